Background: an optimization exercise with open tools, aiming at small area, a short achievable clock period and few clock cycles per item. Do not read the settings as production practice.
At most, simulation tests tie the RTL to the original design; equivalence was not proved.
Runs are listed by start time; runs that overlapped did not see each other's results, and the first one shown may already differ from the original design.
The series may have gaps, and a smaller design here may also do less where the tests do not look.
For runs 2 to 4, 9 and 10, only the layout was checked, not whether the RTL still works.

[design/flow/constraint.sdc]
create_clock -name core_clock -period 36.0 [get_ports {clk}]
set_input_delay 7.2000 -clock core_clock [delete_from_list [all_inputs] [get_ports {clk}]]
set_output_delay 7.2000 -clock core_clock [all_outputs]
set_load 0.01 [all_outputs]
[design/flow/design.v]
module fmul_pipe #(
    parameter int EXP_W = 8,
    parameter int MAN_W = 23,
    parameter int TAG_W = 4
) (
    input  logic                   clk,
    input  logic                   rst,
    input  logic                   in_valid,
    output logic                   in_ready,
    input  logic [EXP_W+MAN_W:0]   in_a,
    input  logic [EXP_W+MAN_W:0]   in_b,
    input  logic [1:0]             in_rm,
    input  logic [TAG_W-1:0]       in_tag,
    output logic                   out_valid,
    input  logic                   out_ready,
    output logic [EXP_W+MAN_W:0]   out_res,
    output logic [4:0]             out_flags,
    output logic [TAG_W-1:0]       out_tag
);
    localparam int DW = 1 + EXP_W + MAN_W;
    localparam int EW = EXP_W + 3;
    localparam int MW = MAN_W + 1;
    localparam int PW = 2 * MW;
    localparam logic signed [EW-1:0] BIAS   = EW'((1 << (EXP_W - 1)) - 1);
    localparam logic signed [EW-1:0] EMAX   = EW'((1 << EXP_W) - 1);
    localparam logic signed [EW-1:0] SH_MAX = EW'(MAN_W + 3);
    localparam logic signed [EW-1:0] ONE    = EW'(1);
    localparam logic [1:0] RM_RNE = 2'd0;
    localparam logic [1:0] RM_RTZ = 2'd1;
    localparam logic [1:0] RM_RUP = 2'd2;
    function automatic logic round_up(input logic [1:0] rm, input logic sign,
                                      input logic lsb, input logic g, input logic r,
                                      input logic s);
        logic inc;
        case (rm)
            RM_RNE:  inc = g & (r | s | lsb);
            RM_RTZ:  inc = 1'b0;
            RM_RUP:  inc = ~sign & (g | r | s);
            default: inc = sign & (g | r | s);
        endcase
        round_up = inc;
    endfunction
    function automatic logic [DW-1:0] sat_overflow(input logic [1:0] rm, input logic sign);
        logic to_inf;
        to_inf = (rm == RM_RNE) || (rm == RM_RUP && !sign) || (rm == 2'd3 && sign);
        if (to_inf)
            sat_overflow = {sign, {EXP_W{1'b1}}, {MAN_W{1'b0}}};
        else
            sat_overflow = {sign, {(EXP_W - 1){1'b1}}, 1'b0, {MAN_W{1'b1}}};
    endfunction
    function automatic logic signed [EW-1:0] lzc(input logic [PW-1:0] v);
        logic signed [EW-1:0] n;
        logic found;
        n = '0;
        found = 1'b0;
        for (int i = PW - 1; i >= 0; i--) begin
            if (!found && !v[i])
                n = n + ONE;
            else
                found = 1'b1;
        end
        lzc = n;
    endfunction
    logic stall, adv;
    logic out_valid_q;
    assign stall    = out_valid_q & ~out_ready;
    assign adv      = ~stall;
    assign in_ready = adv;
    logic                   sa, sb;
    logic [EXP_W-1:0]       ea, eb;
    logic [MAN_W-1:0]       fa, fb;
    logic                   a_nan, b_nan, a_inf, b_inf, a_zero, b_zero;
    logic signed [EW-1:0]   ea_x, eb_x;
    logic                   vld_p1_d, sign_p1_d, spec_p1_d;
    logic [DW-1:0]          spec_res_p1_d;
    logic [4:0]             spec_flags_p1_d;
    logic [MW-1:0]          ma_p1_d, mb_p1_d;
    logic signed [EW-1:0]   exp_p1_d;
    logic                   vld_p1_q, sign_p1_q, spec_p1_q;
    logic [DW-1:0]          spec_res_p1_q;
    logic [4:0]             spec_flags_p1_q;
    logic [MW-1:0]          ma_p1_q, mb_p1_q;
    logic signed [EW-1:0]   exp_p1_q;
    logic [1:0]             rm_p1_q;
    logic [TAG_W-1:0]       tag_p1_q;
    assign {sa, ea, fa} = in_a;
    assign {sb, eb, fb} = in_b;
    always_comb begin
        a_nan  = (ea == '1) && (fa != '0);
        b_nan  = (eb == '1) && (fb != '0);
        a_inf  = (ea == '1) && (fa == '0);
        b_inf  = (eb == '1) && (fb == '0);
        a_zero = (ea == '0) && (fa == '0);
        b_zero = (eb == '0) && (fb == '0);
        vld_p1_d        = in_valid;
        sign_p1_d       = sa ^ sb;
        spec_p1_d       = 1'b1;
        spec_res_p1_d   = '0;
        spec_flags_p1_d = '0;
        if (a_nan || b_nan || (a_inf && b_zero) || (a_zero && b_inf)) begin
            spec_res_p1_d   = {1'b0, {EXP_W{1'b1}}, 1'b1, {(MAN_W - 1){1'b0}}};
            spec_flags_p1_d = 5'b00100;
        end else if (a_inf || b_inf) begin
            spec_res_p1_d   = {sa ^ sb, {EXP_W{1'b1}}, {MAN_W{1'b0}}};
        end else if (a_zero || b_zero) begin
            spec_res_p1_d   = {sa ^ sb, {(DW - 1){1'b0}}};
            spec_flags_p1_d = 5'b00001;
        end else begin
            spec_p1_d       = 1'b0;
        end
        ma_p1_d  = {ea != '0, fa};
        mb_p1_d  = {eb != '0, fb};
        ea_x     = (ea == '0) ? ONE : $signed({3'b000, ea});
        eb_x     = (eb == '0) ? ONE : $signed({3'b000, eb});
        exp_p1_d = ea_x + eb_x - BIAS;
    end
    always_ff @(posedge clk or posedge rst) begin
        if (rst) begin
            vld_p1_q <= 1'b0;
        end else if (adv) begin
            vld_p1_q <= vld_p1_d;
        end
    end
    always_ff @(posedge clk) begin
        if (adv) begin
            sign_p1_q       <= sign_p1_d;
            spec_p1_q       <= spec_p1_d;
            spec_res_p1_q   <= spec_res_p1_d;
            spec_flags_p1_q <= spec_flags_p1_d;
            ma_p1_q         <= ma_p1_d;
            mb_p1_q         <= mb_p1_d;
            exp_p1_q        <= exp_p1_d;
            rm_p1_q         <= in_rm;
            tag_p1_q        <= in_tag;
        end
    end
    logic [PW-1:0]          prod_p2_d;
    logic                   vld_p2_q, sign_p2_q, spec_p2_q;
    logic [DW-1:0]          spec_res_p2_q;
    logic [4:0]             spec_flags_p2_q;
    logic [PW-1:0]          prod_p2_q;
    logic signed [EW-1:0]   exp_p2_q;
    logic [1:0]             rm_p2_q;
    logic [TAG_W-1:0]       tag_p2_q;
    always_comb begin
        prod_p2_d = PW'(ma_p1_q) * PW'(mb_p1_q);
    end
    always_ff @(posedge clk or posedge rst) begin
        if (rst) begin
            vld_p2_q <= 1'b0;
        end else if (adv) begin
            vld_p2_q <= vld_p1_q;
        end
    end
    always_ff @(posedge clk) begin
        if (adv) begin
            sign_p2_q       <= sign_p1_q;
            spec_p2_q       <= spec_p1_q;
            spec_res_p2_q   <= spec_res_p1_q;
            spec_flags_p2_q <= spec_flags_p1_q;
            prod_p2_q       <= prod_p2_d;
            exp_p2_q        <= exp_p1_q;
            rm_p2_q         <= rm_p1_q;
            tag_p2_q        <= tag_p1_q;
        end
    end
    logic signed [EW-1:0]   lz, e_norm, sh, e_pre, e_post;
    logic [PW-1:0]          norm, shifted;
    logic                   tiny, lost, g, r, s, inc, inexact, ovf;
    logic [MW-1:0]          mant;
    logic [MW:0]            mant_r;
    logic [MAN_W-1:0]       frac;
    logic [DW-1:0]          out_res_d, out_res_q;
    logic [4:0]             out_flags_d, out_flags_q;
    logic [TAG_W-1:0]       out_tag_q;
    always_comb begin
        lz      = lzc(prod_p2_q);
        e_norm  = exp_p2_q + ONE - lz;
        norm    = prod_p2_q << lz;
        tiny    = (e_norm < ONE);
        sh      = ONE - e_norm;
        shifted = norm;
        lost    = 1'b0;
        if (tiny) begin
            if (sh >= SH_MAX) begin
                shifted = '0;
                lost    = |norm;
            end else begin
                shifted = norm >> sh;
                lost    = |(norm & ~({PW{1'b1}} << sh));
            end
        end
        mant   = shifted[PW-1:MW];
        g      = shifted[MW-1];
        r      = shifted[MW-2];
        s      = (|shifted[MW-3:0]) | lost;
        inc    = round_up(rm_p2_q, sign_p2_q, mant[0], g, r, s);
        mant_r = {1'b0, mant} + (MW + 1)'(inc);
        e_pre  = tiny ? '0 : e_norm;
        e_post = e_pre;
        frac   = mant_r[MAN_W-1:0];
        if (mant_r[MW]) begin
            e_post = e_pre + ONE;
            frac   = mant_r[MAN_W:1];
        end else if (tiny && mant_r[MAN_W]) begin
            e_post = ONE;
        end
        inexact = g | r | s;
        ovf     = (e_post >= EMAX);
        if (spec_p2_q) begin
            out_res_d   = spec_res_p2_q;
            out_flags_d = spec_flags_p2_q;
        end else if (ovf) begin
            out_res_d   = sat_overflow(rm_p2_q, sign_p2_q);
            out_flags_d = 5'b10010;
        end else begin
            out_res_d   = {sign_p2_q, e_post[EXP_W-1:0], frac};
            out_flags_d = {1'b0, tiny & inexact, 1'b0, inexact, e_post == '0};
        end
    end
    always_ff @(posedge clk or posedge rst) begin
        if (rst) begin
            out_valid_q <= 1'b0;
            out_res_q   <= '0;
            out_flags_q <= '0;
            out_tag_q   <= '0;
        end else if (adv) begin
            out_valid_q <= vld_p2_q;
            out_res_q   <= out_res_d;
            out_flags_q <= out_flags_d;
            out_tag_q   <= tag_p2_q;
        end
    end
    assign out_valid = out_valid_q;
    assign out_res   = out_res_q;
    assign out_flags = out_flags_q;
    assign out_tag   = out_tag_q;
endmodule
[design/flow/config.mk]
export PLATFORM = sky130hd
export DESIGN_NAME = fmul_pipe
export DESIGN_NICKNAME = fmul_pipe
export VERILOG_FILES = /design/flow/design.v
export SDC_FILE = /design/flow/constraint.sdc
export NUM_CORES = 4
export LEC_CHECK = 0
export CAP_MARGIN = 20
export CORE_MARGIN = 2
export CORE_UTILIZATION = 40
export SLEW_MARGIN = 20
[design/flow/run.sh]
#!/bin/bash
# synth_recipe.tcl (not shown) runs the flow's synth.tcl, then flattens the netlist and writes it again
# the make line also repeats each setting of config.mk as NAME=value (left out here)
make -C /OpenROAD-flow-scripts/flow DESIGN_CONFIG=/design/flow/config.mk WORK_HOME=/design/flow/orfs CLKGATE_MAP_FILE= SYNTH_SCRIPT=/design/flow/synth_recipe.tcl finish
==> metrics.md, run 1 <==
| Metric | Value |
|---|---|
| Sequential fraction of the synthesis area | `approximately an eighth` |
| Clock Path Buffers | `2` |
| Clock skew | `0.0202 ns` |
| Ratio of cells with drive above 1 in the final layout | `9.89%` |
| Slack of the critical path | `1.51 ns` |
| Clock latency (worst-skew pair) | `0.47 ns` |
| Crit. path cell count | `187` |
| Die area | `113000 µm²` |
| Post-synth top area share | `a little over a fifth` |
| Max Cap Violations | `0` |
| Worst R2R Path Depth | `187` |
| Synth unique cells | `119` |
| Post-synthesis cell count | `roughly 5400` |
| R2R Path Start | `prod_p2_q[46]` |
| Final critical-path required period | `34.49 ns` |
| WS Path Type | `register to register` |
| Area leader, netlist | `fa_1` |
| Flop-to-flop setup slack | `around 1.5 ns` |
| Vias in the first global route | `39400` |
| Area grow syn2layout | `11.8%` |
| CTS clk-pin slew, worst paths | `0.08 ns` |
| Syn nets | `slightly above 6000` |
| Synth area leaders | `fa_1 (22%), edfxtp_1 (9.5%), ha_1 (7.3%)` |
| Crit path top cell by count | `ha_1` |
| CP max FO | `9` |
| Setup WS pre-CTS | `-0.840 ns` |
| H-tree Lvls | `4` |
| Port Buffers | `116` |
| Core Footprint | `109000 µm²` |
| Slew HR | `roughly an eighth` |
| Via count | `40000` |
| TritonCTS clock tree | `built` |
| Most numerous cell in the Yosys netlist | `nand2_1` |
| Crit path DAT | `between 30 and 40 ns` |
| Top FF cell, synth | `edfxtp_1` |
| Pin count of the biggest net entering global routing | `85` |
| Period utilization | `95.8%` |
| # setup viols final | `0` |
| Final ANT Viol Nets | `0` |
| Gpl congestion | `~0.97` |
| CTS Sinks | `184` |
| Remaining routing DRC violations | `0` |
| Initial Utilization | `about two fifths` |
| Site Rows | `approximately 120` |
| GR Overflow Total | `0` |
| DP HPWL | `115 mm` |
| Crit path largest cell delay | `about 0.54 ns` |
| Total GRT Usage | `25.9%` |
| Crit-path leading delay family | `adder cells` |
| Endpoints failing hold | `0` |
| Top Ports | `117` |
| Run status | `finished clean` |
| Setup crit end kind | `register` |
| Crit path from | `prod_p2_q[46]` |
| Total CTS buffers | `17` |
| Worst Setup Start Kind | `register` |
| Worst Path Buf+Inv | `6` |
| Synth top cells by count | `nand2_1 (741), inv_1 (599), fa_1 (484)` |
| Synthesized area per cell | `8.19 µm²` |
| Cell Area, Synth | `44200 µm²` |
| CP max stage cell | `or4_4` |
| Final wirelength | `between 100 and 150 mm` |
| #FFs+latches synth | `approximately 180` |
| Die X | `336 µm` |
| Worst Tran Pin Value | `about 1.3 ns` |
| Async S/R FF share, synth | `23.9%` |
| Iteration-0 DRC Markers | `approximately 3300` |
| CP Capture Point | `out_res_q[4]` |
| # nets final | `roughly 6300` |
| Routed length per instance | `21.3 µm` |
| Worst r2r dst | `out_res_q[4]` |
| F_max | `between 20 and 30 MHz` |
| Synth warn | `1` |
| Vias/cell | `5.73` |
| First-pass GRT wire length | `229 mm` |
| DRT Pass-1 Iters | `6` |
| Clk root buf | `clkbuf_16` |
| EDFF count, synth | `140` |
| Max-slew violations | `0` |
| Die height | `336 µm` |
| Initial antenna violation count | `3` |
| # fillers | `roughly 11000` |
| Hold/Removal Path Class | `register to register` |
| CP required | `36.36 ns` |
-- metal layers --
metal	routed length (µm)	vias up	global-route usage [%]
met3	8920	219	2.85
met1	66600	19800	36.0
li1	-	18500	-
met4	3710	0	6.91
met5	0	-	0
met2	69100	1381	42.7
-- logic make-up (layout without fill, tap and decap cells) --
family,Yosys count,in the layout,share of synthesized area (%)
AOI/OAI and AO/OA,992,992,15.1
xor gates and xnor gates,350,350,8.39
adders and majority gates,748,748,29.4
buffers and inverters,893,988,7.68
DFF,184,184,12.0
muxes,220,220,5.68
other,0,3,0
and+or+nand+nor,2007,2007,21.8
-- state kept, by name, indices dropped and copies added, names as in the netlist, 3 cells and up --
| register | flops |
|---|---|
| prod_p2_q | 48 |
| spec_res_p2_q | 3 |
| tag_p2_q | 4 |
| out_flags_q | 5 |
| exp_p2_q | 10 |
| exp_p1_q | 10 |
| mb_p1_q | 24 |
| out_tag_q | 4 |
| ma_p1_q | 24 |
| tag_p1_q | 4 |
| out_res_q | 32 |
| spec_res_p1_q | 3 |
-- how the worst min path moves through the flow --
stage,to,slack [ns],depth (start not counted),start
after floorplan,exp_p2_q[0],0.40,0,exp_p1_q[0]
after global routing,exp_p2_q[7],0.43,0,exp_p1_q[7]
after detailed placement,exp_p2_q[7],0.41,0,exp_p1_q[7]
after CTS,exp_p2_q[7],0.42,0,exp_p1_q[7]
after global placement,tag_p2_q[2],0.40,0,tag_p1_q[2]
final,rm_p2_q[0],0.42,0,rm_p1_q[0]
-- stage by stage --
| stage | utilization, % | instances | hold slack, ns | instance area (µm²) | setup TNS (ns) |
|---|---|---|---|---|---|
| final | 45.2 | 6968 | 0.424 | 49400 | 0 |
| after global routing | 45.2 | 6966 | 0.431 | 49300 | -4.90 |
| after CTS | 44.3 | 6928 | 0.420 | 48300 | 0 |
| after detailed placement | 43.6 | 6894 | 0.406 | 47600 | -24.40 |
| after global placement | 43.6 | 6893 | 0.401 | 47600 | 0 |
| after floorplan | - | 5394 | 0.400 | 44200 | 0 |
-- area by class of cell --
| type | instances | area (µm²) | share of cell area [%] |
|---|---|---|---|
| clock buffer | 18 | 429 | 0.870 |
| multi-input combinational | 4317 | 36300 | 73.6 |
| tap | 1476 | 1850 | 3.74 |
| inverter | 606 | 2280 | 4.63 |
| antenna | 3 | 7.51 | 0.0152 |
| clock inverter | 14 | 160 | 0.324 |
| timing repair buffer | 350 | 2990 | 6.05 |
| sequential | 184 | 5310 | 10.7 |
-- layout by cell type (no fill, tap or decap), types with 75 or more instances in the layout --
cell,netlist,layout
xor2_1,79,75
ha_1,259,237
o21ai_0,171,151
nand2_1,741,733
inv_1,599,594
edfxtp_1,140,140
and2_1,236,234
nor3_1,127,125
buf_4,2,223
mux2i_1,162,157
a21oi_1,256,248
fa_1,484,484
nor2_1,393,386
xnor2_1,223,212
nand3_1,131,129
clkdlybuf4s50_1,0,116
-- what timing repair did --
action	4_1_cts	5_1_grt
pin swaps	1	65
setup buffers	2	36
hold buffers	0	0
endpoints found under the setup margin	34	35
hold endpoints to repair	0	0
cloned	0	1
resized for setup	21	143
Testbench counts, summed over its fixed seeds: cycles 32,024, items 32,000.
Power of run 1 is left out: the tool's default activity adds up to more than one toggle a clock period on the data nets, which glitch-free logic cannot reach.
==> run 2, diff against run 1 <==
==> design/flow/design.v (replaced) <==
module fmul_pipe (
    input  logic        clk,
    input  logic        rst,
    input  logic        in_valid,
    output logic        in_ready,
    input  logic [31:0] in_a,
    input  logic [31:0] in_b,
    input  logic [1:0]  in_rm,
    input  logic [3:0]  in_tag,
    output logic        out_valid,
    input  logic        out_ready,
    output logic [31:0] out_res,
    output logic [4:0]  out_flags,
    output logic [3:0]  out_tag
);
    logic v0_q, v1_q, ov_q, sv_q, rdy_q;
    logic en, out_free;
    assign en       = ~sv_q;
    assign out_free = ~ov_q | out_ready;
    assign in_ready = rdy_q;
    logic [31:0] a0_q, b0_q;
    logic [1:0]  rm0_q;
    logic [3:0]  tag0_q;
    always_ff @(posedge clk) begin
        if (en) begin
            a0_q   <= in_a;
            b0_q   <= in_b;
            rm0_q  <= in_rm;
            tag0_q <= in_tag;
        end
    end
    logic        sa, sb;
    logic [7:0]  ea, eb;
    logic [22:0] fa, fb;
    logic        a_sub, b_sub, a_fz, b_fz, a_emax, b_emax;
    logic [1:0]  kind_d;
    logic [23:0] mx, my, mxn;
    logic [4:0]  lz;
    logic [47:0] prod, pr0, pr1;
    logic signed [9:0] e_d;
    function automatic logic [4:0] lzc24(input logic [23:0] v);
        logic [31:0] w;
        logic [15:0] v1;
        logic [15:0] c1;
        logic [7:0]  v2;
        logic [15:0] c2;
        logic [3:0]  v3;
        logic [11:0] c3;
        logic [1:0]  v4;
        logic [7:0]  c4;
        logic [4:0]  c5;
        w = {v, 8'hFF};
        for (int i = 0; i < 16; i++) begin
            v1[i] = w[2*i+1] | w[2*i];
            c1[i] = ~w[2*i+1];
        end
        for (int i = 0; i < 8; i++) begin
            v2[i] = v1[2*i+1] | v1[2*i];
            c2[2*i +: 2] = v1[2*i+1] ? {1'b0, c1[2*i+1]} : {1'b1, c1[2*i]};
        end
        for (int i = 0; i < 4; i++) begin
            v3[i] = v2[2*i+1] | v2[2*i];
            c3[3*i +: 3] = v2[2*i+1] ? {1'b0, c2[2*(2*i+1) +: 2]} : {1'b1, c2[2*(2*i) +: 2]};
        end
        for (int i = 0; i < 2; i++) begin
            v4[i] = v3[2*i+1] | v3[2*i];
            c4[4*i +: 4] = v3[2*i+1] ? {1'b0, c3[3*(2*i+1) +: 3]} : {1'b1, c3[3*(2*i) +: 3]};
        end
        c5 = v4[1] ? {1'b0, c4[7:4]} : {1'b1, c4[3:0]};
        lzc24 = c5;
    endfunction
    always_comb begin
        {sa, ea, fa} = a0_q;
        {sb, eb, fb} = b0_q;
        a_sub  = (ea == 8'd0);
        b_sub  = (eb == 8'd0);
        a_fz   = (fa == 23'd0);
        b_fz   = (fb == 23'd0);
        a_emax = (ea == 8'hFF);
        b_emax = (eb == 8'hFF);
        if ((a_emax && !a_fz) || (b_emax && !b_fz) ||
            (a_emax && b_sub && b_fz) || (b_emax && a_sub && a_fz))
            kind_d = 2'd3;
        else if (a_emax || b_emax)
            kind_d = 2'd2;
        else if ((a_sub && a_fz) || (b_sub && b_fz))
            kind_d = 2'd1;
        else
            kind_d = 2'd0;
        mx  = a_sub ? {1'b0, fa} : {~b_sub, fb};
        my  = a_sub ? {1'b1 & ~b_sub, fb} : {1'b1, fa};
        lz  = lzc24(mx);
        mxn = mx << lz;
        prod = pr0 + pr1;
        e_d = $signed({2'b00, a_sub ? 8'd1 : ea}) + $signed({2'b00, b_sub ? 8'd1 : eb})
              - 10'sd127 - $signed({5'b00000, lz});
    end
    fmul_mul24 u_mul (.a(mxn), .b(my), .r0(pr0), .r1(pr1));
    logic [25:0] p1_q;
    logic        st1_q;
    logic signed [9:0] e1_q;
    logic        s1_q;
    logic [1:0]  kind1_q, rm1_q;
    logic [3:0]  tag1_q;
    always_ff @(posedge clk) begin
        if (en) begin
            p1_q    <= prod[47:22];
            st1_q   <= |prod[21:0];
            e1_q    <= e_d;
            s1_q    <= sa ^ sb;
            kind1_q <= kind_d;
            rm1_q   <= rm0_q;
            tag1_q  <= tag0_q;
        end
    end
    logic [24:0] x, xs;
    logic        s0, lost, tiny, g, rs, inc, inexact, ovf, to_inf;
    logic [23:0] mant;
    logic [24:0] mant_r;
    logic signed [9:0] en_e, sh, e_post;
    logic [31:0] res_d;
    logic [4:0]  flags_d;
    always_comb begin
        if (p1_q[25]) begin
            x    = p1_q[25:1];
            s0   = p1_q[0] | st1_q;
            en_e = e1_q + 10'sd1;
        end else begin
            x    = p1_q[24:0];
            s0   = st1_q;
            en_e = e1_q;
        end
        tiny = (en_e < 10'sd1);
        sh   = 10'sd1 - en_e;
        xs   = x;
        lost = 1'b0;
        if (tiny) begin
            if (sh >= 10'sd25) begin
                xs   = '0;
                lost = |x;
            end else begin
                xs   = x >> sh[4:0];
                lost = |(x & ~({25{1'b1}} << sh[4:0]));
            end
        end
        mant    = xs[24:1];
        g       = xs[0];
        rs      = s0 | lost;
        case (rm1_q)
            2'd0:    inc = g & (rs | mant[0]);
            2'd1:    inc = 1'b0;
            2'd2:    inc = ~s1_q & (g | rs);
            default: inc = s1_q & (g | rs);
        endcase
        mant_r  = {1'b0, mant} + 25'(inc);
        inexact = g | rs;
        if (tiny)
            e_post = {9'd0, mant_r[23]};
        else
            e_post = en_e + {9'd0, mant_r[24]};
        ovf    = (e_post >= 10'sd255);
        to_inf = (rm1_q == 2'd0) || (rm1_q == 2'd2 && !s1_q) || (rm1_q == 2'd3 && s1_q);
        case (kind1_q)
            2'd3: begin
                res_d   = 32'h7FC00000;
                flags_d = 5'b00100;
            end
            2'd2: begin
                res_d   = {s1_q, 8'hFF, 23'd0};
                flags_d = 5'b00000;
            end
            2'd1: begin
                res_d   = {s1_q, 31'd0};
                flags_d = 5'b00001;
            end
            default: begin
                if (ovf) begin
                    res_d   = to_inf ? {s1_q, 8'hFF, 23'd0} : {s1_q, 8'hFE, 23'h7FFFFF};
                    flags_d = 5'b10010;
                end else begin
                    res_d   = {s1_q, e_post[7:0], mant_r[22:0]};
                    flags_d = {1'b0, tiny & inexact, 1'b0, inexact, e_post[7:0] == 8'd0};
                end
            end
        endcase
    end
    logic [40:0] o_q, k_q;
    always_ff @(posedge clk) begin
        if (en)
            k_q <= {res_d, flags_d, tag1_q};
        if (out_free)
            o_q <= sv_q ? k_q : {res_d, flags_d, tag1_q};
    end
    always_ff @(posedge clk or posedge rst) begin
        if (rst)
            rdy_q <= 1'b1;
        else
            rdy_q <= out_free | ~(sv_q | v1_q);
    end
    always_ff @(posedge clk or posedge rst) begin
        if (rst) begin
            v0_q <= 1'b0;
            v1_q <= 1'b0;
            ov_q <= 1'b0;
            sv_q <= 1'b0;
        end else begin
            if (en) begin
                v0_q <= in_valid;
                v1_q <= v0_q;
            end
            if (sv_q) begin
                if (out_free) begin
                    ov_q <= 1'b1;
                    sv_q <= 1'b0;
                end
            end else if (out_free) begin
                ov_q <= v1_q;
            end else begin
                sv_q <= v1_q;
            end
        end
    end
    assign out_valid = ov_q;
    assign {out_res, out_flags, out_tag} = o_q;
endmodule
module fmul_mul24 (
    input  logic [23:0] a,
    input  logic [23:0] b,
    output logic [47:0] r0,
    output logic [47:0] r1
);
    logic [26:0] bx;
    assign bx = {2'b0, b, 1'b0};
    logic one0, two0, neg0;
    logic [24:0] pp0;
    assign one0 = bx[1] ^ bx[0];
    assign two0 = (bx[2] & ~bx[1] & ~bx[0]) | (~bx[2] & bx[1] & bx[0]);
    assign neg0 = bx[2];
    assign pp0 = (({1'b0, a} & {25{one0}}) | ({a, 1'b0} & {25{two0}})) ^ {25{neg0}};
    logic one1, two1, neg1;
    logic [24:0] pp1;
    assign one1 = bx[3] ^ bx[2];
    assign two1 = (bx[4] & ~bx[3] & ~bx[2]) | (~bx[4] & bx[3] & bx[2]);
    assign neg1 = bx[4];
    assign pp1 = (({1'b0, a} & {25{one1}}) | ({a, 1'b0} & {25{two1}})) ^ {25{neg1}};
    logic one2, two2, neg2;
    logic [24:0] pp2;
    assign one2 = bx[5] ^ bx[4];
    assign two2 = (bx[6] & ~bx[5] & ~bx[4]) | (~bx[6] & bx[5] & bx[4]);
    assign neg2 = bx[6];
    assign pp2 = (({1'b0, a} & {25{one2}}) | ({a, 1'b0} & {25{two2}})) ^ {25{neg2}};
    logic one3, two3, neg3;
    logic [24:0] pp3;
    assign one3 = bx[7] ^ bx[6];
    assign two3 = (bx[8] & ~bx[7] & ~bx[6]) | (~bx[8] & bx[7] & bx[6]);
    assign neg3 = bx[8];
    assign pp3 = (({1'b0, a} & {25{one3}}) | ({a, 1'b0} & {25{two3}})) ^ {25{neg3}};
    logic one4, two4, neg4;
    logic [24:0] pp4;
    assign one4 = bx[9] ^ bx[8];
    assign two4 = (bx[10] & ~bx[9] & ~bx[8]) | (~bx[10] & bx[9] & bx[8]);
    assign neg4 = bx[10];
    assign pp4 = (({1'b0, a} & {25{one4}}) | ({a, 1'b0} & {25{two4}})) ^ {25{neg4}};
    logic one5, two5, neg5;
    logic [24:0] pp5;
    assign one5 = bx[11] ^ bx[10];
    assign two5 = (bx[12] & ~bx[11] & ~bx[10]) | (~bx[12] & bx[11] & bx[10]);
    assign neg5 = bx[12];
    assign pp5 = (({1'b0, a} & {25{one5}}) | ({a, 1'b0} & {25{two5}})) ^ {25{neg5}};
    logic one6, two6, neg6;
    logic [24:0] pp6;
    assign one6 = bx[13] ^ bx[12];
    assign two6 = (bx[14] & ~bx[13] & ~bx[12]) | (~bx[14] & bx[13] & bx[12]);
    assign neg6 = bx[14];
    assign pp6 = (({1'b0, a} & {25{one6}}) | ({a, 1'b0} & {25{two6}})) ^ {25{neg6}};
    logic one7, two7, neg7;
    logic [24:0] pp7;
    assign one7 = bx[15] ^ bx[14];
    assign two7 = (bx[16] & ~bx[15] & ~bx[14]) | (~bx[16] & bx[15] & bx[14]);
    assign neg7 = bx[16];
    assign pp7 = (({1'b0, a} & {25{one7}}) | ({a, 1'b0} & {25{two7}})) ^ {25{neg7}};
    logic one8, two8, neg8;
    logic [24:0] pp8;
    assign one8 = bx[17] ^ bx[16];
    assign two8 = (bx[18] & ~bx[17] & ~bx[16]) | (~bx[18] & bx[17] & bx[16]);
    assign neg8 = bx[18];
    assign pp8 = (({1'b0, a} & {25{one8}}) | ({a, 1'b0} & {25{two8}})) ^ {25{neg8}};
    logic one9, two9, neg9;
    logic [24:0] pp9;
    assign one9 = bx[19] ^ bx[18];
    assign two9 = (bx[20] & ~bx[19] & ~bx[18]) | (~bx[20] & bx[19] & bx[18]);
    assign neg9 = bx[20];
    assign pp9 = (({1'b0, a} & {25{one9}}) | ({a, 1'b0} & {25{two9}})) ^ {25{neg9}};
    logic one10, two10, neg10;
    logic [24:0] pp10;
    assign one10 = bx[21] ^ bx[20];
    assign two10 = (bx[22] & ~bx[21] & ~bx[20]) | (~bx[22] & bx[21] & bx[20]);
    assign neg10 = bx[22];
    assign pp10 = (({1'b0, a} & {25{one10}}) | ({a, 1'b0} & {25{two10}})) ^ {25{neg10}};
    logic one11, two11, neg11;
    logic [24:0] pp11;
    assign one11 = bx[23] ^ bx[22];
    assign two11 = (bx[24] & ~bx[23] & ~bx[22]) | (~bx[24] & bx[23] & bx[22]);
    assign neg11 = bx[24];
    assign pp11 = (({1'b0, a} & {25{one11}}) | ({a, 1'b0} & {25{two11}})) ^ {25{neg11}};
    logic one12, two12, neg12;
    logic [24:0] pp12;
    assign one12 = bx[25] ^ bx[24];
    assign two12 = (bx[26] & ~bx[25] & ~bx[24]) | (~bx[26] & bx[25] & bx[24]);
    assign neg12 = 1'b0;
    assign pp12 = (({1'b0, a} & {25{one12}}) | ({a, 1'b0} & {25{two12}})) ^ {25{neg12}};
    logic s0, c0;
    assign s0 = ~neg0 ^ pp1[23];
    assign c0 = ~neg0 & pp1[23];
    logic s1, c1;
    assign s1 = pp1[24] ^ pp2[22];
    assign c1 = pp1[24] & pp2[22];
    logic s2, c2;
    assign s2 = pp0[16] ^ pp1[14];
    assign c2 = pp0[16] & pp1[14];
    logic s3, c3;
    assign s3 = pp0[17] ^ pp1[15];
    assign c3 = pp0[17] & pp1[15];
    logic s4, c4;
    assign s4 = pp0[18] ^ pp1[16] ^ pp2[14];
    assign c4 = (pp0[18] & pp1[16]) | (pp2[14] & (pp0[18] ^ pp1[16]));
    logic s5, c5;
    assign s5 = pp3[12] ^ pp4[10];
    assign c5 = pp3[12] & pp4[10];
    logic s6, c6;
    assign s6 = pp0[19] ^ pp1[17] ^ pp2[15];
    assign c6 = (pp0[19] & pp1[17]) | (pp2[15] & (pp0[19] ^ pp1[17]));
    logic s7, c7;
    assign s7 = pp3[13] ^ pp4[11];
    assign c7 = pp3[13] & pp4[11];
    logic s8, c8;
    assign s8 = pp0[20] ^ pp1[18] ^ pp2[16];
    assign c8 = (pp0[20] & pp1[18]) | (pp2[16] & (pp0[20] ^ pp1[18]));
    logic s9, c9;
    assign s9 = pp3[14] ^ pp4[12] ^ pp5[10];
    assign c9 = (pp3[14] & pp4[12]) | (pp5[10] & (pp3[14] ^ pp4[12]));
    logic s10, c10;
    assign s10 = pp6[8] ^ pp7[6];
    assign c10 = pp6[8] & pp7[6];
    logic s11, c11;
    assign s11 = pp0[21] ^ pp1[19] ^ pp2[17];
    assign c11 = (pp0[21] & pp1[19]) | (pp2[17] & (pp0[21] ^ pp1[19]));
    logic s12, c12;
    assign s12 = pp3[15] ^ pp4[13] ^ pp5[11];
    assign c12 = (pp3[15] & pp4[13]) | (pp5[11] & (pp3[15] ^ pp4[13]));
    logic s13, c13;
    assign s13 = pp6[9] ^ pp7[7];
    assign c13 = pp6[9] & pp7[7];
    logic s14, c14;
    assign s14 = pp0[22] ^ pp1[20] ^ pp2[18];
    assign c14 = (pp0[22] & pp1[20]) | (pp2[18] & (pp0[22] ^ pp1[20]));
    logic s15, c15;
    assign s15 = pp3[16] ^ pp4[14] ^ pp5[12];
    assign c15 = (pp3[16] & pp4[14]) | (pp5[12] & (pp3[16] ^ pp4[14]));
    logic s16, c16;
    assign s16 = pp6[10] ^ pp7[8] ^ pp8[6];
    assign c16 = (pp6[10] & pp7[8]) | (pp8[6] & (pp6[10] ^ pp7[8]));
    logic s17, c17;
    assign s17 = pp9[4] ^ pp10[2];
    assign c17 = pp9[4] & pp10[2];
    logic s18, c18;
    assign s18 = pp0[23] ^ pp1[21] ^ pp2[19];
    assign c18 = (pp0[23] & pp1[21]) | (pp2[19] & (pp0[23] ^ pp1[21]));
    logic s19, c19;
    assign s19 = pp3[17] ^ pp4[15] ^ pp5[13];
    assign c19 = (pp3[17] & pp4[15]) | (pp5[13] & (pp3[17] ^ pp4[15]));
    logic s20, c20;
    assign s20 = pp6[11] ^ pp7[9] ^ pp8[7];
    assign c20 = (pp6[11] & pp7[9]) | (pp8[7] & (pp6[11] ^ pp7[9]));
    logic s21, c21;
    assign s21 = pp9[5] ^ pp10[3];
    assign c21 = pp9[5] & pp10[3];
    logic s22, c22;
    assign s22 = pp0[24] ^ pp1[22] ^ pp2[20];
    assign c22 = (pp0[24] & pp1[22]) | (pp2[20] & (pp0[24] ^ pp1[22]));
    logic s23, c23;
    assign s23 = pp3[18] ^ pp4[16] ^ pp5[14];
    assign c23 = (pp3[18] & pp4[16]) | (pp5[14] & (pp3[18] ^ pp4[16]));
    logic s24, c24;
    assign s24 = pp6[12] ^ pp7[10] ^ pp8[8];
    assign c24 = (pp6[12] & pp7[10]) | (pp8[8] & (pp6[12] ^ pp7[10]));
    logic s25, c25;
    assign s25 = pp9[6] ^ pp10[4] ^ pp11[2];
    assign c25 = (pp9[6] & pp10[4]) | (pp11[2] & (pp9[6] ^ pp10[4]));
    logic s26, c26;
    assign s26 = s0 ^ pp2[21] ^ pp3[19];
    assign c26 = (s0 & pp2[21]) | (pp3[19] & (s0 ^ pp2[21]));
    logic s27, c27;
    assign s27 = pp4[17] ^ pp5[15] ^ pp6[13];
    assign c27 = (pp4[17] & pp5[15]) | (pp6[13] & (pp4[17] ^ pp5[15]));
    logic s28, c28;
    assign s28 = pp7[11] ^ pp8[9] ^ pp9[7];
    assign c28 = (pp7[11] & pp8[9]) | (pp9[7] & (pp7[11] ^ pp8[9]));
    logic s29, c29;
    assign s29 = pp10[5] ^ pp11[3] ^ pp12[1];
    assign c29 = (pp10[5] & pp11[3]) | (pp12[1] & (pp10[5] ^ pp11[3]));
    logic s30, c30;
    assign s30 = c0 ^ s1 ^ pp3[20];
    assign c30 = (c0 & s1) | (pp3[20] & (c0 ^ s1));
    logic s31, c31;
    assign s31 = pp4[18] ^ pp5[16] ^ pp6[14];
    assign c31 = (pp4[18] & pp5[16]) | (pp6[14] & (pp4[18] ^ pp5[16]));
    logic s32, c32;
    assign s32 = pp7[12] ^ pp8[10] ^ pp9[8];
    assign c32 = (pp7[12] & pp8[10]) | (pp9[8] & (pp7[12] ^ pp8[10]));
    logic s33, c33;
    assign s33 = pp10[6] ^ pp11[4] ^ pp12[2];
    assign c33 = (pp10[6] & pp11[4]) | (pp12[2] & (pp10[6] ^ pp11[4]));
    logic s34, c34;
    assign s34 = c1 ^ ~neg1 ^ pp2[23];
    assign c34 = (c1 & ~neg1) | (pp2[23] & (c1 ^ ~neg1));
    logic s35, c35;
    assign s35 = pp3[21] ^ pp4[19] ^ pp5[17];
    assign c35 = (pp3[21] & pp4[19]) | (pp5[17] & (pp3[21] ^ pp4[19]));
    logic s36, c36;
    assign s36 = pp6[15] ^ pp7[13] ^ pp8[11];
    assign c36 = (pp6[15] & pp7[13]) | (pp8[11] & (pp6[15] ^ pp7[13]));
    logic s37, c37;
    assign s37 = pp9[9] ^ pp10[7] ^ pp11[5];
    assign c37 = (pp9[9] & pp10[7]) | (pp11[5] & (pp9[9] ^ pp10[7]));
    logic s38, c38;
    assign s38 = pp2[24] ^ pp3[22] ^ pp4[20];
    assign c38 = (pp2[24] & pp3[22]) | (pp4[20] & (pp2[24] ^ pp3[22]));
    logic s39, c39;
    assign s39 = pp5[18] ^ pp6[16] ^ pp7[14];
    assign c39 = (pp5[18] & pp6[16]) | (pp7[14] & (pp5[18] ^ pp6[16]));
    logic s40, c40;
    assign s40 = pp8[12] ^ pp9[10] ^ pp10[8];
    assign c40 = (pp8[12] & pp9[10]) | (pp10[8] & (pp8[12] ^ pp9[10]));
    logic s41, c41;
    assign s41 = pp11[6] ^ pp12[4];
    assign c41 = pp11[6] & pp12[4];
    logic s42, c42;
    assign s42 = ~neg2 ^ pp3[23] ^ pp4[21];
    assign c42 = (~neg2 & pp3[23]) | (pp4[21] & (~neg2 ^ pp3[23]));
    logic s43, c43;
    assign s43 = pp5[19] ^ pp6[17] ^ pp7[15];
    assign c43 = (pp5[19] & pp6[17]) | (pp7[15] & (pp5[19] ^ pp6[17]));
    logic s44, c44;
    assign s44 = pp8[13] ^ pp9[11] ^ pp10[9];
    assign c44 = (pp8[13] & pp9[11]) | (pp10[9] & (pp8[13] ^ pp9[11]));
    logic s45, c45;
    assign s45 = pp3[24] ^ pp4[22] ^ pp5[20];
    assign c45 = (pp3[24] & pp4[22]) | (pp5[20] & (pp3[24] ^ pp4[22]));
    logic s46, c46;
    assign s46 = pp6[18] ^ pp7[16] ^ pp8[14];
    assign c46 = (pp6[18] & pp7[16]) | (pp8[14] & (pp6[18] ^ pp7[16]));
    logic s47, c47;
    assign s47 = pp9[12] ^ pp10[10];
    assign c47 = pp9[12] & pp10[10];
    logic s48, c48;
    assign s48 = ~neg3 ^ pp4[23] ^ pp5[21];
    assign c48 = (~neg3 & pp4[23]) | (pp5[21] & (~neg3 ^ pp4[23]));
    logic s49, c49;
    assign s49 = pp6[19] ^ pp7[17] ^ pp8[15];
    assign c49 = (pp6[19] & pp7[17]) | (pp8[15] & (pp6[19] ^ pp7[17]));
    logic s50, c50;
    assign s50 = pp4[24] ^ pp5[22] ^ pp6[20];
    assign c50 = (pp4[24] & pp5[22]) | (pp6[20] & (pp4[24] ^ pp5[22]));
    logic s51, c51;
    assign s51 = pp7[18] ^ pp8[16];
    assign c51 = pp7[18] & pp8[16];
    logic s52, c52;
    assign s52 = ~neg4 ^ pp5[23] ^ pp6[21];
    assign c52 = (~neg4 & pp5[23]) | (pp6[21] & (~neg4 ^ pp5[23]));
    logic s53, c53;
    assign s53 = pp5[24] ^ pp6[22];
    assign c53 = pp5[24] & pp6[22];
    logic s54, c54;
    assign s54 = pp0[10] ^ pp1[8];
    assign c54 = pp0[10] & pp1[8];
    logic s55, c55;
    assign s55 = pp0[11] ^ pp1[9];
    assign c55 = pp0[11] & pp1[9];
    logic s56, c56;
    assign s56 = pp0[12] ^ pp1[10] ^ pp2[8];
    assign c56 = (pp0[12] & pp1[10]) | (pp2[8] & (pp0[12] ^ pp1[10]));
    logic s57, c57;
    assign s57 = pp3[6] ^ pp4[4];
    assign c57 = pp3[6] & pp4[4];
    logic s58, c58;
    assign s58 = pp0[13] ^ pp1[11] ^ pp2[9];
    assign c58 = (pp0[13] & pp1[11]) | (pp2[9] & (pp0[13] ^ pp1[11]));
    logic s59, c59;
    assign s59 = pp3[7] ^ pp4[5];
    assign c59 = pp3[7] & pp4[5];
    logic s60, c60;
    assign s60 = pp0[14] ^ pp1[12] ^ pp2[10];
    assign c60 = (pp0[14] & pp1[12]) | (pp2[10] & (pp0[14] ^ pp1[12]));
    logic s61, c61;
    assign s61 = pp3[8] ^ pp4[6] ^ pp5[4];
    assign c61 = (pp3[8] & pp4[6]) | (pp5[4] & (pp3[8] ^ pp4[6]));
    logic s62, c62;
    assign s62 = pp6[2] ^ pp7[0];
    assign c62 = pp6[2] & pp7[0];
    logic s63, c63;
    assign s63 = pp0[15] ^ pp1[13] ^ pp2[11];
    assign c63 = (pp0[15] & pp1[13]) | (pp2[11] & (pp0[15] ^ pp1[13]));
    logic s64, c64;
    assign s64 = pp3[9] ^ pp4[7] ^ pp5[5];
    assign c64 = (pp3[9] & pp4[7]) | (pp5[5] & (pp3[9] ^ pp4[7]));
    logic s65, c65;
    assign s65 = pp6[3] ^ pp7[1];
    assign c65 = pp6[3] & pp7[1];
    logic s66, c66;
    assign s66 = s2 ^ pp2[12] ^ pp3[10];
    assign c66 = (s2 & pp2[12]) | (pp3[10] & (s2 ^ pp2[12]));
    logic s67, c67;
    assign s67 = pp4[8] ^ pp5[6] ^ pp6[4];
    assign c67 = (pp4[8] & pp5[6]) | (pp6[4] & (pp4[8] ^ pp5[6]));
    logic s68, c68;
    assign s68 = pp7[2] ^ pp8[0] ^ neg8;
    assign c68 = (pp7[2] & pp8[0]) | (neg8 & (pp7[2] ^ pp8[0]));
    logic s69, c69;
    assign s69 = c2 ^ s3 ^ pp2[13];
    assign c69 = (c2 & s3) | (pp2[13] & (c2 ^ s3));
    logic s70, c70;
    assign s70 = pp3[11] ^ pp4[9] ^ pp5[7];
    assign c70 = (pp3[11] & pp4[9]) | (pp5[7] & (pp3[11] ^ pp4[9]));
    logic s71, c71;
    assign s71 = pp6[5] ^ pp7[3] ^ pp8[1];
    assign c71 = (pp6[5] & pp7[3]) | (pp8[1] & (pp6[5] ^ pp7[3]));
    logic s72, c72;
    assign s72 = c3 ^ s4 ^ s5;
    assign c72 = (c3 & s4) | (s5 & (c3 ^ s4));
    logic s73, c73;
    assign s73 = pp5[8] ^ pp6[6] ^ pp7[4];
    assign c73 = (pp5[8] & pp6[6]) | (pp7[4] & (pp5[8] ^ pp6[6]));
    logic s74, c74;
    assign s74 = pp8[2] ^ pp9[0] ^ neg9;
    assign c74 = (pp8[2] & pp9[0]) | (neg9 & (pp8[2] ^ pp9[0]));
    logic s75, c75;
    assign s75 = c4 ^ c5 ^ s6;
    assign c75 = (c4 & c5) | (s6 & (c4 ^ c5));
    logic s76, c76;
    assign s76 = s7 ^ pp5[9] ^ pp6[7];
    assign c76 = (s7 & pp5[9]) | (pp6[7] & (s7 ^ pp5[9]));
    logic s77, c77;
    assign s77 = pp7[5] ^ pp8[3] ^ pp9[1];
    assign c77 = (pp7[5] & pp8[3]) | (pp9[1] & (pp7[5] ^ pp8[3]));
    logic s78, c78;
    assign s78 = c6 ^ c7 ^ s8;
    assign c78 = (c6 & c7) | (s8 & (c6 ^ c7));
    logic s79, c79;
    assign s79 = s9 ^ s10 ^ pp8[4];
    assign c79 = (s9 & s10) | (pp8[4] & (s9 ^ s10));
    logic s80, c80;
    assign s80 = pp9[2] ^ pp10[0] ^ neg10;
    assign c80 = (pp9[2] & pp10[0]) | (neg10 & (pp9[2] ^ pp10[0]));
    logic s81, c81;
    assign s81 = c8 ^ c9 ^ c10;
    assign c81 = (c8 & c9) | (c10 & (c8 ^ c9));
    logic s82, c82;
    assign s82 = s11 ^ s12 ^ s13;
    assign c82 = (s11 & s12) | (s13 & (s11 ^ s12));
    logic s83, c83;
    assign s83 = pp8[5] ^ pp9[3] ^ pp10[1];
    assign c83 = (pp8[5] & pp9[3]) | (pp10[1] & (pp8[5] ^ pp9[3]));
    logic s84, c84;
    assign s84 = c11 ^ c12 ^ c13;
    assign c84 = (c11 & c12) | (c13 & (c11 ^ c12));
    logic s85, c85;
    assign s85 = s14 ^ s15 ^ s16;
    assign c85 = (s14 & s15) | (s16 & (s14 ^ s15));
    logic s86, c86;
    assign s86 = s17 ^ pp11[0] ^ neg11;
    assign c86 = (s17 & pp11[0]) | (neg11 & (s17 ^ pp11[0]));
    logic s87, c87;
    assign s87 = c14 ^ c15 ^ c16;
    assign c87 = (c14 & c15) | (c16 & (c14 ^ c15));
    logic s88, c88;
    assign s88 = c17 ^ s18 ^ s19;
    assign c88 = (c17 & s18) | (s19 & (c17 ^ s18));
    logic s89, c89;
    assign s89 = s20 ^ s21 ^ pp11[1];
    assign c89 = (s20 & s21) | (pp11[1] & (s20 ^ s21));
    logic s90, c90;
    assign s90 = c18 ^ c19 ^ c20;
    assign c90 = (c18 & c19) | (c20 & (c18 ^ c19));
    logic s91, c91;
    assign s91 = c21 ^ s22 ^ s23;
    assign c91 = (c21 & s22) | (s23 & (c21 ^ s22));
    logic s92, c92;
    assign s92 = s24 ^ s25 ^ pp12[0];
    assign c92 = (s24 & s25) | (pp12[0] & (s24 ^ s25));
    logic s93, c93;
    assign s93 = c22 ^ c23 ^ c24;
    assign c93 = (c22 & c23) | (c24 & (c22 ^ c23));
    logic s94, c94;
    assign s94 = c25 ^ s26 ^ s27;
    assign c94 = (c25 & s26) | (s27 & (c25 ^ s26));
    logic s95, c95;
    assign s95 = s28 ^ s29 ^ 1'b1;
    assign c95 = (s28 & s29) | (1'b1 & (s28 ^ s29));
    logic s96, c96;
    assign s96 = c26 ^ c27 ^ c28;
    assign c96 = (c26 & c27) | (c28 & (c26 ^ c27));
    logic s97, c97;
    assign s97 = c29 ^ s30 ^ s31;
    assign c97 = (c29 & s30) | (s31 & (c29 ^ s30));
    logic s98, c98;
    assign s98 = s32 ^ s33 ^ 1'b1;
    assign c98 = (s32 & s33) | (1'b1 & (s32 ^ s33));
    logic s99, c99;
    assign s99 = c30 ^ c31 ^ c32;
    assign c99 = (c30 & c31) | (c32 & (c30 ^ c31));
    logic s100, c100;
    assign s100 = c33 ^ s34 ^ s35;
    assign c100 = (c33 & s34) | (s35 & (c33 ^ s34));
    logic s101, c101;
    assign s101 = s36 ^ s37 ^ pp12[3];
    assign c101 = (s36 & s37) | (pp12[3] & (s36 ^ s37));
    logic s102, c102;
    assign s102 = c34 ^ c35 ^ c36;
    assign c102 = (c34 & c35) | (c36 & (c34 ^ c35));
    logic s103, c103;
    assign s103 = c37 ^ s38 ^ s39;
    assign c103 = (c37 & s38) | (s39 & (c37 ^ s38));
    logic s104, c104;
    assign s104 = s40 ^ s41 ^ 1'b1;
    assign c104 = (s40 & s41) | (1'b1 & (s40 ^ s41));
    logic s105, c105;
    assign s105 = c38 ^ c39 ^ c40;
    assign c105 = (c38 & c39) | (c40 & (c38 ^ c39));
    logic s106, c106;
    assign s106 = c41 ^ s42 ^ s43;
    assign c106 = (c41 & s42) | (s43 & (c41 ^ s42));
    logic s107, c107;
    assign s107 = s44 ^ pp11[7] ^ pp12[5];
    assign c107 = (s44 & pp11[7]) | (pp12[5] & (s44 ^ pp11[7]));
    logic s108, c108;
    assign s108 = c42 ^ c43 ^ c44;
    assign c108 = (c42 & c43) | (c44 & (c42 ^ c43));
    logic s109, c109;
    assign s109 = s45 ^ s46 ^ s47;
    assign c109 = (s45 & s46) | (s47 & (s45 ^ s46));
    logic s110, c110;
    assign s110 = pp11[8] ^ pp12[6] ^ 1'b1;
    assign c110 = (pp11[8] & pp12[6]) | (1'b1 & (pp11[8] ^ pp12[6]));
    logic s111, c111;
    assign s111 = c45 ^ c46 ^ c47;
    assign c111 = (c45 & c46) | (c47 & (c45 ^ c46));
    logic s112, c112;
    assign s112 = s48 ^ s49 ^ pp9[13];
    assign c112 = (s48 & s49) | (pp9[13] & (s48 ^ s49));
    logic s113, c113;
    assign s113 = pp10[11] ^ pp11[9] ^ pp12[7];
    assign c113 = (pp10[11] & pp11[9]) | (pp12[7] & (pp10[11] ^ pp11[9]));
    logic s114, c114;
    assign s114 = c48 ^ c49 ^ s50;
    assign c114 = (c48 & c49) | (s50 & (c48 ^ c49));
    logic s115, c115;
    assign s115 = s51 ^ pp9[14] ^ pp10[12];
    assign c115 = (s51 & pp9[14]) | (pp10[12] & (s51 ^ pp9[14]));
    logic s116, c116;
    assign s116 = pp11[10] ^ pp12[8] ^ 1'b1;
    assign c116 = (pp11[10] & pp12[8]) | (1'b1 & (pp11[10] ^ pp12[8]));
    logic s117, c117;
    assign s117 = c50 ^ c51 ^ s52;
    assign c117 = (c50 & c51) | (s52 & (c50 ^ c51));
    logic s118, c118;
    assign s118 = pp7[19] ^ pp8[17] ^ pp9[15];
    assign c118 = (pp7[19] & pp8[17]) | (pp9[15] & (pp7[19] ^ pp8[17]));
    logic s119, c119;
    assign s119 = pp10[13] ^ pp11[11] ^ pp12[9];
    assign c119 = (pp10[13] & pp11[11]) | (pp12[9] & (pp10[13] ^ pp11[11]));
    logic s120, c120;
    assign s120 = c52 ^ s53 ^ pp7[20];
    assign c120 = (c52 & s53) | (pp7[20] & (c52 ^ s53));
    logic s121, c121;
    assign s121 = pp8[18] ^ pp9[16] ^ pp10[14];
    assign c121 = (pp8[18] & pp9[16]) | (pp10[14] & (pp8[18] ^ pp9[16]));
    logic s122, c122;
    assign s122 = pp11[12] ^ pp12[10] ^ 1'b1;
    assign c122 = (pp11[12] & pp12[10]) | (1'b1 & (pp11[12] ^ pp12[10]));
    logic s123, c123;
    assign s123 = c53 ^ ~neg5 ^ pp6[23];
    assign c123 = (c53 & ~neg5) | (pp6[23] & (c53 ^ ~neg5));
    logic s124, c124;
    assign s124 = pp7[21] ^ pp8[19] ^ pp9[17];
    assign c124 = (pp7[21] & pp8[19]) | (pp9[17] & (pp7[21] ^ pp8[19]));
    logic s125, c125;
    assign s125 = pp10[15] ^ pp11[13] ^ pp12[11];
    assign c125 = (pp10[15] & pp11[13]) | (pp12[11] & (pp10[15] ^ pp11[13]));
    logic s126, c126;
    assign s126 = pp6[24] ^ pp7[22] ^ pp8[20];
    assign c126 = (pp6[24] & pp7[22]) | (pp8[20] & (pp6[24] ^ pp7[22]));
    logic s127, c127;
    assign s127 = pp9[18] ^ pp10[16] ^ pp11[14];
    assign c127 = (pp9[18] & pp10[16]) | (pp11[14] & (pp9[18] ^ pp10[16]));
    logic s128, c128;
    assign s128 = pp12[12] ^ 1'b1;
    assign c128 = pp12[12] & 1'b1;
    logic s129, c129;
    assign s129 = ~neg6 ^ pp7[23] ^ pp8[21];
    assign c129 = (~neg6 & pp7[23]) | (pp8[21] & (~neg6 ^ pp7[23]));
    logic s130, c130;
    assign s130 = pp9[19] ^ pp10[17] ^ pp11[15];
    assign c130 = (pp9[19] & pp10[17]) | (pp11[15] & (pp9[19] ^ pp10[17]));
    logic s131, c131;
    assign s131 = pp7[24] ^ pp8[22] ^ pp9[20];
    assign c131 = (pp7[24] & pp8[22]) | (pp9[20] & (pp7[24] ^ pp8[22]));
    logic s132, c132;
    assign s132 = pp10[18] ^ pp11[16];
    assign c132 = pp10[18] & pp11[16];
    logic s133, c133;
    assign s133 = ~neg7 ^ pp8[23] ^ pp9[21];
    assign c133 = (~neg7 & pp8[23]) | (pp9[21] & (~neg7 ^ pp8[23]));
    logic s134, c134;
    assign s134 = pp8[24] ^ pp9[22];
    assign c134 = pp8[24] & pp9[22];
    logic s135, c135;
    assign s135 = pp0[6] ^ pp1[4];
    assign c135 = pp0[6] & pp1[4];
    logic s136, c136;
    assign s136 = pp0[7] ^ pp1[5];
    assign c136 = pp0[7] & pp1[5];
    logic s137, c137;
    assign s137 = pp0[8] ^ pp1[6] ^ pp2[4];
    assign c137 = (pp0[8] & pp1[6]) | (pp2[4] & (pp0[8] ^ pp1[6]));
    logic s138, c138;
    assign s138 = pp3[2] ^ pp4[0];
    assign c138 = pp3[2] & pp4[0];
    logic s139, c139;
    assign s139 = pp0[9] ^ pp1[7] ^ pp2[5];
    assign c139 = (pp0[9] & pp1[7]) | (pp2[5] & (pp0[9] ^ pp1[7]));
    logic s140, c140;
    assign s140 = pp3[3] ^ pp4[1];
    assign c140 = pp3[3] & pp4[1];
    logic s141, c141;
    assign s141 = s54 ^ pp2[6] ^ pp3[4];
    assign c141 = (s54 & pp2[6]) | (pp3[4] & (s54 ^ pp2[6]));
    logic s142, c142;
    assign s142 = pp4[2] ^ pp5[0] ^ neg5;
    assign c142 = (pp4[2] & pp5[0]) | (neg5 & (pp4[2] ^ pp5[0]));
    logic s143, c143;
    assign s143 = c54 ^ s55 ^ pp2[7];
    assign c143 = (c54 & s55) | (pp2[7] & (c54 ^ s55));
    logic s144, c144;
    assign s144 = pp3[5] ^ pp4[3] ^ pp5[1];
    assign c144 = (pp3[5] & pp4[3]) | (pp5[1] & (pp3[5] ^ pp4[3]));
    logic s145, c145;
    assign s145 = c55 ^ s56 ^ s57;
    assign c145 = (c55 & s56) | (s57 & (c55 ^ s56));
    logic s146, c146;
    assign s146 = pp5[2] ^ pp6[0] ^ neg6;
    assign c146 = (pp5[2] & pp6[0]) | (neg6 & (pp5[2] ^ pp6[0]));
    logic s147, c147;
    assign s147 = c56 ^ c57 ^ s58;
    assign c147 = (c56 & c57) | (s58 & (c56 ^ c57));
    logic s148, c148;
    assign s148 = s59 ^ pp5[3] ^ pp6[1];
    assign c148 = (s59 & pp5[3]) | (pp6[1] & (s59 ^ pp5[3]));
    logic s149, c149;
    assign s149 = c58 ^ c59 ^ s60;
    assign c149 = (c58 & c59) | (s60 & (c58 ^ c59));
    logic s150, c150;
    assign s150 = s61 ^ s62 ^ neg7;
    assign c150 = (s61 & s62) | (neg7 & (s61 ^ s62));
    logic s151, c151;
    assign s151 = c60 ^ c61 ^ c62;
    assign c151 = (c60 & c61) | (c62 & (c60 ^ c61));
    logic s152, c152;
    assign s152 = s63 ^ s64 ^ s65;
    assign c152 = (s63 & s64) | (s65 & (s63 ^ s64));
    logic s153, c153;
    assign s153 = c63 ^ c64 ^ c65;
    assign c153 = (c63 & c64) | (c65 & (c63 ^ c64));
    logic s154, c154;
    assign s154 = s66 ^ s67 ^ s68;
    assign c154 = (s66 & s67) | (s68 & (s66 ^ s67));
    logic s155, c155;
    assign s155 = c66 ^ c67 ^ c68;
    assign c155 = (c66 & c67) | (c68 & (c66 ^ c67));
    logic s156, c156;
    assign s156 = s69 ^ s70 ^ s71;
    assign c156 = (s69 & s70) | (s71 & (s69 ^ s70));
    logic s157, c157;
    assign s157 = c69 ^ c70 ^ c71;
    assign c157 = (c69 & c70) | (c71 & (c69 ^ c70));
    logic s158, c158;
    assign s158 = s72 ^ s73 ^ s74;
    assign c158 = (s72 & s73) | (s74 & (s72 ^ s73));
    logic s159, c159;
    assign s159 = c72 ^ c73 ^ c74;
    assign c159 = (c72 & c73) | (c74 & (c72 ^ c73));
    logic s160, c160;
    assign s160 = s75 ^ s76 ^ s77;
    assign c160 = (s75 & s76) | (s77 & (s75 ^ s76));
    logic s161, c161;
    assign s161 = c75 ^ c76 ^ c77;
    assign c161 = (c75 & c76) | (c77 & (c75 ^ c76));
    logic s162, c162;
    assign s162 = s78 ^ s79 ^ s80;
    assign c162 = (s78 & s79) | (s80 & (s78 ^ s79));
    logic s163, c163;
    assign s163 = c78 ^ c79 ^ c80;
    assign c163 = (c78 & c79) | (c80 & (c78 ^ c79));
    logic s164, c164;
    assign s164 = s81 ^ s82 ^ s83;
    assign c164 = (s81 & s82) | (s83 & (s81 ^ s82));
    logic s165, c165;
    assign s165 = c81 ^ c82 ^ c83;
    assign c165 = (c81 & c82) | (c83 & (c81 ^ c82));
    logic s166, c166;
    assign s166 = s84 ^ s85 ^ s86;
    assign c166 = (s84 & s85) | (s86 & (s84 ^ s85));
    logic s167, c167;
    assign s167 = c84 ^ c85 ^ c86;
    assign c167 = (c84 & c85) | (c86 & (c84 ^ c85));
    logic s168, c168;
    assign s168 = s87 ^ s88 ^ s89;
    assign c168 = (s87 & s88) | (s89 & (s87 ^ s88));
    logic s169, c169;
    assign s169 = c87 ^ c88 ^ c89;
    assign c169 = (c87 & c88) | (c89 & (c87 ^ c88));
    logic s170, c170;
    assign s170 = s90 ^ s91 ^ s92;
    assign c170 = (s90 & s91) | (s92 & (s90 ^ s91));
    logic s171, c171;
    assign s171 = c90 ^ c91 ^ c92;
    assign c171 = (c90 & c91) | (c92 & (c90 ^ c91));
    logic s172, c172;
    assign s172 = s93 ^ s94 ^ s95;
    assign c172 = (s93 & s94) | (s95 & (s93 ^ s94));
    logic s173, c173;
    assign s173 = c93 ^ c94 ^ c95;
    assign c173 = (c93 & c94) | (c95 & (c93 ^ c94));
    logic s174, c174;
    assign s174 = s96 ^ s97 ^ s98;
    assign c174 = (s96 & s97) | (s98 & (s96 ^ s97));
    logic s175, c175;
    assign s175 = c96 ^ c97 ^ c98;
    assign c175 = (c96 & c97) | (c98 & (c96 ^ c97));
    logic s176, c176;
    assign s176 = s99 ^ s100 ^ s101;
    assign c176 = (s99 & s100) | (s101 & (s99 ^ s100));
    logic s177, c177;
    assign s177 = c99 ^ c100 ^ c101;
    assign c177 = (c99 & c100) | (c101 & (c99 ^ c100));
    logic s178, c178;
    assign s178 = s102 ^ s103 ^ s104;
    assign c178 = (s102 & s103) | (s104 & (s102 ^ s103));
    logic s179, c179;
    assign s179 = c102 ^ c103 ^ c104;
    assign c179 = (c102 & c103) | (c104 & (c102 ^ c103));
    logic s180, c180;
    assign s180 = s105 ^ s106 ^ s107;
    assign c180 = (s105 & s106) | (s107 & (s105 ^ s106));
    logic s181, c181;
    assign s181 = c105 ^ c106 ^ c107;
    assign c181 = (c105 & c106) | (c107 & (c105 ^ c106));
    logic s182, c182;
    assign s182 = s108 ^ s109 ^ s110;
    assign c182 = (s108 & s109) | (s110 & (s108 ^ s109));
    logic s183, c183;
    assign s183 = c108 ^ c109 ^ c110;
    assign c183 = (c108 & c109) | (c110 & (c108 ^ c109));
    logic s184, c184;
    assign s184 = s111 ^ s112 ^ s113;
    assign c184 = (s111 & s112) | (s113 & (s111 ^ s112));
    logic s185, c185;
    assign s185 = c111 ^ c112 ^ c113;
    assign c185 = (c111 & c112) | (c113 & (c111 ^ c112));
    logic s186, c186;
    assign s186 = s114 ^ s115 ^ s116;
    assign c186 = (s114 & s115) | (s116 & (s114 ^ s115));
    logic s187, c187;
    assign s187 = c114 ^ c115 ^ c116;
    assign c187 = (c114 & c115) | (c116 & (c114 ^ c115));
    logic s188, c188;
    assign s188 = s117 ^ s118 ^ s119;
    assign c188 = (s117 & s118) | (s119 & (s117 ^ s118));
    logic s189, c189;
    assign s189 = c117 ^ c118 ^ c119;
    assign c189 = (c117 & c118) | (c119 & (c117 ^ c118));
    logic s190, c190;
    assign s190 = s120 ^ s121 ^ s122;
    assign c190 = (s120 & s121) | (s122 & (s120 ^ s121));
    logic s191, c191;
    assign s191 = c120 ^ c121 ^ c122;
    assign c191 = (c120 & c121) | (c122 & (c120 ^ c121));
    logic s192, c192;
    assign s192 = s123 ^ s124 ^ s125;
    assign c192 = (s123 & s124) | (s125 & (s123 ^ s124));
    logic s193, c193;
    assign s193 = c123 ^ c124 ^ c125;
    assign c193 = (c123 & c124) | (c125 & (c123 ^ c124));
    logic s194, c194;
    assign s194 = s126 ^ s127 ^ s128;
    assign c194 = (s126 & s127) | (s128 & (s126 ^ s127));
    logic s195, c195;
    assign s195 = c126 ^ c127 ^ c128;
    assign c195 = (c126 & c127) | (c128 & (c126 ^ c127));
    logic s196, c196;
    assign s196 = s129 ^ s130 ^ pp12[13];
    assign c196 = (s129 & s130) | (pp12[13] & (s129 ^ s130));
    logic s197, c197;
    assign s197 = c129 ^ c130 ^ s131;
    assign c197 = (c129 & c130) | (s131 & (c129 ^ c130));
    logic s198, c198;
    assign s198 = s132 ^ pp12[14] ^ 1'b1;
    assign c198 = (s132 & pp12[14]) | (1'b1 & (s132 ^ pp12[14]));
    logic s199, c199;
    assign s199 = c131 ^ c132 ^ s133;
    assign c199 = (c131 & c132) | (s133 & (c131 ^ c132));
    logic s200, c200;
    assign s200 = pp10[19] ^ pp11[17] ^ pp12[15];
    assign c200 = (pp10[19] & pp11[17]) | (pp12[15] & (pp10[19] ^ pp11[17]));
    logic s201, c201;
    assign s201 = c133 ^ s134 ^ pp10[20];
    assign c201 = (c133 & s134) | (pp10[20] & (c133 ^ s134));
    logic s202, c202;
    assign s202 = pp11[18] ^ pp12[16] ^ 1'b1;
    assign c202 = (pp11[18] & pp12[16]) | (1'b1 & (pp11[18] ^ pp12[16]));
    logic s203, c203;
    assign s203 = c134 ^ ~neg8 ^ pp9[23];
    assign c203 = (c134 & ~neg8) | (pp9[23] & (c134 ^ ~neg8));
    logic s204, c204;
    assign s204 = pp10[21] ^ pp11[19] ^ pp12[17];
    assign c204 = (pp10[21] & pp11[19]) | (pp12[17] & (pp10[21] ^ pp11[19]));
    logic s205, c205;
    assign s205 = pp9[24] ^ pp10[22] ^ pp11[20];
    assign c205 = (pp9[24] & pp10[22]) | (pp11[20] & (pp9[24] ^ pp10[22]));
    logic s206, c206;
    assign s206 = pp12[18] ^ 1'b1;
    assign c206 = pp12[18] & 1'b1;
    logic s207, c207;
    assign s207 = ~neg9 ^ pp10[23] ^ pp11[21];
    assign c207 = (~neg9 & pp10[23]) | (pp11[21] & (~neg9 ^ pp10[23]));
    logic s208, c208;
    assign s208 = pp10[24] ^ pp11[22];
    assign c208 = pp10[24] & pp11[22];
    logic s209, c209;
    assign s209 = pp0[4] ^ pp1[2];
    assign c209 = pp0[4] & pp1[2];
    logic s210, c210;
    assign s210 = pp0[5] ^ pp1[3];
    assign c210 = pp0[5] & pp1[3];
    logic s211, c211;
    assign s211 = s135 ^ pp2[2] ^ pp3[0];
    assign c211 = (s135 & pp2[2]) | (pp3[0] & (s135 ^ pp2[2]));
    logic s212, c212;
    assign s212 = c135 ^ s136 ^ pp2[3];
    assign c212 = (c135 & s136) | (pp2[3] & (c135 ^ s136));
    logic s213, c213;
    assign s213 = c136 ^ s137 ^ s138;
    assign c213 = (c136 & s137) | (s138 & (c136 ^ s137));
    logic s214, c214;
    assign s214 = c137 ^ c138 ^ s139;
    assign c214 = (c137 & c138) | (s139 & (c137 ^ c138));
    logic s215, c215;
    assign s215 = c139 ^ c140 ^ s141;
    assign c215 = (c139 & c140) | (s141 & (c139 ^ c140));
    logic s216, c216;
    assign s216 = c141 ^ c142 ^ s143;
    assign c216 = (c141 & c142) | (s143 & (c141 ^ c142));
    logic s217, c217;
    assign s217 = c143 ^ c144 ^ s145;
    assign c217 = (c143 & c144) | (s145 & (c143 ^ c144));
    logic s218, c218;
    assign s218 = c145 ^ c146 ^ s147;
    assign c218 = (c145 & c146) | (s147 & (c145 ^ c146));
    logic s219, c219;
    assign s219 = c147 ^ c148 ^ s149;
    assign c219 = (c147 & c148) | (s149 & (c147 ^ c148));
    logic s220, c220;
    assign s220 = c149 ^ c150 ^ s151;
    assign c220 = (c149 & c150) | (s151 & (c149 ^ c150));
    logic s221, c221;
    assign s221 = c151 ^ c152 ^ s153;
    assign c221 = (c151 & c152) | (s153 & (c151 ^ c152));
    logic s222, c222;
    assign s222 = c153 ^ c154 ^ s155;
    assign c222 = (c153 & c154) | (s155 & (c153 ^ c154));
    logic s223, c223;
    assign s223 = c155 ^ c156 ^ s157;
    assign c223 = (c155 & c156) | (s157 & (c155 ^ c156));
    logic s224, c224;
    assign s224 = c157 ^ c158 ^ s159;
    assign c224 = (c157 & c158) | (s159 & (c157 ^ c158));
    logic s225, c225;
    assign s225 = c159 ^ c160 ^ s161;
    assign c225 = (c159 & c160) | (s161 & (c159 ^ c160));
    logic s226, c226;
    assign s226 = c161 ^ c162 ^ s163;
    assign c226 = (c161 & c162) | (s163 & (c161 ^ c162));
    logic s227, c227;
    assign s227 = c163 ^ c164 ^ s165;
    assign c227 = (c163 & c164) | (s165 & (c163 ^ c164));
    logic s228, c228;
    assign s228 = c165 ^ c166 ^ s167;
    assign c228 = (c165 & c166) | (s167 & (c165 ^ c166));
    logic s229, c229;
    assign s229 = c167 ^ c168 ^ s169;
    assign c229 = (c167 & c168) | (s169 & (c167 ^ c168));
    logic s230, c230;
    assign s230 = c169 ^ c170 ^ s171;
    assign c230 = (c169 & c170) | (s171 & (c169 ^ c170));
    logic s231, c231;
    assign s231 = c171 ^ c172 ^ s173;
    assign c231 = (c171 & c172) | (s173 & (c171 ^ c172));
    logic s232, c232;
    assign s232 = c173 ^ c174 ^ s175;
    assign c232 = (c173 & c174) | (s175 & (c173 ^ c174));
    logic s233, c233;
    assign s233 = c175 ^ c176 ^ s177;
    assign c233 = (c175 & c176) | (s177 & (c175 ^ c176));
    logic s234, c234;
    assign s234 = c177 ^ c178 ^ s179;
    assign c234 = (c177 & c178) | (s179 & (c177 ^ c178));
    logic s235, c235;
    assign s235 = c179 ^ c180 ^ s181;
    assign c235 = (c179 & c180) | (s181 & (c179 ^ c180));
    logic s236, c236;
    assign s236 = c181 ^ c182 ^ s183;
    assign c236 = (c181 & c182) | (s183 & (c181 ^ c182));
    logic s237, c237;
    assign s237 = c183 ^ c184 ^ s185;
    assign c237 = (c183 & c184) | (s185 & (c183 ^ c184));
    logic s238, c238;
    assign s238 = c185 ^ c186 ^ s187;
    assign c238 = (c185 & c186) | (s187 & (c185 ^ c186));
    logic s239, c239;
    assign s239 = c187 ^ c188 ^ s189;
    assign c239 = (c187 & c188) | (s189 & (c187 ^ c188));
    logic s240, c240;
    assign s240 = c189 ^ c190 ^ s191;
    assign c240 = (c189 & c190) | (s191 & (c189 ^ c190));
    logic s241, c241;
    assign s241 = c191 ^ c192 ^ s193;
    assign c241 = (c191 & c192) | (s193 & (c191 ^ c192));
    logic s242, c242;
    assign s242 = c193 ^ c194 ^ s195;
    assign c242 = (c193 & c194) | (s195 & (c193 ^ c194));
    logic s243, c243;
    assign s243 = c195 ^ c196 ^ s197;
    assign c243 = (c195 & c196) | (s197 & (c195 ^ c196));
    logic s244, c244;
    assign s244 = c197 ^ c198 ^ s199;
    assign c244 = (c197 & c198) | (s199 & (c197 ^ c198));
    logic s245, c245;
    assign s245 = c199 ^ c200 ^ s201;
    assign c245 = (c199 & c200) | (s201 & (c199 ^ c200));
    logic s246, c246;
    assign s246 = c201 ^ c202 ^ s203;
    assign c246 = (c201 & c202) | (s203 & (c201 ^ c202));
    logic s247, c247;
    assign s247 = c203 ^ c204 ^ s205;
    assign c247 = (c203 & c204) | (s205 & (c203 ^ c204));
    logic s248, c248;
    assign s248 = c205 ^ c206 ^ s207;
    assign c248 = (c205 & c206) | (s207 & (c205 ^ c206));
    logic s249, c249;
    assign s249 = c207 ^ s208 ^ pp12[20];
    assign c249 = (c207 & s208) | (pp12[20] & (c207 ^ s208));
    logic s250, c250;
    assign s250 = c208 ^ ~neg10 ^ pp11[23];
    assign c250 = (c208 & ~neg10) | (pp11[23] & (c208 ^ ~neg10));
    logic s251, c251;
    assign s251 = pp11[24] ^ pp12[22];
    assign c251 = pp11[24] & pp12[22];
    logic s252, c252;
    assign s252 = pp0[2] ^ pp1[0];
    assign c252 = pp0[2] & pp1[0];
    logic s253, c253;
    assign s253 = pp0[3] ^ pp1[1];
    assign c253 = pp0[3] & pp1[1];
    logic s254, c254;
    assign s254 = s209 ^ pp2[0] ^ neg2;
    assign c254 = (s209 & pp2[0]) | (neg2 & (s209 ^ pp2[0]));
    logic s255, c255;
    assign s255 = c209 ^ s210 ^ pp2[1];
    assign c255 = (c209 & s210) | (pp2[1] & (c209 ^ s210));
    logic s256, c256;
    assign s256 = c210 ^ s211 ^ neg3;
    assign c256 = (c210 & s211) | (neg3 & (c210 ^ s211));
    logic s257, c257;
    assign s257 = c211 ^ s212 ^ pp3[1];
    assign c257 = (c211 & s212) | (pp3[1] & (c211 ^ s212));
    logic s258, c258;
    assign s258 = c212 ^ s213 ^ neg4;
    assign c258 = (c212 & s213) | (neg4 & (c212 ^ s213));
    logic s259, c259;
    assign s259 = c213 ^ s214 ^ s140;
    assign c259 = (c213 & s214) | (s140 & (c213 ^ s214));
    logic s260, c260;
    assign s260 = c214 ^ s215 ^ s142;
    assign c260 = (c214 & s215) | (s142 & (c214 ^ s215));
    logic s261, c261;
    assign s261 = c215 ^ s216 ^ s144;
    assign c261 = (c215 & s216) | (s144 & (c215 ^ s216));
    logic s262, c262;
    assign s262 = c216 ^ s217 ^ s146;
    assign c262 = (c216 & s217) | (s146 & (c216 ^ s217));
    logic s263, c263;
    assign s263 = c217 ^ s218 ^ s148;
    assign c263 = (c217 & s218) | (s148 & (c217 ^ s218));
    logic s264, c264;
    assign s264 = c218 ^ s219 ^ s150;
    assign c264 = (c218 & s219) | (s150 & (c218 ^ s219));
    logic s265, c265;
    assign s265 = c219 ^ s220 ^ s152;
    assign c265 = (c219 & s220) | (s152 & (c219 ^ s220));
    logic s266, c266;
    assign s266 = c220 ^ s221 ^ s154;
    assign c266 = (c220 & s221) | (s154 & (c220 ^ s221));
    logic s267, c267;
    assign s267 = c221 ^ s222 ^ s156;
    assign c267 = (c221 & s222) | (s156 & (c221 ^ s222));
    logic s268, c268;
    assign s268 = c222 ^ s223 ^ s158;
    assign c268 = (c222 & s223) | (s158 & (c222 ^ s223));
    logic s269, c269;
    assign s269 = c223 ^ s224 ^ s160;
    assign c269 = (c223 & s224) | (s160 & (c223 ^ s224));
    logic s270, c270;
    assign s270 = c224 ^ s225 ^ s162;
    assign c270 = (c224 & s225) | (s162 & (c224 ^ s225));
    logic s271, c271;
    assign s271 = c225 ^ s226 ^ s164;
    assign c271 = (c225 & s226) | (s164 & (c225 ^ s226));
    logic s272, c272;
    assign s272 = c226 ^ s227 ^ s166;
    assign c272 = (c226 & s227) | (s166 & (c226 ^ s227));
    logic s273, c273;
    assign s273 = c227 ^ s228 ^ s168;
    assign c273 = (c227 & s228) | (s168 & (c227 ^ s228));
    logic s274, c274;
    assign s274 = c228 ^ s229 ^ s170;
    assign c274 = (c228 & s229) | (s170 & (c228 ^ s229));
    logic s275, c275;
    assign s275 = c229 ^ s230 ^ s172;
    assign c275 = (c229 & s230) | (s172 & (c229 ^ s230));
    logic s276, c276;
    assign s276 = c230 ^ s231 ^ s174;
    assign c276 = (c230 & s231) | (s174 & (c230 ^ s231));
    logic s277, c277;
    assign s277 = c231 ^ s232 ^ s176;
    assign c277 = (c231 & s232) | (s176 & (c231 ^ s232));
    logic s278, c278;
    assign s278 = c232 ^ s233 ^ s178;
    assign c278 = (c232 & s233) | (s178 & (c232 ^ s233));
    logic s279, c279;
    assign s279 = c233 ^ s234 ^ s180;
    assign c279 = (c233 & s234) | (s180 & (c233 ^ s234));
    logic s280, c280;
    assign s280 = c234 ^ s235 ^ s182;
    assign c280 = (c234 & s235) | (s182 & (c234 ^ s235));
    logic s281, c281;
    assign s281 = c235 ^ s236 ^ s184;
    assign c281 = (c235 & s236) | (s184 & (c235 ^ s236));
    logic s282, c282;
    assign s282 = c236 ^ s237 ^ s186;
    assign c282 = (c236 & s237) | (s186 & (c236 ^ s237));
    logic s283, c283;
    assign s283 = c237 ^ s238 ^ s188;
    assign c283 = (c237 & s238) | (s188 & (c237 ^ s238));
    logic s284, c284;
    assign s284 = c238 ^ s239 ^ s190;
    assign c284 = (c238 & s239) | (s190 & (c238 ^ s239));
    logic s285, c285;
    assign s285 = c239 ^ s240 ^ s192;
    assign c285 = (c239 & s240) | (s192 & (c239 ^ s240));
    logic s286, c286;
    assign s286 = c240 ^ s241 ^ s194;
    assign c286 = (c240 & s241) | (s194 & (c240 ^ s241));
    logic s287, c287;
    assign s287 = c241 ^ s242 ^ s196;
    assign c287 = (c241 & s242) | (s196 & (c241 ^ s242));
    logic s288, c288;
    assign s288 = c242 ^ s243 ^ s198;
    assign c288 = (c242 & s243) | (s198 & (c242 ^ s243));
    logic s289, c289;
    assign s289 = c243 ^ s244 ^ s200;
    assign c289 = (c243 & s244) | (s200 & (c243 ^ s244));
    logic s290, c290;
    assign s290 = c244 ^ s245 ^ s202;
    assign c290 = (c244 & s245) | (s202 & (c244 ^ s245));
    logic s291, c291;
    assign s291 = c245 ^ s246 ^ s204;
    assign c291 = (c245 & s246) | (s204 & (c245 ^ s246));
    logic s292, c292;
    assign s292 = c246 ^ s247 ^ s206;
    assign c292 = (c246 & s247) | (s206 & (c246 ^ s247));
    logic s293, c293;
    assign s293 = c247 ^ s248 ^ pp12[19];
    assign c293 = (c247 & s248) | (pp12[19] & (c247 ^ s248));
    logic s294, c294;
    assign s294 = c248 ^ s249 ^ 1'b1;
    assign c294 = (c248 & s249) | (1'b1 & (c248 ^ s249));
    logic s295, c295;
    assign s295 = c249 ^ s250 ^ pp12[21];
    assign c295 = (c249 & s250) | (pp12[21] & (c249 ^ s250));
    logic s296, c296;
    assign s296 = c250 ^ s251 ^ 1'b1;
    assign c296 = (c250 & s251) | (1'b1 & (c250 ^ s251));
    logic s297, c297;
    assign s297 = c251 ^ ~neg11 ^ pp12[23];
    assign c297 = (c251 & ~neg11) | (pp12[23] & (c251 ^ ~neg11));
    assign r0[0] = pp0[0];
    assign r1[0] = neg0;
    assign r0[1] = pp0[1];
    assign r1[1] = 1'b0;
    assign r0[2] = s252;
    assign r1[2] = neg1;
    assign r0[3] = c252;
    assign r1[3] = s253;
    assign r0[4] = c253;
    assign r1[4] = s254;
    assign r0[5] = c254;
    assign r1[5] = s255;
    assign r0[6] = c255;
    assign r1[6] = s256;
    assign r0[7] = c256;
    assign r1[7] = s257;
    assign r0[8] = c257;
    assign r1[8] = s258;
    assign r0[9] = c258;
    assign r1[9] = s259;
    assign r0[10] = c259;
    assign r1[10] = s260;
    assign r0[11] = c260;
    assign r1[11] = s261;
    assign r0[12] = c261;
    assign r1[12] = s262;
    assign r0[13] = c262;
    assign r1[13] = s263;
    assign r0[14] = c263;
    assign r1[14] = s264;
    assign r0[15] = c264;
    assign r1[15] = s265;
    assign r0[16] = c265;
    assign r1[16] = s266;
    assign r0[17] = c266;
    assign r1[17] = s267;
    assign r0[18] = c267;
    assign r1[18] = s268;
    assign r0[19] = c268;
    assign r1[19] = s269;
    assign r0[20] = c269;
    assign r1[20] = s270;
    assign r0[21] = c270;
    assign r1[21] = s271;
    assign r0[22] = c271;
    assign r1[22] = s272;
    assign r0[23] = c272;
    assign r1[23] = s273;
    assign r0[24] = c273;
    assign r1[24] = s274;
    assign r0[25] = c274;
    assign r1[25] = s275;
    assign r0[26] = c275;
    assign r1[26] = s276;
    assign r0[27] = c276;
    assign r1[27] = s277;
    assign r0[28] = c277;
    assign r1[28] = s278;
    assign r0[29] = c278;
    assign r1[29] = s279;
    assign r0[30] = c279;
    assign r1[30] = s280;
    assign r0[31] = c280;
    assign r1[31] = s281;
    assign r0[32] = c281;
    assign r1[32] = s282;
    assign r0[33] = c282;
    assign r1[33] = s283;
    assign r0[34] = c283;
    assign r1[34] = s284;
    assign r0[35] = c284;
    assign r1[35] = s285;
    assign r0[36] = c285;
    assign r1[36] = s286;
    assign r0[37] = c286;
    assign r1[37] = s287;
    assign r0[38] = c287;
    assign r1[38] = s288;
    assign r0[39] = c288;
    assign r1[39] = s289;
    assign r0[40] = c289;
    assign r1[40] = s290;
    assign r0[41] = c290;
    assign r1[41] = s291;
    assign r0[42] = c291;
    assign r1[42] = s292;
    assign r0[43] = c292;
    assign r1[43] = s293;
    assign r0[44] = c293;
    assign r1[44] = s294;
    assign r0[45] = c294;
    assign r1[45] = s295;
    assign r0[46] = c295;
    assign r1[46] = s296;
    assign r0[47] = c296;
    assign r1[47] = s297;
endmodule
--- a/design/flow/config.mk
+++ b/design/flow/config.mk
@@ -5,6 +5,7 @@
 export SDC_FILE = /design/flow/constraint.sdc
 export NUM_CORES = 4
 export LEC_CHECK = 0
+export ABC_AREA = 1
 export CAP_MARGIN = 20
 export CORE_MARGIN = 2
 export CORE_UTILIZATION = 40
==> metrics.md, run 2 <==
| Metric | Value |
|---|---|
| Die area | `74100 µm² (was 113000 µm²)` |
| # nets final | `4178 (was 6293)` |
| Crit path from | `a0_q[30] (was prod_p2_q[46])` |
| DRT Pass-1 Iters | `5 (was 6)` |
| Synth area leaders | `fa_1 (17%), edfxtp_1 (16%), xor2_1 (9.6%) (was fa_1 (22%), edfxtp_1 (9.5%), ha_1 (7.3%))` |
| Most numerous cell in the Yosys netlist | `nand2_1 (unchanged)` |
| Total CTS buffers | `23 (was 17)` |
| Pin count of the biggest net entering global routing | `93 (was 85)` |
| Total GRT Usage | `24.7% (was 25.9%)` |
| H-tree Lvls | `1 (was 4)` |
| Worst Tran Pin Value | `1.14 ns (was 1.30 ns)` |
| Crit path largest cell delay | `0.78 ns (was 0.54 ns)` |
| CP max FO | `92 (was 9)` |
| Initial antenna violation count | `0 (was 3)` |
| Remaining routing DRC violations | `0 (unchanged)` |
| Iteration-0 DRC Markers | `2517 (was 3270)` |
| Crit path top cell by count | `inv_1 (was ha_1)` |
| Largest regs | `k_q (41), o_q (41) (was prod_p2_q (48), out_res_q (32))` |
| TritonCTS clock tree | `built (unchanged)` |
| #FFs+latches synth | `203 (was 184)` |
| EDFF count, synth | `157 (was 140)` |
| Hold/Removal Path Class | `register to register (unchanged)` |
| Most used routing layer | `met2 (unchanged)` |
| # setup viols final | `0 (unchanged)` |
| CP max stage cell | `nor2_1 (was or4_4)` |
| CP required | `36.29 ns (was 36.36 ns)` |
| Final wirelength | `92.9 mm (was 148 mm)` |
| Final TNS setup | `0 ns (unchanged)` |
| Slew HR | `24.0% (was 13.2%)` |
| Sequential fraction of the synthesis area | `19.7% (was 12.0%)` |
| Met2 usage in global routing | `40.1% (was 42.7%)` |
| RSZ-0062 raised after global routing | `no` |
| Die X | `272 µm (was 336 µm)` |
| Async S/R FF share, synth | `2.46% (was 23.9%)` |
| Die height | `272 µm (was 336 µm)` |
| Endpoints failing hold | `0 (unchanged)` |
| PostCTS Resize Cnt | `0 (was 21)` |
| Hold_buf cts | `0 (unchanged)` |
| Post-synth top area share | `17.2% (was 21.9%)` |
| Area leader, netlist | `fa_1 (unchanged)` |
| Clock Path Buffers | `3 (was 2)` |
| F_max | `93.4 MHz (was 29.0 MHz)` |
| DP HPWL | `67.8 mm (was 115 mm)` |
| Synth top cells by count | `nand2_1 (672), inv_1 (646), xor2_1 (315) (was nand2_1 (741), inv_1 (599), fa_1 (484))` |
| CTS clk-pin slew, worst paths | `0.06 ns (was 0.08 ns)` |
| Diodes inserted | `0 (was 3)` |
| Crit-path leading delay family | `simple AND/OR/NAND/NOR gates (was adder cells)` |
| Met1 Use GR | `32.6% (was 36.0%)` |
| Clock skew | `0.0427 ns (was 0.0202 ns)` |
| Worst Path Buf+Inv | `8 (was 6)` |
| Worst Setup Start Kind | `register (unchanged)` |
| Crit path DAT | `11.00 ns (was 34.84 ns)` |
| Routed length per instance | `19.7 µm (was 21.3 µm)` |
| Vias in the first global route | `25000 (was 39400)` |
| Clock latency (worst-skew pair) | `0.56 ns (was 0.47 ns)` |
| Hold wc startpoint | `rm0_q[1] (was rm_p1_q[0])` |
| WS Path Type | `register to register (unchanged)` |
| Final ANT Viol Nets | `0 (unchanged)` |
| Period utilization | `29.7% (was 95.8%)` |
| Fin util | `44.0% (was 45.2%)` |
| Post-synthesis cell count | `3741 (was 5394)` |
| # fillers | `7313 (was 10900)` |
| Gpl congestion | `0.981 (was 0.966)` |
| Site Rows | `98 (was 121)` |
| GR Overflow Total | `0 (unchanged)` |
| Top Ports | `117 (unchanged)` |
| Cell Area, Synth | `28800 µm² (was 44200 µm²)` |
| Met3 track demand over resource | `4.68% (was 2.85%)` |
| Commonest non-fill, non-tap cell in the layout | `nand2_1 (unchanged)` |
| Post-CTS setup buffer count | `0 (was 2)` |
| Max-slew violations | `0 (unchanged)` |
| CTS Sinks | `203 (was 184)` |
| Initial Utilization | `40.3% (was 40.5%)` |
| Most frequent cells in the layout | `nand2_1 (672), inv_1 (645), xor2_1 (315), fa_1 (248), nor2_1 (245) (was nand2_1 (733), inv_1 (594), fa_1 (484), nor2_1 (386), a21oi_1 (248))` |
| Final critical-path required period | `10.71 ns (was 34.49 ns)` |
| Synth warn | `1 (unchanged)` |
| Port Buffers | `116 (unchanged)` |
| Top FF cell, synth | `edfxtp_1 (unchanged)` |
| Synth unique cells | `67 (was 119)` |
| Vias/cell | `5.44 (was 5.73)` |
| Syn nets | `4180 (was 6211)` |
| First-pass GRT wire length | `144 mm (was 229 mm)` |
| Clk root buf | `clkbuf_16 (unchanged)` |
| Core Footprint | `71400 µm² (was 109000 µm²)` |
| Synthesized area per cell | `7.70 µm² (was 8.19 µm²)` |
| Setup crit end kind | `register (unchanged)` |
| Via count | `25600 (was 40000)` |
| Run status | `finished clean (unchanged)` |
| Area grow syn2layout | `8.96% (was 11.8%)` |
| R2R Path Start | `a0_q[30] (was prod_p2_q[46])` |
| Max Cap Violations | `0 (unchanged)` |
| Ratio of cells with drive above 1 in the final layout | `8.55% (was 9.89%)` |
==> run 2: cell count changes after synthesis, moves of 103 or more <==
cell,before,now
fa_1,484,248
xor2_1,79,315
and2_1,236,1
xnor2_1,223,23
o22ai_1,44,198
mux2i_1,162,13
clkbuf_1,246,103
nor2_1,393,250
ha_1,259,117
a21oi_1,256,115
nor3_1,127,24
==> run 2: final cells by class <==
class / count / area (µm²) / share of cell area (%)
multi-input combinational: 2663 / 19600 / 62.6
sequential: 203 / 5660 / 18.0
inverter: 675 / 2540 / 8.08
timing repair buffer: 173 / 1590 / 5.06
tap: 950 / 1190 / 3.79
clock buffer: 24 / 579 / 1.85
clock inverter: 18 / 183 / 0.582
==> run 2: logic make-up (layout without fill, tap and decap cells) <==
family,after synthesis,after routing,share of synthesized area (%)
AO/OA/AOI/OAI,757,757,17.0
XOR/XNOR,340,340,10.4
adder cells (fa/ha/maj),365,365,22.3
buffers and inverters,875,890,12.5
flip-flops,203,203,19.7
multiplexers,13,13,0.452
AND/OR/NAND/NOR,1188,1188,17.7
==> run 2: through the flow <==
stage	hold slack (ns)	setup WS [ns]	area, µm²	cells
3_5_place_dp	0.405	25.45	30600	4664
2_1_floorplan	0.400	27.54	28800	3741
6_report	0.386	25.29	31400	4706
5_1_grt	0.415	24.51	31400	4706
4_1_cts	0.379	25.44	31400	4706
3_3_place_gp	0.402	25.65	30600	4664
==> run 2: worst paths after layout <==
kind                                 end  slack, ns  depth (start not counted)
min in group asynchronous           ov_q       6.83                          2
max in group asynchronous          rdy_q      28.93                          2
worst min-delay path            rm1_q[1]       0.39                          0
worst max register to register  p1_q[20]      25.29                         36
worst min register to register  rm1_q[1]       0.39                          0
worst max-delay path            p1_q[20]      25.29                         36
==> run 2: worst reg2reg max path: cells and delay by family, from the launching register on <==
family / cells / cell delay [ns]
xor gates and xnor gates: 2 / 0.31
and+or+nand+nor: 13 / 3.83
buffers and inverters: 8 / 1.53
DFF: 1 / 0.38
AOI/OAI and AO/OA: 7 / 1.64
adders and majority gates: 6 / 2.79
==> run 2: per-layer routing <==
layer / up-vias / routed length (µm)
met2: 1150 / 41800
met3: 302 / 7770
li1: 12100 / -
met4: 0 / 4140
met5: - / 0
met1: 12000 / 39200
Power of run 2 is left out for the same reason.
==> run 3, diff against run 2 <==
--- a/design/flow/design.v
+++ b/design/flow/design.v
@@ -29,15 +29,6 @@
             tag0_q <= in_tag;
         end
     end
-    logic        sa, sb;
-    logic [7:0]  ea, eb;
-    logic [22:0] fa, fb;
-    logic        a_sub, b_sub, a_fz, b_fz, a_emax, b_emax;
-    logic [1:0]  kind_d;
-    logic [23:0] mx, my, mxn;
-    logic [4:0]  lz;
-    logic [47:0] prod, pr0, pr1;
-    logic signed [9:0] e_d;
     function automatic logic [4:0] lzc24(input logic [23:0] v);
         logic [31:0] w;
         logic [15:0] v1;
@@ -48,7 +39,6 @@
         logic [11:0] c3;
         logic [1:0]  v4;
         logic [7:0]  c4;
-        logic [4:0]  c5;
         w = {v, 8'hFF};
         for (int i = 0; i < 16; i++) begin
             v1[i] = w[2*i+1] | w[2*i];
@@ -66,9 +56,29 @@
             v4[i] = v3[2*i+1] | v3[2*i];
             c4[4*i +: 4] = v3[2*i+1] ? {1'b0, c3[3*(2*i+1) +: 3]} : {1'b1, c3[3*(2*i) +: 3]};
         end
-        c5 = v4[1] ? {1'b0, c4[7:4]} : {1'b1, c4[3:0]};
-        lzc24 = c5;
+        lzc24 = v4[1] ? {1'b0, c4[7:4]} : {1'b1, c4[3:0]};
+    endfunction
+    function automatic logic [4:0] tzc24(input logic [23:0] v);
+        logic [23:0] r;
+        for (int i = 0; i < 24; i++)
+            r[i] = v[23-i];
+        tzc24 = lzc24(r);
     endfunction
+    logic        sa, sb;
+    logic [7:0]  ea, eb;
+    logic [22:0] fa, fb;
+    logic        a_sub, b_sub, a_fz, b_fz, a_emax, b_emax;
+    logic [1:0]  kind_d;
+    logic [23:0] ma, mb;
+    logic [47:0] pr0, pr1, prod;
+    logic [4:0]  lzx;
+    logic [5:0]  tzp;
+    logic signed [9:0] ex, sft, thr, tt, ebase_d;
+    logic [5:0]  t;
+    logic        stx_d;
+    logic [49:0] w32;
+    logic [40:0] w16;
+    logic [32:0] w8_d;
     always_comb begin
         {sa, ea, fa} = a0_q;
         {sb, eb, fb} = b0_q;
@@ -87,78 +97,88 @@
             kind_d = 2'd1;
         else
             kind_d = 2'd0;
-        mx  = a_sub ? {1'b0, fa} : {~b_sub, fb};
-        my  = a_sub ? {1'b1 & ~b_sub, fb} : {1'b1, fa};
-        lz  = lzc24(mx);
-        mxn = mx << lz;
+        ma = {~a_sub, fa};
+        mb = {~b_sub, fb};
+        lzx = a_sub ? lzc24(ma) : (b_sub ? lzc24(mb) : 5'd0);
+        tzp = {1'b0, tzc24(ma)} + {1'b0, tzc24(mb)};
+        ex  = $signed({2'b00, a_sub ? 8'd1 : ea}) + $signed({2'b00, b_sub ? 8'd1 : eb}) - 10'sd127;
+        if (ex < 10'sd0)
+            sft = ex;
+        else if (ex < $signed({5'd0, lzx}))
+            sft = ex;
+        else
+            sft = $signed({5'd0, lzx});
+        ebase_d = ex - $signed({5'd0, lzx});
+        thr   = 10'sd22 - sft;
+        stx_d = $signed({4'd0, tzp}) < thr;
+        tt = 10'sd24 - sft;
+        t  = (tt > 10'sd63) ? 6'd63 : tt[5:0];
         prod = pr0 + pr1;
-        e_d = $signed({2'b00, a_sub ? 8'd1 : ea}) + $signed({2'b00, b_sub ? 8'd1 : eb})
-              - 10'sd127 - $signed({5'b00000, lz});
+        w32  = t[5] ? {32'd0, prod[47:30]} : {prod, 2'b00};
+        w16  = t[4] ? {7'd0, w32[49:16]} : w32[40:0];
+        w8_d = t[3] ? w16[40:8] : w16[32:0];
     end
-    fmul_mul24 u_mul (.a(mxn), .b(my), .r0(pr0), .r1(pr1));
-    logic [25:0] p1_q;
-    logic        st1_q;
-    logic signed [9:0] e1_q;
+    fmul_mul24 u_mul (.a(ma), .b(mb), .r0(pr0), .r1(pr1));
+    logic [32:0] w8_q;
+    logic [2:0]  t1_q;
+    logic        stx1_q;
+    logic signed [9:0] eb1_q;
     logic        s1_q;
     logic [1:0]  kind1_q, rm1_q;
     logic [3:0]  tag1_q;
     always_ff @(posedge clk) begin
         if (en) begin
-            p1_q    <= prod[47:22];
-            st1_q   <= |prod[21:0];
-            e1_q    <= e_d;
+            w8_q    <= w8_d;
+            t1_q    <= t[2:0];
+            stx1_q  <= stx_d;
+            eb1_q   <= ebase_d;
             s1_q    <= sa ^ sb;
             kind1_q <= kind_d;
             rm1_q   <= rm0_q;
             tag1_q  <= tag0_q;
         end
     end
-    logic [24:0] x, xs;
-    logic        s0, lost, tiny, g, rs, inc, inexact, ovf, to_inf;
+    logic [28:0] w4;
+    logic [26:0] w2;
+    logic [25:0] w;
+    logic        nrm, tiny, g, st, inc, inexact, ovf, to_inf, cy;
     logic [23:0] mant;
     logic [24:0] mant_r;
-    logic signed [9:0] en_e, sh, e_post;
+    logic [9:0]  e_pre, e_pre1;
+    logic [7:0]  e_out;
     logic [31:0] res_d;
     logic [4:0]  flags_d;
     always_comb begin
-        if (p1_q[25]) begin
-            x    = p1_q[25:1];
-            s0   = p1_q[0] | st1_q;
-            en_e = e1_q + 10'sd1;
+        w4 = t1_q[2] ? w8_q[32:4] : w8_q[28:0];
+        w2 = t1_q[1] ? w4[28:2] : w4[26:0];
+        w  = t1_q[0] ? w2[26:1] : w2[25:0];
+        nrm  = (eb1_q > 10'sd0) && !w[25];
+        tiny = (eb1_q < 10'sd0) || (eb1_q == 10'sd0 && !w[25]);
+        if (nrm) begin
+            mant = w[24:1];
+            g    = w[0];
+            st   = stx1_q;
         end else begin
-            x    = p1_q[24:0];
-            s0   = st1_q;
-            en_e = e1_q;
-        end
-        tiny = (en_e < 10'sd1);
-        sh   = 10'sd1 - en_e;
-        xs   = x;
-        lost = 1'b0;
-        if (tiny) begin
-            if (sh >= 10'sd25) begin
-                xs   = '0;
-                lost = |x;
-            end else begin
-                xs   = x >> sh[4:0];
-                lost = |(x & ~({25{1'b1}} << sh[4:0]));
-            end
+            mant = w[25:2];
+            g    = w[1];
+            st   = w[0] | stx1_q;
         end
-        mant    = xs[24:1];
-        g       = xs[0];
-        rs      = s0 | lost;
         case (rm1_q)
-            2'd0:    inc = g & (rs | mant[0]);
+            2'd0:    inc = g & (st | mant[0]);
             2'd1:    inc = 1'b0;
-            2'd2:    inc = ~s1_q & (g | rs);
-            default: inc = s1_q & (g | rs);
+            2'd2:    inc = ~s1_q & (g | st);
+            default: inc = s1_q & (g | st);
         endcase
         mant_r  = {1'b0, mant} + 25'(inc);
-        inexact = g | rs;
+        inexact = g | st;
+        cy      = mant_r[24];
+        e_pre  = eb1_q + {9'd0, w[25]};
+        e_pre1 = e_pre + 10'd1;
         if (tiny)
-            e_post = {9'd0, mant_r[23]};
+            e_out = {7'd0, mant_r[23]};
         else
-            e_post = en_e + {9'd0, mant_r[24]};
-        ovf    = (e_post >= 10'sd255);
+            e_out = cy ? e_pre1[7:0] : e_pre[7:0];
+        ovf    = !tiny && (((e_pre >= 10'd255) || (cy && e_pre == 10'd254)));
         to_inf = (rm1_q == 2'd0) || (rm1_q == 2'd2 && !s1_q) || (rm1_q == 2'd3 && s1_q);
         case (kind1_q)
             2'd3: begin
@@ -178,8 +198,8 @@
                     res_d   = to_inf ? {s1_q, 8'hFF, 23'd0} : {s1_q, 8'hFE, 23'h7FFFFF};
                     flags_d = 5'b10010;
                 end else begin
-                    res_d   = {s1_q, e_post[7:0], mant_r[22:0]};
-                    flags_d = {1'b0, tiny & inexact, 1'b0, inexact, e_post[7:0] == 8'd0};
+                    res_d   = {s1_q, e_out, mant_r[22:0]};
+                    flags_d = {1'b0, tiny & inexact, 1'b0, inexact, e_out == 8'd0};
                 end
             end
         endcase
--- a/design/flow/config.mk
+++ b/design/flow/config.mk
@@ -5,7 +5,6 @@
 export SDC_FILE = /design/flow/constraint.sdc
 export NUM_CORES = 4
 export LEC_CHECK = 0
-export ABC_AREA = 1
 export CAP_MARGIN = 20
 export CORE_MARGIN = 2
 export CORE_UTILIZATION = 40
==> metrics.md, run 3 <==
| Metric | Value |
|---|---|
| Hold path depth | `0 (unchanged)` |
| F_max | `106 MHz (was 93.4 MHz)` |
| Syn nets | `5051 (was 4180)` |
| Crit path top cell by count | `fa_1 (was inv_1)` |
| Most numerous cell in the Yosys netlist | `nand2_1 (unchanged)` |
| Worst Tran Pin Value | `1.13 ns (was 1.14 ns)` |
| Max Cap Violations | `0 (unchanged)` |
| EDFF count, synth | `167 (was 157)` |
| GR Overflow Total | `0 (unchanged)` |
| Largest regs | `k_q (41), o_q (41), w8_q (33) (was k_q (41), o_q (41))` |
| Top FF cell, synth | `edfxtp_1 (unchanged)` |
| Commonest non-fill, non-tap cell in the layout | `nand2_1 (unchanged)` |
| Core Footprint | `85300 µm² (was 71400 µm²)` |
| Die height | `297 µm (was 272 µm)` |
| Post-synthesis cell count | `4602 (was 3741)` |
| #FFs+latches synth | `213 (was 203)` |
| Clock skew | `0.0276 ns (was 0.0427 ns)` |
| First-pass GRT wire length | `188 mm (was 144 mm)` |
| Total CTS buffers | `28 (was 23)` |
| Final critical-path required period | `9.41 ns (was 10.71 ns)` |
| Diodes inserted | `0 (unchanged)` |
| Port Buffers | `116 (unchanged)` |
| H-tree Lvls | `1 (unchanged)` |
| Hold path endpoint | `tag1_q[0] (was rm1_q[1])` |
| Remaining routing DRC violations | `0 (unchanged)` |
| CP max FO | `51 (was 92)` |
| Synth unique cells | `107 (was 67)` |
| Hold/Removal Path Class | `register to register (unchanged)` |
| Via count | `33300 (was 25600)` |
| Synth warn | `1 (unchanged)` |
| Final ANT Viol Nets | `0 (unchanged)` |
| Worst R2R Path Depth | `28 (was 36)` |
| Setup crit end kind | `register (unchanged)` |
| Pin count of the biggest net entering global routing | `151 (was 93)` |
| Cell Area, Synth | `34400 µm² (was 28800 µm²)` |
| Routed length per instance | `22.2 µm (was 19.7 µm)` |
| Site Rows | `107 (was 98)` |
| # setup viols final | `0 (unchanged)` |
| Area grow syn2layout | `7.11% (was 8.96%)` |
| Final TNS setup | `0 ns (unchanged)` |
| Top Ports | `117 (unchanged)` |
| CTS clk-pin slew, worst paths | `0.06 ns (about the same)` |
| Vias in the first global route | `30600 (was 25000)` |
| Clk root buf | `clkbuf_16 (unchanged)` |
| Post-synth top area share | `14.6% (was 17.2%)` |
| Total GRT Usage | `27.1% (was 24.7%)` |
| Hold_buf cts | `0 (unchanged)` |
| CTS Sinks | `213 (was 203)` |
| Worst r2r dst | `w8_q[1] (was p1_q[20])` |
| # fillers | `8624 (was 7313)` |
| Most frequent cells in the layout | `nand2_1 (609), o21ai_0 (490), nor2_1 (408), a21oi_1 (369), inv_1 (329) (was nand2_1 (672), inv_1 (645), xor2_1 (315), fa_1 (248), nor2_1 (245))` |
| Sequential fraction of the synthesis area | `17.3% (was 19.7%)` |
| Initial antenna violation count | `1 (was 0)` |
| Period utilization | `26.1% (was 29.7%)` |
| WS Path Type | `register to register (unchanged)` |
| Die X | `297 µm (was 272 µm)` |
| Worst Setup Start Kind | `register (unchanged)` |
| Max-slew violations | `0 (unchanged)` |
| Vias/cell | `6.01 (was 5.44)` |
| R2R Path Start | `b0_q[7] (was a0_q[30])` |
| TritonCTS clock tree | `built (unchanged)` |
| Hold wc startpoint | `tag0_q[0] (was rm0_q[1])` |
| Synthesized area per cell | `7.48 µm² (was 7.70 µm²)` |
| Crit-path leading delay family | `adder cells (was simple AND/OR/NAND/NOR gates)` |
| Area leader, netlist | `edfxtp_1 (was fa_1)` |
| Synth top cells by count | `nand2_1 (610), o21ai_0 (490), nor2_1 (411) (was nand2_1 (672), inv_1 (646), xor2_1 (315))` |
| Gpl congestion | `0.986 (was 0.981)` |
| CP required | `36.41 ns (was 36.29 ns)` |
| Slew HR | `24.3% (was 24.0%)` |
| Flop-to-flop setup slack | `26.59 ns (was 25.29 ns)` |
| DP HPWL | `88.1 mm (was 67.8 mm)` |
| Synth area leaders | `edfxtp_1 (15%), fa_1 (14%), o21ai_0 (7.1%) (was fa_1 (17%), edfxtp_1 (16%), xor2_1 (9.6%))` |
| Initial Utilization | `40.4% (was 40.3%)` |
| Worst Path Buf+Inv | `6 (was 8)` |
| Async S/R FF share, synth | `2.35% (was 2.46%)` |
| Die area | `88400 µm² (was 74100 µm²)` |
| Crit path largest cell delay | `1.02 ns (was 0.78 ns)` |
| RSZ-0062 raised after global routing | `no (unchanged)` |
| Run status | `finished clean (unchanged)` |
| Ratio of cells with drive above 1 in the final layout | `5.71% (was 8.55%)` |
| CP max stage cell | `edfxtp_1 (was nor2_1)` |
| Crit path DAT | `9.82 ns (was 11.00 ns)` |
| Endpoints failing hold | `0 (unchanged)` |
| Clock latency (worst-skew pair) | `0.59 ns (was 0.56 ns)` |
| DRT Pass-1 Iters | `8 (was 5)` |
| PostCTS Resize Cnt | `0 (unchanged)` |
| Final wirelength | `123 mm (was 92.9 mm)` |
| Area of the multi-input gates | `25400 µm² (was 19600 µm²)` |
| Post-CTS setup buffer count | `0 (unchanged)` |
| FF/Latch Area | `5960 µm² (was 5660 µm²)` |
| Iteration-0 DRC Markers | `3377 (was 2517)` |
| # nets final | `4821 (was 4178)` |
| Clock Path Buffers | `3 (unchanged)` |
==> run 3: changes by cell type in the layout (fill, tap and decap cells not counted), sizes merged, moves of 44 or more <==
cell,delta
a21oi,+256
xor2,-267
a211oi,+72
nor2,+142
inv,-336
o22ai,-141
nand2,-98
o21ai,+211
a221oi,+56
mux2i,+46
o211ai,+64
xnor2,+44
maj3,+108
==> run 3: through the flow <==
step / cell area, µm² / instances / hold WS (ns) / setup slack [ns] / utilization [%]
final: 36900 / 5538 / 0.420 / 26.59 / 43.2
after global routing: 36900 / 5538 / 0.429 / 25.83 / 43.2
after CTS: 36900 / 5538 / 0.422 / 26.84 / 43.2
after detailed placement: 35900 / 5486 / 0.407 / 26.88 / 42.1
after global placement: 35900 / 5486 / 0.405 / 27.02 / 42.1
after floorplan: 34400 / 4602 / 0.400 / 27.33 / -
==> run 3: layout make-up <==
class,count,area share (%)
multi-input combinational,3579,68.8
sequential,213,16.2
timing repair buffer,211,5.12
tap,1144,3.88
inverter,339,3.46
clock buffer,33,2.12
clock inverter,19,0.495
==> run 3: logic make-up after synthesis <==
| kind of cell | share of synthesized area (%) |
|---|---|
| flip-flops | 17.3 |
| AND/OR/NAND/NOR | 17.8 |
| adder cells (fa/ha/maj) | 22.2 |
| multiplexers | 4.08 |
| XOR/XNOR | 3.02 |
| buffers and inverters | 9.09 |
| AO/OA/AOI/OAI | 26.5 |
==> run 3: worst max path at each step <==
stage / startpoint / end / slack, ns / cells past startpoint
after floorplan: out_ready / o_q[0] / 27.33 / 1
after global placement: b0_q[7] / w8_q[1] / 27.02 / 27
after detailed placement: b0_q[7] / w8_q[1] / 26.88 / 28
after CTS: b0_q[7] / w8_q[1] / 26.84 / 28
after global routing: b0_q[7] / w8_q[1] / 25.83 / 27
final: b0_q[7] / w8_q[1] / 26.59 / 28
==> run 3: per-layer routing <==
layer  global-route usage [%]  part of all wire [%]  up-vias
met2                     43.5                    45     1520
met3                     4.08                   8.7      274
li1                         -                     -    15700
met5                        0                 0.024        -
met1                     36.2                    42    15800
met4                     11.7                   4.8        2
Power of run 3 is left out for the same reason.
==> run 4, diff against run 3 <==
--- a/design/flow/config.mk
+++ b/design/flow/config.mk
@@ -5,7 +5,8 @@
 export SDC_FILE = /design/flow/constraint.sdc
 export NUM_CORES = 4
 export LEC_CHECK = 0
+export ABC_AREA = 1
 export CAP_MARGIN = 20
 export CORE_MARGIN = 2
-export CORE_UTILIZATION = 40
+export CORE_UTILIZATION = 65
 export SLEW_MARGIN = 20
==> metrics.md, run 4 <==
| Metric | Value |
|---|---|
| Final wirelength | `90.5 mm (was 123 mm)` |
| DRT Pass-1 Iters | `12 (was 8)` |
| Post-synthesis cell count | `3504 (was 4602)` |
| Iteration-0 DRC Markers | `3673 (was 3377)` |
| Synth top cells by count | `nand2_1 (621), inv_1 (526), xor2_1 (346) (was nand2_1 (610), o21ai_0 (490), nor2_1 (411))` |
| WS Path Type | `register to primary output (was register to register)` |
| # nets final | `3937 (was 4821)` |
| Pin count of the biggest net entering global routing | `86 (was 151)` |
| Worst R2R Path Depth | `30 (was 28)` |
| Post-CTS setup buffer count | `0 (unchanged)` |
| Crit. path cell count | `1 (was 28)` |
| GR Overflow Total | `0 (unchanged)` |
| Hold_buf cts | `0 (unchanged)` |
| Placed insts | `4001 (was 5486)` |
| Met1 Use GR | `51.6% (was 36.2%)` |
| Clock latency (worst-skew pair) | `0.54 ns (was 0.59 ns)` |
| Endpoints failing hold | `0 (unchanged)` |
| Largest regs | `k_q (41), o_q (41), w8_q (33) (unchanged)` |
| # setup viols final | `0 (unchanged)` |
| Crit path DAT | `1.59 ns (was 9.82 ns)` |
| Max Cap Violations | `0 (unchanged)` |
| Final critical-path required period | `8.79 ns (was 9.41 ns)` |
| CP required | `28.80 ns (was 36.41 ns)` |
| CP max FO | `1 (was 51)` |
| Slew HR | `21.6% (was 24.3%)` |
| Met3 track demand over resource | `13.1% (was 4.08%)` |
| Post-synth top area share | `18.2% (was 14.6%)` |
| Async S/R FF share, synth | `2.35% (unchanged)` |
| F_max | `114 MHz (was 106 MHz)` |
| Most frequent cells in the layout | `nand2_1 (621), inv_1 (525), xor2_1 (346), o22ai_1 (276), fa_1 (247) (was nand2_1 (609), o21ai_0 (490), nor2_1 (408), a21oi_1 (369), inv_1 (329))` |
| Run status | `finished clean (unchanged)` |
| #FFs+latches synth | `213 (unchanged)` |
| Port Buffers | `116 (unchanged)` |
| Via count | `25900 (was 33300)` |
| PostCTS Resize Cnt | `0 (unchanged)` |
| Synth area leaders | `edfxtp_1 (18%), fa_1 (18%), xor2_1 (11%) (was edfxtp_1 (15%), fa_1 (14%), o21ai_0 (7.1%))` |
| Core Footprint | `41900 µm² (was 85300 µm²)` |
| Synthesized area per cell | `7.88 µm² (was 7.48 µm²)` |
| Ratio of cells with drive above 1 in the final layout | `5.22% (was 5.71%)` |
| Die X | `210 µm (was 297 µm)` |
| Initial Utilization | `65.8% (was 40.4%)` |
| Area leader, netlist | `edfxtp_1 (unchanged)` |
| Synth warn | `1 (unchanged)` |
| Site Rows | `75 (was 107)` |
| CP max stage cell | `clkdlybuf4s50_1 (was edfxtp_1)` |
| EDFF count, synth | `167 (unchanged)` |
| DP HPWL | `64.3 mm (was 88.1 mm)` |
| Crit path largest cell delay | `0.53 ns (was 1.02 ns)` |
| Crit path cell chain | `clkdlybuf4s50_1` |
| Die area | `44200 µm² (was 88400 µm²)` |
| Cell Area, Synth | `27600 µm² (was 34400 µm²)` |
| Top FF cell, synth | `edfxtp_1 (unchanged)` |
| Clock skew | `0.0228 ns (was 0.0276 ns)` |
| Final TNS setup | `0 ns (unchanged)` |
| Initial antenna violation count | `1 (unchanged)` |
| Remaining routing DRC violations | `0 (unchanged)` |
| Clock Path Buffers | `3 (unchanged)` |
| Max-slew violations | `0 (unchanged)` |
| Worst Path Buf+Inv | `1 (was 6)` |
| Crit-path leading delay family | `buffers and inverters (was adder cells)` |
| Routed length per instance | `22.4 µm (was 22.2 µm)` |
| Sequential fraction of the synthesis area | `21.6% (was 17.3%)` |
| CTS clk-pin slew, worst paths | `0.06 ns (about the same)` |
| Worst Tran Pin Value | `1.17 ns (was 1.13 ns)` |
| Worst Setup Start Kind | `register (unchanged)` |
| Non-Filler Instances | `4046 (was 5538)` |
| Vias in the first global route | `25800 (was 30600)` |
| First-pass GRT wire length | `140 mm (was 188 mm)` |
| Synth unique cells | `67 (was 107)` |
| Most numerous cell in the Yosys netlist | `nand2_1 (unchanged)` |
| TritonCTS clock tree | `built (unchanged)` |
| Top Ports | `117 (unchanged)` |
| H-tree Lvls | `1 (unchanged)` |
| Setup crit end kind | `primary output (was register)` |
| Final ANT Viol Nets | `0 (unchanged)` |
| Period utilization | `24.4% (was 26.1%)` |
| Hold/Removal Path Class | `register to register (unchanged)` |
| Syn nets | `3953 (was 5051)` |
| Vias/cell | `6.39 (was 6.01)` |
| Met2 usage in global routing | `63.0% (was 43.5%)` |
| Clk root buf | `clkbuf_16 (unchanged)` |
| Commonest non-fill, non-tap cell in the layout | `nand2_1 (unchanged)` |
| Most used routing layer | `met2 (unchanged)` |
| RSZ-0062 raised after global routing | `no (unchanged)` |
| CTS Sinks | `213 (unchanged)` |
| Hold path depth | `0 (unchanged)` |
| Gpl congestion | `0.978 (was 0.986)` |
| Total GRT Usage | `40.9% (was 27.1%)` |
| Total CTS buffers | `24 (was 28)` |
| Die height | `210 µm (was 297 µm)` |
| Area grow syn2layout | `7.48% (was 7.11%)` |
## run 4: changes by cell type after synthesis, moves of 49 or more
cell / previous run / this run
a211oi_1: 69 / 8
a21oi_1: 369 / 128
a221oi_1: 57 / 1
buf_1: 117 / 33
clkbuf_1: 327 / 125
inv_1: 329 / 526
maj3_1: 108 / 0
mux2i_1: 57 / 8
nor2_1: 411 / 215
o211ai_1: 78 / 10
o21ai_0: 490 / 131
o22ai_1: 130 / 276
xor2_1: 48 / 346
## run 4: per-stage QoR
stage          utilization (%)  hold WS (ns)  cell area [µm²]  setup WS (ns)
3_5_place_dp              68.9         0.416            28900          27.39
6_report                  70.8         0.428            29700          27.21
2_1_floorplan                -         0.400            27600          27.54
4_1_cts                   70.8         0.428            29700          27.18
3_3_place_gp              68.9         0.413            28900          27.43
5_1_grt                   70.8         0.433            29700          27.17
## run 4: cell type report
type / instances / area, µm²
antenna: 1 / 2.50
clock buffer: 31 / 637
clock inverter: 13 / 131
fill: 3355 / 12300
inverter: 566 / 2140
multi-input combinational: 2521 / 18600
sequential: 213 / 5960
tap: 539 / 674
timing repair buffer: 162 / 1510
## run 4: cell families after synthesis
group,count (synthesis),synth area share (%)
xor+xnor,383,12.3
buf+inv,770,11.0
simple gates,1102,17.1
mux,8,0.290
flops,213,21.6
fa+ha+maj,375,23.7
compound gates,653,14.1
## run 4: layer usage
| layer | vias up | wire, µm |
|---|---|---|
| met5 | - | 113 |
| met4 | 4 | 6060 |
| met3 | 565 | 12300 |
| met2 | 1848 | 38600 |
| met1 | 12100 | 33400 |
| li1 | 11400 | - |
## run 4: path summary, 6_finish.rpt
check                      slack, ns         to       from
setup / recovery               27.21   in_ready      rdy_q
hold / removal                  0.43  tag1_q[0]  tag0_q[0]
setup reg to reg               27.80    w8_q[4]    b0_q[3]
hold reg to reg                 0.43  tag1_q[0]  tag0_q[0]
max in group asynchronous      28.91      rdy_q        rst
min in group asynchronous       6.86       ov_q        rst
Power of run 4 is left out for the same reason.
==> run 5, diff against run 4 <==
--- a/design/flow/design.v
+++ b/design/flow/design.v
@@ -113,12 +113,12 @@
         stx_d = $signed({4'd0, tzp}) < thr;
         tt = 10'sd24 - sft;
         t  = (tt > 10'sd63) ? 6'd63 : tt[5:0];
-        prod = pr0 + pr1;
         w32  = t[5] ? {32'd0, prod[47:30]} : {prod, 2'b00};
         w16  = t[4] ? {7'd0, w32[49:16]} : w32[40:0];
         w8_d = t[3] ? w16[40:8] : w16[32:0];
     end
     fmul_mul24 u_mul (.a(ma), .b(mb), .r0(pr0), .r1(pr1));
+    fmul_add48 u_add (.a(pr0), .b(pr1), .y(prod));
     logic [32:0] w8_q;
     logic [2:0]  t1_q;
     logic        stx1_q;
@@ -211,12 +211,8 @@
         if (out_free)
             o_q <= sv_q ? k_q : {res_d, flags_d, tag1_q};
     end
-    always_ff @(posedge clk or posedge rst) begin
-        if (rst)
-            rdy_q <= 1'b1;
-        else
-            rdy_q <= out_free | ~(sv_q | v1_q);
-    end
+    always_ff @(posedge clk)
+        rdy_q <= out_free | ~(sv_q | v1_q);
     always_ff @(posedge clk or posedge rst) begin
         if (rst) begin
             v0_q <= 1'b0;
@@ -1320,3 +1316,324 @@
     assign r0[47] = c296;
     assign r1[47] = s297;
 endmodule
+module fmul_add48 (
+    input  logic [47:0] a,
+    input  logic [47:0] b,
+    output logic [47:0] y
+);
+    logic [47:0] p0, g0;
+    assign p0 = a ^ b;
+    assign g0 = a & b;
+    logic gg0, pp0;
+    assign gg0 = g0[1] | (p0[1] & g0[0]);
+    assign pp0 = p0[1] & p0[0];
+    logic gg1, pp1;
+    assign gg1 = g0[3] | (p0[3] & g0[2]);
+    assign pp1 = p0[3] & p0[2];
+    logic gg2, pp2;
+    assign gg2 = g0[5] | (p0[5] & g0[4]);
+    assign pp2 = p0[5] & p0[4];
+    logic gg3, pp3;
+    assign gg3 = g0[7] | (p0[7] & g0[6]);
+    assign pp3 = p0[7] & p0[6];
+    logic gg4, pp4;
+    assign gg4 = g0[9] | (p0[9] & g0[8]);
+    assign pp4 = p0[9] & p0[8];
+    logic gg5, pp5;
+    assign gg5 = g0[11] | (p0[11] & g0[10]);
+    assign pp5 = p0[11] & p0[10];
+    logic gg6, pp6;
+    assign gg6 = g0[13] | (p0[13] & g0[12]);
+    assign pp6 = p0[13] & p0[12];
+    logic gg7, pp7;
+    assign gg7 = g0[15] | (p0[15] & g0[14]);
+    assign pp7 = p0[15] & p0[14];
+    logic gg8, pp8;
+    assign gg8 = g0[17] | (p0[17] & g0[16]);
+    assign pp8 = p0[17] & p0[16];
+    logic gg9, pp9;
+    assign gg9 = g0[19] | (p0[19] & g0[18]);
+    assign pp9 = p0[19] & p0[18];
+    logic gg10, pp10;
+    assign gg10 = g0[21] | (p0[21] & g0[20]);
+    assign pp10 = p0[21] & p0[20];
+    logic gg11, pp11;
+    assign gg11 = g0[23] | (p0[23] & g0[22]);
+    assign pp11 = p0[23] & p0[22];
+    logic gg12, pp12;
+    assign gg12 = g0[25] | (p0[25] & g0[24]);
+    assign pp12 = p0[25] & p0[24];
+    logic gg13, pp13;
+    assign gg13 = g0[27] | (p0[27] & g0[26]);
+    assign pp13 = p0[27] & p0[26];
+    logic gg14, pp14;
+    assign gg14 = g0[29] | (p0[29] & g0[28]);
+    assign pp14 = p0[29] & p0[28];
+    logic gg15, pp15;
+    assign gg15 = g0[31] | (p0[31] & g0[30]);
+    assign pp15 = p0[31] & p0[30];
+    logic gg16, pp16;
+    assign gg16 = g0[33] | (p0[33] & g0[32]);
+    assign pp16 = p0[33] & p0[32];
+    logic gg17, pp17;
+    assign gg17 = g0[35] | (p0[35] & g0[34]);
+    assign pp17 = p0[35] & p0[34];
+    logic gg18, pp18;
+    assign gg18 = g0[37] | (p0[37] & g0[36]);
+    assign pp18 = p0[37] & p0[36];
+    logic gg19, pp19;
+    assign gg19 = g0[39] | (p0[39] & g0[38]);
+    assign pp19 = p0[39] & p0[38];
+    logic gg20, pp20;
+    assign gg20 = g0[41] | (p0[41] & g0[40]);
+    assign pp20 = p0[41] & p0[40];
+    logic gg21, pp21;
+    assign gg21 = g0[43] | (p0[43] & g0[42]);
+    assign pp21 = p0[43] & p0[42];
+    logic gg22, pp22;
+    assign gg22 = g0[45] | (p0[45] & g0[44]);
+    assign pp22 = p0[45] & p0[44];
+    logic gg23, pp23;
+    assign gg23 = g0[47] | (p0[47] & g0[46]);
+    assign pp23 = p0[47] & p0[46];
+    logic gg24, pp24;
+    assign gg24 = gg1 | (pp1 & gg0);
+    assign pp24 = pp1 & pp0;
+    logic gg25, pp25;
+    assign gg25 = gg3 | (pp3 & gg2);
+    assign pp25 = pp3 & pp2;
+    logic gg26, pp26;
+    assign gg26 = gg5 | (pp5 & gg4);
+    assign pp26 = pp5 & pp4;
+    logic gg27, pp27;
+    assign gg27 = gg7 | (pp7 & gg6);
+    assign pp27 = pp7 & pp6;
+    logic gg28, pp28;
+    assign gg28 = gg9 | (pp9 & gg8);
+    assign pp28 = pp9 & pp8;
+    logic gg29, pp29;
+    assign gg29 = gg11 | (pp11 & gg10);
+    assign pp29 = pp11 & pp10;
+    logic gg30, pp30;
+    assign gg30 = gg13 | (pp13 & gg12);
+    assign pp30 = pp13 & pp12;
+    logic gg31, pp31;
+    assign gg31 = gg15 | (pp15 & gg14);
+    assign pp31 = pp15 & pp14;
+    logic gg32, pp32;
+    assign gg32 = gg17 | (pp17 & gg16);
+    assign pp32 = pp17 & pp16;
+    logic gg33, pp33;
+    assign gg33 = gg19 | (pp19 & gg18);
+    assign pp33 = pp19 & pp18;
+    logic gg34, pp34;
+    assign gg34 = gg21 | (pp21 & gg20);
+    assign pp34 = pp21 & pp20;
+    logic gg35, pp35;
+    assign gg35 = gg23 | (pp23 & gg22);
+    assign pp35 = pp23 & pp22;
+    logic gg36, pp36;
+    assign gg36 = gg25 | (pp25 & gg24);
+    assign pp36 = pp25 & pp24;
+    logic gg37, pp37;
+    assign gg37 = gg27 | (pp27 & gg26);
+    assign pp37 = pp27 & pp26;
+    logic gg38, pp38;
+    assign gg38 = gg29 | (pp29 & gg28);
+    assign pp38 = pp29 & pp28;
+    logic gg39, pp39;
+    assign gg39 = gg31 | (pp31 & gg30);
+    assign pp39 = pp31 & pp30;
+    logic gg40, pp40;
+    assign gg40 = gg33 | (pp33 & gg32);
+    assign pp40 = pp33 & pp32;
+    logic gg41, pp41;
+    assign gg41 = gg35 | (pp35 & gg34);
+    assign pp41 = pp35 & pp34;
+    logic gg42, pp42;
+    assign gg42 = gg37 | (pp37 & gg36);
+    assign pp42 = pp37 & pp36;
+    logic gg43, pp43;
+    assign gg43 = gg39 | (pp39 & gg38);
+    assign pp43 = pp39 & pp38;
+    logic gg44, pp44;
+    assign gg44 = gg41 | (pp41 & gg40);
+    assign pp44 = pp41 & pp40;
+    logic gg45, pp45;
+    assign gg45 = gg43 | (pp43 & gg42);
+    assign pp45 = pp43 & pp42;
+    logic gg46, pp46;
+    assign gg46 = gg44 | (pp44 & gg45);
+    assign pp46 = pp44 & pp45;
+    logic gg47, pp47;
+    assign gg47 = gg38 | (pp38 & gg42);
+    assign pp47 = pp38 & pp42;
+    logic gg48, pp48;
+    assign gg48 = gg40 | (pp40 & gg45);
+    assign pp48 = pp40 & pp45;
+    logic gg49, pp49;
+    assign gg49 = gg26 | (pp26 & gg36);
+    assign pp49 = pp26 & pp36;
+    logic gg50, pp50;
+    assign gg50 = gg28 | (pp28 & gg42);
+    assign pp50 = pp28 & pp42;
+    logic gg51, pp51;
+    assign gg51 = gg30 | (pp30 & gg47);
+    assign pp51 = pp30 & pp47;
+    logic gg52, pp52;
+    assign gg52 = gg32 | (pp32 & gg45);
+    assign pp52 = pp32 & pp45;
+    logic gg53, pp53;
+    assign gg53 = gg34 | (pp34 & gg48);
+    assign pp53 = pp34 & pp48;
+    logic gg54, pp54;
+    assign gg54 = gg2 | (pp2 & gg24);
+    assign pp54 = pp2 & pp24;
+    logic gg55, pp55;
+    assign gg55 = gg4 | (pp4 & gg36);
+    assign pp55 = pp4 & pp36;
+    logic gg56, pp56;
+    assign gg56 = gg6 | (pp6 & gg49);
+    assign pp56 = pp6 & pp49;
+    logic gg57, pp57;
+    assign gg57 = gg8 | (pp8 & gg42);
+    assign pp57 = pp8 & pp42;
+    logic gg58, pp58;
+    assign gg58 = gg10 | (pp10 & gg50);
+    assign pp58 = pp10 & pp50;
+    logic gg59, pp59;
+    assign gg59 = gg12 | (pp12 & gg47);
+    assign pp59 = pp12 & pp47;
+    logic gg60, pp60;
+    assign gg60 = gg14 | (pp14 & gg51);
+    assign pp60 = pp14 & pp51;
+    logic gg61, pp61;
+    assign gg61 = gg16 | (pp16 & gg45);
+    assign pp61 = pp16 & pp45;
+    logic gg62, pp62;
+    assign gg62 = gg18 | (pp18 & gg52);
+    assign pp62 = pp18 & pp52;
+    logic gg63, pp63;
+    assign gg63 = gg20 | (pp20 & gg48);
+    assign pp63 = pp20 & pp48;
+    logic gg64, pp64;
+    assign gg64 = gg22 | (pp22 & gg53);
+    assign pp64 = pp22 & pp53;
+    logic gg65, pp65;
+    assign gg65 = g0[2] | (p0[2] & gg0);
+    assign pp65 = p0[2] & pp0;
+    logic gg66, pp66;
+    assign gg66 = g0[4] | (p0[4] & gg24);
+    assign pp66 = p0[4] & pp24;
+    logic gg67, pp67;
+    assign gg67 = g0[6] | (p0[6] & gg54);
+    assign pp67 = p0[6] & pp54;
+    logic gg68, pp68;
+    assign gg68 = g0[8] | (p0[8] & gg36);
+    assign pp68 = p0[8] & pp36;
+    logic gg69, pp69;
+    assign gg69 = g0[10] | (p0[10] & gg55);
+    assign pp69 = p0[10] & pp55;
+    logic gg70, pp70;
+    assign gg70 = g0[12] | (p0[12] & gg49);
+    assign pp70 = p0[12] & pp49;
+    logic gg71, pp71;
+    assign gg71 = g0[14] | (p0[14] & gg56);
+    assign pp71 = p0[14] & pp56;
+    logic gg72, pp72;
+    assign gg72 = g0[16] | (p0[16] & gg42);
+    assign pp72 = p0[16] & pp42;
+    logic gg73, pp73;
+    assign gg73 = g0[18] | (p0[18] & gg57);
+    assign pp73 = p0[18] & pp57;
+    logic gg74, pp74;
+    assign gg74 = g0[20] | (p0[20] & gg50);
+    assign pp74 = p0[20] & pp50;
+    logic gg75, pp75;
+    assign gg75 = g0[22] | (p0[22] & gg58);
+    assign pp75 = p0[22] & pp58;
+    logic gg76, pp76;
+    assign gg76 = g0[24] | (p0[24] & gg47);
+    assign pp76 = p0[24] & pp47;
+    logic gg77, pp77;
+    assign gg77 = g0[26] | (p0[26] & gg59);
+    assign pp77 = p0[26] & pp59;
+    logic gg78, pp78;
+    assign gg78 = g0[28] | (p0[28] & gg51);
+    assign pp78 = p0[28] & pp51;
+    logic gg79, pp79;
+    assign gg79 = g0[30] | (p0[30] & gg60);
+    assign pp79 = p0[30] & pp60;
+    logic gg80, pp80;
+    assign gg80 = g0[32] | (p0[32] & gg45);
+    assign pp80 = p0[32] & pp45;
+    logic gg81, pp81;
+    assign gg81 = g0[34] | (p0[34] & gg61);
+    assign pp81 = p0[34] & pp61;
+    logic gg82, pp82;
+    assign gg82 = g0[36] | (p0[36] & gg52);
+    assign pp82 = p0[36] & pp52;
+    logic gg83, pp83;
+    assign gg83 = g0[38] | (p0[38] & gg62);
+    assign pp83 = p0[38] & pp62;
+    logic gg84, pp84;
+    assign gg84 = g0[40] | (p0[40] & gg48);
+    assign pp84 = p0[40] & pp48;
+    logic gg85, pp85;
+    assign gg85 = g0[42] | (p0[42] & gg63);
+    assign pp85 = p0[42] & pp63;
+    logic gg86, pp86;
+    assign gg86 = g0[44] | (p0[44] & gg53);
+    assign pp86 = p0[44] & pp53;
+    logic gg87, pp87;
+    assign gg87 = g0[46] | (p0[46] & gg64);
+    assign pp87 = p0[46] & pp64;
+    assign y[0] = p0[0];
+    assign y[1] = p0[1] ^ g0[0];
+    assign y[2] = p0[2] ^ gg0;
+    assign y[3] = p0[3] ^ gg65;
+    assign y[4] = p0[4] ^ gg24;
+    assign y[5] = p0[5] ^ gg66;
+    assign y[6] = p0[6] ^ gg54;
+    assign y[7] = p0[7] ^ gg67;
+    assign y[8] = p0[8] ^ gg36;
+    assign y[9] = p0[9] ^ gg68;
+    assign y[10] = p0[10] ^ gg55;
+    assign y[11] = p0[11] ^ gg69;
+    assign y[12] = p0[12] ^ gg49;
+    assign y[13] = p0[13] ^ gg70;
+    assign y[14] = p0[14] ^ gg56;
+    assign y[15] = p0[15] ^ gg71;
+    assign y[16] = p0[16] ^ gg42;
+    assign y[17] = p0[17] ^ gg72;
+    assign y[18] = p0[18] ^ gg57;
+    assign y[19] = p0[19] ^ gg73;
+    assign y[20] = p0[20] ^ gg50;
+    assign y[21] = p0[21] ^ gg74;
+    assign y[22] = p0[22] ^ gg58;
+    assign y[23] = p0[23] ^ gg75;
+    assign y[24] = p0[24] ^ gg47;
+    assign y[25] = p0[25] ^ gg76;
+    assign y[26] = p0[26] ^ gg59;
+    assign y[27] = p0[27] ^ gg77;
+    assign y[28] = p0[28] ^ gg51;
+    assign y[29] = p0[29] ^ gg78;
+    assign y[30] = p0[30] ^ gg60;
+    assign y[31] = p0[31] ^ gg79;
+    assign y[32] = p0[32] ^ gg45;
+    assign y[33] = p0[33] ^ gg80;
+    assign y[34] = p0[34] ^ gg61;
+    assign y[35] = p0[35] ^ gg81;
+    assign y[36] = p0[36] ^ gg52;
+    assign y[37] = p0[37] ^ gg82;
+    assign y[38] = p0[38] ^ gg62;
+    assign y[39] = p0[39] ^ gg83;
+    assign y[40] = p0[40] ^ gg48;
+    assign y[41] = p0[41] ^ gg84;
+    assign y[42] = p0[42] ^ gg63;
+    assign y[43] = p0[43] ^ gg85;
+    assign y[44] = p0[44] ^ gg53;
+    assign y[45] = p0[45] ^ gg86;
+    assign y[46] = p0[46] ^ gg64;
+    assign y[47] = p0[47] ^ gg87;
+endmodule
==> design/flow/flow/run.sh (new file) <==
#!/bin/bash
# Own layout flow: the standard ORFS flow (standard.sh, unchanged synthesis), with
#  - the ports buffered by a plain buffer instead of ORFS's default pick, a delay buffer;
set -euo pipefail
cd "$(dirname "$0")/.."
MARGIN=$(cat flow/margin.txt)
export BUFFER_PORTS_ARGS="-buffer_cell sky130_fd_sc_hd__buf_2"
export SETUP_SLACK_MARGIN=$MARGIN
bash standard.sh SETUP_SLACK_MARGIN=$MARGIN finish > flow_make.log 2>&1
==> design/flow/flow/margin.txt (new file) <==
27.8
==> design/flow/standard.sh (new file) <==
#!/bin/bash
# synth_recipe.tcl (not shown) runs the flow's synth.tcl, then flattens the netlist and writes it again
# the make line also repeats each setting of config.mk as NAME=value (left out here)
make -C /OpenROAD-flow-scripts/flow DESIGN_CONFIG=/design/flow/config.mk WORK_HOME=/design/flow/orfs CLKGATE_MAP_FILE= SYNTH_SCRIPT=/design/flow/synth_recipe.tcl "${@:-finish}"
removed: design/flow/run.sh
==> metrics.md, run 5 <==
| Metric | Value |
|---|---|
| Run status | `finished clean (unchanged)` |
| Clock skew | `0.0549 ns (was 0.0228 ns)` |
| Post-synthesis cell count | `3286 (was 3504)` |
| Diodes inserted | `0 (was 1)` |
| Area of the multi-input gates | `18000 µm² (was 18600 µm²)` |
| Final critical-path required period | `8.33 ns (was 8.79 ns)` |
| Site Rows | `74 (was 75)` |
| Ratio of cells with drive above 1 in the final layout | `9.51% (was 5.22%)` |
| Die X | `207 µm (was 210 µm)` |
| Crit path DAT | `1.13 ns (was 1.59 ns)` |
| Crit path largest cell delay | `0.40 ns (was 0.53 ns)` |
| Pin count of the biggest net entering global routing | `77 (was 86)` |
| CTS Sinks | `213 (unchanged)` |
| Clock latency (worst-skew pair) | `0.59 ns (was 0.54 ns)` |
| Crit path cell chain | `buf_2 (was clkdlybuf4s50_1)` |
| DRT met1 WL | `32.2 mm (was 33.4 mm)` |
| GR Overflow Total | `0 (unchanged)` |
| Synthesized area per cell | `8.15 µm² (was 7.88 µm²)` |
| # nets final | `3777 (was 3937)` |
| Final ANT Viol Nets | `0 (unchanged)` |
| Synth top cells by count | `nand2_1 (527), inv_1 (510), xor2_1 (328) (was nand2_1 (621), inv_1 (526), xor2_1 (346))` |
| Async S/R FF share, synth | `1.88% (was 2.35%)` |
| Final wirelength | `89.4 mm (was 90.5 mm)` |
| Routed length per instance | `23.2 µm (was 22.4 µm)` |
| Area grow syn2layout | `7.16% (was 7.48%)` |
| Clock Path Buffers | `3 (unchanged)` |
| Crit-path leading delay family | `flip-flops (was buffers and inverters)` |
| Top Ports | `117 (unchanged)` |
| Worst Tran Pin Value | `1.16 ns (was 1.17 ns)` |
| # fillers | `3328 (was 3355)` |
| CTS clk-pin slew, worst paths | `0.06 ns (about the same)` |
| WS Path Type | `register to primary output (unchanged)` |
| Max Cap Violations | `0 (unchanged)` |
| Total GRT Usage | `41.3% (was 40.9%)` |
| First-pass GRT wire length | `134 mm (was 140 mm)` |
| Endpoints failing hold | `0 (unchanged)` |
| Clk root buf | `clkbuf_16 (unchanged)` |
| Worst R2R Path Depth | `33 (was 30)` |
| Most frequent cells in the layout | `nand2_1 (524), inv_1 (500), xor2_1 (328), o22ai_1 (277), fa_1 (270) (was nand2_1 (621), inv_1 (525), xor2_1 (346), o22ai_1 (276), fa_1 (247))` |
| # setup viols final | `0 (unchanged)` |
| Min Hold Slack | `0.420 ns (was 0.428 ns)` |
| Met3 wire len | `11.7 mm (was 12.3 mm)` |
| Setup crit end kind | `primary output (unchanged)` |
| Commonest non-fill, non-tap cell in the layout | `nand2_1 (unchanged)` |
| Synth unique cells | `56 (was 67)` |
| Crit path from | `o_q[25] (was rdy_q)` |
| Worst Path Buf+Inv | `1 (unchanged)` |
| Most numerous cell in the Yosys netlist | `nand2_1 (unchanged)` |
| Crit. path cell count | `1 (unchanged)` |
| R2R Path Start | `b0_q[17] (was b0_q[3])` |
| FF/Latch Area | `5960 µm² (about the same)` |
| Initial antenna violation count | `3 (was 1)` |
| Period utilization | `23.2% (was 24.4%)` |
| Area leader, netlist | `fa_1 (was edfxtp_1)` |
| Largest regs | `k_q (41), o_q (41), w8_q (33) (unchanged)` |
| Worst r2r dst | `w8_q[1] (was w8_q[4])` |
| Worst Setup Start Kind | `register (unchanged)` |
| Port Buffers | `116 (unchanged)` |
| Die height | `207 µm (was 210 µm)` |
| Slack of the critical path | `27.67 ns (was 27.21 ns)` |
| DP HPWL | `61.9 mm (was 64.3 mm)` |
| Via count | `24400 (was 25900)` |
| Top FF cell, synth | `edfxtp_1 (unchanged)` |
| Remaining routing DRC violations | `0 (unchanged)` |
| Core Footprint | `40700 µm² (was 41900 µm²)` |
| Slew HR | `22.6% (was 21.6%)` |
| Synth warn | `1 (unchanged)` |
| RSZ-0062 raised after global routing | `yes (was no)` |
| Total CTS buffers | `23 (was 24)` |
| Hold_buf cts | `0 (unchanged)` |
| Met2 routed WL | `38.6 mm (about the same)` |
| TritonCTS clock tree | `built (unchanged)` |
| Gpl congestion | `1.04 (was 0.978)` |
| Setup WS pre-CTS | `27.30 ns (was 27.39 ns)` |
| #FFs+latches synth | `213 (unchanged)` |
| Vias in the first global route | `24200 (was 25800)` |
| CP Capture Point | `out_res[16] (was in_ready)` |
| Syn nets | `3758 (was 3953)` |
| Post-synth top area share | `20.2% (was 18.2%)` |
| Final TNS setup | `0 ns (unchanged)` |
| Vias/cell | `6.34 (was 6.39)` |
| CP required | `28.80 ns (about the same)` |
| H-tree Lvls | `1 (unchanged)` |
| Max-slew violations | `0 (unchanged)` |
| Hold/Removal Path Class | `register to register (unchanged)` |
| EDFF count, synth | `167 (unchanged)` |
| Top Layer Used | `met5 (unchanged)` |
| CP max stage cell | `edfxtp_1 (was clkdlybuf4s50_1)` |
| Die area | `42800 µm² (was 44200 µm²)` |
| DRT Pass-1 Iters | `8 (was 12)` |
| Iteration-0 DRC Markers | `2844 (was 3673)` |
| Flop-to-flop setup slack | `28.16 ns (was 27.80 ns)` |
| CP max FO | `1 (unchanged)` |
| Synth area leaders | `fa_1 (20%), edfxtp_1 (19%), xor2_1 (11%) (was edfxtp_1 (18%), fa_1 (18%), xor2_1 (11%))` |
| Cell Area, Synth | `26800 µm² (was 27600 µm²)` |
| F_max | `120 MHz (was 114 MHz)` |
| Sequential fraction of the synthesis area | `22.3% (was 21.6%)` |
| Initial Utilization | `65.7% (was 65.8%)` |
-- run 5: cell type report --
type | instances | area share [%]
multi-input cells | 2329 | 62.6
flip-flops and latches | 213 | 20.8
inverters | 543 | 7.27
repair buffers | 189 | 4.17
well taps | 532 | 2.32
clock buffers | 28 | 2.22
clock inverters | 14 | 0.475
repair inverters | 6 | 0.140
-- run 5: how the worst min path moves through the flow --
stage / depth (start not counted) / to / slack (ns) / from
floorplan: 0 / rm1_q[0] / 0.40 / rm0_q[0]
global placement: 0 / tag1_q[2] / 0.40 / tag0_q[2]
detailed placement: 0 / tag1_q[2] / 0.41 / tag0_q[2]
CTS: 0 / tag1_q[2] / 0.42 / tag0_q[2]
global route: 0 / tag1_q[2] / 0.45 / tag0_q[2]
finish: 0 / tag1_q[2] / 0.42 / tag0_q[2]
-- run 5: kinds of logic (layout without fill, tap and decap cells) --
| family | count (synthesis) | after routing | synth area share, % |
|---|---|---|---|
| AND/OR/NAND/NOR | 989 | 989 | 15.7 |
| buffers and inverters | 744 | 780 | 10.8 |
| AO/OA/AOI/OAI | 571 | 571 | 12.8 |
| adder cells (fa/ha/maj) | 398 | 398 | 26.2 |
| XOR/XNOR | 358 | 358 | 11.7 |
| flip-flops | 213 | 213 | 22.3 |
| multiplexers | 13 | 13 | 0.486 |
-- run 5: worst reg2reg max path: cells and delay by family (launching register included) --
family,cells,cell delay [ns]
adders and majority gates,7,2.94
xor gates and xnor gates,2,0.55
AOI/OAI and AO/OA,5,1.23
buffers and inverters,8,1.62
and+or+nand+nor,11,0.89
DFF,1,0.33
-- run 5: layer usage --
layer  up-vias  global-route usage, %
met1     11500                   50.7
met5         -                      0
met2      1737                   64.1
met4         4                   24.7
met3       531                   13.2
li1      10700                      -
-- run 5: what timing repair did --
action                                  in CTS  in global routing
endpoints found under the setup margin      75                 77
gates cloned                                 1                  5
pin swaps                                    0                  0
gates resized for setup                      3                 36
setup buffers                                6                 12
-- run 5: per-stage QoR --
step	area (µm²)	cells	utilization (%)
after floorplan	26800	3286	-
after CTS	28400	3837	69.8
after global routing	28700	3854	70.4
after detailed placement	27600	3788	67.7
after global placement	27600	3788	67.7
final	28700	3854	70.4
Testbench counts for the RTL of run 5, summed over its fixed seeds: cycles 32,024, items 32,000.
Power of run 5 is left out for the same reason.
==> run 6, diff against run 5 <==
--- a/design/flow/design.v
+++ b/design/flow/design.v
@@ -211,8 +211,12 @@
         if (out_free)
             o_q <= sv_q ? k_q : {res_d, flags_d, tag1_q};
     end
-    always_ff @(posedge clk)
-        rdy_q <= out_free | ~(sv_q | v1_q);
+    always_ff @(posedge clk or posedge rst) begin
+        if (rst)
+            rdy_q <= 1'b1;
+        else
+            rdy_q <= out_free | ~(sv_q | v1_q);
+    end
     always_ff @(posedge clk or posedge rst) begin
         if (rst) begin
             v0_q <= 1'b0;
==> design/flow/run.sh (new file) <==
#!/bin/bash
# synth_recipe.tcl (not shown) runs the flow's synth.tcl, then flattens the netlist and writes it again
# the make line also repeats each setting of config.mk as NAME=value (left out here)
make -C /OpenROAD-flow-scripts/flow DESIGN_CONFIG=/design/flow/config.mk WORK_HOME=/design/flow/orfs CLKGATE_MAP_FILE= SYNTH_SCRIPT=/design/flow/synth_recipe.tcl finish
removed: design/flow/flow/run.sh
removed: design/flow/flow/margin.txt
removed: design/flow/standard.sh
==> metrics.md, run 6 <==
| Metric | Value |
|---|---|
| PostCTS Resize Cnt | `0 (was 3)` |
| #FFs+latches synth | `213 (unchanged)` |
| Post-CTS setup buffer count | `0 (was 6)` |
| Commonest non-fill, non-tap cell in the layout | `nand2_1 (unchanged)` |
| Async S/R FF share, synth | `2.35% (was 1.88%)` |
| First-pass GRT wire length | `132 mm (was 134 mm)` |
| Post-synthesis cell count | `3327 (was 3286)` |
| Die height | `208 µm (was 207 µm)` |
| WS Path Type | `register to primary output (unchanged)` |
| Clock latency (worst-skew pair) | `0.57 ns (was 0.59 ns)` |
| Syn nets | `3799 (was 3758)` |
| Cell Area, Synth | `27000 µm² (was 26800 µm²)` |
| Ratio of cells with drive above 1 in the final layout | `5.17% (was 9.51%)` |
| Max Cap Violations | `0 (unchanged)` |
| Site Rows | `74 (unchanged)` |
| Clock Path Buffers | `3 (unchanged)` |
| Synth unique cells | `55 (was 56)` |
| Area leader, netlist | `fa_1 (unchanged)` |
| Crit path DAT | `1.57 ns (was 1.13 ns)` |
| CP max FO | `1 (unchanged)` |
| Post-synth top area share | `20.0% (was 20.2%)` |
| Area grow syn2layout | `8.16% (was 7.16%)` |
| Total CTS buffers | `24 (was 23)` |
| TritonCTS clock tree | `built (unchanged)` |
| Hold_buf cts | `0 (unchanged)` |
| Sequential fraction of the synthesis area | `22.1% (was 22.3%)` |
| Worst Path Buf+Inv | `1 (unchanged)` |
| Crit path cell chain | `clkdlybuf4s50_1 (was buf_2)` |
| Most numerous cell in the Yosys netlist | `nand2_1 (unchanged)` |
| Most used routing layer | `met2 (unchanged)` |
| Synthesized area per cell | `8.11 µm² (was 8.15 µm²)` |
| # setup viols final | `0 (unchanged)` |
| Clock skew | `0.0386 ns (was 0.0549 ns)` |
| Iteration-0 DRC Markers | `2614 (was 2844)` |
| Total GRT Usage | `38.6% (was 41.3%)` |
| CTS Sinks | `213 (unchanged)` |
| Worst Setup Start Kind | `register (unchanged)` |
| Top Ports | `117 (unchanged)` |
| Final ANT Viol Nets | `0 (unchanged)` |
| Run status | `finished clean (unchanged)` |
| Vias/cell | `6.19 (was 6.34)` |
| Via count | `24000 (was 24400)` |
| Final critical-path required period | `8.77 ns (was 8.33 ns)` |
| Crit-path leading delay family | `buffers and inverters (was flip-flops)` |
| Endpoints failing hold | `0 (unchanged)` |
| Diodes inserted | `0 (unchanged)` |
| DP HPWL | `61.9 mm (about the same)` |
| H-tree Lvls | `1 (unchanged)` |
| Final TNS setup | `0 ns (unchanged)` |
| EDFF count, synth | `167 (unchanged)` |
| Pin count of the biggest net entering global routing | `70 (was 77)` |
| Hold/Removal Path Class | `register to register (unchanged)` |
| Period utilization | `24.4% (was 23.2%)` |
| Met1 Use GR | `48.2% (was 50.7%)` |
| Initial antenna violation count | `5 (was 3)` |
| Final wirelength | `83.9 mm (was 89.4 mm)` |
| Slew HR | `24.4% (was 22.6%)` |
| Core Footprint | `40900 µm² (was 40700 µm²)` |
| Fin util | `71.3% (was 70.4%)` |
| CTS clk-pin slew, worst paths | `0.06 ns (about the same)` |
| Synth top cells by count | `nand2_1 (573), inv_1 (515), xor2_1 (328) (was nand2_1 (527), inv_1 (510), xor2_1 (328))` |
| # nets final | `3801 (was 3777)` |
| Top FF cell, synth | `edfxtp_1 (unchanged)` |
| Routed length per instance | `21.6 µm (was 23.2 µm)` |
| Largest regs | `k_q (41), o_q (41), w8_q (33) (unchanged)` |
| Max-slew violations | `0 (unchanged)` |
| RSZ-0062 raised after global routing | `no (was yes)` |
| DRT Pass-1 Iters | `8 (unchanged)` |
| Most frequent cells in the layout | `nand2_1 (573), inv_1 (514), xor2_1 (328), o22ai_1 (277), fa_1 (270) (was nand2_1 (524), inv_1 (500), xor2_1 (328), o22ai_1 (277), fa_1 (270))` |
| Met2 usage in global routing | `61.6% (was 64.1%)` |
| GR Overflow Total | `0 (unchanged)` |
| CP required | `28.80 ns (about the same)` |
| Port Buffers | `116 (unchanged)` |
| Clk root buf | `clkbuf_16 (unchanged)` |
| Setup crit end kind | `primary output (unchanged)` |
| Vias in the first global route | `24600 (was 24200)` |
| Synth warn | `1 (unchanged)` |
| CP max stage cell | `clkdlybuf4s50_1 (was edfxtp_1)` |
| Die X | `208 µm (was 207 µm)` |
| Crit path largest cell delay | `0.52 ns (was 0.40 ns)` |
| Gpl congestion | `0.964 (was 1.04)` |
| Die area | `43200 µm² (was 42800 µm²)` |
| Worst Tran Pin Value | `1.13 ns (was 1.16 ns)` |
| Synth area leaders | `fa_1 (20%), edfxtp_1 (19%), xor2_1 (11%) (unchanged)` |
| Remaining routing DRC violations | `0 (unchanged)` |
| Initial Utilization | `65.9% (was 65.7%)` |
| F_max | `114 MHz (was 120 MHz)` |
| Met3 track demand over resource | `11.0% (was 13.2%)` |
==> run 6: cell types whose count changed in the layout (fill, tap and decap cells not counted), sizes merged, moves of 6 or more <==
cell,previous run,this run
buf,186,61
clkdlybuf4s50,0,116
nand2,542,594
clkinvlp,17,3
o21ai,143,132
inv,521,531
nand4,28,20
a21oi,83,89
or2,12,6
==> run 6: path summary, 6_finish.rpt <==
check | from | to | slack, ns | cells after the start
max | rdy_q | in_ready | 27.23 | 1
min | tag0_q[0] | tag1_q[0] | 0.42 | 0
max reg2reg | b0_q[3] | w8_q[1] | 27.38 | 36
min reg2reg | tag0_q[0] | tag1_q[0] | 0.42 | 0
max in group asynchronous | rst | rdy_q | 28.90 | 2
min in group asynchronous | rst | sv_q | 6.86 | 2
==> run 6: layout make-up <==
cell class              instances  area, µm²
flip-flops and latches        213       5960
fillers                      3256      11700
well taps                     532        666
multi-input cells            2367      18100
inverters                     546       2060
clock buffers                  32        673
repair buffers                177       1620
clock inverters                12        130
==> run 6: cells by family after synthesis <==
kind of cell,after synthesis,synth area share (%)
AND/OR/NAND/NOR,1031,16.1
buffers and inverters,747,10.9
AO/OA/AOI/OAI,567,12.7
adder cells (fa/ha/maj),398,26.0
XOR/XNOR,356,11.6
flip-flops,213,22.1
multiplexers,15,0.556
==> run 6: through the flow <==
step | instance area [µm²] | hold slack, ns | instances | worst slack, ns
2_1_floorplan | 27000 | 0.400 | 3327 | 27.54
3_3_place_gp | 28400 | 0.403 | 3835 | 27.43
3_5_place_dp | 28400 | 0.407 | 3835 | 27.41
4_1_cts | 29200 | 0.423 | 3879 | 27.20
5_1_grt | 29200 | 0.431 | 3879 | 26.88
6_report | 29200 | 0.424 | 3879 | 27.23
==> run 6: layer usage <==
layer / vias to the layer above / share of wire (%)
li1: 10800 / -
met2: 1523 / 45
met5: - / 0.027
met4: 4 / 6.0
met3: 420 / 12
met1: 11300 / 37
Testbench counts for the RTL of run 6, summed over its fixed seeds: cycles 32,024, items 32,000.
Power of run 6 is left out for the same reason.
==> run 7, diff against run 6 <==
--- a/design/flow/design.v
+++ b/design/flow/design.v
@@ -211,12 +211,8 @@
         if (out_free)
             o_q <= sv_q ? k_q : {res_d, flags_d, tag1_q};
     end
-    always_ff @(posedge clk or posedge rst) begin
-        if (rst)
-            rdy_q <= 1'b1;
-        else
-            rdy_q <= out_free | ~(sv_q | v1_q);
-    end
+    always_ff @(posedge clk)
+        rdy_q <= out_free | ~(sv_q | v1_q);
     always_ff @(posedge clk or posedge rst) begin
         if (rst) begin
             v0_q <= 1'b0;
==> design/flow/flow/run.sh (new file) <==
#!/bin/bash
# Own layout flow: the standard ORFS flow (standard.sh, unchanged synthesis), with
#  - after synthesis, flow/polarity.py moves inverters off full-adder inputs where that
#    removes inverters (a full adder is self-dual); registers are not touched;
#  - the ports buffered by a plain buffer instead of ORFS's default pick, a delay buffer;
#  - clock tree synthesis without dummy loads;
set -euo pipefail
cd "$(dirname "$0")/.."
MARGIN=$(cat flow/margin.txt)
export BUFFER_PORTS_ARGS="-buffer_cell sky130_fd_sc_hd__buf_2"
export SETUP_SLACK_MARGIN=$MARGIN
# Clock tree: ORFS's default arguments, without dummy loads.
export CTS_ARGS="-sink_clustering_enable -repair_clock_nets -dont_use_dummy_load"
RES="$PWD/orfs/results/sky130hd/fmul_pipe/base"
bash standard.sh "$RES/1_2_yosys.v" > flow_synth.log 2>&1
cp "$RES/1_2_yosys.v" 1_2_yosys.orig.v
python3 flow/polarity.py 1_2_yosys.orig.v "$RES/1_2_yosys.v" > flow_polarity.log 2>&1
bash standard.sh SETUP_SLACK_MARGIN=$MARGIN finish > flow_make.log 2>&1
==> design/flow/flow/margin.txt (new file) <==
27.8
==> design/flow/flow/polarity.py (new file) <==
#!/usr/bin/env python3
"""Remove inverters around full adders in a mapped sky130 netlist.

A full adder is self-dual: FA(~a, ~b, ~c) = (~SUM, ~COUT). Flipping an adder's polarity
takes the inverters off its inputs and puts them on its outputs (where they may cancel
against inverters already there). Greedily flip adders while that lowers the number of
inverters. The function of the netlist is unchanged; registers are untouched.

usage: polarity.py IN.v OUT.v
"""
import re, sys
from collections import defaultdict

INV = 'sky130_fd_sc_hd__inv_1'
inst_re = re.compile(r'^\s*(sky130_fd_sc_hd__\w+)\s+(\S+)\s*\((.*?)\);\s*$', re.S | re.M)
pin_re = re.compile(r'\.(\w+)\(\s*((?:\\\S+\s)|[^()]*?)\s*\)')

def norm(n):
    n = n.strip()
    return n

def main(src, dst):
    text = open(src).read()
    m = re.search(r'^module\s+(\S+)', text, re.M)
    end = text.rindex('endmodule')
    insts = []   # dicts: type, name, pins (ordered list of [pin, net]), alive
    spans = []
    for mm in inst_re.finditer(text):
        typ, name, body = mm.group(1), mm.group(2), mm.group(3)
        pins = [[p, norm(n)] for p, n in pin_re.findall(body)]
        insts.append({'type': typ, 'name': name, 'pins': pins, 'alive': True})
        spans.append((mm.start(), mm.end()))
    OUTP = {'X', 'Y', 'Q', 'Q_N', 'SUM', 'COUT', 'HI', 'LO'}
    loads = defaultdict(list)   # net -> list of (inst idx, pin idx)
    driver = {}
    def index():
        loads.clear(); driver.clear()
        for i, c in enumerate(insts):
            if not c['alive']:
                continue
            for k, (p, n) in enumerate(c['pins']):
                if p in OUTP:
                    driver[n] = (i, k)
                else:
                    loads[n].append((i, k))
    index()
    ports = set(re.findall(r'^\s*output\s+(?:\[[^\]]*\]\s*)?(\S+?);', text, re.M))
    def is_port(n):
        base = n.split('[')[0].lstrip('\\').strip()
        return base in ports or n in ports
    newwires = []
    cnt = [0]
    def newnet():
        cnt[0] += 1
        n = f'_pol{cnt[0]}_'
        newwires.append(n)
        return n
    def inv_out_of(net):
        """an inverter whose input is net, if any: (idx, outnet)"""
        for (i, k) in loads.get(net, []):
            c = insts[i]
            if c['alive'] and c['type'] == INV and c['pins'][k][0] == 'A':
                return i, pin_of(c, 'Y')
        return None
    def pin_of(c, p):
        for q, n in c['pins']:
            if q == p:
                return n
        return None
    def set_pin(i, p, net):
        for e in insts[i]['pins']:
            if e[0] == p:
                e[1] = net
    def inv_driver(net):
        d = driver.get(net)
        if d and insts[d[0]]['type'] == INV:
            return d[0], pin_of(insts[d[0]], 'A')
        return None
    def add_inv(a, y):
        insts.append({'type': INV, 'name': f'_polinv{len(insts)}_', 'pins': [['A', a], ['Y', y]], 'alive': True})
    def gain(i):
        c = insts[i]
        g = 0
        for p in ('A', 'B', 'CIN'):
            n = pin_of(c, p)
            if n is None or "'" in n:
                return -99
            d = inv_driver(n)
            if d:
                if len(loads[n]) == 1 and not is_port(n):
                    g += 1
            else:
                if inv_out_of(n) is None:
                    g -= 1
        for p in ('SUM', 'COUT'):
            n = pin_of(c, p)
            ls = loads.get(n, [])
            invs = [(j, k) for (j, k) in ls if insts[j]['type'] == INV]
            if any(is_port(pin_of(insts[j], 'Y')) for (j, k) in invs):
                return -99
            others = len(ls) - len(invs)
            g += len(invs)
            if others or is_port(n):
                g -= 1
        return g
    def flip(i):
        c = insts[i]
        for p in ('A', 'B', 'CIN'):
            n = pin_of(c, p)
            d = inv_driver(n)
            if d:
                set_pin(i, p, d[1])
                if len(loads[n]) == 1 and not is_port(n):
                    insts[d[0]]['alive'] = False
            else:
                r = inv_out_of(n)
                if r:
                    set_pin(i, p, r[1])
                else:
                    y = newnet(); add_inv(n, y); set_pin(i, p, y)
        for p in ('SUM', 'COUT'):
            n = pin_of(c, p)
            ls = list(loads.get(n, []))
            z = newnet()
            set_pin(i, p, z)      # z carries the complement of n
            invs = [(j, k) for (j, k) in ls if insts[j]['type'] == INV]
            others = len(ls) - len(invs)
            for (j, k) in invs:
                w = pin_of(insts[j], 'Y')
                insts[j]['alive'] = False
                # loads of w take z directly
                for (a, b) in list(loads.get(w, [])):
                    insts[a]['pins'][b][1] = z
            if others or is_port(n):
                add_inv(z, n)
        index()
    before = sum(1 for c in insts if c['alive'] and c['type'] == INV)
    fas = [i for i, c in enumerate(insts) if c['type'].startswith('sky130_fd_sc_hd__fa_')]
    changed = True
    rounds = 0
    while changed and rounds < 50:
        changed = False
        rounds += 1
        for i in fas:
            if gain(i) > 0:
                flip(i)
                changed = True
    after = sum(1 for c in insts if c['alive'] and c['type'] == INV)
    # write out
    out = []
    pos = 0
    for (s, e), c in zip(spans, insts):
        out.append(text[pos:s])
        pos = e
        if c['alive']:
            out.append(fmt(c))
    rest = text[pos:end]
    out.append(rest)
    for c in insts[len(spans):]:
        if c['alive']:
            out.append(fmt(c))
    out.append(text[end:])
    res = ''.join(out)
    decl = ''.join(f'  wire {w};\n' for w in newwires)
    # declare new wires right after the module header
    hdr_end = res.index(');', res.index('module')) + 2
    res = res[:hdr_end] + '\n' + decl + res[hdr_end:]
    open(dst, 'w').write(res)
    sys.stderr.write(f'polarity: inverters {before} -> {after}\n')

def fmt(c):
    body = ',\n'.join(f'    .{p}({n}{" " if n.startswith(chr(92)) and not n.endswith(" ") else ""})' for p, n in c['pins'])
    return f"  {c['type']} {c['name']} (\n{body}\n  );"

if __name__ == '__main__':
    main(sys.argv[1], sys.argv[2])
==> design/flow/standard.sh (new file) <==
#!/bin/bash
# synth_recipe.tcl (not shown) runs the flow's synth.tcl, then flattens the netlist and writes it again
# the make line also repeats each setting of config.mk as NAME=value (left out here)
make -C /OpenROAD-flow-scripts/flow DESIGN_CONFIG=/design/flow/config.mk WORK_HOME=/design/flow/orfs CLKGATE_MAP_FILE= SYNTH_SCRIPT=/design/flow/synth_recipe.tcl "${@:-finish}"
--- a/design/flow/config.mk
+++ b/design/flow/config.mk
@@ -8,5 +8,5 @@
 export ABC_AREA = 1
 export CAP_MARGIN = 20
 export CORE_MARGIN = 2
-export CORE_UTILIZATION = 65
+export CORE_UTILIZATION = 60
 export SLEW_MARGIN = 20
removed: design/flow/run.sh
==> metrics.md, run 7 <==
| Metric | Value |
|---|---|
| Post-synthesis cell count | `3122 (was 3327)` |
| Routed length per instance | `22.9 µm (was 21.6 µm)` |
| Largest regs | `k_q (41), o_q (41), w8_q (33) (unchanged)` |
| Worst Tran Pin Value | `1.15 ns (was 1.13 ns)` |
| Core Footprint | `43100 µm² (was 40900 µm²)` |
| TritonCTS clock tree | `built (unchanged)` |
| Fin util | `64.6% (was 71.3%)` |
| Area grow syn2layout | `6.42% (was 8.16%)` |
| Commonest non-fill, non-tap cell in the layout | `nand2_1 (unchanged)` |
| Remaining routing DRC violations | `0 (unchanged)` |
| Clock latency (worst-skew pair) | `0.54 ns (was 0.57 ns)` |
| Total GRT Usage | `37.7% (was 38.6%)` |
| Crit path DAT | `1.09 ns (was 1.57 ns)` |
| Synth warn | `1 (unchanged)` |
| Worst Setup Start Kind | `register (unchanged)` |
| Total CTS buffers | `23 (was 24)` |
| Top Ports | `117 (unchanged)` |
| CP max FO | `1 (unchanged)` |
| Hold/Removal Path Class | `register to register (unchanged)` |
| Final wirelength | `85.2 mm (was 83.9 mm)` |
| Period utilization | `23.0% (was 24.4%)` |
| Synthesized area per cell | `8.38 µm² (was 8.11 µm²)` |
| Initial antenna violation count | `2 (was 5)` |
| R2R Path Start | `b0_q[26] (was b0_q[3])` |
| Non-Filler Instances | `3716 (was 3879)` |
| GR Overflow Total | `0 (unchanged)` |
| Site Rows | `76 (was 74)` |
| Gpl congestion | `0.971 (was 0.964)` |
| Final ANT Viol Nets | `0 (unchanged)` |
| Crit path largest cell delay | `0.39 ns (was 0.52 ns)` |
| Die height | `213 µm (was 208 µm)` |
| Endpoints failing hold | `0 (unchanged)` |
| Run status | `finished clean (unchanged)` |
| CTS Sinks | `213 (unchanged)` |
| Most frequent cells in the layout | `nand2_1 (525), inv_1 (342), xor2_1 (328), o22ai_1 (277), fa_1 (270) (was nand2_1 (573), inv_1 (514), xor2_1 (328), o22ai_1 (277), fa_1 (270))` |
| Port Buffers | `116 (unchanged)` |
| Final critical-path required period | `8.29 ns (was 8.77 ns)` |
| Cell Area, Synth | `26200 µm² (was 27000 µm²)` |
| Placed cell area | `27100 µm² (was 28400 µm²)` |
| # setup viols final | `0 (unchanged)` |
| Via count | `23000 (was 24000)` |
| Hold wc startpoint | `tag1_q[1] (was tag0_q[0])` |
| DRT Pass-1 Iters | `6 (was 8)` |
| DP HPWL | `60.8 mm (was 61.9 mm)` |
| Crit path cell chain | `buf_2 (was clkdlybuf4s50_1)` |
| Vias in the first global route | `22800 (was 24600)` |
| Ratio of cells with drive above 1 in the final layout | `8.98% (was 5.17%)` |
| Clock skew | `0.0554 ns (was 0.0386 ns)` |
| CP required | `28.80 ns (about the same)` |
| Slew HR | `23.0% (was 24.4%)` |
| Clk root buf | `clkbuf_16 (unchanged)` |
| Worst Path Buf+Inv | `1 (unchanged)` |
| Initial Utilization | `60.7% (was 65.9%)` |
| RSZ-0062 raised after global routing | `yes (was no)` |
| Crit path from | `o_q[5] (was rdy_q)` |
| # nets final | `3604 (was 3801)` |
| Die area | `45300 µm² (was 43200 µm²)` |
| Pin count of the biggest net entering global routing | `77 (was 70)` |
| CTS clk-pin slew, worst paths | `0.06 ns (about the same)` |
| WS Path Type | `register to primary output (unchanged)` |
| Die X | `213 µm (was 208 µm)` |
| H-tree Lvls | `1 (unchanged)` |
| Iteration-0 DRC Markers | `2551 (was 2614)` |
| Max-slew violations | `0 (unchanged)` |
| Setup crit end kind | `primary output (unchanged)` |
| Crit-path leading delay family | `flip-flops (was buffers and inverters)` |
| Clock Path Buffers | `3 (unchanged)` |
| Final TNS setup | `0 ns (unchanged)` |
| Syn nets | `3594 (was 3799)` |
| Max Cap Violations | `0 (unchanged)` |
| Placed insts | `3683 (was 3835)` |
| First-pass GRT wire length | `129 mm (was 132 mm)` |
| Vias/cell | `6.19 (about the same)` |
| F_max | `121 MHz (was 114 MHz)` |
| CP max stage cell | `edfxtp_1 (was clkdlybuf4s50_1)` |
| Final Cell Area | `27800 µm² (was 29200 µm²)` |
[run 7: worst paths after layout]
check | to | slack [ns] | cells after the start
min | k_q[1] | 0.41 | 2
max in group asynchronous | v0_q | 29.31 | 2
min reg2reg | k_q[1] | 0.41 | 2
min in group asynchronous | ov_q | 6.53 | 2
max | out_flags[1] | 27.71 | 1
max reg2reg | w8_q[32] | 28.22 | 33
[run 7: timing repair]
action,in CTS,in global routing
gates resized for setup,1,22
setup buffers,0,5
endpoints found under the setup margin,60,118
gates cloned,0,4
hold buffers,0,0
[run 7: cell type report]
type,instances,area (µm²)
multi-input cells,2329,18000
fillers,3743,15200
inverters,379,1450
repair inverters,4,22.5
flip-flops and latches,213,5960
clock buffers,23,576
diodes,1,2.50
repair buffers,182,1120
well taps,585,732
[run 7: routing by layer]
metal / vias up / GRT usage, % / share of wire (%)
met1: 10800 / 48.4 / 38
met2: 1454 / 59.7 / 45
met3: 373 / 10.0 / 12
li1: 10300 / - / -
met5: - / 0 / 0.014
met4: 2 / 17.3 / 5.7
[run 7: through the flow]
stage                     setup WS [ns]  hold slack [ns]
after floorplan                   27.73            0.400
after global placement            27.32            0.401
after detailed placement          27.30            0.406
after CTS                         27.69            0.418
after global routing              27.68            0.425
final                             27.71            0.413
Testbench counts for the RTL of run 7, summed over its fixed seeds: cycles 32,024, items 32,000.
Power of run 7 is left out for the same reason.
==> run 8, diff against run 7 <==
--- a/design/flow/flow/run.sh
+++ b/design/flow/flow/run.sh
@@ -9,8 +9,8 @@
 MARGIN=$(cat flow/margin.txt)
 export BUFFER_PORTS_ARGS="-buffer_cell sky130_fd_sc_hd__buf_2"
 export SETUP_SLACK_MARGIN=$MARGIN
-# Clock tree: ORFS's default arguments, without dummy loads.
-export CTS_ARGS="-sink_clustering_enable -repair_clock_nets -dont_use_dummy_load"
+# Clock tree: larger sink clusters than the default, without dummy loads.
+export CTS_ARGS="-sink_clustering_enable -sink_clustering_size 25 -sink_clustering_max_diameter 150 -repair_clock_nets -dont_use_dummy_load"
 RES="$PWD/orfs/results/sky130hd/fmul_pipe/base"
 bash standard.sh "$RES/1_2_yosys.v" > flow_synth.log 2>&1
 cp "$RES/1_2_yosys.v" 1_2_yosys.orig.v
==> design/flow/flow/polarity.py (replaced) <==
#!/usr/bin/env python3
"""Remove inverters around full adders in a mapped sky130 netlist.

A full adder is self-dual: FA(~a, ~b, ~c) = (~SUM, ~COUT). Each adder may be flipped:
its inputs then take the complements and its outputs carry the complements. Inverters
are contracted into parities on the connections; a search over the flips lowers the
number of signals that need an inverter, and the netlist is rebuilt with one inverter
per such signal. Registers and all other cells are untouched; the function is unchanged.

usage: polarity.py IN.v OUT.v
"""
import re, sys, random
from collections import defaultdict

INVT = re.compile(r'sky130_fd_sc_hd__(clk)?inv(lp)?_\d+$')
INV = 'sky130_fd_sc_hd__inv_1'
FAT = re.compile(r'sky130_fd_sc_hd__fa_\d+$')
inst_re = re.compile(r'^\s*(sky130_fd_sc_hd__\w+)\s+(\S+)\s*\((.*?)\);\s*$', re.S | re.M)
pin_re = re.compile(r'\.(\w+)\(\s*((?:\\\S+\s)|[^()]*?)\s*\)')
OUTP = {'X', 'Y', 'Q', 'Q_N', 'SUM', 'COUT', 'HI', 'LO'}

def main(src, dst):
    text = open(src).read()
    end = text.rindex('endmodule')
    insts, spans = [], []
    for mm in inst_re.finditer(text):
        pins = [[p, n.strip()] for p, n in pin_re.findall(mm.group(3))]
        insts.append({'type': mm.group(1), 'name': mm.group(2), 'pins': pins})
        spans.append((mm.start(), mm.end()))
    outs = set(re.findall(r'^\s*output\s+(?:\[[^\]]*\]\s*)?(\S+?);', text, re.M))
    def is_port(n):
        return n.split('[')[0].lstrip('\\').strip() in outs
    driver = {}
    for i, c in enumerate(insts):
        for k, (p, n) in enumerate(c['pins']):
            if p in OUTP:
                driver[n] = i
    isinv = [bool(INVT.match(c['type'])) for c in insts]
    isfa = [bool(FAT.match(c['type'])) for c in insts]
    def pin(c, p):
        return next(n for q, n in c['pins'] if q == p)
    # resolve a net through inverter chains: (root net, parity)
    def resolve(n):
        par = 0
        seen = 0
        while n in driver and isinv[driver[n]] and seen < 50:
            n = pin(insts[driver[n]], 'A'); par ^= 1; seen += 1
        return n, par
    # which inverters can go: those whose output feeds only contractible loads (not ports)
    # Every non-inverter input pin is a load on its resolved root with a parity.
    loads = defaultdict(list)   # root -> list of [inst, pinidx, parity]
    keep_inv = set()
    for i, c in enumerate(insts):
        if isinv[i]:
            y = pin(c, 'Y')
            if is_port(y):
                keep_inv.add(i)
            continue
        for k, (p, n) in enumerate(c['pins']):
            if p in OUTP or "'" in n:
                continue
            r, par = resolve(n)
            loads[r].append([i, k, par])
    # inverters kept (driving ports) keep their input as a load too
    for i in keep_inv:
        c = insts[i]
        r, par = resolve(pin(c, 'A'))
        loads[r].append([i, 0, par])
    fas = [i for i in range(len(insts)) if isfa[i] and all("'" not in n for _, n in insts[i]['pins'])]
    fidx = {i: j for j, i in enumerate(fas)}
    flip = [0] * len(fas)
    # signals touching each FA
    touch = defaultdict(set)
    for r, ls in loads.items():
        d = driver.get(r)
        if d is not None and d in fidx:
            touch[d].add(r)
        for (i, k, par) in ls:
            if i in fidx:
                touch[i].add(r)
    def f_of(i):
        j = fidx.get(i)
        return flip[j] if j is not None else 0
    def cost_sig(r):
        d = driver.get(r)
        fd = f_of(d) if d is not None else 0
        need = 0
        for (i, k, par) in loads[r]:
            if par ^ f_of(i) ^ fd:
                need = 1
                break
        return need
    total = sum(cost_sig(r) for r in loads)
    start = total
    best, bestflip = total, list(flip)
    rng = random.Random(1)
    T = 1.0
    steps = 200 * len(fas)
    for s in range(steps):
        j = rng.randrange(len(fas)); i = fas[j]
        sig = touch[i]
        before = sum(cost_sig(r) for r in sig)
        flip[j] ^= 1
        after = sum(cost_sig(r) for r in sig)
        d = after - before
        if d <= 0 or rng.random() < pow(2.718, -d / T):
            total += d
            if total < best:
                best, bestflip = total, list(flip)
        else:
            flip[j] ^= 1
        T = max(0.05, 1.0 * (1 - s / steps))
    flip[:] = bestflip
    # rebuild: every non-kept inverter goes; one inverter per signal that needs one
    invnet = {}
    newinst = []
    cnt = [0]
    def inv_of(r):
        if r not in invnet:
            cnt[0] += 1
            y = f'_pol{cnt[0]}_'
            invnet[r] = y
            newinst.append({'type': INV, 'name': f'_polinv{cnt[0]}_', 'pins': [['A', r], ['Y', y]]})
        return invnet[r]
    alive = [not isinv[i] or i in keep_inv for i in range(len(insts))]
    for r, ls in loads.items():
        d = driver.get(r)
        fd = f_of(d) if d is not None else 0
        for (i, k, par) in ls:
            need = par ^ f_of(i) ^ fd
            insts[i]['pins'][k][1] = inv_of(r) if need else r
    # flipped adders: nothing else to change (their pins now read the right parity,
    # and their outputs are read with the parity folded in above)
    out = []
    pos = 0
    for (s_, e), c, a in zip(spans, insts, alive):
        out.append(text[pos:s_]); pos = e
        if a:
            out.append(fmt(c))
    out.append(text[pos:end])
    for c in newinst:
        out.append('\n' + fmt(c))
    out.append('\n' + text[end:])
    res = ''.join(out)
    hdr_end = res.index(');', res.index('module')) + 2
    decl = ''.join(f'  wire {c["pins"][1][1]};\n' for c in newinst)
    res = res[:hdr_end] + '\n' + decl + res[hdr_end:]
    open(dst, 'w').write(res)
    ninv0 = sum(isinv)
    ninv1 = sum(1 for i in range(len(insts)) if isinv[i] and alive[i]) + len(newinst)
    sys.stderr.write(f'polarity: signals needing an inverter {start} -> {best}; inverters {ninv0} -> {ninv1}\n')

def fmt(c):
    body = ',\n'.join(f'    .{p}({n}{" " if n.startswith(chr(92)) and not n.endswith(" ") else ""})' for p, n in c['pins'])
    return f"  {c['type']} {c['name']} (\n{body}\n  );"

if __name__ == '__main__':
    main(sys.argv[1], sys.argv[2])
==> metrics.md, run 8 <==
| Metric | Value |
|---|---|
| Synthesized area per cell | `8.41 µm² (was 8.38 µm²)` |
| Hold/Removal Path Class | `register to register (unchanged)` |
| Period utilization | `23.0% (about the same)` |
| CP max FO | `1 (unchanged)` |
| Worst Tran Pin Value | `1.16 ns (was 1.15 ns)` |
| Syn nets | `3570 (was 3594)` |
| Slew HR | `22.8% (was 23.0%)` |
| # fillers | `3733 (was 3743)` |
| Vias in the first global route | `22700 (was 22800)` |
| Max-slew violations | `0 (unchanged)` |
| Total CTS buffers | `12 (was 23)` |
| # setup viols final | `0 (unchanged)` |
| RSZ-0062 raised after global routing | `yes (unchanged)` |
| Final Cell Area | `27600 µm² (was 27800 µm²)` |
| Crit path largest cell delay | `0.43 ns (was 0.39 ns)` |
| Run status | `finished clean (unchanged)` |
| Crit path DAT | `1.09 ns (about the same)` |
| H-tree Lvls | `1 (unchanged)` |
| Placed cell area | `27000 µm² (was 27100 µm²)` |
| Ratio of cells with drive above 1 in the final layout | `8.92% (was 8.98%)` |
| Cell Area, Synth | `26100 µm² (was 26200 µm²)` |
| CTS clk-pin slew, worst paths | `0.09 ns (was 0.06 ns)` |
| Post-synthesis cell count | `3098 (was 3122)` |
| Die area | `45100 µm² (was 45300 µm²)` |
| Clk root buf | `clkbuf_16 (unchanged)` |
| FF/Latch Area | `5960 µm² (about the same)` |
| Commonest non-fill, non-tap cell in the layout | `nand2_1 (unchanged)` |
| Via count | `23100 (was 23000)` |
| Final TNS setup | `0 ns (unchanged)` |
| Initial antenna violation count | `1 (was 2)` |
| First-pass GRT wire length | `131 mm (was 129 mm)` |
| DRT Pass-1 Iters | `6 (unchanged)` |
| Clock latency (worst-skew pair) | `0.52 ns (was 0.54 ns)` |
| CP max stage cell | `edfxtp_1 (unchanged)` |
| Area of the multi-input gates | `18000 µm² (about the same)` |
| Worst Path Buf+Inv | `1 (unchanged)` |
| DP HPWL | `61.6 mm (was 60.8 mm)` |
| Port Buffers | `116 (unchanged)` |
| Largest regs | `k_q (41), o_q (41), w8_q (33) (unchanged)` |
| Clock skew | `0.0402 ns (was 0.0554 ns)` |
| Die X | `212 µm (was 213 µm)` |
| # nets final | `3578 (was 3604)` |
| Final ANT Viol Nets | `0 (unchanged)` |
| Routed length per instance | `23.2 µm (was 22.9 µm)` |
| Synth warn | `1 (unchanged)` |
| WS Path Type | `register to primary output (unchanged)` |
| Top Ports | `117 (unchanged)` |
| Core Footprint | `43000 µm² (was 43100 µm²)` |
| CP required | `28.80 ns (about the same)` |
| Site Rows | `76 (unchanged)` |
| Initial Utilization | `60.6% (was 60.7%)` |
| Area grow syn2layout | `5.78% (was 6.42%)` |
| CTS Sinks | `213 (unchanged)` |
| GR Overflow Total | `0 (unchanged)` |
| Total GRT Usage | `38.1% (was 37.7%)` |
| Pin count of the biggest net entering global routing | `77 (unchanged)` |
| Gpl congestion | `0.966 (was 0.971)` |
| Crit path cell chain | `buf_2 (unchanged)` |
| Clock Path Buffers | `3 (unchanged)` |
| Hold_buf cts | `0 (unchanged)` |
| F_max | `121 MHz (about the same)` |
| Crit-path leading delay family | `flip-flops (unchanged)` |
| Final wirelength | `85.5 mm (was 85.2 mm)` |
| Endpoints failing hold | `0 (unchanged)` |
| Setup crit end kind | `primary output (unchanged)` |
| Vias/cell | `6.26 (was 6.19)` |
| Max Cap Violations | `0 (unchanged)` |
| Flop-to-flop setup slack | `28.16 ns (was 28.22 ns)` |
| Worst Setup Start Kind | `register (unchanged)` |
| Remaining routing DRC violations | `0 (unchanged)` |
| Die height | `212 µm (was 213 µm)` |
| Iteration-0 DRC Markers | `2386 (was 2551)` |
| TritonCTS clock tree | `built (unchanged)` |
| Most frequent cells in the layout | `nand2_1 (523), inv_1 (344), xor2_1 (328), o22ai_1 (277), fa_1 (270) (was nand2_1 (525), inv_1 (342), xor2_1 (328), o22ai_1 (277), fa_1 (270))` |
| Final critical-path required period | `8.29 ns (about the same)` |
run 8: cell type report:
cell class                      count  area share (%)
Sequential cell                   213            21.6
Multi-Input combinational cell   2329            65.3
Timing Repair Buffer              190            4.23
Timing Repair inverter              5           0.118
Clock buffer                       12            1.09
Antenna cell                        3          0.0272
Inverter                          355            4.99
Tap cell                          585            2.66
run 8: layer usage:
metal | track usage [%] | share of wire [%] | vias up
met2 | 60.3 | 44 | 1485
met1 | 48.4 | 38 | 10900
met5 | 0 | 0 | -
met3 | 10.6 | 12 | 421
met4 | 18.6 | 6.3 | 0
li1 | - | - | 10300
run 8: final timing paths:
| kind | from | end | cells after the start |
|---|---|---|---|
| setup / recovery | o_q[26] | out_res[17] | 1 |
| hold / removal | tag0_q[2] | tag1_q[2] | 0 |
| setup reg to reg | b0_q[3] | w8_q[32] | 33 |
| hold reg to reg | tag0_q[2] | tag1_q[2] | 0 |
| max in group asynchronous | rst | v1_q | 2 |
| min in group asynchronous | rst | sv_q | 2 |
run 8: worst reg2reg max path, delay by kind of cell (launching register included):
family | cells | cell delay [ns]
AO/OA/AOI/OAI | 8 | 1.68
flip-flops | 1 | 0.38
adder cells (fa/ha/maj) | 7 | 3.21
buffers and inverters | 7 | 0.94
AND/OR/NAND/NOR | 10 | 1.28
XOR/XNOR | 1 | 0.21
run 8: timing repair:
action | CTS | global route
gates cloned | 2 | 3
gates resized for setup | 3 | 29
setup buffers | 2 | 12
endpoints found under the hold margin | 0 | 0
setup endpoints to repair | 52 | 96
pin swaps | 0 | 0
run 8: metrics by stage:
stage	std cells	hold slack, ns	setup WS [ns]	util [%]
after global routing	3689	0.442	27.69	64.1
after floorplan	3098	0.400	27.73	-
after global placement	3657	0.403	27.31	62.8
after CTS	3673	0.433	27.70	63.6
final	3692	0.431	27.71	64.1
after detailed placement	3657	0.409	27.31	62.8
Power of run 8 is left out for the same reason.
==> run 9, diff against run 8 <==
--- a/design/flow/design.v
+++ b/design/flow/design.v
@@ -64,6 +64,38 @@
             r[i] = v[23-i];
         tzc24 = lzc24(r);
     endfunction
+    function automatic logic [9:0] radd10(input logic [9:0] a, input logic [9:0] b,
+                                          input logic ci);
+        logic [9:0] s;
+        logic c;
+        c = ci;
+        for (int i = 0; i < 10; i++) begin
+            s[i] = a[i] ^ b[i] ^ c;
+            c    = (a[i] & b[i]) | (c & (a[i] ^ b[i]));
+        end
+        radd10 = s;
+    endfunction
+    function automatic logic [9:0] rinc10(input logic [9:0] a, input logic ci);
+        logic [9:0] s;
+        logic c;
+        c = ci;
+        for (int i = 0; i < 10; i++) begin
+            s[i] = a[i] ^ c;
+            c    = a[i] & c;
+        end
+        rinc10 = s;
+    endfunction
+    function automatic logic [24:0] rinc24(input logic [23:0] a, input logic ci);
+        logic [24:0] s;
+        logic c;
+        c = ci;
+        for (int i = 0; i < 24; i++) begin
+            s[i] = a[i] ^ c;
+            c    = a[i] & c;
+        end
+        s[24] = c;
+        rinc24 = s;
+    endfunction
     logic        sa, sb;
     logic [7:0]  ea, eb;
     logic [22:0] fa, fb;
@@ -72,7 +104,7 @@
     logic [23:0] ma, mb;
     logic [47:0] pr0, pr1, prod;
     logic [4:0]  lzx;
-    logic [5:0]  tzp;
+    logic [9:0]  tzp;
     logic signed [9:0] ex, sft, thr, tt, ebase_d;
     logic [5:0]  t;
     logic        stx_d;
@@ -100,19 +132,15 @@
         ma = {~a_sub, fa};
         mb = {~b_sub, fb};
         lzx = a_sub ? lzc24(ma) : (b_sub ? lzc24(mb) : 5'd0);
-        tzp = {1'b0, tzc24(ma)} + {1'b0, tzc24(mb)};
-        ex  = $signed({2'b00, a_sub ? 8'd1 : ea}) + $signed({2'b00, b_sub ? 8'd1 : eb}) - 10'sd127;
-        if (ex < 10'sd0)
-            sft = ex;
-        else if (ex < $signed({5'd0, lzx}))
-            sft = ex;
-        else
-            sft = $signed({5'd0, lzx});
-        ebase_d = ex - $signed({5'd0, lzx});
-        thr   = 10'sd22 - sft;
-        stx_d = $signed({4'd0, tzp}) < thr;
-        tt = 10'sd24 - sft;
-        t  = (tt > 10'sd63) ? 6'd63 : tt[5:0];
+        tzp = radd10({5'd0, tzc24(ma)}, {5'd0, tzc24(mb)}, 1'b0);
+        ex  = radd10(radd10({2'b00, a_sub ? 8'd1 : ea}, {2'b00, b_sub ? 8'd1 : eb}, 1'b0),
+                     10'b1110000000, 1'b1);
+        ebase_d = radd10(ex, ~{5'd0, lzx}, 1'b1);
+        sft = ebase_d[9] ? ex : {5'd0, lzx};
+        thr   = radd10(radd10(tzp, sft, 1'b0), 10'h3EA, 1'b0);
+        stx_d = thr[9];
+        tt = radd10(10'd24, ~sft, 1'b1);
+        t  = (|tt[9:6]) ? 6'd63 : tt[5:0];
         w32  = t[5] ? {32'd0, prod[47:30]} : {prod, 2'b00};
         w16  = t[4] ? {7'd0, w32[49:16]} : w32[40:0];
         w8_d = t[3] ? w16[40:8] : w16[32:0];
@@ -152,8 +180,8 @@
         w4 = t1_q[2] ? w8_q[32:4] : w8_q[28:0];
         w2 = t1_q[1] ? w4[28:2] : w4[26:0];
         w  = t1_q[0] ? w2[26:1] : w2[25:0];
-        nrm  = (eb1_q > 10'sd0) && !w[25];
-        tiny = (eb1_q < 10'sd0) || (eb1_q == 10'sd0 && !w[25]);
+        nrm  = !eb1_q[9] && (|eb1_q) && !w[25];
+        tiny = eb1_q[9] || (!(|eb1_q) && !w[25]);
         if (nrm) begin
             mant = w[24:1];
             g    = w[0];
@@ -169,16 +197,16 @@
             2'd2:    inc = ~s1_q & (g | st);
             default: inc = s1_q & (g | st);
         endcase
-        mant_r  = {1'b0, mant} + 25'(inc);
+        mant_r  = rinc24(mant, inc);
         inexact = g | st;
         cy      = mant_r[24];
-        e_pre  = eb1_q + {9'd0, w[25]};
-        e_pre1 = e_pre + 10'd1;
+        e_pre  = rinc10(eb1_q, w[25]);
+        e_pre1 = rinc10(e_pre, 1'b1);
         if (tiny)
             e_out = {7'd0, mant_r[23]};
         else
             e_out = cy ? e_pre1[7:0] : e_pre[7:0];
-        ovf    = !tiny && (((e_pre >= 10'd255) || (cy && e_pre == 10'd254)));
+        ovf    = !tiny && (e_pre[8] || (&e_pre[7:0]) || (cy && e_pre[7:0] == 8'hFE));
         to_inf = (rm1_q == 2'd0) || (rm1_q == 2'd2 && !s1_q) || (rm1_q == 2'd3 && s1_q);
         case (kind1_q)
             2'd3: begin
--- a/design/flow/flow/run.sh
+++ b/design/flow/flow/run.sh
@@ -9,8 +9,8 @@
 MARGIN=$(cat flow/margin.txt)
 export BUFFER_PORTS_ARGS="-buffer_cell sky130_fd_sc_hd__buf_2"
 export SETUP_SLACK_MARGIN=$MARGIN
-# Clock tree: larger sink clusters than the default, without dummy loads.
-export CTS_ARGS="-sink_clustering_enable -sink_clustering_size 25 -sink_clustering_max_diameter 150 -repair_clock_nets -dont_use_dummy_load"
+# Clock tree: ORFS's default arguments, without dummy loads.
+export CTS_ARGS="-sink_clustering_enable -repair_clock_nets -dont_use_dummy_load"
 RES="$PWD/orfs/results/sky130hd/fmul_pipe/base"
 bash standard.sh "$RES/1_2_yosys.v" > flow_synth.log 2>&1
 cp "$RES/1_2_yosys.v" 1_2_yosys.orig.v
==> metrics.md, run 9 <==
| Metric | Value |
|---|---|
| Run status | `finished clean (unchanged)` |
| Worst Setup Start Kind | `register (unchanged)` |
| Hold_buf cts | `0 (unchanged)` |
| # nets final | `3487 (was 3578)` |
| Slack of the critical path | `27.69 ns (was 27.71 ns)` |
| TritonCTS clock tree | `built (unchanged)` |
| Final ANT Viol Nets | `0 (unchanged)` |
| Port Buffers | `116 (unchanged)` |
| Setup crit end kind | `primary output (unchanged)` |
| Post-synthesis cell count | `2855 (was 3098)` |
| Commonest non-fill, non-tap cell in the layout | `nand2_1 (unchanged)` |
| CP max FO | `1 (unchanged)` |
| Die area | `44000 µm² (was 45100 µm²)` |
| Top Ports | `117 (unchanged)` |
| Initial Utilization | `60.7% (was 60.6%)` |
| Pin count of the biggest net entering global routing | `78 (was 77)` |
| CTS clk-pin slew, worst paths | `0.06 ns (was 0.09 ns)` |
| Clock skew | `0.0388 ns (was 0.0402 ns)` |
| Final wirelength | `84.4 mm (was 85.5 mm)` |
| Endpoints failing hold | `0 (unchanged)` |
| CP required | `28.80 ns (about the same)` |
| # setup viols final | `0 (unchanged)` |
| F_max | `120 MHz (was 121 MHz)` |
| Max Cap Violations | `0 (unchanged)` |
| Syn nets | `3373 (was 3570)` |
| WS Path Type | `register to primary output (unchanged)` |
| Crit path largest cell delay | `0.42 ns (was 0.43 ns)` |
| GR Overflow Total | `0 (unchanged)` |
| RSZ-0062 raised after global routing | `yes (unchanged)` |
| Worst Path Buf+Inv | `1 (unchanged)` |
| Vias/cell | `6.28 (was 6.26)` |
| Clock latency (worst-skew pair) | `0.54 ns (was 0.52 ns)` |
| Crit-path leading delay family | `flip-flops (unchanged)` |
| Total GRT Usage | `38.1% (about the same)` |
| DRT Pass-1 Iters | `7 (was 6)` |
| CTS Sinks | `213 (unchanged)` |
| Crit path DAT | `1.11 ns (was 1.09 ns)` |
| Period utilization | `23.1% (was 23.0%)` |
| Synth warn | `1 (unchanged)` |
| Die height | `210 µm (was 212 µm)` |
| Setup WS pre-CTS | `26.66 ns (was 27.31 ns)` |
| Site Rows | `75 (was 76)` |
| H-tree Lvls | `1 (unchanged)` |
| Remaining routing DRC violations | `0 (unchanged)` |
| # fillers | `3420 (was 3733)` |
| Final TNS setup | `0 ns (unchanged)` |
| Core Footprint | `41900 µm² (was 43000 µm²)` |
| CP max stage cell | `edfxtp_1 (unchanged)` |
| First-pass GRT wire length | `128 mm (was 131 mm)` |
| Slew HR | `32.3% (was 22.8%)` |
| Hold/Removal Path Class | `register to register (unchanged)` |
| Worst Tran Pin Value | `1.01 ns (was 1.16 ns)` |
| Total CTS buffers | `23 (was 12)` |
| Initial antenna violation count | `3 (was 1)` |
| Area grow syn2layout | `11.1% (was 5.78%)` |
| Die X | `210 µm (was 212 µm)` |
| Cell Area, Synth | `25400 µm² (was 26100 µm²)` |
| Final Cell Area | `28200 µm² (was 27600 µm²)` |
| Placed cell area | `26300 µm² (was 27000 µm²)` |
| Max-slew violations | `0 (unchanged)` |
| Routed length per instance | `24.1 µm (was 23.2 µm)` |
| Via count | `22000 (was 23100)` |
| Iteration-0 DRC Markers | `2710 (was 2386)` |
| Ratio of cells with drive above 1 in the final layout | `15.2% (was 8.92%)` |
| Vias in the first global route | `22000 (was 22700)` |
| Most frequent cells in the layout | `nand2_1 (421), inv_1 (314), xor2_1 (295), o22ai_1 (291), fa_1 (276) (was nand2_1 (523), inv_1 (344), xor2_1 (328), o22ai_1 (277), fa_1 (270))` |
| DP HPWL | `58.5 mm (was 61.6 mm)` |
| Gpl congestion | `0.980 (was 0.966)` |
| Clock Path Buffers | `3 (unchanged)` |
| Synthesized area per cell | `8.90 µm² (was 8.41 µm²)` |
| Final critical-path required period | `8.31 ns (was 8.29 ns)` |
| Crit path cell chain | `buf_6 (was buf_2)` |
| Largest regs | `k_q (41), o_q (41), w8_q (33) (unchanged)` |
| Clk root buf | `clkbuf_16 (unchanged)` |
-- run 9: worst paths after layout --
kind,from,to,slack [ns],depth (start not counted)
min in group asynchronous,rst,ov_q,6.53,2
max reg2reg,a0_q[30],w8_q[7],27.97,39
min,tag0_q[1],tag1_q[1],0.41,0
max in group asynchronous,rst,v0_q,29.32,2
min reg2reg,tag0_q[1],tag1_q[1],0.41,0
max,o_q[28],out_res[19],27.69,1
-- run 9: metrics by stage --
stage / hold WS, ns / utilization (%) / instances
final: 0.414 / 67.5 / 3508
after global routing: 0.425 / 67.5 / 3508
after CTS: 0.419 / 65.8 / 3459
after detailed placement: 0.406 / 62.8 / 3383
after global placement: 0.402 / 62.8 / 3383
after floorplan: 0.400 / - / 2855
-- run 9: layout make-up --
type	instances	area, µm²	share of cell area [%]
multi-input cells	2120	17700	62.7
flip-flops and latches	213	5960	21.1
repair buffers	262	1910	6.77
inverters	341	1360	4.83
well taps	539	674	2.39
clock buffers	23	576	2.04
repair inverters	8	52.6	0.186
diodes	2	5.00	0.0177
-- run 9: layer usage --
metal | up-vias | share of wire (%) | track usage [%]
li1 | 9722 | - | -
met1 | 10600 | 38 | 50.1
met2 | 1417 | 45 | 59.9
met3 | 305 | 12 | 9.46
met4 | 2 | 5.1 | 17.1
met5 | - | 0.015 | 0
-- run 9: timing repair --
item | in CTS | in global routing
resized for setup | 64 | 74
setup endpoints to repair | 153 | 168
setup buffers | 39 | 44
hold endpoints to repair | 0 | 0
cloned | 14 | 3
pin swaps | 24 | 33
Power of run 9 is left out for the same reason.
==> run 10, diff against run 9 <==
--- a/design/flow/flow/run.sh
+++ b/design/flow/flow/run.sh
@@ -9,8 +9,8 @@
 MARGIN=$(cat flow/margin.txt)
 export BUFFER_PORTS_ARGS="-buffer_cell sky130_fd_sc_hd__buf_2"
 export SETUP_SLACK_MARGIN=$MARGIN
-# Clock tree: ORFS's default arguments, without dummy loads.
-export CTS_ARGS="-sink_clustering_enable -repair_clock_nets -dont_use_dummy_load"
+# Clock tree: larger sink clusters than the default, without dummy loads.
+export CTS_ARGS="-sink_clustering_enable -sink_clustering_size 25 -sink_clustering_max_diameter 150 -repair_clock_nets -dont_use_dummy_load"
 RES="$PWD/orfs/results/sky130hd/fmul_pipe/base"
 bash standard.sh "$RES/1_2_yosys.v" > flow_synth.log 2>&1
 cp "$RES/1_2_yosys.v" 1_2_yosys.orig.v
--- a/design/flow/config.mk
+++ b/design/flow/config.mk
@@ -8,5 +8,5 @@
 export ABC_AREA = 1
 export CAP_MARGIN = 20
 export CORE_MARGIN = 2
-export CORE_UTILIZATION = 60
+export CORE_UTILIZATION = 70
 export SLEW_MARGIN = 20
==> metrics.md, run 10 <==
| Metric | Value |
|---|---|
| Run status | `finished clean (unchanged)` |
| Setup crit end kind | `register (was primary output)` |
| TritonCTS clock tree | `built (unchanged)` |
| CP required | `36.25 ns (was 28.80 ns)` |
| Synth warn | `1 (unchanged)` |
| Vias in the first global route | `23300 (was 22000)` |
| Worst Tran Pin Value | `1.23 ns (was 1.01 ns)` |
| Clock Path Buffers | `3 (unchanged)` |
| Most frequent cells in the layout | `nand2_1 (422), inv_1 (318), xor2_1 (297), o22ai_1 (290), fa_1 (276) (was nand2_1 (421), inv_1 (314), xor2_1 (295), o22ai_1 (291), fa_1 (276))` |
| GR Overflow Total | `0 (unchanged)` |
| DP HPWL | `56.5 mm (was 58.5 mm)` |
| H-tree Lvls | `1 (unchanged)` |
| Pin count of the biggest net entering global routing | `84 (was 78)` |
| Syn nets | `3373 (unchanged)` |
| Die X | `195 µm (was 210 µm)` |
| Diodes inserted | `0 (was 2)` |
| # setup viols final | `0 (unchanged)` |
| # nets final | `3480 (was 3487)` |
| Commonest non-fill, non-tap cell in the layout | `nand2_1 (unchanged)` |
| Initial Utilization | `71.3% (was 60.7%)` |
| CTS clk-pin slew, worst paths | `0.09 ns (was 0.06 ns)` |
| Endpoints failing hold | `0 (unchanged)` |
| Via count | `22800 (was 22000)` |
| Largest regs | `k_q (41), o_q (41), w8_q (33) (unchanged)` |
| # fillers | `2379 (was 3420)` |
| Final ANT Viol Nets | `0 (unchanged)` |
| CP max stage cell | `fa_1 (was edfxtp_1)` |
| First-pass GRT wire length | `126 mm (was 128 mm)` |
| CP max FO | `5 (was 1)` |
| Final TNS setup | `0 ns (unchanged)` |
| Clk root buf | `clkbuf_16 (unchanged)` |
| Period utilization | `23.1% (about the same)` |
| Total GRT Usage | `42.8% (was 38.1%)` |
| DRT Pass-1 Iters | `9 (was 7)` |
| Ratio of cells with drive above 1 in the final layout | `15.4% (was 15.2%)` |
| F_max | `120 MHz (about the same)` |
| WS Path Type | `register to register (was register to primary output)` |
| Clock latency (worst-skew pair) | `0.50 ns (was 0.54 ns)` |
| Crit path largest cell delay | `0.60 ns (was 0.42 ns)` |
| Crit path DAT | `8.56 ns (was 1.11 ns)` |
| Die area | `37900 µm² (was 44000 µm²)` |
| RSZ-0062 raised after global routing | `yes (unchanged)` |
| Cell Area, Synth | `25400 µm² (unchanged)` |
| Hold_buf cts | `0 (unchanged)` |
| Slew HR | `17.9% (was 32.3%)` |
| Crit path top cell by count | `ha_4` |
| CTS Sinks | `213 (unchanged)` |
| Gpl congestion | `1.02 (was 0.980)` |
| Clock skew | `0.0520 ns (was 0.0388 ns)` |
| Max-slew violations | `0 (unchanged)` |
| Vias/cell | `6.66 (was 6.28)` |
| Top Ports | `117 (unchanged)` |
| Port Buffers | `116 (unchanged)` |
| Non-Filler Instances | `3421 (was 3508)` |
| Placed insts | `3303 (was 3383)` |
| Routed length per instance | `24.5 µm (was 24.1 µm)` |
| Max Cap Violations | `0 (unchanged)` |
| Final critical-path required period | `8.32 ns (was 8.31 ns)` |
| Synthesized area per cell | `8.90 µm² (unchanged)` |
| Initial antenna violation count | `2 (was 3)` |
| Final wirelength | `83.9 mm (was 84.4 mm)` |
| Remaining routing DRC violations | `0 (unchanged)` |
| Site Rows | `69 (was 75)` |
| Worst Setup Start Kind | `register (unchanged)` |
| Total CTS buffers | `12 (was 23)` |
| Post-synthesis cell count | `2855 (unchanged)` |
| Core Footprint | `35700 µm² (was 41900 µm²)` |
| Iteration-0 DRC Markers | `3135 (was 2710)` |
| Hold/Removal Path Class | `register to register (unchanged)` |
| Die height | `195 µm (was 210 µm)` |
| Area grow syn2layout | `10.3% (was 11.1%)` |
-- run 10: final cells by class --
class | instances | area, µm² | share of cell area (%)
clock buffer | 12 | 300 | 1.07
timing repair inverter | 10 | 65.1 | 0.232
sequential | 213 | 5960 | 21.3
timing repair buffer | 265 | 1970 | 7.04
multi-input combinational | 2119 | 17800 | 63.5
tap | 461 | 577 | 2.06
inverter | 341 | 1350 | 4.81
-- run 10: metrics by stage --
| stage | hold slack, ns | util (%) | setup WS, ns | instance area (µm²) |
|---|---|---|---|---|
| after CTS | 0.429 | 75.7 | 27.73 | 27000 |
| after floorplan | 0.400 | - | 27.73 | 25500 |
| final | 0.429 | 78.6 | 27.68 | 28000 |
| after detailed placement | 0.407 | 73.5 | 26.69 | 26200 |
| after global placement | 0.401 | 73.5 | 26.94 | 26200 |
| after global routing | 0.444 | 78.6 | 27.54 | 28000 |
-- run 10: worst max-delay path, delay by kind of cell (launching register included) --
family	cells	cell delay, ns
xor gates and xnor gates	1	0.14
buffers and inverters	10	0.91
adders and majority gates	19	5.15
DFF	1	0.38
AOI/OAI and AO/OA	2	0.26
and+or+nand+nor	9	1.22
-- run 10: per-layer routing --
layer / global-route usage (%) / vias to the layer above / part of all wire (%)
met2: 66.6 / 1860 / 44
met5: 0 / - / 0.020
met4: 22.3 / 2 / 6.1
met3: 13.6 / 488 / 15
met1: 53.9 / 10700 / 35
li1: - / 9704 / -
-- run 10: repair_timing --
| action | CTS | global route |
|---|---|---|
| cloned | 9 | 8 |
| gates resized for setup | 39 | 122 |
| pin swaps | 14 | 46 |
| setup buffers | 42 | 43 |
| endpoints found under the setup margin | 177 | 147 |
-- run 10: worst paths after layout --
check                               start         to  slack (ns)  cells past startpoint
worst max-delay path             b0_q[30]    w8_q[0]       27.68                     41
worst min-delay path            tag0_q[0]  tag1_q[0]        0.43                      0
worst max register to register   b0_q[30]    w8_q[0]       27.68                     41
worst min register to register  tag0_q[0]  tag1_q[0]        0.43                      0
max in group asynchronous             rst       sv_q       29.27                      2
min in group asynchronous             rst       v0_q        6.59                      2
Power of run 10 is left out for the same reason.
==> run 11, diff against run 10 <==
--- a/design/flow/design.v
+++ b/design/flow/design.v
@@ -85,6 +85,23 @@
         end
         rinc10 = s;
     endfunction
+    function automatic logic [24:0] binc24(input logic [23:0] a, input logic ci);
+        logic [24:0] s;
+        logic [6:0]  bc;
+        logic c;
+        bc[0] = ci;
+        for (int k = 0; k < 6; k++)
+            bc[k+1] = bc[k] & (&a[4*k +: 4]);
+        for (int k = 0; k < 6; k++) begin
+            c = bc[k];
+            for (int i = 4 * k; i < 4 * k + 4; i++) begin
+                s[i] = a[i] ^ c;
+                c    = a[i] & c;
+            end
+        end
+        s[24] = bc[6];
+        binc24 = s;
+    endfunction
     function automatic logic [24:0] rinc24(input logic [23:0] a, input logic ci);
         logic [24:0] s;
         logic c;
@@ -105,7 +122,7 @@
     logic [47:0] pr0, pr1, prod;
     logic [4:0]  lzx;
     logic [9:0]  tzp;
-    logic signed [9:0] ex, sft, thr, tt, ebase_d;
+    logic [9:0]  exs, thr, tt, ebase_d;
     logic [5:0]  t;
     logic        stx_d;
     logic [49:0] w32;
@@ -133,14 +150,19 @@
         mb = {~b_sub, fb};
         lzx = a_sub ? lzc24(ma) : (b_sub ? lzc24(mb) : 5'd0);
         tzp = radd10({5'd0, tzc24(ma)}, {5'd0, tzc24(mb)}, 1'b0);
-        ex  = radd10(radd10({2'b00, a_sub ? 8'd1 : ea}, {2'b00, b_sub ? 8'd1 : eb}, 1'b0),
-                     10'b1110000000, 1'b1);
-        ebase_d = radd10(ex, ~{5'd0, lzx}, 1'b1);
-        sft = ebase_d[9] ? ex : {5'd0, lzx};
-        thr   = radd10(radd10(tzp, sft, 1'b0), 10'h3EA, 1'b0);
+        exs = radd10({2'b00, a_sub ? 8'd1 : ea}, {2'b00, b_sub ? 8'd1 : eb}, 1'b0);
+        ebase_d = radd10(exs, {5'b11111, ~lzx}, 1'b0);
+        ebase_d = radd10(ebase_d, 10'h382, 1'b0);
+        if (ebase_d[9]) begin
+            tt    = radd10(10'd151, ~exs, 1'b1);
+            t     = (|tt[9:6]) ? 6'd63 : tt[5:0];
+            thr   = radd10(radd10(tzp, exs, 1'b0), 10'h36B, 1'b0);
+        end else begin
+            tt    = radd10(10'd24, {5'b11111, ~lzx}, 1'b1);
+            t     = tt[5:0];
+            thr   = radd10(radd10(tzp, {5'd0, lzx}, 1'b0), 10'h3EA, 1'b0);
+        end
         stx_d = thr[9];
-        tt = radd10(10'd24, ~sft, 1'b1);
-        t  = (|tt[9:6]) ? 6'd63 : tt[5:0];
         w32  = t[5] ? {32'd0, prod[47:30]} : {prod, 2'b00};
         w16  = t[4] ? {7'd0, w32[49:16]} : w32[40:0];
         w8_d = t[3] ? w16[40:8] : w16[32:0];
@@ -197,7 +219,7 @@
             2'd2:    inc = ~s1_q & (g | st);
             default: inc = s1_q & (g | st);
         endcase
-        mant_r  = rinc24(mant, inc);
+        mant_r  = binc24(mant, inc);
         inexact = g | st;
         cy      = mant_r[24];
         e_pre  = rinc10(eb1_q, w[25]);
--- a/design/flow/flow/run.sh
+++ b/design/flow/flow/run.sh
@@ -2,12 +2,14 @@
 # Own layout flow: the standard ORFS flow (standard.sh, unchanged synthesis), with
 #  - after synthesis, flow/polarity.py moves inverters off full-adder inputs where that
 #    removes inverters (a full adder is self-dual); registers are not touched;
-#  - the ports buffered by a plain buffer instead of ORFS's default pick, a delay buffer;
+#  - the ports buffered by plain buffers instead of ORFS's default pick, a delay buffer:
+#    buf_1 on the inputs, buf_2 on the outputs (flow/outbuf.tcl);
 #  - clock tree synthesis without dummy loads;
 set -euo pipefail
 cd "$(dirname "$0")/.."
 MARGIN=$(cat flow/margin.txt)
-export BUFFER_PORTS_ARGS="-buffer_cell sky130_fd_sc_hd__buf_2"
+export PRE_GLOBAL_PLACE_TCL="$PWD/flow/outbuf.tcl"
+export BUFFER_PORTS_ARGS="-inputs -buffer_cell sky130_fd_sc_hd__buf_1"
 export SETUP_SLACK_MARGIN=$MARGIN
 # Clock tree: larger sink clusters than the default, without dummy loads.
 export CTS_ARGS="-sink_clustering_enable -sink_clustering_size 25 -sink_clustering_max_diameter 150 -repair_clock_nets -dont_use_dummy_load"
==> design/flow/flow/outbuf.tcl (new file) <==
# Sourced by ORFS's global_place.tcl (PRE_GLOBAL_PLACE_TCL) just before it buffers the
# ports: the outputs get a plain buffer here; the inputs get theirs from ORFS's own
# buffer_ports call right after (BUFFER_PORTS_ARGS).
buffer_ports -outputs -buffer_cell sky130_fd_sc_hd__buf_2
--- a/design/flow/config.mk
+++ b/design/flow/config.mk
@@ -8,5 +8,5 @@
 export ABC_AREA = 1
 export CAP_MARGIN = 20
 export CORE_MARGIN = 2
-export CORE_UTILIZATION = 70
+export CORE_UTILIZATION = 60
 export SLEW_MARGIN = 20
==> metrics.md, run 11 <==
| Metric | Value |
|---|---|
| Run status | `finished clean (unchanged)` |
| Top Ports | `117 (unchanged)` |
| Largest regs | `k_q (41), o_q (41), w8_q (33) (unchanged)` |
| Die area | `43800 µm² (was 37900 µm²)` |
| Clk root buf | `clkbuf_16 (unchanged)` |
| Slew HR | `20.7% (was 17.9%)` |
| DP HPWL | `58.9 mm (was 56.5 mm)` |
| Ratio of cells with drive above 1 in the final layout | `6.16% (was 15.4%)` |
| First-pass GRT wire length | `124 mm (was 126 mm)` |
| CTS clk-pin slew, worst paths | `0.10 ns (was 0.09 ns)` |
| Final critical-path required period | `8.15 ns (was 8.32 ns)` |
| Clock Path Buffers | `3 (unchanged)` |
| Initial antenna violation count | `1 (was 2)` |
| Port Buffers | `116 (unchanged)` |
| Synth warn | `1 (unchanged)` |
| Commonest non-fill, non-tap cell in the layout | `nand2_1 (unchanged)` |
| Core Footprint | `41800 µm² (was 35700 µm²)` |
| RSZ-0062 raised after global routing | `yes (unchanged)` |
| Vias/cell | `6.41 (was 6.66)` |
| TritonCTS clock tree | `built (unchanged)` |
| CP required | `28.80 ns (was 36.25 ns)` |
| Hold/Removal Path Class | `register to register (unchanged)` |
| Clock latency (worst-skew pair) | `0.49 ns (was 0.50 ns)` |
| Die X | `209 µm (was 195 µm)` |
| H-tree Lvls | `1 (unchanged)` |
| Diodes inserted | `0 (unchanged)` |
| Cell Area, Synth | `25300 µm² (was 25400 µm²)` |
| # fillers | `3518 (was 2379)` |
| Gpl congestion | `0.920 (was 1.02)` |
| Iteration-0 DRC Markers | `2453 (was 3135)` |
| Via count | `21800 (was 22800)` |
| Vias in the first global route | `21300 (was 23300)` |
| Worst R2R Path Depth | `32 (was 41)` |
| # setup viols final | `0 (unchanged)` |
| Final TNS setup | `0 ns (unchanged)` |
| GR Overflow Total | `0 (unchanged)` |
| Total GRT Usage | `37.2% (was 42.8%)` |
| Worst Tran Pin Value | `1.19 ns (was 1.23 ns)` |
| Hold_buf cts | `0 (unchanged)` |
| WS Path Type | `register to primary output (was register to register)` |
| Site Rows | `75 (was 69)` |
| Crit path from | `o_q[15] (was b0_q[30])` |
| Syn nets | `3377 (was 3373)` |
| # nets final | `3376 (was 3480)` |
| CP max FO | `1 (was 5)` |
| Setup crit end kind | `primary output (was register)` |
| Post-synthesis cell count | `2862 (was 2855)` |
| Die height | `209 µm (was 195 µm)` |
| Hold wc startpoint | `tag0_q[2] (was tag0_q[0])` |
| Crit path DAT | `0.95 ns (was 8.56 ns)` |
| Final ANT Viol Nets | `0 (unchanged)` |
| Most frequent cells in the layout | `nand2_1 (432), inv_1 (324), xor2_1 (302), o22ai_1 (299), fa_1 (291) (was nand2_1 (422), inv_1 (318), xor2_1 (297), o22ai_1 (290), fa_1 (276))` |
| Max-slew violations | `0 (unchanged)` |
| R2R Path Start | `b0_q[3] (was b0_q[30])` |
| Flop-to-flop setup slack | `28.19 ns (was 27.68 ns)` |
| Initial Utilization | `60.6% (was 71.3%)` |
| Remaining routing DRC violations | `0 (unchanged)` |
| Total CTS buffers | `12 (unchanged)` |
| CTS Sinks | `213 (unchanged)` |
| Worst r2r dst | `w8_q[1] (was w8_q[0])` |
| Worst Setup Start Kind | `register (unchanged)` |
| Period utilization | `22.6% (was 23.1%)` |
| DRT Pass-1 Iters | `7 (was 9)` |
| Clock skew | `0.0293 ns (was 0.0520 ns)` |
| Final wirelength | `82.6 mm (was 83.9 mm)` |
| F_max | `123 MHz (was 120 MHz)` |
| Area grow syn2layout | `5.92% (was 10.3%)` |
| Pin count of the biggest net entering global routing | `82 (was 84)` |
| Max Cap Violations | `0 (unchanged)` |
| Hold path depth | `0 (unchanged)` |
| Hold path endpoint | `tag1_q[2] (was tag1_q[0])` |
| Routed length per instance | `24.3 µm (was 24.5 µm)` |
| Synthesized area per cell | `8.84 µm² (was 8.90 µm²)` |
| Endpoints failing hold | `0 (unchanged)` |
run 11: cell type report:
class | count | area, µm² | share of cell area (%)
tap | 539 | 674 | 2.52
timing repair buffer | 170 | 1080 | 4.02
clock buffer | 12 | 300 | 1.12
timing repair inverter | 8 | 57.6 | 0.215
multi-input combinational | 2116 | 17400 | 64.9
sequential | 213 | 5960 | 22.2
inverter | 340 | 1330 | 4.96
run 11: how the worst max path moves through the flow:
stage                            end  slack [ns]  depth (start not counted)
after floorplan               o_q[0]       27.73                          2
after global placement       w8_q[9]       27.24                         32
after detailed placement     w8_q[9]       27.19                         32
after global routing         w8_q[8]       27.77                         37
final                     out_res[6]       27.85                          0
after CTS                    w8_q[9]       27.80                         37
run 11: per-layer routing:
metal | track usage (%) | part of all wire (%)
met1 | 48.0 | 37
met4 | 18.7 | 6.7
met5 | 0 | 0.0097
met2 | 61.0 | 47
met3 | 6.19 | 9.7
run 11: repair_timing:
item / 4_1_cts / 5_1_grt
setup buffers: 6 / 32
gates cloned: 2 / 6
gates resized for setup: 9 / 53
endpoints found under the setup margin: 33 / 59
endpoints found under the hold margin: 0 / 0
pin swaps: 0 / 2
run 11: stage by stage:
stage          instances  setup WS, ns  util [%]  area, µm²  hold slack, ns
2_1_floorplan       2862         27.73         -      25300           0.400
3_3_place_gp        3339         27.24      62.1      25900           0.404
3_5_place_dp        3339         27.19      62.1      25900           0.411
4_1_cts             3359         27.80      63.0      26300           0.436
5_1_grt             3398         27.77      64.2      26800           0.440
6_report            3398         27.85      64.2      26800           0.436
Testbench counts for the RTL of run 11, summed over its fixed seeds: cycles 32,024, items 32,000.
Power of run 11 is left out for the same reason.
==> run 12, diff against run 11 <==
==> design/flow/flow/run.sh (replaced) <==
#!/bin/bash
# Own layout flow: the standard ORFS flow (standard.sh, unchanged synthesis), with
#  - after synthesis, flow/polarity.py moves inverters off full-adder inputs where that
#    removes inverters (a full adder is self-dual); registers are not touched;
#  - the ports buffered by a plain buffer instead of ORFS's default pick, a delay buffer;
#  - clock tree synthesis without dummy loads;
set -euo pipefail
cd "$(dirname "$0")/.."
MARGIN=$(cat flow/margin.txt)
export BUFFER_PORTS_ARGS="-buffer_cell sky130_fd_sc_hd__buf_2"
export SETUP_SLACK_MARGIN=$MARGIN
# Clock tree: larger sink clusters than the default, without dummy loads.
export CTS_ARGS="-sink_clustering_enable -sink_clustering_size 25 -sink_clustering_max_diameter 150 -repair_clock_nets -dont_use_dummy_load"
RES="$PWD/orfs/results/sky130hd/fmul_pipe/base"
bash standard.sh "$RES/1_2_yosys.v" > flow_synth.log 2>&1
cp "$RES/1_2_yosys.v" 1_2_yosys.orig.v
python3 flow/polarity.py 1_2_yosys.orig.v "$RES/1_2_yosys.v" > flow_polarity.log 2>&1
bash standard.sh SETUP_SLACK_MARGIN=$MARGIN finish > flow_make.log 2>&1
removed: design/flow/flow/outbuf.tcl
==> metrics.md, run 12 <==
| Metric | Value |
|---|---|
| Period utilization | `23.0% (was 22.6%)` |
| # nets final | `3414 (was 3376)` |
| CP required | `28.80 ns (about the same)` |
| Top Ports | `117 (unchanged)` |
| Setup WS pre-CTS | `26.70 ns (was 27.19 ns)` |
| Worst R2R Path Depth | `32 (unchanged)` |
| Max-slew violations | `0 (unchanged)` |
| Pin count of the biggest net entering global routing | `87 (was 82)` |
| Clock skew | `0.0319 ns (was 0.0293 ns)` |
| Slew HR | `17.2% (was 20.7%)` |
| Hold path depth | `0 (unchanged)` |
| Clk root buf | `clkbuf_16 (unchanged)` |
| Worst Path Buf+Inv | `1` |
| Die height | `209 µm (unchanged)` |
| Worst Setup Start Kind | `register (unchanged)` |
| Crit path cell chain | `buf_2` |
| Post-synthesis cell count | `2862 (unchanged)` |
| Largest regs | `k_q (41), o_q (41), w8_q (33) (unchanged)` |
| Routed length per instance | `24.2 µm (was 24.3 µm)` |
| # setup viols final | `0 (unchanged)` |
| Port Buffers | `116 (unchanged)` |
| Vias in the first global route | `21400 (was 21300)` |
| Via count | `21900 (was 21800)` |
| RSZ-0062 raised after global routing | `yes (unchanged)` |
| Site Rows | `75 (unchanged)` |
| Diodes inserted | `0 (unchanged)` |
| Worst Tran Pin Value | `1.23 ns (was 1.19 ns)` |
| WS Path Type | `register to primary output (unchanged)` |
| Setup crit end kind | `primary output (unchanged)` |
| TritonCTS clock tree | `built (unchanged)` |
| DRT Pass-1 Iters | `6 (was 7)` |
| Max Cap Violations | `0 (unchanged)` |
| Clock Path Buffers | `3 (unchanged)` |
| Die area | `43800 µm² (unchanged)` |
| Crit-path leading delay family | `flip-flops` |
| Crit path DAT | `1.08 ns (was 0.95 ns)` |
| Final ANT Viol Nets | `0 (unchanged)` |
| DP HPWL | `58.8 mm (was 58.9 mm)` |
| Die X | `209 µm (unchanged)` |
| GR Overflow Total | `0 (unchanged)` |
| H-tree Lvls | `1 (unchanged)` |
| Endpoints failing hold | `0 (unchanged)` |
| Total CTS buffers | `12 (unchanged)` |
| CTS Sinks | `213 (unchanged)` |
| Core Footprint | `41800 µm² (unchanged)` |
| Synth warn | `1 (unchanged)` |
| Hold_buf cts | `0 (unchanged)` |
| Crit. path cell count | `1 (was 0)` |
| Total GRT Usage | `37.2% (about the same)` |
| Slack of the critical path | `27.72 ns (was 27.85 ns)` |
| Run status | `finished clean (unchanged)` |
| Remaining routing DRC violations | `0 (unchanged)` |
| CP max stage cell | `edfxtp_1` |
| Final critical-path required period | `8.28 ns (was 8.15 ns)` |
| Iteration-0 DRC Markers | `2618 (was 2453)` |
| Clock latency (worst-skew pair) | `0.50 ns (was 0.49 ns)` |
| Hold/Removal Path Class | `register to register (unchanged)` |
| Synthesized area per cell | `8.84 µm² (unchanged)` |
| CP max FO | `1 (unchanged)` |
| Area grow syn2layout | `7.00% (was 5.92%)` |
| Final TNS setup | `0 ns (unchanged)` |
| Gpl congestion | `0.938 (was 0.920)` |
| Fin util | `64.8% (was 64.2%)` |
| Initial Utilization | `60.6% (unchanged)` |
| Syn nets | `3377 (unchanged)` |
| Vias/cell | `6.37 (was 6.41)` |
| Initial antenna violation count | `0 (was 1)` |
| Most frequent cells in the layout | `nand2_1 (432), inv_1 (322), xor2_1 (302), o22ai_1 (298), fa_1 (291) (was nand2_1 (432), inv_1 (324), xor2_1 (302), o22ai_1 (299), fa_1 (291))` |
| Commonest non-fill, non-tap cell in the layout | `nand2_1 (unchanged)` |
| Final wirelength | `83.0 mm (was 82.6 mm)` |
| Ratio of cells with drive above 1 in the final layout | `9.91% (was 6.16%)` |
| Cell Area, Synth | `25300 µm² (unchanged)` |
| F_max | `121 MHz (was 123 MHz)` |
| CTS clk-pin slew, worst paths | `0.11 ns (was 0.10 ns)` |
| Crit path largest cell delay | `0.42 ns` |
| First-pass GRT wire length | `124 mm (about the same)` |
[run 12: through the flow]
| step | hold slack [ns] | instances | cell area (µm²) |
|---|---|---|---|
| floorplan | 0.400 | 2862 | 25300 |
| global placement | 0.405 | 3378 | 26200 |
| detailed placement | 0.405 | 3378 | 26200 |
| CTS | 0.427 | 3401 | 26600 |
| global route | 0.438 | 3436 | 27100 |
| finish | 0.427 | 3436 | 27100 |
[run 12: layout make-up]
class                   instances  area [µm²]
well taps                     539         674
fillers                      3504       14700
repair buffers                207        1350
clock buffers                  12         300
multi-input cells            2116       17400
inverters                     340        1340
repair inverters                9        67.6
flip-flops and latches        213        5960
[run 12: final timing paths]
kind / from / slack, ns / endpoint
setup / recovery: o_q[26] / 27.72 / out_res[17]
hold / removal: tag0_q[2] / 0.43 / tag1_q[2]
setup reg to reg: b0_q[10] / 28.11 / w8_q[1]
hold reg to reg: tag0_q[2] / 0.43 / tag1_q[2]
max in group asynchronous: rst / 29.28 / ov_q
min in group asynchronous: rst / 6.58 / v0_q
[run 12: per-layer routing]
| layer | vias up | track usage (%) | wire length, µm |
|---|---|---|---|
| li1 | 9636 | - | - |
| met1 | 10500 | 47.0 | 30700 |
| met2 | 1365 | 60.0 | 38100 |
| met3 | 427 | 6.45 | 7910 |
| met4 | 0 | 22.8 | 6310 |
| met5 | - | 0 | 0 |
[run 12: what timing repair did]
action | CTS | global route
resized for setup | 10 | 50
setup endpoints to repair | 70 | 118
pin swaps | 0 | 5
gates cloned | 1 | 9
setup buffers | 10 | 23
Power of run 12 is left out for the same reason.
==> run 13, diff against run 12 <==
--- a/design/flow/flow/run.sh
+++ b/design/flow/flow/run.sh
@@ -1,13 +1,16 @@
 #!/bin/bash
 # Own layout flow: the standard ORFS flow (standard.sh, unchanged synthesis), with
 #  - after synthesis, flow/polarity.py moves inverters off full-adder inputs where that
-#    removes inverters (a full adder is self-dual); registers are not touched;
-#  - the ports buffered by a plain buffer instead of ORFS's default pick, a delay buffer;
+#    removes inverters (a full adder is self-dual; an XOR and an XNOR swap freely);
+#    registers are not touched;
+#  - the ports buffered by plain buffers instead of ORFS's default pick, a delay buffer:
+#    buf_2, and then buf_1 on the inputs (flow/inbuf.tcl);
 #  - clock tree synthesis without dummy loads;
 set -euo pipefail
 cd "$(dirname "$0")/.."
 MARGIN=$(cat flow/margin.txt)
 export BUFFER_PORTS_ARGS="-buffer_cell sky130_fd_sc_hd__buf_2"
+export PRE_RESIZE_TCL="$PWD/flow/inbuf.tcl"
 export SETUP_SLACK_MARGIN=$MARGIN
 # Clock tree: larger sink clusters than the default, without dummy loads.
 export CTS_ARGS="-sink_clustering_enable -sink_clustering_size 25 -sink_clustering_max_diameter 150 -repair_clock_nets -dont_use_dummy_load"
==> design/flow/flow/inbuf.tcl (new file) <==
# Sourced by ORFS's resize.tcl (PRE_RESIZE_TCL), after the ports were buffered with
# buf_2: an input port's buffer only drives the net into the design, so it becomes a
# buf_1; repair_design and the timing repair that follow size it up where needed.
set buf1 [[ord::get_db] findMaster sky130_fd_sc_hd__buf_1]
set block [ord::get_db_block]
foreach bterm [$block getBTerms] {
  if { [$bterm getIoType] ne "INPUT" } { continue }
  set net [$bterm getNet]
  if { $net eq "NULL" || [$net getSigType] eq "CLOCK" } { continue }
  foreach iterm [$net getITerms] {
    set inst [$iterm getInst]
    if { [[$inst getMaster] getName] eq "sky130_fd_sc_hd__buf_2" } {
      $inst swapMaster $buf1
    }
  }
}
--- a/design/flow/flow/polarity.py
+++ b/design/flow/flow/polarity.py
@@ -2,7 +2,8 @@
 """Remove inverters around full adders in a mapped sky130 netlist.
 
 A full adder is self-dual: FA(~a, ~b, ~c) = (~SUM, ~COUT). Each adder may be flipped:
-its inputs then take the complements and its outputs carry the complements. Inverters
+its inputs then take the complements and its outputs carry the complements. A two-input
+XOR may likewise become an XNOR of the same size, which complements its output. Inverters
 are contracted into parities on the connections; a search over the flips lowers the
 number of signals that need an inverter, and the netlist is rebuilt with one inverter
 per such signal. Registers and all other cells are untouched; the function is unchanged.
@@ -15,6 +16,11 @@
 INVT = re.compile(r'sky130_fd_sc_hd__(clk)?inv(lp)?_\d+$')
 INV = 'sky130_fd_sc_hd__inv_1'
 FAT = re.compile(r'sky130_fd_sc_hd__fa_\d+$')
+# two-input XOR and XNOR of the same size swap freely: either gives the other's output inverted
+XSWAP = {'sky130_fd_sc_hd__xor2_1': ('sky130_fd_sc_hd__xnor2_1', 'X', 'Y'),
+         'sky130_fd_sc_hd__xnor2_1': ('sky130_fd_sc_hd__xor2_1', 'Y', 'X'),
+         'sky130_fd_sc_hd__xor2_2': ('sky130_fd_sc_hd__xnor2_2', 'X', 'Y'),
+         'sky130_fd_sc_hd__xnor2_2': ('sky130_fd_sc_hd__xor2_2', 'Y', 'X')}
 inst_re = re.compile(r'^\s*(sky130_fd_sc_hd__\w+)\s+(\S+)\s*\((.*?)\);\s*$', re.S | re.M)
 pin_re = re.compile(r'\.(\w+)\(\s*((?:\\\S+\s)|[^()]*?)\s*\)')
 OUTP = {'X', 'Y', 'Q', 'Q_N', 'SUM', 'COUT', 'HI', 'LO'}
@@ -67,6 +73,10 @@
         r, par = resolve(pin(c, 'A'))
         loads[r].append([i, 0, par])
     fas = [i for i in range(len(insts)) if isfa[i] and all("'" not in n for _, n in insts[i]['pins'])]
+    isx = [c['type'] in XSWAP for c in insts]
+    fas += [i for i in range(len(insts)) if isx[i]]
+    # never flip a cell that drives a port
+    fas = [i for i in fas if not any(p in OUTP and is_port(n) for p, n in insts[i]['pins'])]
     fidx = {i: j for j, i in enumerate(fas)}
     flip = [0] * len(fas)
     # signals touching each FA
@@ -76,17 +86,20 @@
         if d is not None and d in fidx:
             touch[d].add(r)
         for (i, k, par) in ls:
-            if i in fidx:
+            if i in fidx and not isx[i]:
                 touch[i].add(r)
     def f_of(i):
         j = fidx.get(i)
         return flip[j] if j is not None else 0
+    def f_load(i):
+        # a flipped XOR keeps its inputs; only a flipped adder wants complemented inputs
+        return 0 if isx[i] else f_of(i)
     def cost_sig(r):
         d = driver.get(r)
         fd = f_of(d) if d is not None else 0
         need = 0
         for (i, k, par) in loads[r]:
-            if par ^ f_of(i) ^ fd:
+            if par ^ f_load(i) ^ fd:
                 need = 1
                 break
         return need
@@ -95,7 +108,7 @@
     best, bestflip = total, list(flip)
     rng = random.Random(1)
     T = 1.0
-    steps = 200 * len(fas)
+    steps = 300 * len(fas)
     for s in range(steps):
         j = rng.randrange(len(fas)); i = fas[j]
         sig = touch[i]
@@ -127,8 +140,15 @@
         d = driver.get(r)
         fd = f_of(d) if d is not None else 0
         for (i, k, par) in ls:
-            need = par ^ f_of(i) ^ fd
+            need = par ^ f_load(i) ^ fd
             insts[i]['pins'][k][1] = inv_of(r) if need else r
+    for i in range(len(insts)):
+        if isx[i] and f_of(i):
+            nt, po, pn = XSWAP[insts[i]['type']]
+            insts[i]['type'] = nt
+            for e in insts[i]['pins']:
+                if e[0] == po:
+                    e[0] = pn
     # flipped adders: nothing else to change (their pins now read the right parity,
     # and their outputs are read with the parity folded in above)
     out = []
==> metrics.md, run 13 <==
| Metric | Value |
|---|---|
| Run status | `finished clean (unchanged)` |
| Met3 wire len | `6.92 mm (was 7.91 mm)` |
| Gpl congestion | `0.963 (was 0.938)` |
| Worst Setup Start Kind | `register (unchanged)` |
| Site Rows | `74 (was 75)` |
| CTS Sinks | `213 (unchanged)` |
| Total GRT Usage | `36.8% (was 37.2%)` |
| Die X | `209 µm (about the same)` |
| CP required | `28.80 ns (about the same)` |
| Max Cap Violations | `0 (unchanged)` |
| RSZ-0062 raised after global routing | `yes (unchanged)` |
| Cell Area, Synth | `25100 µm² (was 25300 µm²)` |
| Die area | `43500 µm² (was 43800 µm²)` |
| Slew HR | `20.8% (was 17.2%)` |
| DRT met1 WL | `31.7 mm (was 30.7 mm)` |
| Initial antenna violation count | `0 (unchanged)` |
| Via count | `21400 (was 21900)` |
| Setup WS pre-CTS | `26.89 ns (was 26.70 ns)` |
| Die height | `209 µm (about the same)` |
| Routed length per instance | `23.8 µm (was 24.2 µm)` |
| Worst Path Buf+Inv | `1 (unchanged)` |
| Final ANT Viol Nets | `0 (unchanged)` |
| Top Layer Used | `met4 (unchanged)` |
| Largest regs | `k_q (41), o_q (41), w8_q (33) (unchanged)` |
| Area grow syn2layout | `6.36% (was 7.00%)` |
| Total CTS buffers | `12 (unchanged)` |
| Crit-path leading delay family | `flip-flops (unchanged)` |
| GR Overflow Total | `0 (unchanged)` |
| Ratio of cells with drive above 1 in the final layout | `6.90% (was 9.91%)` |
| Core Footprint | `41100 µm² (was 41800 µm²)` |
| Worst Tran Pin Value | `1.19 ns (was 1.23 ns)` |
| Pin count of the biggest net entering global routing | `91 (was 87)` |
| Period utilization | `23.2% (was 23.0%)` |
| Endpoints failing hold | `0 (unchanged)` |
| Port Buffers | `116 (unchanged)` |
| Slack of the critical path | `27.64 ns (was 27.72 ns)` |
| # setup viols final | `0 (unchanged)` |
| First-pass GRT wire length | `123 mm (was 124 mm)` |
| TritonCTS clock tree | `built (unchanged)` |
| Crit path DAT | `1.16 ns (was 1.08 ns)` |
| Setup crit end kind | `primary output (unchanged)` |
| CP max stage cell | `edfxtp_1 (unchanged)` |
| Clock latency (worst-skew pair) | `0.49 ns (was 0.50 ns)` |
| Final TNS setup | `0 ns (unchanged)` |
| WS Path Type | `register to primary output (unchanged)` |
| Vias/cell | `6.35 (was 6.37)` |
| Iteration-0 DRC Markers | `2411 (was 2618)` |
| Most frequent cells in the layout | `nand2_1 (431), o22ai_1 (298), fa_1 (292), inv_1 (276), xor2_1 (214) (was nand2_1 (432), inv_1 (322), xor2_1 (302), o22ai_1 (298), fa_1 (291))` |
| F_max | `120 MHz (was 121 MHz)` |
| Crit path largest cell delay | `0.48 ns (was 0.42 ns)` |
| Crit path cell chain | `buf_2 (unchanged)` |
| # nets final | `3356 (was 3414)` |
| Top Ports | `117 (unchanged)` |
| H-tree Lvls | `1 (unchanged)` |
| DP HPWL | `59.6 mm (was 58.8 mm)` |
| Synthesized area per cell | `8.94 µm² (was 8.84 µm²)` |
| Post-synthesis cell count | `2810 (was 2862)` |
| Final wirelength | `80.1 mm (was 83.0 mm)` |
| Met2 routed WL | `37.1 mm (was 38.1 mm)` |
| Clk root buf | `clkbuf_16 (unchanged)` |
| Syn nets | `3325 (was 3377)` |
| CTS clk-pin slew, worst paths | `0.10 ns (was 0.11 ns)` |
| # fillers | `3531 (was 3504)` |
| Final critical-path required period | `8.36 ns (was 8.28 ns)` |
| Diodes inserted | `0 (unchanged)` |
| Clock Path Buffers | `3 (unchanged)` |
| Vias in the first global route | `21300 (was 21400)` |
| Final Cell Area | `26700 µm² (was 27100 µm²)` |
| Clock skew | `0.0207 ns (was 0.0319 ns)` |
| Max-slew violations | `0 (unchanged)` |
| DRT Pass-1 Iters | `6 (unchanged)` |
| Commonest non-fill, non-tap cell in the layout | `nand2_1 (unchanged)` |
| Initial Utilization | `61.1% (was 60.6%)` |
| Remaining routing DRC violations | `0 (unchanged)` |
| Placed cell area | `25900 µm² (was 26200 µm²)` |
| Hold/Removal Path Class | `register to register (unchanged)` |
| Min Hold Slack | `0.426 ns (was 0.427 ns)` |
| Synth warn | `1 (unchanged)` |
| CP max FO | `1 (unchanged)` |
## run 13: what timing repair did
item | CTS | global route
pin swaps | 0 | 2
gates cloned | 2 | 5
endpoints found under the setup margin | 117 | 75
hold endpoints to repair | 0 | 0
setup buffers | 4 | 24
hold buffers | 0 | 0
gates resized for setup | 13 | 38
## run 13: final cells by class
class | count | area (µm²) | area share (%)
clock buffers | 12 | 300 | 1.12
inverters | 288 | 1120 | 4.21
multi-input cells | 2116 | 17300 | 64.9
flip-flops and latches | 213 | 5960 | 22.3
well taps | 532 | 666 | 2.49
repair buffers | 204 | 1280 | 4.80
repair inverters | 6 | 35.0 | 0.131
## run 13: path summary, 6_finish.rpt
kind / start / endpoint / slack [ns] / depth (start not counted)
min reg2reg: tag0_q[1] / tag1_q[1] / 0.43 / 0
max: o_q[3] / out_tag[3] / 27.64 / 1
min in group asynchronous: rst / v0_q / 6.55 / 2
min: tag0_q[1] / tag1_q[1] / 0.43 / 0
max reg2reg: a0_q[27] / w8_q[1] / 28.13 / 34
max in group asynchronous: rst / sv_q / 29.30 / 2
## run 13: routing by layer
| metal | vias to the layer above | GRT usage [%] |
|---|---|---|
| li1 | 9525 | - |
| met1 | 10400 | 48.4 |
| met2 | 1193 | 59.8 |
| met3 | 274 | 6.20 |
| met4 | 0 | 17.1 |
| met5 | - | 0 |
## run 13: through the flow
| stage | utilization (%) | std cells |
|---|---|---|
| final | 65.0 | 3371 |
| after detailed placement | 63.1 | 3324 |
| after global routing | 65.0 | 3371 |
| after CTS | 64.1 | 3342 |
| after floorplan | - | 2810 |
| after global placement | 63.3 | 3324 |
Power of run 13 is left out for the same reason.
==> run 14, diff against run 13 <==
==> design/flow/flow/margin.txt (replaced) <==
27.75
--- a/design/flow/config.mk
+++ b/design/flow/config.mk
@@ -8,5 +8,5 @@
 export ABC_AREA = 1
 export CAP_MARGIN = 20
 export CORE_MARGIN = 2
-export CORE_UTILIZATION = 60
+export CORE_UTILIZATION = 65
 export SLEW_MARGIN = 20
==> metrics.md, run 14 <==
| Metric | Value |
|---|---|
| Total GRT Usage | `38.6% (was 36.8%)` |
| Clock skew | `0.0653 ns (was 0.0207 ns)` |
| Final ANT Viol Nets | `0 (unchanged)` |
| Most frequent cells in the layout | `nand2_1 (432), o22ai_1 (299), fa_1 (291), inv_1 (278), xor2_1 (213) (was nand2_1 (431), o22ai_1 (298), fa_1 (292), inv_1 (276), xor2_1 (214))` |
| Site Rows | `71 (was 74)` |
| Ratio of cells with drive above 1 in the final layout | `6.58% (was 6.90%)` |
| Run status | `finished clean (unchanged)` |
| Max Cap Violations | `0 (unchanged)` |
| Final wirelength | `78.2 mm (was 80.1 mm)` |
| Endpoints failing hold | `0 (unchanged)` |
| Clock latency (worst-skew pair) | `0.51 ns (was 0.49 ns)` |
| Crit path cell chain | `buf_2 (unchanged)` |
| Non-Filler Instances | `3336 (was 3371)` |
| Port Buffers | `116 (unchanged)` |
| Synthesized area per cell | `8.94 µm² (unchanged)` |
| Initial Utilization | `66.3% (was 61.1%)` |
| Cell Area, Synth | `25100 µm² (unchanged)` |
| Commonest non-fill, non-tap cell in the layout | `nand2_1 (unchanged)` |
| R2R Path Start | `b0_q[3] (was a0_q[27])` |
| Hold_buf cts | `0 (unchanged)` |
| CP required | `28.80 ns (about the same)` |
| Crit path DAT | `1.08 ns (was 1.16 ns)` |
| DP HPWL | `58.2 mm (was 59.6 mm)` |
| Crit path largest cell delay | `0.41 ns (was 0.48 ns)` |
| Worst Setup Start Kind | `register (unchanged)` |
| Met3 wire len | `8.23 mm (was 6.92 mm)` |
| Gpl congestion | `0.994 (was 0.963)` |
| Initial antenna violation count | `0 (unchanged)` |
| Total CTS buffers | `13 (was 12)` |
| Placed insts | `3296 (was 3324)` |
| DRT met1 WL | `28.4 mm (was 31.7 mm)` |
| F_max | `121 MHz (was 120 MHz)` |
| Setup crit end kind | `primary output (unchanged)` |
| Slew HR | `22.5% (was 20.8%)` |
| Synth warn | `1 (unchanged)` |
| Hold wc startpoint | `tag0_q[2] (was tag0_q[1])` |
| Post-synthesis cell count | `2810 (unchanged)` |
| Routed length per instance | `23.5 µm (was 23.8 µm)` |
| CTS Sinks | `213 (unchanged)` |
| Period utilization | `23.0% (was 23.2%)` |
| Syn nets | `3325 (unchanged)` |
| Via count | `21600 (was 21400)` |
| First-pass GRT wire length | `121 mm (was 123 mm)` |
| Clk root buf | `clkbuf_16 (unchanged)` |
| Die height | `201 µm (was 209 µm)` |
| Die X | `201 µm (was 209 µm)` |
| CP max FO | `1 (unchanged)` |
| TritonCTS clock tree | `built (unchanged)` |
| Top Layer Used | `met4 (unchanged)` |
| Met2 routed WL | `36.4 mm (was 37.1 mm)` |
| Die area | `40200 µm² (was 43500 µm²)` |
| Remaining routing DRC violations | `0 (unchanged)` |
| Hold/Removal Path Class | `register to register (unchanged)` |
| H-tree Lvls | `1 (unchanged)` |
| Final critical-path required period | `8.28 ns (was 8.36 ns)` |
| Vias/cell | `6.48 (was 6.35)` |
| Max-slew violations | `0 (unchanged)` |
| Crit-path leading delay family | `flip-flops (unchanged)` |
| Final TNS setup | `0 ns (unchanged)` |
| CP max stage cell | `edfxtp_1 (unchanged)` |
| GR Overflow Total | `0 (unchanged)` |
| Vias in the first global route | `21400 (was 21300)` |
| Iteration-0 DRC Markers | `2551 (was 2411)` |
| Crit path from | `o_q[21] (was o_q[3])` |
| Core Footprint | `37800 µm² (was 41100 µm²)` |
| Clock Path Buffers | `3 (unchanged)` |
| CTS clk-pin slew, worst paths | `0.10 ns (about the same)` |
| Pin count of the biggest net entering global routing | `101 (was 91)` |
| WS Path Type | `register to primary output (unchanged)` |
| DRT Pass-1 Iters | `9 (was 6)` |
| Largest regs | `k_q (41), o_q (41), w8_q (33) (unchanged)` |
| Diodes inserted | `0 (unchanged)` |
| Top Ports | `117 (unchanged)` |
| Area grow syn2layout | `5.64% (was 6.36%)` |
| Worst Path Buf+Inv | `1 (unchanged)` |
| Worst Tran Pin Value | `1.16 ns (was 1.19 ns)` |
| RSZ-0062 raised after global routing | `yes (unchanged)` |
| # nets final | `3342 (was 3356)` |
| # setup viols final | `0 (unchanged)` |
-- run 14: changes by cell type in the layout (fill, tap and decap cells not counted), sizes merged --
| cell | change |
|---|---|
| clkinvlp | -2 |
| buf | -13 |
| inv | +1 |
-- run 14: stage by stage --
stage | hold WS, ns | util [%] | setup WS [ns] | instance area, µm²
3_5_place_dp | 0.405 | 68.3 | 26.85 | 25900
6_report | 0.420 | 70.1 | 27.72 | 26500
5_1_grt | 0.430 | 70.1 | 27.69 | 26500
4_1_cts | 0.426 | 69.3 | 27.70 | 26200
3_3_place_gp | 0.404 | 68.6 | 27.16 | 25900
2_1_floorplan | 0.400 | - | 27.73 | 25100
-- run 14: worst paths after layout --
| path | end | depth (start not counted) | slack [ns] |
|---|---|---|---|
| setup reg to reg | w8_q[1] | 34 | 27.99 |
| min in group asynchronous | ov_q | 2 | 6.54 |
| hold / removal | tag1_q[2] | 0 | 0.42 |
| setup / recovery | out_res[12] | 1 | 27.72 |
| hold reg to reg | tag1_q[2] | 0 | 0.42 |
| max in group asynchronous | v0_q | 2 | 29.32 |
-- run 14: final cells by class --
type	count	area (µm²)
clock buffers	13	325
fillers	3063	11300
inverters	288	1120
multi-input cells	2116	17400
flip-flops and latches	213	5960
well taps	511	639
repair buffers	190	1090
repair inverters	5	30.0
-- run 14: routing by layer --
metal	up-vias	global-route usage, %
met5	-	0
met4	0	18.2
met3	387	8.72
met2	1418	62.9
met1	10300	49.1
li1	9494	-
-- run 14: what timing repair did --
action / in CTS / in global routing
hold endpoints to repair: 0 / 0
pin swaps: 0 / 1
gates resized for setup: 9 / 33
setup endpoints to repair: 40 / 100
gates cloned: 1 / 4
setup buffers: 3 / 19
Power of run 14 is left out for the same reason.
==> run 15, diff against run 14 <==
--- a/design/flow/flow/run.sh
+++ b/design/flow/flow/run.sh
@@ -4,12 +4,12 @@
 #    removes inverters (a full adder is self-dual; an XOR and an XNOR swap freely);
 #    registers are not touched;
 #  - the ports buffered by plain buffers instead of ORFS's default pick, a delay buffer:
-#    buf_2, and then buf_1 on the inputs (flow/inbuf.tcl);
+#    buf_4, and then buf_1 on the inputs (flow/inbuf.tcl);
 #  - clock tree synthesis without dummy loads;
 set -euo pipefail
 cd "$(dirname "$0")/.."
 MARGIN=$(cat flow/margin.txt)
-export BUFFER_PORTS_ARGS="-buffer_cell sky130_fd_sc_hd__buf_2"
+export BUFFER_PORTS_ARGS="-buffer_cell sky130_fd_sc_hd__buf_4"
 export PRE_RESIZE_TCL="$PWD/flow/inbuf.tcl"
 export SETUP_SLACK_MARGIN=$MARGIN
 # Clock tree: larger sink clusters than the default, without dummy loads.
==> design/flow/flow/inbuf.tcl (replaced) <==
# Sourced by ORFS's resize.tcl (PRE_RESIZE_TCL), after the ports were buffered with
# buf_4: an input port's buffer only drives the net into the design, so it becomes a
# buf_1; repair_design and the timing repair that follow size it up where needed.
set buf1 [[ord::get_db] findMaster sky130_fd_sc_hd__buf_1]
set block [ord::get_db_block]
foreach bterm [$block getBTerms] {
  if { [$bterm getIoType] ne "INPUT" } { continue }
  set net [$bterm getNet]
  if { $net eq "NULL" || [$net getSigType] eq "CLOCK" } { continue }
  foreach iterm [$net getITerms] {
    set inst [$iterm getInst]
    if { [[$inst getMaster] getName] eq "sky130_fd_sc_hd__buf_4" } {
      $inst swapMaster $buf1
    }
  }
}
==> design/flow/flow/margin.txt (replaced) <==
27.8
--- a/design/flow/config.mk
+++ b/design/flow/config.mk
@@ -8,5 +8,5 @@
 export ABC_AREA = 1
 export CAP_MARGIN = 20
 export CORE_MARGIN = 2
-export CORE_UTILIZATION = 65
+export CORE_UTILIZATION = 60
 export SLEW_MARGIN = 20
==> metrics.md, run 15 <==
| Metric | Value |
|---|---|
| Run status | `finished clean (unchanged)` |
| Met3 wire len | `7.18 mm (was 8.23 mm)` |
| Hold/Removal Path Class | `register to register (unchanged)` |
| CTS clk-pin slew, worst paths | `0.10 ns (about the same)` |
| Post-synthesis cell count | `2810 (unchanged)` |
| Die height | `209 µm (was 201 µm)` |
| CP max stage cell | `edfxtp_1 (unchanged)` |
| Max Cap Violations | `0 (unchanged)` |
| Crit. path cell count | `1 (unchanged)` |
| Clock Path Buffers | `3 (unchanged)` |
| Met2 routed WL | `36.6 mm (was 36.4 mm)` |
| Synth warn | `1 (unchanged)` |
| # fillers | `3452 (was 3063)` |
| DRT Pass-1 Iters | `6 (was 9)` |
| Hold path depth | `0 (unchanged)` |
| Placed insts | `3319 (was 3296)` |
| Clock skew | `0.0663 ns (was 0.0653 ns)` |
| Site Rows | `74 (was 71)` |
| DP HPWL | `58.8 mm (was 58.2 mm)` |
| Max-slew violations | `0 (unchanged)` |
| Slew HR | `26.0% (was 22.5%)` |
| Period utilization | `23.0% (about the same)` |
| Via count | `21400 (was 21600)` |
| First-pass GRT wire length | `122 mm (was 121 mm)` |
| Hold_buf cts | `0 (unchanged)` |
| Worst R2R Path Depth | `33 (was 34)` |
| Vias/cell | `6.35 (was 6.48)` |
| Top Ports | `117 (unchanged)` |
| Die X | `209 µm (was 201 µm)` |
| Initial Utilization | `61.1% (was 66.3%)` |
| H-tree Lvls | `1 (unchanged)` |
| Worst Tran Pin Value | `1.11 ns (was 1.16 ns)` |
| Area grow syn2layout | `6.99% (was 5.64%)` |
| Clock latency (worst-skew pair) | `0.52 ns (was 0.51 ns)` |
| Vias in the first global route | `21100 (was 21400)` |
| Final wirelength | `79.2 mm (was 78.2 mm)` |
| Worst Path Buf+Inv | `1 (unchanged)` |
| Synthesized area per cell | `8.94 µm² (unchanged)` |
| CTS Sinks | `213 (unchanged)` |
| Total CTS buffers | `13 (unchanged)` |
| RSZ-0062 raised after global routing | `yes (unchanged)` |
| Iteration-0 DRC Markers | `2446 (was 2551)` |
| Crit path largest cell delay | `0.44 ns (was 0.41 ns)` |
| Syn nets | `3325 (unchanged)` |
| # setup viols final | `0 (unchanged)` |
| Commonest non-fill, non-tap cell in the layout | `nand2_1 (unchanged)` |
| Final ANT Viol Nets | `0 (unchanged)` |
| GR Overflow Total | `0 (unchanged)` |
| Endpoints failing hold | `0 (unchanged)` |
| Die area | `43500 µm² (was 40200 µm²)` |
| Clk root buf | `clkbuf_16 (unchanged)` |
| Largest regs | `k_q (41), o_q (41), w8_q (33) (unchanged)` |
| Top Layer Used | `met4 (unchanged)` |
| Setup crit end kind | `primary output (unchanged)` |
| WS Path Type | `register to primary output (unchanged)` |
| Cell Area, Synth | `25100 µm² (unchanged)` |
| Most frequent cells in the layout | `nand2_1 (431), o22ai_1 (298), fa_1 (291), inv_1 (274), xor2_1 (213) (was nand2_1 (432), o22ai_1 (299), fa_1 (291), inv_1 (278), xor2_1 (213))` |
| Final critical-path required period | `8.30 ns (was 8.28 ns)` |
| Gpl congestion | `0.971 (was 0.994)` |
| Total GRT Usage | `36.6% (was 38.6%)` |
| Pin count of the biggest net entering global routing | `85 (was 101)` |
| Crit-path leading delay family | `flip-flops (unchanged)` |
| Final TNS setup | `0 ns (unchanged)` |
| CP max FO | `1 (unchanged)` |
| Diodes inserted | `0 (unchanged)` |
| Worst Setup Start Kind | `register (unchanged)` |
| Ratio of cells with drive above 1 in the final layout | `7.03% (was 6.58%)` |
| Core Footprint | `41100 µm² (was 37800 µm²)` |
| Routed length per instance | `23.5 µm (about the same)` |
| # nets final | `3349 (was 3342)` |
| Remaining routing DRC violations | `0 (unchanged)` |
| Crit path cell chain | `buf_6 (was buf_2)` |
| Non-Filler Instances | `3364 (was 3336)` |
| Initial antenna violation count | `0 (unchanged)` |
| Port Buffers | `116 (unchanged)` |
| CP required | `28.80 ns (about the same)` |
| TritonCTS clock tree | `built (unchanged)` |
| F_max | `121 MHz (about the same)` |
| DRT met1 WL | `30.6 mm (was 28.4 mm)` |
| Crit path DAT | `1.10 ns (was 1.08 ns)` |
[run 15: worst paths after layout]
check                          start     endpoint  slack (ns)
max                          o_q[21]  out_res[12]       27.70
min                        tag0_q[3]    tag1_q[3]        0.43
max reg2reg                  b0_q[3]      w8_q[1]       28.14
min reg2reg                tag0_q[3]    tag1_q[3]        0.43
max in group asynchronous        rst         sv_q       29.32
min in group asynchronous        rst         v0_q        6.53
[run 15: layout make-up]
cell class / count / area [µm²] / area share [%]
timing repair inverter: 8 / 47.5 / 0.177
inverter: 288 / 1130 / 4.21
clock buffer: 13 / 325 / 1.21
timing repair buffer: 194 / 1360 / 5.08
sequential: 213 / 5960 / 22.2
tap: 532 / 666 / 2.48
multi-input combinational: 2116 / 17400 / 64.7
[run 15: routing by layer]
layer  global-route usage (%)  vias up
met3                     6.51      283
met2                     58.8     1261
met1                     48.3    10300
met5                        0        -
met4                     17.4        0
li1                         -     9494
[run 15: what timing repair did]
action	CTS	global route
endpoints found under the hold margin	0	0
setup endpoints to repair	118	75
gates resized for setup	28	61
setup buffers	3	20
gates cloned	2	7
pin swaps	0	2
[run 15: per-stage QoR]
step	setup slack, ns	instance area (µm²)	utilization, %	hold WS [ns]
global route	27.67	26900	65.3	0.432
CTS	27.69	26500	64.4	0.427
finish	27.70	26900	65.3	0.426
floorplan	27.73	25100	-	0.400
detailed placement	26.71	26000	63.3	0.405
global placement	27.05	26300	63.9	0.406
Power of run 15 is left out for the same reason.
==> run 16, diff against run 15 <==
--- a/design/flow/design.v
+++ b/design/flow/design.v
@@ -153,16 +153,13 @@
         exs = radd10({2'b00, a_sub ? 8'd1 : ea}, {2'b00, b_sub ? 8'd1 : eb}, 1'b0);
         ebase_d = radd10(exs, {5'b11111, ~lzx}, 1'b0);
         ebase_d = radd10(ebase_d, 10'h382, 1'b0);
-        if (ebase_d[9]) begin
-            tt    = radd10(10'd151, ~exs, 1'b1);
-            t     = (|tt[9:6]) ? 6'd63 : tt[5:0];
-            thr   = radd10(radd10(tzp, exs, 1'b0), 10'h36B, 1'b0);
-        end else begin
-            tt    = radd10(10'd24, {5'b11111, ~lzx}, 1'b1);
-            t     = tt[5:0];
-            thr   = radd10(radd10(tzp, {5'd0, lzx}, 1'b0), 10'h3EA, 1'b0);
-        end
-        stx_d = thr[9];
+        if (ebase_d[9])
+            tt = radd10(10'd151, ~exs, 1'b1);                  
+        else
+            tt = radd10(10'd24, {5'b11111, ~lzx}, 1'b1);       
+        t = (|tt[9:6]) ? 6'd63 : tt[5:0];
+        thr   = radd10(radd10(tzp, {4'b1111, ~tt[5:0]}, 1'b1), 10'd2, 1'b0);
+        stx_d = (|tt[9:6]) | thr[9];
         w32  = t[5] ? {32'd0, prod[47:30]} : {prod, 2'b00};
         w16  = t[4] ? {7'd0, w32[49:16]} : w32[40:0];
         w8_d = t[3] ? w16[40:8] : w16[32:0];
--- a/design/flow/flow/run.sh
+++ b/design/flow/flow/run.sh
@@ -4,12 +4,12 @@
 #    removes inverters (a full adder is self-dual; an XOR and an XNOR swap freely);
 #    registers are not touched;
 #  - the ports buffered by plain buffers instead of ORFS's default pick, a delay buffer:
-#    buf_4, and then buf_1 on the inputs (flow/inbuf.tcl);
+#    buf_2, and then buf_1 on the inputs (flow/inbuf.tcl);
 #  - clock tree synthesis without dummy loads;
 set -euo pipefail
 cd "$(dirname "$0")/.."
 MARGIN=$(cat flow/margin.txt)
-export BUFFER_PORTS_ARGS="-buffer_cell sky130_fd_sc_hd__buf_4"
+export BUFFER_PORTS_ARGS="-buffer_cell sky130_fd_sc_hd__buf_2"
 export PRE_RESIZE_TCL="$PWD/flow/inbuf.tcl"
 export SETUP_SLACK_MARGIN=$MARGIN
 # Clock tree: larger sink clusters than the default, without dummy loads.
==> design/flow/flow/inbuf.tcl (replaced) <==
# Sourced by ORFS's resize.tcl (PRE_RESIZE_TCL), after the ports were buffered with
# buf_2: an input port's buffer only drives the net into the design, so it becomes a
# buf_1; repair_design and the timing repair that follow size it up where needed.
set buf1 [[ord::get_db] findMaster sky130_fd_sc_hd__buf_1]
set block [ord::get_db_block]
foreach bterm [$block getBTerms] {
  if { [$bterm getIoType] ne "INPUT" } { continue }
  set net [$bterm getNet]
  if { $net eq "NULL" || [$net getSigType] eq "CLOCK" } { continue }
  foreach iterm [$net getITerms] {
    set inst [$iterm getInst]
    if { [[$inst getMaster] getName] eq "sky130_fd_sc_hd__buf_2" } {
      $inst swapMaster $buf1
    }
  }
}
==> design/flow/flow/margin.txt (replaced) <==
27.75
--- a/design/flow/config.mk
+++ b/design/flow/config.mk
@@ -6,7 +6,7 @@
 export NUM_CORES = 4
 export LEC_CHECK = 0
 export ABC_AREA = 1
-export CAP_MARGIN = 20
+export CAP_MARGIN = 0
 export CORE_MARGIN = 2
-export CORE_UTILIZATION = 60
-export SLEW_MARGIN = 20
+export CORE_UTILIZATION = 65
+export SLEW_MARGIN = 0
==> metrics.md, run 16 <==
| Metric | Value |
|---|---|
| Clock Path Buffers | `3 (unchanged)` |
| Clock latency (worst-skew pair) | `0.49 ns (was 0.52 ns)` |
| Final TNS setup | `0 ns (unchanged)` |
| CTS Sinks | `213 (unchanged)` |
| CP max stage cell | `edfxtp_1 (unchanged)` |
| Vias/cell | `6.58 (was 6.35)` |
| Initial antenna violation count | `0 (unchanged)` |
| # setup viols final | `0 (unchanged)` |
| Pin count of the biggest net entering global routing | `81 (was 85)` |
| Synth warn | `1 (unchanged)` |
| Area grow syn2layout | `7.02% (was 6.99%)` |
| Die area | `39600 µm² (was 43500 µm²)` |
| Ratio of cells with drive above 1 in the final layout | `8.03% (was 7.03%)` |
| DP HPWL | `58.3 mm (was 58.8 mm)` |
| Crit path cell chain | `buf_2 (was buf_6)` |
| Worst Path Buf+Inv | `1 (unchanged)` |
| Met2 routed WL | `36.1 mm (was 36.6 mm)` |
| Top Layer Used | `met4 (unchanged)` |
| CP max FO | `1 (unchanged)` |
| WS Path Type | `register to primary output (unchanged)` |
| Most frequent cells in the layout | `nand2_1 (366), o22ai_1 (284), fa_1 (279), inv_1 (255), xor2_1 (213) (was nand2_1 (431), o22ai_1 (298), fa_1 (291), inv_1 (274), xor2_1 (213))` |
| Crit path largest cell delay | `0.43 ns (was 0.44 ns)` |
| Run status | `finished clean (unchanged)` |
| Syn nets | `3244 (was 3325)` |
| Diodes inserted | `0 (unchanged)` |
| F_max | `121 MHz (about the same)` |
| Total GRT Usage | `40.7% (was 36.6%)` |
| Total CTS buffers | `12 (was 13)` |
| GR Overflow Total | `0 (unchanged)` |
| Worst Setup Start Kind | `register (unchanged)` |
| First-pass GRT wire length | `120 mm (was 122 mm)` |
| Crit-path leading delay family | `flip-flops (unchanged)` |
| DRT met1 WL | `29.4 mm (was 30.6 mm)` |
| Top Ports | `117 (unchanged)` |
| Max Cap Violations | `0 (unchanged)` |
| Endpoints failing hold | `0 (unchanged)` |
| Die height | `199 µm (was 209 µm)` |
| Max-slew violations | `0 (unchanged)` |
| Slew HR | `15.9% (was 26.0%)` |
| Commonest non-fill, non-tap cell in the layout | `nand2_1 (unchanged)` |
| Routed length per instance | `24.6 µm (was 23.5 µm)` |
| CP required | `28.80 ns (about the same)` |
| Vias in the first global route | `21300 (was 21100)` |
| Remaining routing DRC violations | `0 (unchanged)` |
| Met3 wire len | `10.1 mm (was 7.18 mm)` |
| Final wirelength | `80.9 mm (was 79.2 mm)` |
| Final critical-path required period | `8.28 ns (was 8.30 ns)` |
| Crit path DAT | `1.08 ns (was 1.10 ns)` |
| Synthesized area per cell | `9.03 µm² (was 8.94 µm²)` |
| Core Footprint | `37600 µm² (was 41100 µm²)` |
| Clock skew | `0.0268 ns (was 0.0663 ns)` |
| Period utilization | `23.0% (about the same)` |
| TritonCTS clock tree | `built (unchanged)` |
| Largest regs | `k_q (41), o_q (41), w8_q (33) (unchanged)` |
| Worst Tran Pin Value | `1.26 ns (was 1.11 ns)` |
| Via count | `21600 (was 21400)` |
| # nets final | `3286 (was 3349)` |
| Cell Area, Synth | `24700 µm² (was 25100 µm²)` |
| Die X | `199 µm (was 209 µm)` |
| Hold_buf cts | `0 (unchanged)` |
| Clk root buf | `clkbuf_16 (unchanged)` |
| Initial Utilization | `65.8% (was 61.1%)` |
| Post-synthesis cell count | `2738 (was 2810)` |
| Port Buffers | `116 (unchanged)` |
| Flop-to-flop setup slack | `27.91 ns (was 28.14 ns)` |
| CTS clk-pin slew, worst paths | `0.10 ns (about the same)` |
| Iteration-0 DRC Markers | `2658 (was 2446)` |
| Gpl congestion | `0.991 (was 0.971)` |
| H-tree Lvls | `1 (unchanged)` |
| Final ANT Viol Nets | `0 (unchanged)` |
| DRT Pass-1 Iters | `6 (unchanged)` |
| Site Rows | `71 (was 74)` |
| Hold/Removal Path Class | `register to register (unchanged)` |
| Setup crit end kind | `primary output (unchanged)` |
| RSZ-0062 raised after global routing | `yes (unchanged)` |
[run 16: repair_timing]
action,CTS,global route
cloned,3,8
endpoints found under the setup margin,29,93
setup buffers,12,15
gates resized for setup,19,65
pin swaps,1,8
hold endpoints to repair,0,0
[run 16: per-layer routing]
layer / track usage (%) / up-vias
met3: 11.5 / 414
li1: - / 9338
met1: 51.4 / 10300
met4: 22.5 / 0
met5: 0 / -
met2: 63.5 / 1570
[run 16: worst paths after layout]
kind / start / endpoint / cells past startpoint
max: o_q[25] / out_res[16] / 1
min: rm0_q[1] / rm1_q[1] / 0
max reg2reg: a0_q[28] / stx1_q / 28
min reg2reg: rm0_q[1] / rm1_q[1] / 0
max in group asynchronous: rst / ov_q / 2
min in group asynchronous: rst / sv_q / 2
[run 16: stage by stage]
stage	setup slack (ns)	hold slack, ns	utilization [%]	instances	cell area, µm²
4_1_cts	27.70	0.426	69.2	3266	26000
6_report	27.72	0.426	70.4	3289	26400
5_1_grt	27.67	0.433	70.4	3289	26400
3_3_place_gp	27.30	0.402	68.2	3239	25600
3_5_place_dp	27.20	0.405	68.0	3239	25500
2_1_floorplan	27.73	0.400	-	2738	24700
[run 16: final cells by class]
| cell class | count | area, µm² |
|---|---|---|
| Inverter | 273 | 1090 |
| Tap cell | 511 | 639 |
| Timing Repair Buffer | 205 | 1300 |
| Fill cell | 3002 | 11100 |
| Sequential cell | 213 | 5960 |
| Timing Repair inverter | 8 | 50.0 |
| Clock buffer | 12 | 300 |
| Multi-Input combinational cell | 2067 | 17100 |
Testbench counts for the RTL of run 16, summed over its fixed seeds: cycles 32,024, items 32,000.
Power of run 16 is left out for the same reason.
==> run 17, diff against run 16 <==
--- a/design/flow/config.mk
+++ b/design/flow/config.mk
@@ -6,7 +6,7 @@
 export NUM_CORES = 4
 export LEC_CHECK = 0
 export ABC_AREA = 1
-export CAP_MARGIN = 0
+export CAP_MARGIN = 20
 export CORE_MARGIN = 2
 export CORE_UTILIZATION = 65
-export SLEW_MARGIN = 0
+export SLEW_MARGIN = 20
==> metrics.md, run 17 <==
| Metric | Value |
|---|---|
| Crit path cell chain | `buf_2 (unchanged)` |
| Final wirelength | `80.9 mm (about the same)` |
| Setup crit end kind | `primary output (unchanged)` |
| CTS Sinks | `213 (unchanged)` |
| Period utilization | `23.0% (about the same)` |
| TritonCTS clock tree | `built (unchanged)` |
| Slew HR | `16.4% (was 15.9%)` |
| CP required | `28.80 ns (about the same)` |
| Max Cap Violations | `0 (unchanged)` |
| Clk root buf | `clkbuf_16 (unchanged)` |
| Total CTS buffers | `12 (unchanged)` |
| Diodes inserted | `0 (unchanged)` |
| Hold path depth | `0 (unchanged)` |
| Worst Path Buf+Inv | `1 (unchanged)` |
| DP HPWL | `58.3 mm (unchanged)` |
| Crit-path leading delay family | `flip-flops (unchanged)` |
| Cell Area, Synth | `24700 µm² (unchanged)` |
| Die X | `199 µm (unchanged)` |
| Ratio of cells with drive above 1 in the final layout | `8.03% (unchanged)` |
| Top Ports | `117 (unchanged)` |
| Final TNS setup | `0 ns (unchanged)` |
| First-pass GRT wire length | `120 mm (unchanged)` |
| Total GRT Usage | `40.7% (unchanged)` |
| Post-synthesis cell count | `2738 (unchanged)` |
| Clock latency (worst-skew pair) | `0.49 ns (about the same)` |
| WS Path Type | `register to primary output (unchanged)` |
| Final critical-path required period | `8.28 ns (about the same)` |
| Worst R2R Path Depth | `28 (unchanged)` |
| Initial antenna violation count | `0 (unchanged)` |
| Initial Utilization | `65.8% (unchanged)` |
| Run status | `finished clean (unchanged)` |
| # setup viols final | `0 (unchanged)` |
| H-tree Lvls | `1 (unchanged)` |
| Site Rows | `71 (unchanged)` |
| RSZ-0062 raised after global routing | `yes (unchanged)` |
| Max-slew violations | `0 (unchanged)` |
| Worst Setup Start Kind | `register (unchanged)` |
| Syn nets | `3244 (unchanged)` |
| # fillers | `3002 (unchanged)` |
| Endpoints failing hold | `0 (unchanged)` |
| Die height | `199 µm (unchanged)` |
| Core Footprint | `37600 µm² (unchanged)` |
| Worst r2r dst | `stx1_q (unchanged)` |
| Clock Path Buffers | `3 (unchanged)` |
| Vias/cell | `6.57 (was 6.58)` |
| Largest regs | `k_q (41), o_q (41), w8_q (33) (unchanged)` |
| Via count | `21600 (about the same)` |
| Hold wc startpoint | `rm0_q[1] (unchanged)` |
| Synthesized area per cell | `9.03 µm² (unchanged)` |
| Commonest non-fill, non-tap cell in the layout | `nand2_1 (unchanged)` |
| Crit. path cell count | `1 (unchanged)` |
| Crit path largest cell delay | `0.43 ns (about the same)` |
| Iteration-0 DRC Markers | `2706 (was 2658)` |
| CP max FO | `1 (unchanged)` |
| Crit path DAT | `1.08 ns (about the same)` |
| Most frequent cells in the layout | `nand2_1 (366), o22ai_1 (284), fa_1 (279), inv_1 (255), xor2_1 (213) (unchanged)` |
| Hold path endpoint | `rm1_q[1] (unchanged)` |
| Synth warn | `1 (unchanged)` |
| Hold/Removal Path Class | `register to register (unchanged)` |
| Flop-to-flop setup slack | `27.88 ns (was 27.91 ns)` |
| Remaining routing DRC violations | `0 (unchanged)` |
| CTS clk-pin slew, worst paths | `0.09 ns (was 0.10 ns)` |
| R2R Path Start | `a0_q[28] (unchanged)` |
| CP max stage cell | `edfxtp_1 (unchanged)` |
| Area grow syn2layout | `7.02% (unchanged)` |
| F_max | `121 MHz (about the same)` |
| Vias in the first global route | `21300 (unchanged)` |
| GR Overflow Total | `0 (unchanged)` |
| DRT Pass-1 Iters | `6 (unchanged)` |
| Final ANT Viol Nets | `0 (unchanged)` |
| Die area | `39600 µm² (unchanged)` |
| Clock skew | `0.0264 ns (was 0.0268 ns)` |
| Port Buffers | `116 (unchanged)` |
| Gpl congestion | `0.991 (unchanged)` |
| Pin count of the biggest net entering global routing | `81 (unchanged)` |
| Worst Tran Pin Value | `1.25 ns (was 1.26 ns)` |
| Routed length per instance | `24.6 µm (about the same)` |
| # nets final | `3286 (unchanged)` |
-- run 17: worst max-delay path by stage --
| stage | startpoint | end | slack (ns) |
|---|---|---|---|
| 3_5_place_dp | a0_q[29] | w8_q[11] | 27.20 |
| 6_report | o_q[25] | out_res[16] | 27.72 |
| 5_1_grt | a0_q[28] | stx1_q | 27.67 |
| 3_3_place_gp | out_ready | rdy_q | 27.30 |
| 4_1_cts | o_q[25] | out_res[16] | 27.70 |
| 2_1_floorplan | out_ready | o_q[0] | 27.73 |
-- run 17: routing by layer --
metal,GRT usage (%),share of wire [%],vias to the layer above
li1,-,-,9326
met1,51.4,37,10300
met5,0,0,-
met3,11.5,12,447
met2,63.5,44,1515
met4,22.5,7.0,0
-- run 17: metrics by stage --
| step | cell area, µm² | instances | hold slack [ns] | utilization (%) | setup slack [ns] |
|---|---|---|---|---|---|
| floorplan | 24700 | 2738 | 0.400 | - | 27.73 |
| detailed placement | 25500 | 3239 | 0.405 | 68.0 | 27.20 |
| CTS | 26000 | 3266 | 0.426 | 69.2 | 27.70 |
| global placement | 25600 | 3239 | 0.402 | 68.2 | 27.30 |
| global route | 26400 | 3289 | 0.433 | 70.4 | 27.67 |
| finish | 26400 | 3289 | 0.426 | 70.4 | 27.72 |
-- run 17: what timing repair did --
action | CTS | global route
cloned | 3 | 8
pin swaps | 1 | 8
hold buffers | 0 | 0
setup buffers | 12 | 15
endpoints found under the hold margin | 0 | 0
gates resized for setup | 19 | 65
setup endpoints to repair | 29 | 93
-- run 17: area by class of cell --
type	count	area, µm²	share of cell area, %
inverter	273	1090	4.12
sequential	213	5960	22.5
tap	511	639	2.42
timing repair inverter	8	50.0	0.189
clock buffer	12	300	1.14
multi-input combinational	2067	17100	64.7
timing repair buffer	205	1300	4.93
Power of run 17 is left out for the same reason.
==> run 18, diff against run 17 <==
==> design/flow/flow/margin.txt (replaced) <==
27.72
--- a/design/flow/config.mk
+++ b/design/flow/config.mk
@@ -8,5 +8,5 @@
 export ABC_AREA = 1
 export CAP_MARGIN = 20
 export CORE_MARGIN = 2
-export CORE_UTILIZATION = 65
+export CORE_UTILIZATION = 68
 export SLEW_MARGIN = 20
==> metrics.md, run 18 <==
| Metric | Value |
|---|---|
| Area grow syn2layout | `6.99% (was 7.02%)` |
| Largest regs | `k_q (41), o_q (41), w8_q (33) (unchanged)` |
| CP required | `28.80 ns (about the same)` |
| Top Ports | `117 (unchanged)` |
| Worst Setup Start Kind | `register (unchanged)` |
| Crit path DAT | `1.06 ns (was 1.08 ns)` |
| RSZ-0062 raised after global routing | `yes (unchanged)` |
| Crit path largest cell delay | `0.41 ns (was 0.43 ns)` |
| Vias/cell | `6.73 (was 6.57)` |
| Endpoints failing hold | `0 (unchanged)` |
| Placed insts | `3191 (was 3239)` |
| Worst Path Buf+Inv | `1 (unchanged)` |
| Period utilization | `22.9% (was 23.0%)` |
| Initial antenna violation count | `0 (unchanged)` |
| Ratio of cells with drive above 1 in the final layout | `8.28% (was 8.03%)` |
| Non-Filler Instances | `3250 (was 3289)` |
| # fillers | `2652 (was 3002)` |
| Crit-path leading delay family | `flip-flops (unchanged)` |
| Slew HR | `21.6% (was 16.4%)` |
| GR Overflow Total | `0 (unchanged)` |
| Routed length per instance | `25.0 µm (was 24.6 µm)` |
| CP max stage cell | `edfxtp_1 (unchanged)` |
| Iteration-0 DRC Markers | `2948 (was 2706)` |
| Die area | `37900 µm² (was 39600 µm²)` |
| Hold_buf cts | `0 (unchanged)` |
| Max-slew violations | `0 (unchanged)` |
| Clk root buf | `clkbuf_16 (unchanged)` |
| Vias in the first global route | `21900 (was 21300)` |
| DP HPWL | `57.9 mm (was 58.3 mm)` |
| Syn nets | `3244 (unchanged)` |
| # setup viols final | `0 (unchanged)` |
| DRT Pass-1 Iters | `7 (was 6)` |
| Clock latency (worst-skew pair) | `0.49 ns (about the same)` |
| TritonCTS clock tree | `built (unchanged)` |
| Diodes inserted | `0 (unchanged)` |
| Synth warn | `1 (unchanged)` |
| # nets final | `3297 (was 3286)` |
| Final ANT Viol Nets | `0 (unchanged)` |
| Area of the multi-input gates | `17100 µm² (about the same)` |
| Most frequent cells in the layout | `nand2_1 (366), o22ai_1 (284), fa_1 (279), inv_1 (256), xor2_1 (213) (was nand2_1 (366), o22ai_1 (284), fa_1 (279), inv_1 (255), xor2_1 (213))` |
| Core Footprint | `35700 µm² (was 37600 µm²)` |
| H-tree Lvls | `1 (unchanged)` |
| Die height | `195 µm (was 199 µm)` |
| Via count | `21900 (was 21600)` |
| Synthesized area per cell | `9.03 µm² (unchanged)` |
| Pin count of the biggest net entering global routing | `78 (was 81)` |
| Hold/Removal Path Class | `register to register (unchanged)` |
| Commonest non-fill, non-tap cell in the layout | `nand2_1 (unchanged)` |
| F_max | `121 MHz (about the same)` |
| Clock Path Buffers | `3 (unchanged)` |
| Initial Utilization | `69.3% (was 65.8%)` |
| Die X | `195 µm (was 199 µm)` |
| Remaining routing DRC violations | `0 (unchanged)` |
| Gpl congestion | `1.01 (was 0.991)` |
| Post-synthesis cell count | `2738 (unchanged)` |
| Site Rows | `69 (was 71)` |
| Run status | `finished clean (unchanged)` |
| Crit path cell chain | `buf_2 (unchanged)` |
| FF/Latch Area | `5960 µm² (unchanged)` |
| Port Buffers | `116 (unchanged)` |
| WS Path Type | `register to primary output (unchanged)` |
| Final wirelength | `81.3 mm (was 80.9 mm)` |
| Cell Area, Synth | `24700 µm² (unchanged)` |
| First-pass GRT wire length | `123 mm (was 120 mm)` |
| Final critical-path required period | `8.26 ns (was 8.28 ns)` |
| Clock skew | `0.0325 ns (was 0.0264 ns)` |
| Max Cap Violations | `0 (unchanged)` |
| Setup crit end kind | `primary output (unchanged)` |
| CTS Sinks | `213 (unchanged)` |
| Total CTS buffers | `12 (unchanged)` |
| Final TNS setup | `0 ns (unchanged)` |
| CTS clk-pin slew, worst paths | `0.11 ns (was 0.09 ns)` |
| Total GRT Usage | `42.6% (was 40.7%)` |
| Worst Tran Pin Value | `1.17 ns (was 1.25 ns)` |
| CP max FO | `1 (unchanged)` |
-- run 18: cell types whose count changed in the layout (fill, tap and decap cells not counted), moves of 2 or more --
cell,change
clkinvlp_4,-2
a221oi_1,-2
buf_4,+17
buf_6,-6
a221oi_2,+2
buf_8,+2
-- run 18: per-stage QoR --
stage | worst slack, ns | util [%] | hold WS (ns) | cell area (µm²)
floorplan | 27.72 | - | 0.400 | 24700
global placement | 27.33 | 71.8 | 0.402 | 25600
detailed placement | 27.18 | 71.5 | 0.406 | 25500
CTS | 27.70 | 72.8 | 0.422 | 25900
global route | 27.69 | 74.2 | 0.436 | 26400
finish | 27.74 | 74.2 | 0.422 | 26400
-- run 18: repair_timing --
item / CTS / global route
cloned: 4 / 5
setup buffers: 10 / 28
pin swaps: 1 / 7
resized for setup: 16 / 67
endpoints found under the setup margin: 14 / 75
-- run 18: per-layer routing --
layer | GRT usage, % | share of wire [%] | vias to the layer above
li1 | - | - | 9368
met1 | 53.2 | 35 | 10400
met2 | 67.0 | 44 | 1662
met3 | 12.6 | 13 | 501
met4 | 23.4 | 7.3 | 2
met5 | 0 | 0.037 | -
-- run 18: final timing paths --
| path | startpoint | endpoint | slack, ns | depth (start not counted) |
|---|---|---|---|---|
| max in group asynchronous | rst | sv_q | 29.31 | 2 |
| min in group asynchronous | rst | ov_q | 6.55 | 2 |
| setup reg to reg | a0_q[7] | w8_q[7] | 27.96 | 29 |
| hold reg to reg | rm0_q[1] | rm1_q[1] | 0.42 | 0 |
| setup / recovery | o_q[26] | out_res[17] | 27.74 | 1 |
| hold / removal | rm0_q[1] | rm1_q[1] | 0.42 | 0 |
-- run 18: final cells by class --
class                      count  area share (%)
clock buffer                  12            1.14
inverter                     273            4.09
multi-input combinational   2067            64.7
sequential                   213            22.5
tap                          461            2.18
timing repair buffer         217            5.21
timing repair inverter         7           0.170
Power of run 18 is left out for the same reason.
==> run 19, diff against run 18 <==
==> design/flow/flow/margin.txt (replaced) <==
27.75
--- a/design/flow/config.mk
+++ b/design/flow/config.mk
@@ -8,5 +8,6 @@
 export ABC_AREA = 1
 export CAP_MARGIN = 20
 export CORE_MARGIN = 2
-export CORE_UTILIZATION = 68
+export CORE_UTILIZATION = 65
+export PLACE_DENSITY = 0.85
 export SLEW_MARGIN = 20
==> metrics.md, run 19 <==
| Metric | Value |
|---|---|
| Vias in the first global route | `22000 (was 21900)` |
| DRT Pass-1 Iters | `8 (was 7)` |
| Port Buffers | `116 (unchanged)` |
| Die area | `39600 µm² (was 37900 µm²)` |
| CP required | `28.80 ns (about the same)` |
| Crit path largest cell delay | `0.41 ns (about the same)` |
| WS Path Type | `register to primary output (unchanged)` |
| Die height | `199 µm (was 195 µm)` |
| Clock latency (worst-skew pair) | `0.49 ns (about the same)` |
| Final TNS setup | `0 ns (unchanged)` |
| # setup viols final | `0 (unchanged)` |
| Clock skew | `0.0306 ns (was 0.0325 ns)` |
| Setup crit end kind | `primary output (unchanged)` |
| Iteration-0 DRC Markers | `2981 (was 2948)` |
| CTS clk-pin slew, worst paths | `0.09 ns (was 0.11 ns)` |
| # nets final | `3293 (was 3297)` |
| Final wirelength | `79.4 mm (was 81.3 mm)` |
| Worst R2R Path Depth | `30 (was 29)` |
| RSZ-0062 raised after global routing | `yes (unchanged)` |
| Hold path depth | `0 (unchanged)` |
| H-tree Lvls | `1 (unchanged)` |
| First-pass GRT wire length | `120 mm (was 123 mm)` |
| Worst Tran Pin Value | `1.20 ns (was 1.17 ns)` |
| Run status | `finished clean (unchanged)` |
| Worst Path Buf+Inv | `1 (unchanged)` |
| Worst Setup Start Kind | `register (unchanged)` |
| Clk root buf | `clkbuf_16 (unchanged)` |
| Core Footprint | `37600 µm² (was 35700 µm²)` |
| Max-slew violations | `0 (unchanged)` |
| Die X | `199 µm (was 195 µm)` |
| Post-synthesis cell count | `2738 (unchanged)` |
| Hold/Removal Path Class | `register to register (unchanged)` |
| Crit path cell chain | `buf_2 (unchanged)` |
| Cell Area, Synth | `24700 µm² (unchanged)` |
| Total GRT Usage | `40.1% (was 42.6%)` |
| Crit path DAT | `1.04 ns (was 1.06 ns)` |
| TritonCTS clock tree | `built (unchanged)` |
| DP HPWL | `55.8 mm (was 57.9 mm)` |
| Slew HR | `19.3% (was 21.6%)` |
| Initial Utilization | `65.8% (was 69.3%)` |
| Site Rows | `71 (was 69)` |
| CP max stage cell | `edfxtp_1 (unchanged)` |
| Syn nets | `3244 (unchanged)` |
| Commonest non-fill, non-tap cell in the layout | `nand2_1 (unchanged)` |
| Hold wc startpoint | `tag0_q[0] (was rm0_q[1])` |
| Max Cap Violations | `0 (unchanged)` |
| CP max FO | `1 (unchanged)` |
| F_max | `121 MHz (about the same)` |
| Hold_buf cts | `0 (unchanged)` |
| Final ANT Viol Nets | `0 (unchanged)` |
| R2R Path Start | `b0_q[7] (was a0_q[7])` |
| # fillers | `2817 (was 2652)` |
| Final critical-path required period | `8.24 ns (was 8.26 ns)` |
| Total CTS buffers | `12 (unchanged)` |
| Largest regs | `k_q (41), o_q (41), w8_q (33) (unchanged)` |
| Synthesized area per cell | `9.03 µm² (unchanged)` |
| Crit-path leading delay family | `flip-flops (unchanged)` |
| Worst r2r dst | `w8_q[9] (was w8_q[7])` |
| Area grow syn2layout | `6.80% (was 6.99%)` |
| Pin count of the biggest net entering global routing | `71 (was 78)` |
| Hold path endpoint | `tag1_q[0] (was rm1_q[1])` |
| Top Ports | `117 (unchanged)` |
| Flop-to-flop setup slack | `27.95 ns (was 27.96 ns)` |
| Routed length per instance | `24.1 µm (was 25.0 µm)` |
| Gpl congestion | `1.03 (was 1.01)` |
| Initial antenna violation count | `1 (was 0)` |
| Synth warn | `1 (unchanged)` |
| Clock Path Buffers | `3 (unchanged)` |
| Vias/cell | `6.71 (was 6.73)` |
| GR Overflow Total | `0 (unchanged)` |
| Period utilization | `22.9% (about the same)` |
| Remaining routing DRC violations | `0 (unchanged)` |
| Diodes inserted | `0 (unchanged)` |
| Via count | `22100 (was 21900)` |
| Most frequent cells in the layout | `nand2_1 (366), o22ai_1 (284), fa_1 (280), inv_1 (261), xor2_1 (213) (was nand2_1 (366), o22ai_1 (284), fa_1 (279), inv_1 (256), xor2_1 (213))` |
| Endpoints failing hold | `0 (unchanged)` |
| Ratio of cells with drive above 1 in the final layout | `7.72% (was 8.28%)` |
| CTS Sinks | `213 (unchanged)` |
run 19: worst max path at each step:
stage / start / endpoint / slack, ns / cells past startpoint
floorplan: out_ready / o_q[0] / 27.73 / 2
global placement: out_ready / rdy_q / 27.38 / 5
detailed placement: b0_q[28] / stx1_q / 27.11 / 30
CTS: b0_q[26] / stx1_q / 27.74 / 30
global route: a0_q[23] / w8_q[9] / 27.73 / 38
finish: o_q[23] / out_res[14] / 27.76 / 1
run 19: metrics by stage:
stage	cell area, µm²	worst slack [ns]	util, %	hold slack (ns)	std cells
after floorplan	24700	27.73	-	0.400	2738
after global placement	25700	27.38	68.4	0.401	3250
after detailed placement	25600	27.11	68.2	0.405	3250
after CTS	26000	27.74	69.3	0.427	3270
after global routing	26400	27.73	70.2	0.438	3296
final	26400	27.76	70.2	0.427	3296
run 19: area by class of cell:
cell class | instances | area, µm² | area share, %
well taps | 511 | 639 | 2.42
repair buffers | 216 | 1340 | 5.09
multi-input cells | 2067 | 17100 | 64.7
flip-flops and latches | 213 | 5960 | 22.6
clock buffers | 12 | 300 | 1.14
repair inverters | 4 | 25.0 | 0.0948
inverters | 273 | 1060 | 4.01
run 19: what timing repair did:
item / CTS / global route
pin swaps: 1 / 6
setup endpoints to repair: 10 / 73
cloned: 2 / 4
resized for setup: 13 / 41
setup buffers: 6 / 22
run 19: layer usage:
metal	part of all wire, %	global-route usage [%]	vias up
met5	0.014	0	-
met4	7.3	21.0	2
met3	16	14.7	522
met2	42	59.7	1930
met1	35	51.3	10300
li1	-	-	9353
Power of run 19 is left out for the same reason.
==> run 20, diff against run 19 <==
--- a/design/flow/config.mk
+++ b/design/flow/config.mk
@@ -8,6 +8,6 @@
 export ABC_AREA = 1
 export CAP_MARGIN = 20
 export CORE_MARGIN = 2
-export CORE_UTILIZATION = 65
-export PLACE_DENSITY = 0.85
+export CORE_UTILIZATION = 68
+export PLACE_DENSITY = 0.9
 export SLEW_MARGIN = 20
==> metrics.md, run 20 <==
| Metric | Value |
|---|---|
| Post-synthesis cell count | `2738 (unchanged)` |
| Max-slew violations | `0 (unchanged)` |
| TritonCTS clock tree | `built (unchanged)` |
| Pin count of the biggest net entering global routing | `90 (was 71)` |
| Max Cap Violations | `0 (unchanged)` |
| Core Footprint | `35700 µm² (was 37600 µm²)` |
| Synth warn | `1 (unchanged)` |
| Area grow syn2layout | `6.40% (was 6.80%)` |
| Remaining routing DRC violations | `0 (unchanged)` |
| Crit path largest cell delay | `0.42 ns (was 0.41 ns)` |
| Final TNS setup | `0 ns (unchanged)` |
| Period utilization | `23.0% (was 22.9%)` |
| Iteration-0 DRC Markers | `3589 (was 2981)` |
| CP required | `28.80 ns (about the same)` |
| H-tree Lvls | `1 (unchanged)` |
| Flop-to-flop setup slack | `27.95 ns (about the same)` |
| Total CTS buffers | `12 (unchanged)` |
| Routed length per instance | `25.3 µm (was 24.1 µm)` |
| DP HPWL | `57.0 mm (was 55.8 mm)` |
| WS Path Type | `register to primary output (unchanged)` |
| Commonest non-fill, non-tap cell in the layout | `nand2_1 (unchanged)` |
| Hold_buf cts | `0 (unchanged)` |
| Worst Path Buf+Inv | `1 (unchanged)` |
| F_max | `121 MHz (about the same)` |
| Endpoints failing hold | `0 (unchanged)` |
| Die height | `195 µm (was 199 µm)` |
| CTS Sinks | `213 (unchanged)` |
| Crit path cell chain | `buf_2 (unchanged)` |
| Run status | `finished clean (unchanged)` |
| Clock latency (worst-skew pair) | `0.48 ns (was 0.49 ns)` |
| Port Buffers | `116 (unchanged)` |
| Gpl congestion | `1.00 (was 1.03)` |
| Vias/cell | `6.86 (was 6.71)` |
| DRT Pass-1 Iters | `7 (was 8)` |
| Die area | `37900 µm² (was 39600 µm²)` |
| CP max FO | `1 (unchanged)` |
| Clock skew | `0.0318 ns (was 0.0306 ns)` |
| # nets final | `3284 (was 3293)` |
| Ratio of cells with drive above 1 in the final layout | `7.67% (was 7.72%)` |
| Site Rows | `69 (was 71)` |
| Syn nets | `3244 (unchanged)` |
| Slew HR | `27.5% (was 19.3%)` |
| Final wirelength | `81.9 mm (was 79.4 mm)` |
| Via count | `22200 (was 22100)` |
| Synthesized area per cell | `9.03 µm² (unchanged)` |
| CTS clk-pin slew, worst paths | `0.11 ns (was 0.09 ns)` |
| Final ANT Viol Nets | `0 (unchanged)` |
| Non-Filler Instances | `3238 (was 3296)` |
| Crit path DAT | `1.07 ns (was 1.04 ns)` |
| Crit-path leading delay family | `flip-flops (unchanged)` |
| Worst Tran Pin Value | `1.09 ns (was 1.20 ns)` |
| Clock Path Buffers | `3 (unchanged)` |
| Hold/Removal Path Class | `register to register (unchanged)` |
| Total GRT Usage | `42.9% (was 40.1%)` |
| Top Ports | `117 (unchanged)` |
| Setup crit end kind | `primary output (unchanged)` |
| Most frequent cells in the layout | `nand2_1 (366), o22ai_1 (284), fa_1 (278), inv_1 (259), xor2_1 (213) (was nand2_1 (366), o22ai_1 (284), fa_1 (280), inv_1 (261), xor2_1 (213))` |
| CP max stage cell | `edfxtp_1 (unchanged)` |
| Clk root buf | `clkbuf_16 (unchanged)` |
| # setup viols final | `0 (unchanged)` |
| Placed insts | `3193 (was 3250)` |
| Fin util | `73.8% (was 70.2%)` |
| Initial Utilization | `69.3% (was 65.8%)` |
| Cell Area, Synth | `24700 µm² (unchanged)` |
| Worst Setup Start Kind | `register (unchanged)` |
| First-pass GRT wire length | `125 mm (was 120 mm)` |
| Largest regs | `k_q (41), o_q (41), w8_q (33) (unchanged)` |
| GR Overflow Total | `0 (unchanged)` |
| Final critical-path required period | `8.27 ns (was 8.24 ns)` |
| Initial antenna violation count | `2 (was 1)` |
| Die X | `195 µm (was 199 µm)` |
| RSZ-0062 raised after global routing | `yes (unchanged)` |
| Vias in the first global route | `22100 (was 22000)` |
==> run 20: cell type report <==
| type | count | area [µm²] |
|---|---|---|
| flip-flops and latches | 213 | 5960 |
| multi-input cells | 2067 | 17100 |
| repair inverters | 6 | 40.0 |
| clock buffers | 12 | 300 |
| well taps | 461 | 577 |
| diodes | 1 | 2.50 |
| inverters | 273 | 1060 |
| fillers | 2558 | 9360 |
| repair buffers | 205 | 1280 |
==> run 20: through the flow <==
stage	worst slack (ns)	area, µm²	hold WS (ns)
floorplan	27.73	24700	0.400
global placement	27.37	25600	0.401
detailed placement	27.15	25500	0.406
CTS	27.74	25900	0.428
global route	27.64	26300	0.448
finish	27.73	26300	0.426
==> run 20: what timing repair did <==
action / CTS / global route
pin swaps: 1 / 7
resized for setup: 10 / 64
setup buffers: 7 / 16
gates cloned: 0 / 7
endpoints found under the setup margin: 33 / 85
==> run 20: final timing paths <==
kind,startpoint,endpoint,cells past startpoint
max,o_q[28],out_res[19],1
min,tag0_q[3],tag1_q[3],0
max reg2reg,a0_q[28],w8_q[18],30
min reg2reg,tag0_q[3],tag1_q[3],0
max in group asynchronous,rst,ov_q,2
min in group asynchronous,rst,v0_q,2
==> run 20: routing by layer <==
layer  wire length, µm  vias up  GRT usage (%)
met2             35200     1911           64.7
met4              5010        4           19.5
met5                90        -           1.53
met3             12000      468           13.5
met1             29600    10500           57.1
li1                  -     9326              -
Power of run 20 is left out for the same reason.

[separate check: timing with driven ports]
No port has a modelled driver above. Below, the same layouts with a new extraction and two added sets of constraints.
Step 1 assumes that a clkbuf_16 drives the clock port and a buf_2 every other input.
Step 2 moves the port delays by t, midway between the first and last clock arrival at a register: inputs arrive t later, outputs are due t later. That takes back most of the time a late clock gives input paths.
Three values: ideal, step 1, step 2; two values: the first two.
| run | t (ns) | setup WS [ns] | hold slack, ns | slew at the worst register clock pin (ns) | cell pins on the clock port's net |
|---|---|---|---|---|---|
| run 1 | 0.518 | 1.513 / 1.513 / 1.513 | 0.424 / 0.424 / 0.424 | 0.08 / 0.08 | 1 |
| run 2 | 0.587 | 25.292 / 25.292 / 25.292 | 0.386 / 0.386 / 0.386 | 0.07 / 0.07 | 1 |
| run 3 | 0.646 | 26.588 / 26.588 / 26.588 | 0.420 / 0.420 / 0.420 | 0.08 / 0.08 | 1 |
| run 4 | 0.593 | 27.208 / 27.147 / 27.374 | 0.428 / 0.428 / 0.428 | 0.06 / 0.06 | 1 |
| run 5 | 0.623 | 27.666 / 27.606 / 27.127 | 0.420 / 0.420 / 0.420 | 0.09 / 0.09 | 1 |
| run 6 | 0.607 | 27.230 / 27.170 / 27.381 | 0.424 / 0.424 / 0.424 | 0.06 / 0.06 | 1 |
| run 7 | 0.578 | 27.714 / 27.655 / 27.617 | 0.413 / 0.413 / 0.413 | 0.06 / 0.06 | 1 |
| run 8 | 0.557 | 27.711 / 27.652 / 27.520 | 0.431 / 0.431 / 0.431 | 0.12 / 0.12 | 1 |
| run 9 | 0.585 | 27.690 / 27.629 / 27.594 | 0.414 / 0.414 / 0.414 | 0.06 / 0.06 | 1 |
| run 10 | 0.523 | 27.683 / 27.679 / 27.589 | 0.429 / 0.429 / 0.429 | 0.12 / 0.12 | 1 |
| run 11 | 0.536 | 27.847 / 27.791 / 27.674 | 0.436 / 0.436 / 0.436 | 0.10 / 0.10 | 1 |
| run 12 | 0.543 | 27.721 / 27.662 / 27.596 | 0.427 / 0.427 / 0.427 | 0.11 / 0.11 | 1 |
| run 13 | 0.540 | 27.643 / 27.585 / 27.530 | 0.426 / 0.426 / 0.426 | 0.10 / 0.10 | 1 |
| run 14 | 0.531 | 27.719 / 27.665 / 27.578 | 0.420 / 0.420 / 0.420 | 0.11 / 0.11 | 1 |
| run 15 | 0.539 | 27.703 / 27.646 / 27.532 | 0.426 / 0.426 / 0.426 | 0.11 / 0.11 | 1 |
| run 16 | 0.540 | 27.718 / 27.657 / 27.634 | 0.426 / 0.426 / 0.426 | 0.10 / 0.10 | 1 |
| run 17 | 0.540 | 27.719 / 27.658 / 27.640 | 0.426 / 0.426 / 0.426 | 0.10 / 0.10 | 1 |
| run 18 | 0.536 | 27.740 / 27.680 / 27.586 | 0.422 / 0.422 / 0.422 | 0.11 / 0.11 | 1 |
| run 19 | 0.519 | 27.761 / 27.713 / 27.617 | 0.427 / 0.427 / 0.427 | 0.11 / 0.11 | 1 |
| run 20 | 0.512 | 27.731 / 27.684 / 27.618 | 0.426 / 0.426 / 0.426 | 0.11 / 0.11 | 1 |
After both steps every run listed still meets setup and hold. For run 5, which loses most, drivers alone change the setup slack by -0.060 ns; drivers and shift together by -0.539 ns.
